From an optimization exercise on the open Yosys and OpenROAD flow, aimed at small area; shortcuts taken in it are not production practice.
Where RTL was checked, it was by simulation tests only, not by an equivalence proof against the original.
The runs stand in the order in which they began. Some may have run side by side, so a run need not build on the results above it, and the first need not be the original design.
Not every run is shown, and edits may drop behaviour that the tests do not exercise.
Function not checked in runs 2, 3, 5 and 6: the RTL went through the layout flow alone.
The clock port is modelled as an ideal driver; clocking choices that lean on that would not hold on a real chip.
Power figures rest on the tool's default switching activity, not on a simulated workload.

$ cat design/flow/constraint.sdc
create_clock -name core_clock -period 14.0 [get_ports {clk}]
set_input_delay 2.8000 -clock core_clock [delete_from_list [all_inputs] [get_ports {clk}]]
set_output_delay 2.8000 -clock core_clock [all_outputs]
set_load 0.01 [all_outputs]
$ cat design/flow/config.mk
export PLATFORM = sky130hd
export DESIGN_NAME = cpu_top
export DESIGN_NICKNAME = cpu_top
export VERILOG_FILES = /design/flow/design.v
export SDC_FILE = /design/flow/constraint.sdc
export NUM_CORES = 4
export LEC_CHECK = 0
export CAP_MARGIN = 20
export CORE_MARGIN = 2
export CORE_UTILIZATION = 35
export SETUP_SLACK_MARGIN = 0.5
export SLEW_MARGIN = 20
$ cat design/flow/run.sh
#!/bin/bash
# synth_recipe.tcl (not shown) runs the flow's synth.tcl, then flattens the netlist and writes it again
# the make line also repeats each setting of config.mk as NAME=value (left out here)
make -C /OpenROAD-flow-scripts/flow DESIGN_CONFIG=/design/flow/config.mk WORK_HOME=/design/flow/orfs CLKGATE_MAP_FILE= SYNTH_SCRIPT=/design/flow/synth_recipe.tcl finish
$ cat design/flow/design.v
package cpu_pkg;
    localparam int XLEN = 64;
    typedef struct packed {
        logic            cs;
        logic            we;
        logic [XLEN-1:0] addr;
        logic [XLEN-1:0] wdata;
    } mem_req_t;
endpackage
module cpu_top (
    input  logic                     clk,
    input  logic                     arst_n,
    input  logic [cpu_pkg::XLEN-1:0] mem_rdata,
    output cpu_pkg::mem_req_t        mem_req,
    output logic                     halted
);
    typedef enum logic [2:0] {
        S_CLEAR,
        S_FETCH,
        S_EX1,
        S_EX2,
        S_EX3,
        S_HALT
    } state_e;
    state_e      state;
    logic [5:0]  cnt;
    logic [31:0] ir;
    logic [31:1][63:0] rf;
    logic [63:0] p_q;
    logic [63:0] a_q;
    logic [63:0] b_q;
    logic        cy;
    logic        eq;
    logic [5:0]  shamt;
    logic [6:0] opcode;
    logic [2:0] funct3;
    logic [6:0] funct7;
    logic       is_alu, is_sub, is_sll, is_srl, is_shift;
    logic       is_addi, is_ld, is_sd, is_beq, is_jal, is_lui, legal;
    assign opcode = ir[6:0];
    assign funct3 = ir[14:12];
    assign funct7 = ir[31:25];
    always_comb begin
        is_alu  = 1'b0;
        is_sub  = 1'b0;
        is_sll  = 1'b0;
        is_srl  = 1'b0;
        if (opcode == 7'b0110011) begin
            if (funct7 == 7'b0000000) begin
                is_alu = (funct3 == 3'b000) || (funct3 == 3'b100) ||
                         (funct3 == 3'b110) || (funct3 == 3'b111);
                is_sll = (funct3 == 3'b001);
                is_srl = (funct3 == 3'b101);
            end else if (funct7 == 7'b0100000 && funct3 == 3'b000) begin
                is_alu = 1'b1;
                is_sub = 1'b1;
            end
        end
    end
    assign is_shift = is_sll | is_srl;
    assign is_addi  = (opcode == 7'b0010011) && (funct3 == 3'b000);
    assign is_ld    = (opcode == 7'b0000011) && (funct3 == 3'b011);
    assign is_sd    = (opcode == 7'b0100011) && (funct3 == 3'b011);
    assign is_beq   = (opcode == 7'b1100011) && (funct3 == 3'b000);
    assign is_jal   = (opcode == 7'b1101111);
    assign is_lui   = (opcode == 7'b0110111);
    assign legal    = is_alu | is_shift | is_addi | is_ld | is_sd | is_beq | is_jal | is_lui;
    logic imm_bit;
    always_comb begin
        imm_bit = ir[31];
        if (is_lui) begin
            if (cnt < 6'd12)      imm_bit = 1'b0;
            else if (cnt < 6'd31) imm_bit = ir[cnt[4:0]];
        end else if (is_jal) begin
            if (cnt == 6'd0)      imm_bit = 1'b0;
            else if (cnt < 6'd11) imm_bit = ir[20 + cnt[3:0]];
            else if (cnt == 6'd11) imm_bit = ir[20];
            else if (cnt < 6'd20) imm_bit = ir[cnt[4:0]];
        end else if (is_beq) begin
            if (cnt == 6'd0)      imm_bit = 1'b0;
            else if (cnt < 6'd5)  imm_bit = ir[7 + cnt[2:0]];
            else if (cnt < 6'd11) imm_bit = ir[20 + cnt[3:0]];
            else if (cnt == 6'd11) imm_bit = ir[7];
        end else if (is_sd) begin
            if (cnt < 6'd5)       imm_bit = ir[7 + cnt[2:0]];
            else if (cnt < 6'd11) imm_bit = ir[20 + cnt[3:0]];
        end else begin
            if (cnt < 6'd11)      imm_bit = ir[20 + cnt[3:0]];
        end
    end
    logic rs1_bit, rs2_bit;
    logic [4:0] rs1_a, rs2_a, rd_a;
    assign rs1_a = ir[19:15];
    assign rs2_a = ir[24:20];
    assign rd_a  = ir[11:7];
    assign rs1_bit = (rs1_a == 5'd0) ? 1'b0 : rf[rs1_a][0];
    assign rs2_bit = (rs2_a == 5'd0) ? 1'b0 : rf[rs2_a][0];
    logic op_a, op_b, cin, sum, cout;
    logic in_fetch, in_ex1, in_ex2, in_ex3, in_clear;
    assign in_clear = (state == S_CLEAR);
    assign in_fetch = (state == S_FETCH);
    assign in_ex1   = (state == S_EX1);
    assign in_ex2   = (state == S_EX2);
    assign in_ex3   = (state == S_EX3);
    logic use_a;    
    assign use_a = is_jal | is_beq;
    always_comb begin
        if (in_fetch) begin
            op_a = p_q[0];
            op_b = (cnt == 6'd2);
        end else if (use_a) begin
            op_a = a_q[0];
            op_b = imm_bit;
        end else begin
            op_a = rs1_bit;
            op_b = is_alu ? (rs2_bit ^ is_sub) : imm_bit;
        end
    end
    assign cin  = (cnt == 6'd0) ? (is_sub & ~in_fetch) : cy;
    assign sum  = op_a ^ op_b ^ cin;
    assign cout = (op_a & op_b) | (op_a & cin) | (op_b & cin);
    logic [5:0] tap_idx;
    logic       tap_bit, shift_bit;
    assign tap_idx   = is_sll ? (6'd0 - shamt) : shamt;
    assign tap_bit   = b_q[tap_idx];
    assign shift_bit = is_sll ? (tap_bit & (cnt >= shamt)) : tap_bit;
    logic res_bit;
    always_comb begin
        if (in_ex3)                  res_bit = b_q[0];
        else if (is_shift)           res_bit = shift_bit;
        else if (is_jal)             res_bit = p_q[0];
        else if (is_lui)             res_bit = imm_bit;
        else if (!is_alu)            res_bit = sum;            
        else begin
            case (funct3)
                3'b100:  res_bit = rs1_bit ^ rs2_bit;
                3'b110:  res_bit = rs1_bit | rs2_bit;
                3'b111:  res_bit = rs1_bit & rs2_bit;
                default: res_bit = sum;
            endcase
        end
    end
    logic wen;
    assign wen = (in_ex1 & (is_alu | is_addi | is_lui | is_jal)) |
                 (in_ex2 & is_shift) |
                 (in_ex3);
    logic target;    
    assign target = (in_ex1 & is_jal) | (in_ex2 & is_beq & eq);
    logic p_in, a_in, b_in;
    always_comb begin
        if (in_clear)                   p_in = 1'b0;
        else if (in_fetch || target)    p_in = sum;
        else                            p_in = p_q[0];
    end
    always_comb begin
        if (in_clear)                          a_in = 1'b0;
        else if (target)                       a_in = sum;
        else if (in_ex1 && (is_ld || is_sd))   a_in = sum;
        else if ((in_ex1 && (is_alu || is_addi || is_lui)) || in_ex2)
                                               a_in = p_q[0];
        else                                   a_in = a_q[0];
    end
    always_comb begin
        if (in_clear)                    b_in = 1'b0;
        else if (in_ex1 && is_sd)        b_in = rs2_bit;
        else if (in_ex1 && is_shift)     b_in = rs1_bit;
        else if (in_ex2 && is_srl)       b_in = 1'b0;
        else                             b_in = b_q[0];
    end
    always_ff @(posedge clk) begin
        p_q <= {p_in, p_q[63:1]};
        a_q <= {a_in, a_q[63:1]};
        if (in_ex2 && is_ld && cnt == 6'd1)
            b_q <= {mem_rdata[1:0], mem_rdata[63:2]};
        else
            b_q <= {b_in, b_q[63:1]};
    end
    for (genvar r = 1; r < 32; r++) begin : g_rf
        logic sel;
        assign sel = in_clear | (wen & (rd_a == 5'(r)));
        always_ff @(posedge clk) begin
            rf[r] <= {sel ? (res_bit & ~in_clear) : rf[r][0], rf[r][63:1]};
        end
    end
    always_ff @(posedge clk) begin
        cy <= cout;
        if (in_fetch && cnt == 6'd1)
            ir <= mem_rdata[31:0];
        if (in_ex1 && is_beq)
            eq <= ((cnt == 6'd0) ? 1'b1 : eq) & (rs1_bit == rs2_bit);
        if (in_ex1 && is_shift && cnt < 6'd6)
            shamt <= {rs2_bit, shamt[5:1]};
    end
    state_e next_state;
    always_comb begin
        next_state = state;
        case (state)
            S_CLEAR: if (cnt == 6'd63) next_state = S_FETCH;
            S_FETCH: begin
                if (cnt == 6'd2 && !legal) next_state = S_HALT;
                else if (cnt == 6'd63)     next_state = S_EX1;
            end
            S_EX1: if (cnt == 6'd63)
                next_state = (is_shift || is_beq || is_ld || is_sd) ? S_EX2 : S_FETCH;
            S_EX2: if (cnt == 6'd63) next_state = is_ld ? S_EX3 : S_FETCH;
            S_EX3: if (cnt == 6'd63) next_state = S_FETCH;
            default: next_state = S_HALT;
        endcase
    end
    always_ff @(posedge clk or negedge arst_n) begin
        if (!arst_n) begin
            state <= S_CLEAR;
            cnt   <= '0;
        end else begin
            state <= next_state;
            cnt   <= cnt + 6'd1;
        end
    end
    assign halted        = (state == S_HALT);
    assign mem_req.cs    = (cnt == 6'd0) & (in_fetch | (in_ex2 & (is_ld | is_sd)));
    assign mem_req.we    = in_ex2 & is_sd;
    assign mem_req.addr  = a_q;
    assign mem_req.wdata = b_q;
endmodule
==> results_dict.tcl, run 1 <==
set metrics [dict create \
    status "complete, no violations" \
    end_kind "primary output" \
    synthCells 2935 \
    dr.pass1.iters 5 \
    dieArea_sq_mm 0.147 \
    rsz0062_at_grt "no" \
    grt_max_degree 36 \
    nets 3364 \
    netlist-cell-type-count 89 \
    synth_edf_count 39 \
    track_usage_pct 10.3 \
    final_area_sq_mm 0.0615 \
    grt_pass1_wl_um 119000 \
    htree_levels 4 \
    clk_latency_ps 830 \
    synth.top_cell.area_share_pct 86.4 \
    die_y_um 384 \
    fmax_ghz 0.149 \
    num_rows 139 \
    yosys.area.top_type "dfxtp_1" \
    synth_area_leaders "dfxtp_1 86%, edfxtp_1 2.3%, mux2_2 1.5%" \
    hold_buffers 0 \
    num_vias 21100 \
    tightest_slew_ps 955 \
    hold_violations 0 \
    grt.overflow.total 0 \
    reg2reg_slack_ps 8520 \
    routedWlPerCell_um 14.1 \
    maxCapViolCount 0 \
    drive_above_1_share_pct 14.6 \
    crit_fanout 9 \
    cts-resized-gates 0 \
    tritoncts "done" \
    portBuffers 196 \
    slew_violations 0 \
    cts_buffer_depth 3 \
    syn_area_sq_mm 0.0505 \
    place_area_sq_mm 0.0546 \
    start_util_pct 35.2 \
    syn-num-nets 3019 \
    avgViaCountPerCell 3.94 \
    n_fill_cell 12600 \
    cts_buffers 196 \
    required_ps 11200 \
    min_path_type "flip-flop to flip-flop" \
    routed_wl_um 75300 \
    hpwlAfterDp_um 44800 \
    start_kind "flip-flop" \
    setup_viol 0 \
    fin_crit_ps 6690 \
    min_period_over_period_pct 47.8 \
    drc_errors 0 \
    ios 197 \
    die_x_um 384 \
    gp_congestion 0.797 \
    drt_iter0_drc 1104 \
    drtAntennaViolNets 0 \
    yosysWarningCount 1 \
    seqCellArea_sq_mm 0.0450 \
    fp.coreArea_sq_mm 0.143 \
    first_global_vias 21500 \
    antenna_found_initial 0 \
    synth.yosys.seq_area_share_pct 89.1 \
    clock-sinks 2225 \
    slew_headroom_pct 36.2 \
    worst_hold_slack_ps 264 \
    synthFlopType "dfxtp_1" \
    syn-mean-instance-area_sq_um 17.2 \
    tns_ps 0 \
    clk_pin_slew_ps 60 \
    synthArstFlopShare_pct 0.404 \
    criticalPathCategory "flip-flop to primary output" \
    area_growth_pct 21.9 \
    synth_seq_cells 2225 \
    cts_root_buffer "clkbuf_16" \
    multi_input_area_sq_mm 0.00503 \
    arrival_ps 3890 \
    fin_skew_ps 82.5 \
    cts_setup_buffers 0 \
]
[synth_stat cells (4+ instances only)]
cell,instances
a2111oi_0,4
a211oi_1,20
a21oi_1,23
a22oi_1,9
a311oi_1,9
a31o_2,15
a41o_1,16
and2_1,4
and3_1,11
buf_1,4
buf_2,7
buf_4,4
buf_6,6
clkbuf_1,33
dfrtp_1,9
dfxtp_1,2177
edfxtp_1,39
ha_1,17
inv_1,49
mux2_2,65
mux2i_1,18
mux4_2,27
nand2_1,103
nand2b_1,10
nand3_1,23
nand4_1,12
nor2_1,27
nor2b_1,12
nor3_1,14
nor3b_1,4
o211ai_1,4
o21ai_0,31
o22ai_2,30
o31ai_1,8
or2_2,4
xnor2_1,8
xor2_1,5
[critical path, cell delays in order, from the launching register on]
cell,delay [ps]
dfrtp_1,480
or2_2,400
nor3_1,400
nand2_1,270
a2111oi_2,850
clkdlybuf4s50_1,690
[metal layers]
metal	vias up	global-route usage, %	part of all wire [%]
met3	157	2.95	5.3
li1	10400	-	-
met2	483	14.5	41
met5	-	0	0
met1	10100	14.7	51
met4	0	4.53	2.8
[placed cells by master (no fill, tap or decap), types with 30 or more instances in the layout]
master           count
clkdlybuf4s50_1    196
clkbuf_8            44
clkinv_2            35
o21ai_0             30
edfxtp_1            39
o22ai_2             30
mux2_2              65
clkbuf_1            43
dfxtp_1           2177
clkbuf_16          197
nand2_1            103
inv_1               49
[logic make-up (layout without fill, tap and decap cells)]
family | Yosys count | count (layout) | synth area share [%]
xor+xnor | 14 | 14 | 0.258
flops | 2225 | 2225 | 89.1
other cells | 0 | 2 | 0
buf+inv | 106 | 619 | 0.957
mux | 112 | 112 | 3.09
compound gates | 209 | 209 | 3.49
fa+ha+maj | 18 | 18 | 0.461
simple gates | 251 | 251 | 2.62
[metrics by stage]
step,utilization [%],std cells,setup WS [ps]
floorplan,-,2935,9090
global placement,38.1,4984,8140
detailed placement,38.1,4985,8100
CTS,42.9,5351,7180
global route,42.9,5351,7080
finish,42.9,5353,7310
[state kept, by name, indices dropped and copies added, names as in the netlist]
signal	cells
a_q	64
b_q	64
cnt	6
cy	1
eq	1
ir	32
p_q	64
rf	1984
shamt	6
state	3
[layout make-up]
| cell class | instances | share of cell area (%) |
|---|---|---|
| Multi-Input combinational cell | 604 | 8.18 |
| Clock buffer | 284 | 9.26 |
| Sequential cell | 2225 | 73.1 |
| Clock inverter | 82 | 1.99 |
| Antenna cell | 2 | 0.00814 |
| Timing Repair Buffer | 202 | 3.27 |
| Inverter | 51 | 0.311 |
| Tap cell | 1903 | 3.87 |
[path summary, 6_finish.rpt]
path                            startpoint            to  depth (start not counted)
worst min register to register     rf[272]       rf[271]                          0
worst min-delay path               rf[272]       rf[271]                          0
min in group asynchronous           arst_n        cnt[2]                          1
max in group asynchronous           arst_n      state[0]                          1
worst max-delay path                cnt[4]  mem_req[129]                          5
worst max register to register      ir[15]       rf[959]                         16
Power of run 1 is not shown: the default activity estimate is doubtful for this run.
==> run 2, diff against run 1 <==
==> design/flow/design.v (replaced) <==
package cpu_pkg;
    localparam int XLEN = 64;
    typedef struct packed {
        logic            cs;
        logic            we;
        logic [XLEN-1:0] addr;
        logic [XLEN-1:0] wdata;
    } mem_req_t;
endpackage
module cpu_top (
    input  logic                     clk,
    input  logic                     arst_n,
    input  logic [cpu_pkg::XLEN-1:0] mem_rdata,
    output cpu_pkg::mem_req_t        mem_req,
    output logic                     halted
);
    typedef enum logic [2:0] {
        S_CLEAR,
        S_FETCH,
        S_EX1,
        S_EX2,
        S_EX3,
        S_HALT
    } state_e;
    typedef enum logic [2:0] {
        C_ALU,
        C_SHIFT,
        C_ADDI,
        C_LUI,
        C_LD,
        C_SD,
        C_BEQ,
        C_JAL
    } class_e;
    state_e      state;
    logic [5:0]  cnt;
    class_e      cls;
    logic [31:7] ir;
    logic [31:1][63:0] rf;
    logic [63:0] p_q;
    logic [63:0] w_q;
    logic        cy;
    logic        eq;
    logic [5:0]  shamt;
    logic [31:0] nw;
    logic [6:0]  n_op;
    logic [2:0]  n_f3;
    logic [6:0]  n_f7;
    logic        n_legal;
    class_e      n_cls;
    assign nw   = mem_rdata[31:0];
    assign n_op = nw[6:0];
    assign n_f3 = nw[14:12];
    assign n_f7 = nw[31:25];
    always_comb begin
        n_legal = 1'b1;
        n_cls   = C_ALU;
        case (n_op)
            7'b0110011: begin
                if (n_f7 == 7'b0000000) begin
                    case (n_f3)
                        3'b000, 3'b100, 3'b110, 3'b111: n_cls = C_ALU;
                        3'b001, 3'b101:                 n_cls = C_SHIFT;
                        default:                        n_legal = 1'b0;
                    endcase
                end else if (n_f7 != 7'b0100000 || n_f3 != 3'b000) begin
                    n_legal = 1'b0;
                end
            end
            7'b0010011: begin n_cls = C_ADDI; n_legal = (n_f3 == 3'b000); end
            7'b0000011: begin n_cls = C_LD;   n_legal = (n_f3 == 3'b011); end
            7'b0100011: begin n_cls = C_SD;   n_legal = (n_f3 == 3'b011); end
            7'b1100011: begin n_cls = C_BEQ;  n_legal = (n_f3 == 3'b000); end
            7'b1101111: n_cls = C_JAL;
            7'b0110111: n_cls = C_LUI;
            default:    n_legal = 1'b0;
        endcase
    end
    logic is_alu, is_shift, is_addi, is_lui, is_ld, is_sd, is_beq, is_jal;
    logic is_sub, is_sll;
    assign is_alu   = (cls == C_ALU);
    assign is_shift = (cls == C_SHIFT);
    assign is_addi  = (cls == C_ADDI);
    assign is_lui   = (cls == C_LUI);
    assign is_ld    = (cls == C_LD);
    assign is_sd    = (cls == C_SD);
    assign is_beq   = (cls == C_BEQ);
    assign is_jal   = (cls == C_JAL);
    assign is_sub   = is_alu & ir[30];
    assign is_sll   = ~ir[14];
    logic [4:0] rs1_a, rs2_a, rd_a;
    logic       rs2_nz;
    assign rs1_a  = ir[19:15];
    assign rs2_a  = ir[24:20];
    assign rd_a   = ir[11:7];
    assign rs2_nz = (rs2_a != 5'd0);
    logic imm_bit;
    always_comb begin
        imm_bit = ir[31];
        if (is_lui) begin
            if (cnt < 6'd12)      imm_bit = 1'b0;
            else if (cnt < 6'd31) imm_bit = ir[cnt[4:0]];
        end else if (is_jal) begin
            if (cnt == 6'd0)      imm_bit = 1'b0;
            else if (cnt < 6'd11) imm_bit = ir[20 + cnt[3:0]];
            else if (cnt == 6'd11) imm_bit = ir[20];
            else if (cnt < 6'd20) imm_bit = ir[cnt[4:0]];
        end else if (is_beq) begin
            if (cnt == 6'd0)      imm_bit = 1'b0;
            else if (cnt < 6'd5)  imm_bit = ir[7 + cnt[2:0]];
            else if (cnt < 6'd11) imm_bit = ir[20 + cnt[3:0]];
            else if (cnt == 6'd11) imm_bit = ir[7];
        end else if (is_sd) begin
            if (cnt < 6'd5)       imm_bit = ir[7 + cnt[2:0]];
            else if (cnt < 6'd11) imm_bit = ir[20 + cnt[3:0]];
        end else begin
            if (cnt < 6'd11)      imm_bit = ir[20 + cnt[3:0]];
        end
    end
    logic rs1_bit, rs2_bit;
    assign rs1_bit = (rs1_a == 5'd0) ? 1'b0 : rf[rs1_a][0];
    assign rs2_bit = (rs2_a == 5'd0) ? 1'b0 : rf[rs2_a][0];
    logic in_clear, in_fetch, in_ex1, in_ex2, in_ex3;
    assign in_clear = (state == S_CLEAR);
    assign in_fetch = (state == S_FETCH);
    assign in_ex1   = (state == S_EX1);
    assign in_ex2   = (state == S_EX2);
    assign in_ex3   = (state == S_EX3);
    logic op_a, op_b, cin, sum, cout;
    always_comb begin
        if (in_fetch) begin
            op_a = p_q[0];
            op_b = (cnt == 6'd2);
        end else if (is_jal || is_beq) begin
            op_a = p_q[0];
            op_b = imm_bit;
        end else begin
            op_a = rs1_bit;
            op_b = is_alu ? (rs2_bit ^ is_sub) : imm_bit;
        end
    end
    assign cin  = (cnt == 6'd0) ? (is_sub & ~in_fetch) : cy;
    assign sum  = op_a ^ op_b ^ cin;
    assign cout = (op_a & op_b) | (op_a & cin) | (op_b & cin);
    logic [5:0] tap_idx;
    logic       tap_bit, shift_bit;
    assign tap_idx   = is_sll ? (6'd0 - shamt) : shamt;
    assign tap_bit   = w_q[tap_idx];
    assign shift_bit = is_sll ? (tap_bit & (cnt >= shamt)) : tap_bit;
    logic res_bit;
    always_comb begin
        if (in_ex3)                  res_bit = p_q[0];
        else if (is_shift)           res_bit = shift_bit;
        else if (is_jal || is_sd)    res_bit = w_q[0];
        else if (is_lui)             res_bit = imm_bit;
        else if (is_addi)            res_bit = sum;
        else begin
            case (ir[14:12])
                3'b100:  res_bit = rs1_bit ^ rs2_bit;
                3'b110:  res_bit = rs1_bit | rs2_bit;
                3'b111:  res_bit = rs1_bit & rs2_bit;
                default: res_bit = sum;
            endcase
        end
    end
    logic       wen;
    logic [4:0] wa;
    assign wen = (in_ex1 & ~is_shift & ~is_beq & ~is_ld) |
                 (in_ex2 & (is_shift | is_sd)) |
                 in_ex3;
    assign wa  = is_sd ? rs2_a : rd_a;
    logic p_in, w_in;
    always_comb begin
        p_in = p_q[0];
        if (in_clear) begin
            p_in = 1'b0;
        end else if (in_ex1) begin
            if (is_jal || is_ld || is_sd)         p_in = sum;
            else if (!is_beq)                     p_in = w_q[0];
        end else if (in_ex2) begin
            if (is_beq)                           p_in = eq ? sum : w_q[0];
            else if (is_sd)                       p_in = rs2_nz ? rs2_bit : w_q[0];
        end else if (in_ex3) begin
            p_in = w_q[0];
        end
    end
    always_comb begin
        w_in = w_q[0];
        if (in_clear)                            w_in = 1'b0;
        else if (in_fetch)                       w_in = sum;
        else if (in_ex1 && is_shift)             w_in = rs1_bit;
        else if (in_ex1 && is_sd && rs2_nz)      w_in = rs2_bit;
        else if (in_ex2 && is_shift && !is_sll)  w_in = 1'b0;
    end
    always_ff @(posedge clk) begin
        w_q <= {w_in, w_q[63:1]};
        if (in_ex2 && is_ld && cnt == 6'd1)
            p_q <= {mem_rdata[1:0], mem_rdata[63:2]};
        else
            p_q <= {p_in, p_q[63:1]};
    end
    for (genvar r = 1; r < 32; r++) begin : g_rf
        logic sel;
        assign sel = in_clear | (wen & (wa == 5'(r)));
        always_ff @(posedge clk) begin
            rf[r] <= {sel ? (res_bit & ~in_clear) : rf[r][0], rf[r][63:1]};
        end
    end
    always_ff @(posedge clk) begin
        cy <= cout;
        if (in_fetch && cnt == 6'd1) begin
            ir  <= nw[31:7];
            cls <= n_cls;
        end
        if (in_ex1 && is_beq)
            eq <= ((cnt == 6'd0) ? 1'b1 : eq) & (rs1_bit == rs2_bit);
        if (in_ex1 && is_shift && cnt < 6'd6)
            shamt <= {rs2_bit, shamt[5:1]};
    end
    state_e next_state;
    always_comb begin
        next_state = state;
        case (state)
            S_CLEAR: if (cnt == 6'd63) next_state = S_FETCH;
            S_FETCH: begin
                if (cnt == 6'd1 && !n_legal) next_state = S_HALT;
                else if (cnt == 6'd63)       next_state = S_EX1;
            end
            S_EX1: if (cnt == 6'd63)
                next_state = (is_shift || is_beq || is_ld || is_sd) ? S_EX2 : S_FETCH;
            S_EX2: if (cnt == 6'd63) next_state = is_ld ? S_EX3 : S_FETCH;
            S_EX3: if (cnt == 6'd63) next_state = S_FETCH;
            default: next_state = S_HALT;
        endcase
    end
    always_ff @(posedge clk or negedge arst_n) begin
        if (!arst_n) begin
            state <= S_CLEAR;
            cnt   <= '0;
        end else begin
            state <= next_state;
            cnt   <= cnt + 6'd1;
        end
    end
    assign halted        = (state == S_HALT);
    assign mem_req.cs    = (cnt == 6'd0) & (in_fetch | (in_ex2 & (is_ld | is_sd)));
    assign mem_req.we    = in_ex2 & is_sd;
    assign mem_req.addr  = p_q;
    assign mem_req.wdata = w_q & {64{rs2_nz}};
endmodule
==> design/flow/flow/run.sh (new file) <==
#!/bin/bash
# Standard ORFS layout with a smaller port buffer cell and a leaner clock tree.
set -euo pipefail
export BUFFER_PORTS_ARGS="-buffer_cell sky130_fd_sc_hd__buf_1"
export CTS_ARGS="-sink_clustering_enable -repair_clock_nets -dont_use_dummy_load -sink_clustering_size 24 -sink_clustering_max_diameter 50 -buf_list {sky130_fd_sc_hd__clkbuf_16}"
bash standard.sh finish > flow_make.log 2>&1
==> design/flow/standard.sh (new file) <==
#!/bin/bash
# synth_recipe.tcl (not shown) runs the flow's synth.tcl, then flattens the netlist and writes it again
# the make line also repeats each setting of config.mk as NAME=value (left out here)
make -C /OpenROAD-flow-scripts/flow DESIGN_CONFIG=/design/flow/config.mk WORK_HOME=/design/flow/orfs CLKGATE_MAP_FILE= SYNTH_SCRIPT=/design/flow/synth_recipe.tcl "${@:-finish}"
removed: design/flow/run.sh
==> results_dict.tcl, run 2 <==
set metrics [dict create \
    netlist-cell-type-count 84 \
    first_global_vias 20100 \
    die_y_um 379 \
    use_met3_pct 2.63 \
    setup_viol 0 \
    area_growth_pct 12.6 \
    fin_skew_ps 82.3 \
    antenna_cells 0 \
    critPathLaunch "cnt[0]" \
    synthMuxAreaShare_pct 3.62 \
    tns_ps 0 \
    antenna_found_initial 1 \
    drc_errors 0 \
    largest_reg_flops 1984 \
    routedWlPerCell_um 14.3 \
    start_util_pct 35.2 \
    routed_wl_um 72000 \
    nets 3259 \
    top_usage_layer "met2" \
    required_ps 14510 \
    final_common_cell "dfxtp_1" \
    arrival_ps 7030 \
    gp_congestion 0.797 \
    synthSimpleGateAreaFrac_pct 3.00 \
    fp.coreArea_sq_mm 0.140 \
    crit_fanout 31 \
    syn-mean-instance-area_sq_um 17.0 \
    crit_family "compound AO/OA/AOI/OAI gates" \
    avgViaCountPerCell 4.03 \
    fmax_ghz 0.153 \
    hold_violations 0 \
    yosysWarningCount 1 \
    synth-compound-area-share_pct 3.08 \
    tritoncts "done" \
    num_rows 137 \
    synth-adder-area-share_pct 0.473 \
    synthCells 2895 \
    grt_max_degree 68 \
    grtUsageMet1_pct 14.4 \
    cpMostUsedCell "a21oi_1" \
    syn_area_sq_mm 0.0492 \
    maxCapViolCount 0 \
    worstHoldEndpoint "rf[1854]" \
    cts_buffers 134 \
    die_x_um 379 \
    yosys.area.top_type "dfxtp_1" \
    grt.overflow.total 0 \
    start_kind "flip-flop" \
    tightest_slew_ps 1000 \
    portBuffers 196 \
    synth_area_leaders "dfxtp_1 86%, edfxtp_1 2.1%, mux2_2 1.5%" \
    reg_top3 "rf (1984), p_q (64), w_q (64)" \
    whs_path_depth 0 \
    place_area_sq_mm 0.0520 \
    final_area_sq_mm 0.0554 \
    synth.top_cell.area_share_pct 86.1 \
    slew_headroom_pct 32.9 \
    drtAntennaViolNets 0 \
    dieArea_sq_mm 0.143 \
    grt_pass1_wl_um 113000 \
    synth_seq_cells 2157 \
    cts_setup_buffers 0 \
    synthTopCellsByCount "2113 x dfxtp_1, 80 x nand2_1, 72 x nor2b_1" \
    r2r_cells 15 \
    regMostFlops "rf" \
    criticalPathCategory "flip-flop to flip-flop" \
    end_kind "flip-flop" \
    synth_comb_area_leader "multiplexers" \
    synth.most_common_cell "dfxtp_1" \
    dr.pass1.iters 7 \
    clk_latency_ps 740 \
    clock-sinks 2157 \
    cts-resized-gates 0 \
    rr_endpoint "rf[1087]" \
    synth.yosys.seq_area_share_pct 88.7 \
    min_period_over_period_pct 46.6 \
    synthFlopType "dfxtp_1" \
    syn-num-nets 2979 \
    n_fill_cell 12800 \
    path_cells "inv_1, ha_1, mux2i_1, mux4_2, o32a_1, nand3_1, o211ai_1, a221o_1, fa_1, a21oi_1, or3_1, a21oi_1, a2111oi_2, a41oi_4, o31ai_1" \
    fin_crit_ps 6520 \
    synth-xor-area-share_pct 0.229 \
    crit_buf_inv 1 \
    drive_above_1_share_pct 8.48 \
    utilization_pct 39.7 \
    min_path_type "flip-flop to flip-flop" \
    use_met2_pct 14.6 \
    reg2reg_from "cnt[0]" \
    htree_levels 4 \
    ios 197 \
    hold_buffers 0 \
    hpwlAfterDp_um 44500 \
    synthArstFlopShare_pct 0.417 \
    reg2reg_slack_ps 7480 \
    slew_violations 0 \
    clk_pin_slew_ps 80 \
    synth_edf_count 35 \
    cpPeakStageDelay_ps 930 \
    cts_root_buffer "clkbuf_16" \
    rsz0062_at_grt "no" \
    layout_common_cells "2113 x dfxtp_1, 196 x buf_1, 134 x clkbuf_16" \
    num_vias 20300 \
    status "complete, no violations" \
    track_usage_pct 10.1 \
    crit_path_top_delay_cell "ha_1" \
    hold_path_startpoint "rf[1855]" \
    drt_iter0_drc 981 \
    cts_buffer_depth 3 \
]
==> run 2: area by class of cell <==
class	instances	area, sq um	share of cell area [%]
Clock buffer	134	3350	6.06
Inverter	31	116	0.210
Multi-Input combinational cell	644	5140	9.29
Sequential cell	2157	43600	78.7
Tap cell	1876	2350	4.24
Timing Repair Buffer	207	818	1.48
==> run 2: logic make-up after synthesis <==
kind of cell | Yosys count
multiplexers | 119
buffers and inverters | 94
AND/OR/NAND/NOR | 287
flip-flops | 2157
AO/OA/AOI/OAI | 208
adder cells (fa/ha/maj) | 18
XOR/XNOR | 12
==> run 2: routing by layer <==
metal / vias to the layer above / wire (um)
met5: - / 0
met4: 0 / 1990
met3: 170 / 4020
met2: 482 / 29900
met1: 9711 / 36100
li1: 9964 / -
==> run 2: worst max-delay path by stage <==
stage / to / slack (ps) / depth (start not counted)
4_1_cts: rf[1087] / 7400 / 15
3_3_place_gp: rf[831] / 7430 / 16
5_1_grt: rf[1087] / 6980 / 15
3_5_place_dp: rf[1087] / 7450 / 15
6_report: rf[1087] / 7480 / 15
2_1_floorplan: rf[1855] / 9380 / 20
==> run 2: per-stage QoR <==
| step | setup slack [ps] | hold slack, ps | std cells |
|---|---|---|---|
| floorplan | 9380 | 310 | 2895 |
| global placement | 7430 | 310 | 4915 |
| detailed placement | 7450 | 312 | 4915 |
| CTS | 7400 | 256 | 5049 |
| global route | 6980 | 266 | 5049 |
| finish | 7480 | 258 | 5049 |
Power of run 2 is not shown: the default activity estimate is doubtful for this run.
==> run 3, diff against run 2 <==
==> design/flow/flow/run.sh (replaced) <==
#!/bin/bash
# Standard ORFS layout with a smaller port buffer cell and a leaner clock tree.
set -euo pipefail
export BUFFER_PORTS_ARGS="-buffer_cell sky130_fd_sc_hd__buf_1"
export CTS_ARGS="-sink_clustering_enable -repair_clock_nets -dont_use_dummy_load -sink_clustering_size 18 -sink_clustering_max_diameter 50 -buf_list {sky130_fd_sc_hd__clkbuf_8}"
bash standard.sh finish > flow_make.log 2>&1
==> results_dict.tcl, run 3 <==
set metrics [dict create \
    status "complete, no violations" \
    cts-resized-gates 0 \
    path_cells "inv_1, ha_1, mux2i_1, mux4_2, o32a_1, nand3_1, o211ai_1, a221o_1, fa_1, a21oi_1, or3_1, a21oi_1, a2111oi_2, a41oi_4, o31ai_1" \
    arrival_ps 7110 \
    grt.overflow.total 0 \
    netlist-cell-type-count 84 \
    first_global_vias 20200 \
    regMostFlops "rf" \
    rsz0062_at_grt "no" \
    num_vias 20300 \
    synth.yosys.seq_area_share_pct 88.7 \
    layout_common_cells "2113 x dfxtp_1, 196 x buf_1, 154 x clkbuf_8" \
    gp_congestion 0.797 \
    drive_above_1_share_pct 9.05 \
    routedWlPerCell_um 14.2 \
    grt_max_degree 68 \
    slew_headroom_pct 32.2 \
    min_path_type "flip-flop to flip-flop" \
    dieArea_sq_mm 0.143 \
    die_y_um 379 \
    min_period_over_period_pct 46.3 \
    avgViaCountPerCell 4.01 \
    hpwlAfterDp_um 44500 \
    hold_violations 0 \
    synthTopCellsByCount "2113 x dfxtp_1, 80 x nand2_1, 72 x nor2b_1" \
    largest_reg_flops 1984 \
    slew_violations 0 \
    setup_viol 0 \
    drt_iter0_drc 1124 \
    synth_seq_cells 2157 \
    num_rows 137 \
    cts_buffer_depth 3 \
    syn-num-nets 2979 \
    cts_root_buffer "clkbuf_8" \
    whs_path_depth 0 \
    die_x_um 379 \
    htree_levels 4 \
    synth_edf_count 35 \
    tns_ps 0 \
    crit_family "compound AO/OA/AOI/OAI gates" \
    r2r_cells 15 \
    reg2reg_slack_ps 7510 \
    fin_crit_ps 6490 \
    syn_area_sq_mm 0.0492 \
    area_growth_pct 10.1 \
    antenna_cells 0 \
    synth.most_common_cell "dfxtp_1" \
    n_fill_cell 13000 \
    yosysWarningCount 1 \
    synth.top_cell.area_share_pct 86.1 \
    crit_fanout 31 \
    crit_path_top_delay_cell "ha_1" \
    maxCapViolCount 0 \
    fin_skew_ps 108 \
    clock-sinks 2157 \
    dr.pass1.iters 5 \
    grt_pass1_wl_um 114000 \
    end_kind "flip-flop" \
    worstHoldEndpoint "rf[1854]" \
    synthArstFlopShare_pct 0.417 \
    drc_errors 0 \
    portBuffers 196 \
    track_usage_pct 10.1 \
    fmax_ghz 0.154 \
    final_common_cell "dfxtp_1" \
    crit_buf_inv 1 \
    criticalPathCategory "flip-flop to flip-flop" \
    reg2reg_from "cnt[0]" \
    start_kind "flip-flop" \
    cts_setup_buffers 0 \
    required_ps 14620 \
    cts_buffers 154 \
    ios 197 \
    cpPeakStageDelay_ps 930 \
    clk_pin_slew_ps 100 \
    clk_latency_ps 840 \
    tightest_slew_ps 1010 \
    rr_endpoint "rf[1087]" \
    yosys.area.top_type "dfxtp_1" \
    start_util_pct 35.2 \
    syn-mean-instance-area_sq_um 17.0 \
    synthCells 2895 \
    synthFlopType "dfxtp_1" \
    hold_buffers 0 \
    tritoncts "done" \
    antenna_found_initial 1 \
    nets 3279 \
    synth_area_leaders "dfxtp_1 86%, edfxtp_1 2.1%, mux2_2 1.5%" \
    drtAntennaViolNets 0 \
    routed_wl_um 72200 \
    hold_path_startpoint "rf[1855]" \
    reg_top3 "rf (1984), p_q (64), w_q (64)" \
    fp.coreArea_sq_mm 0.140 \
    cpMostUsedCell "a21oi_1" \
]
==> run 3: cell counts after synthesis <==
Identical to the previous run, type by type.
==> run 3: cell type report <==
type                    instances  area (sq um)  area share (%)
flip-flops and latches       2157         43600            80.5
multi-input cells             644          5140            9.50
well taps                    1876          2350            4.34
clock buffers                 154          2120            3.92
repair buffers                207           818            1.51
inverters                      31           116           0.215
==> run 3: routing by layer <==
layer,routed length (um),global-route usage (%)
met3,4300,2.88
met5,0,0
met2,29800,14.6
met1,36200,14.4
met4,1890,3.79
==> run 3: cell families after synthesis <==
family	Yosys count	share of synthesized area [%]
muxes	119	3.62
xor gates and xnor gates	12	0.229
AOI/OAI and AO/OA	208	3.08
adders and majority gates	18	0.473
and+or+nand+nor	287	3.00
DFF	2157	88.7
buffers and inverters	94	0.937
==> run 3: how the worst max path moves through the flow <==
stage                     slack [ps]       end  depth (start not counted)  startpoint
final                           7510  rf[1087]                         15      cnt[0]
after global routing            7010   rf[127]                         15      cnt[0]
after CTS                       7440  rf[1087]                         15      cnt[0]
after detailed placement        7450  rf[1087]                         15      cnt[0]
after global placement          7430   rf[831]                         16      cnt[0]
after floorplan                 9380  rf[1855]                         20      ir[20]
==> run 3: metrics by stage <==
step | hold slack (ps) | worst slack [ps] | instance area, sq um | instances | util, %
after floorplan | 310 | 9380 | 49200 | 2895 | -
after global placement | 310 | 7430 | 52000 | 4915 | 37.3
after detailed placement | 312 | 7450 | 52000 | 4915 | 37.3
after CTS | 251 | 7440 | 54100 | 5069 | 38.8
after global routing | 253 | 7010 | 54100 | 5069 | 38.8
final | 255 | 7510 | 54100 | 5069 | 38.8
Power of run 3 is not shown: the default activity estimate is doubtful for this run.
==> run 4, diff against run 3 <==
--- a/design/flow/design.v
+++ b/design/flow/design.v
@@ -40,8 +40,10 @@
     logic [63:0] p_q;
     logic [63:0] w_q;
     logic        cy;
-    logic        eq;
-    logic [5:0]  shamt;
+    logic        eq;       
+    logic [5:0]  shamt;    
+    assign eq    = ir[12];
+    assign shamt = ir[30:25];
     logic [31:0] nw;
     logic [6:0]  n_op;
     logic [2:0]  n_f3;
@@ -88,12 +90,14 @@
     assign is_jal   = (cls == C_JAL);
     assign is_sub   = is_alu & ir[30];
     assign is_sll   = ~ir[14];
-    logic [4:0] rs1_a, rs2_a, rd_a;
-    logic       rs2_nz;
+    logic [4:0] rs1_a, rs2_a, rd_a, rb_a;
+    logic       rs2_nz, rd_nz;
     assign rs1_a  = ir[19:15];
     assign rs2_a  = ir[24:20];
     assign rd_a   = ir[11:7];
     assign rs2_nz = (rs2_a != 5'd0);
+    assign rd_nz  = (rd_a != 5'd0);
+    assign rb_a   = is_ld ? rd_a : rs2_a;
     logic imm_bit;
     always_comb begin
         imm_bit = ir[31];
@@ -119,7 +123,7 @@
     end
     logic rs1_bit, rs2_bit;
     assign rs1_bit = (rs1_a == 5'd0) ? 1'b0 : rf[rs1_a][0];
-    assign rs2_bit = (rs2_a == 5'd0) ? 1'b0 : rf[rs2_a][0];
+    assign rs2_bit = (rb_a == 5'd0) ? 1'b0 : rf[rb_a][0];
     logic in_clear, in_fetch, in_ex1, in_ex2, in_ex3;
     assign in_clear = (state == S_CLEAR);
     assign in_fetch = (state == S_FETCH);
@@ -149,9 +153,8 @@
     assign shift_bit = is_sll ? (tap_bit & (cnt >= shamt)) : tap_bit;
     logic res_bit;
     always_comb begin
-        if (in_ex3)                  res_bit = p_q[0];
-        else if (is_shift)           res_bit = shift_bit;
-        else if (is_jal || is_sd)    res_bit = w_q[0];
+        if (is_shift)                res_bit = shift_bit;
+        else if (is_jal || is_sd || is_ld) res_bit = w_q[0];
         else if (is_lui)             res_bit = imm_bit;
         else if (is_addi)            res_bit = sum;
         else begin
@@ -165,7 +168,7 @@
     end
     logic       wen;
     logic [4:0] wa;
-    assign wen = (in_ex1 & ~is_shift & ~is_beq & ~is_ld) |
+    assign wen = (in_ex1 & ~is_shift & ~is_beq) |
                  (in_ex2 & (is_shift | is_sd)) |
                  in_ex3;
     assign wa  = is_sd ? rs2_a : rd_a;
@@ -175,13 +178,12 @@
         if (in_clear) begin
             p_in = 1'b0;
         end else if (in_ex1) begin
-            if (is_jal || is_ld || is_sd)         p_in = sum;
+            if (is_jal || is_sd || (is_ld && rd_nz)) p_in = sum;
             else if (!is_beq)                     p_in = w_q[0];
         end else if (in_ex2) begin
             if (is_beq)                           p_in = eq ? sum : w_q[0];
             else if (is_sd)                       p_in = rs2_nz ? rs2_bit : w_q[0];
-        end else if (in_ex3) begin
-            p_in = w_q[0];
+            else if (is_ld)                       p_in = rs2_bit;
         end
     end
     always_comb begin
@@ -190,14 +192,14 @@
         else if (in_fetch)                       w_in = sum;
         else if (in_ex1 && is_shift)             w_in = rs1_bit;
         else if (in_ex1 && is_sd && rs2_nz)      w_in = rs2_bit;
+        else if (in_ex1 && is_ld)                w_in = 1'b0;
         else if (in_ex2 && is_shift && !is_sll)  w_in = 1'b0;
     end
+    logic ld_cap;
+    assign ld_cap = in_ex2 & is_ld & (cnt == 6'd1);
     always_ff @(posedge clk) begin
-        w_q <= {w_in, w_q[63:1]};
-        if (in_ex2 && is_ld && cnt == 6'd1)
-            p_q <= {mem_rdata[1:0], mem_rdata[63:2]};
-        else
-            p_q <= {p_in, p_q[63:1]};
+        w_q <= {w_in, w_q[63:1]} | ({64{ld_cap}} & {mem_rdata[1:0], mem_rdata[63:2]});
+        p_q <= {p_in, p_q[63:1]};
     end
     for (genvar r = 1; r < 32; r++) begin : g_rf
         logic sel;
@@ -213,9 +215,9 @@
             cls <= n_cls;
         end
         if (in_ex1 && is_beq)
-            eq <= ((cnt == 6'd0) ? 1'b1 : eq) & (rs1_bit == rs2_bit);
+            ir[12] <= ((cnt == 6'd0) ? 1'b1 : eq) & (rs1_bit == rs2_bit);
         if (in_ex1 && is_shift && cnt < 6'd6)
-            shamt <= {rs2_bit, shamt[5:1]};
+            ir[30:25] <= {rs2_bit, ir[30:26]};
     end
     state_e next_state;
     always_comb begin
@@ -227,7 +229,7 @@
                 else if (cnt == 6'd63)       next_state = S_EX1;
             end
             S_EX1: if (cnt == 6'd63)
-                next_state = (is_shift || is_beq || is_ld || is_sd) ? S_EX2 : S_FETCH;
+                next_state = (is_shift || is_beq || (is_ld && rd_nz) || is_sd) ? S_EX2 : S_FETCH;
             S_EX2: if (cnt == 6'd63) next_state = is_ld ? S_EX3 : S_FETCH;
             S_EX3: if (cnt == 6'd63) next_state = S_FETCH;
             default: next_state = S_HALT;
==> design/flow/flow/run.sh (replaced) <==
#!/bin/bash
# Standard ORFS layout with a smaller port buffer cell and a leaner clock tree
# (clkbuf_8 leaves over small sink clusters, no dummy loads).
set -euo pipefail
export BUFFER_PORTS_ARGS="-buffer_cell sky130_fd_sc_hd__buf_1"
export CTS_ARGS="-sink_clustering_enable -repair_clock_nets -dont_use_dummy_load -sink_clustering_size 20 -sink_clustering_max_diameter 50 -buf_list {sky130_fd_sc_hd__clkbuf_8}"
bash standard.sh finish > flow_make.log 2>&1
--- a/design/flow/config.mk
+++ b/design/flow/config.mk
@@ -7,6 +7,6 @@
 export LEC_CHECK = 0
 export CAP_MARGIN = 20
 export CORE_MARGIN = 2
-export CORE_UTILIZATION = 35
+export CORE_UTILIZATION = 70
 export SETUP_SLACK_MARGIN = 0.5
 export SLEW_MARGIN = 20
==> results_dict.tcl, run 4 <==
set metrics [dict create \
    synth_area_leaders "dfxtp_1 87%, edfxtp_1 1.7%, a21o_1 1.0%" \
    synthTopCellsByCount "2113 x dfxtp_1, 77 x and2_1, 68 x a21o_1, 68 x nand2_1, 61 x clkbuf_1" \
    synth.yosys.seq_area_share_pct 89.0 \
    synth_edf_count 28 \
    criticalPathCategory "flip-flop to flip-flop" \
    routedWlPerCell_um 22.6 \
    min_path_type "flip-flop to flip-flop" \
    nets 3307 \
    end_kind "flip-flop" \
    required_ps 14720 \
    synth.top_cell.area_share_pct 86.8 \
    min_period_over_period_pct 54.6 \
    cts-resized-gates 0 \
    drc_errors 0 \
    grt.overflow.total 0 \
    grt_pass1_wl_um 141000 \
    cts_root_buffer "clkbuf_8" \
    slew_violations 0 \
    fmax_ghz 0.131 \
    avgViaCountPerCell 5.13 \
    synthCells 2951 \
    syn-mean-instance-area_sq_um 16.5 \
    yosys.area.top_type "dfxtp_1" \
    clk_pin_slew_ps 120 \
    fin_crit_ps 7640 \
    cts_setup_buffers 0 \
    dr.pass1.iters 5 \
    yosysWarningCount 1 \
    dp_slack_ps 6560 \
    drive_above_1_share_pct 6.43 \
    ios 197 \
    cpPeakStageDelay_ps 770 \
    track_usage_pct 26.8 \
    syn_area_sq_mm 0.0487 \
    worst_slack_ps 6360 \
    synth_seq_cells 2150 \
    gp_congestion 0.847 \
    rsz0062_at_grt "no" \
    hold_violations 0 \
    num_vias 21300 \
    antenna_found_initial 5 \
    start_kind "flip-flop" \
    start_util_pct 70.9 \
    tritoncts "done" \
    path_cells "or3b_1, mux2i_4, ha_1, or3b_2, a41oi_1, nor4_1, nor3_1, o31ai_1, o211ai_2, xnor2_1, a211oi_2, fa_1, nor2b_1, a41o_1, a2111oi_0, a21oi_1, o221ai_1, nand4_1, o41ai_2, buf_4, mux2_2" \
    die_y_um 268 \
    crit_path_top_delay_cell "edfxtp_1" \
    portBuffers 196 \
    hpwlAfterDp_um 58300 \
    maxCapViolCount 0 \
    grt_max_degree 65 \
    drt_iter0_drc 1534 \
    synth.most_common_cell "dfxtp_1" \
    regMostFlops "rf" \
    clock-sinks 2150 \
    cts_buffer_depth 3 \
    fp.coreArea_sq_mm 0.0687 \
    tightest_slew_ps 1120 \
    die_x_um 268 \
    tns_ps 0 \
    synthArstFlopShare_pct 0.419 \
    routed_wl_um 94100 \
    cts_buffers 132 \
    first_global_vias 22900 \
    syn-num-nets 3036 \
    synthFlopType "dfxtp_1" \
    final_common_cell "dfxtp_1" \
    area_growth_pct 7.25 \
    netlist-cell-type-count 67 \
    hold_buffers 0 \
    largest_reg_flops 1984 \
    fin_skew_ps 88.4 \
    reg_top3 "rf (1984), p_q (64), w_q (64)" \
    slew_headroom_pct 25.3 \
    htree_levels 4 \
    crit_fanout 31 \
    num_rows 96 \
    layout_common_cells "2113 x dfxtp_1, 196 x buf_1, 132 x clkbuf_8" \
    dieArea_sq_mm 0.0718 \
    setup_viol 0 \
    drtAntennaViolNets 0 \
    arrival_ps 8360 \
    status "complete, no violations" \
    clk_latency_ps 790 \
]
run 4: stage by stage:
step,util (%),area [sq um],instances,hold WS [ps]
floorplan,-,48700,2951,310
global placement,73.4,50400,4019,310
detailed placement,73.4,50500,4019,312
CTS,76.1,52300,4151,252
global route,76.1,52300,4152,234
finish,76.1,52300,4154,241
run 4: kinds of logic (layout without fill, tap and decap cells):
family                     after synthesis  in the layout  synth area share, %
DFF                                   2150           2150                 89.0
and+or+nand+nor                        349            349                 3.84
AOI/OAI and AO/OA                      241            241                 3.41
buffers and inverters                   97            366                0.801
muxes                                   75             75                 2.12
xor gates and xnor gates                20             20                0.359
adders and majority gates               19             19                0.503
other                                    0              3                    0
run 4: per-layer routing:
layer | global-route usage, % | wire (um)
met5 | 0 | 13
met3 | 5.01 | 4270
met1 | 34.5 | 39400
met2 | 45.2 | 47000
met4 | 10.6 | 3360
run 4: cell type report:
type                            count  area [sq um]
Sequential cell                  2150         43400
Fill cell                        3449         16400
Multi-Input combinational cell    704          5010
Clock buffer                      132          1820
Tap cell                          931          1160
Timing Repair Buffer              205           803
Inverter                           29           109
Antenna cell                        3          7.51
run 4: final timing paths:
check,to,from,slack [ps],depth (start not counted)
worst max-delay path,rf[191],cls[2],6360,21
worst min-delay path,rf[1409],rf[1410],240,0
worst max register to register,rf[191],cls[2],6360,21
worst min register to register,rf[1409],rf[1410],240,0
max in group asynchronous,cnt[0],arst_n,11410,1
min in group asynchronous,state[1],arst_n,2060,1
run 4: critical path: cells and delay by family, from the launching register on:
family	cells	cell delay [ps]
AOI/OAI and AO/OA	9	2350
and+or+nand+nor	6	1560
adders and majority gates	2	1300
muxes	2	970
DFF	1	770
buffers and inverters	1	370
xor gates and xnor gates	1	260
Power of run 4 is not shown: the default activity estimate is doubtful for this run.
==> run 5, diff against run 4 <==
--- a/design/flow/design.v
+++ b/design/flow/design.v
@@ -201,11 +201,21 @@
         w_q <= {w_in, w_q[63:1]} | ({64{ld_cap}} & {mem_rdata[1:0], mem_rdata[63:2]});
         p_q <= {p_in, p_q[63:1]};
     end
+    logic [3:0] wsel_lo;
+    logic [7:0] wsel_hi;
+    logic       wbit;
+    for (genvar k = 0; k < 4; k++) begin : g_wlo
+        assign wsel_lo[k] = in_clear | (wa[1:0] == 2'(k));
+    end
+    for (genvar k = 0; k < 8; k++) begin : g_whi
+        assign wsel_hi[k] = in_clear | (wen & (wa[4:2] == 3'(k)));
+    end
+    assign wbit = res_bit & ~in_clear;
     for (genvar r = 1; r < 32; r++) begin : g_rf
         logic sel;
-        assign sel = in_clear | (wen & (wa == 5'(r)));
+        assign sel = wsel_lo[r % 4] & wsel_hi[r / 4];
         always_ff @(posedge clk) begin
-            rf[r] <= {sel ? (res_bit & ~in_clear) : rf[r][0], rf[r][63:1]};
+            rf[r] <= {sel ? wbit : rf[r][0], rf[r][63:1]};
         end
     end
     always_ff @(posedge clk) begin
==> design/flow/flow/run.sh (replaced) <==
#!/bin/bash
# Standard ORFS layout with a smaller port buffer cell and a leaner clock tree
# (small sink clusters, no dummy loads).
set -euo pipefail
export BUFFER_PORTS_ARGS="-buffer_cell sky130_fd_sc_hd__buf_1"
export CTS_ARGS="-sink_clustering_enable -repair_clock_nets -dont_use_dummy_load -sink_clustering_size 22 -sink_clustering_max_diameter 35 -buf_list {sky130_fd_sc_hd__clkbuf_8}"
bash standard.sh finish > flow_make.log 2>&1
==> results_dict.tcl, run 5 <==
set metrics [dict create \
    synthArstFlopShare_pct 0.419 \
    yosys.area.top_type "dfxtp_1" \
    hpwlAfterDp_um 56100 \
    first_global_vias 22200 \
    min_period_over_period_pct 45.1 \
    fp.coreArea_sq_mm 0.0687 \
    cts_buffer_depth 3 \
    num_vias 21000 \
    maxCapViolCount 0 \
    rsz0062_at_grt "no" \
    layout_common_cells "2113 x dfxtp_1, 196 x buf_1, 172 x clkbuf_8" \
    instances_no_fill 4188 \
    dp_slack_ps 7800 \
    avgViaCountPerCell 5.01 \
    start_util_pct 70.9 \
    die_x_um 268 \
    dr.pass1.iters 5 \
    fin_crit_ps 6320 \
    clock-sinks 2150 \
    end_kind "flip-flop" \
    slew_headroom_pct 31.5 \
    synth_edf_count 28 \
    synthFlopType "dfxtp_1" \
    largest_reg_flops 1984 \
    drc_errors 0 \
    tritoncts "done" \
    cts-resized-gates 0 \
    synth_seq_cells 2150 \
    slew_violations 0 \
    worst_hold_slack_ps 255 \
    synth.most_common_cell "dfxtp_1" \
    grt_max_degree 65 \
    arrival_ps 6940 \
    min_path_type "flip-flop to flip-flop" \
    drive_above_1_share_pct 7.34 \
    syn_area_sq_mm 0.0487 \
    die_y_um 268 \
    track_usage_pct 23.8 \
    synthTopCellsByCount "2113 x dfxtp_1, 97 x o21ai_0, 86 x nand2_1" \
    netlist-cell-type-count 78 \
    hold_buffers 0 \
    nets 3343 \
    portBuffers 196 \
    clk_latency_ps 810 \
    yosysWarningCount 1 \
    hold_violations 0 \
    final_common_cell "dfxtp_1" \
    dieArea_sq_mm 0.0717 \
    setup_viol 0 \
    tightest_slew_ps 1010 \
    tns_ps 0 \
    grt.overflow.total 0 \
    cts_root_buffer "clkbuf_8" \
    clk_pin_slew_ps 90 \
    crit_fanout 31 \
    syn-mean-instance-area_sq_um 16.6 \
    dp.cells 4015 \
    fmax_ghz 0.158 \
    regMostFlops "rf" \
    start_kind "flip-flop" \
    htree_levels 4 \
    synth.top_cell.area_share_pct 86.8 \
    criticalPathCategory "flip-flop to flip-flop" \
    grt_pass1_wl_um 127000 \
    worst_slack_ps 7680 \
    fin_skew_ps 101 \
    cts_setup_buffers 0 \
    syn-num-nets 3028 \
    num_rows 96 \
    antenna_found_initial 5 \
    synthCells 2943 \
    drtAntennaViolNets 0 \
    synth.yosys.seq_area_share_pct 89.0 \
    area_growth_pct 8.43 \
    gp_congestion 0.869 \
    cts_buffers 172 \
    drt_iter0_drc 1254 \
    status "complete, no violations" \
    ios 197 \
    routed_wl_um 83700 \
    routedWlPerCell_um 20.0 \
    reg2reg_slack_ps 7680 \
    synth_area_leaders "dfxtp_1 87%, edfxtp_1 1.7%, mux4_2 1.7%" \
    reg_top3 "rf (1984), p_q (64), w_q (64)" \
    required_ps 14620 \
]
run 5: changes by cell type in the layout (fill, tap and decap cells not counted), moves of 17 or more:
cell and delta:
o21ai_0 +62, clkbuf_8 +40, a211oi_1 -36, and3_1 -34, mux2_2 -30, mux4_2 +18
nand2_1 +18, a21oi_1 -17
run 5: kinds of logic after synthesis:
logic type	count (synthesis)	synth area share, %
XOR/XNOR	17	0.321
adder cells (fa/ha/maj)	20	0.524
buffers and inverters	95	0.786
AND/OR/NAND/NOR	331	3.51
AO/OA/AOI/OAI	270	3.68
multiplexers	60	2.19
flip-flops	2150	89.0
run 5: critical path, stage by stage, from the launching register on:
cell,delay (ps)
edfxtp_1,590
or3b_1,760
mux2i_4,530
ha_1,400
inv_2,250
mux4_2,570
a221oi_1,280
a211oi_1,150
a31oi_4,370
xnor2_1,130
a211oi_2,280
fa_1,490
inv_1,100
a21oi_1,100
a2111oi_4,320
buf_4,380
nand2_1,90
o21ai_0,370
run 5: per-stage QoR:
step | area (sq um) | util [%]
finish | 52800 | 76.9
detailed placement | 50500 | 73.5
global placement | 50500 | 73.5
floorplan | 48700 | -
CTS | 52800 | 76.9
global route | 52800 | 76.9
run 5: worst paths after layout:
check                        from  endpoint  cells past startpoint
hold / removal              rf[8]     rf[7]                      0
max in group asynchronous  arst_n    cnt[4]                      1
setup reg to reg           cls[2]  rf[1087]                     17
hold reg to reg             rf[8]     rf[7]                      0
setup / recovery           cls[2]  rf[1087]                     17
min in group asynchronous  arst_n    cnt[2]                      1
run 5: cell type report:
cell class / count / area (sq um)
Tap cell: 931 / 1160
Timing Repair Buffer: 208 / 826
Fill cell: 3512 / 15900
Multi-Input combinational cell: 698 / 5010
Antenna cell: 1 / 2.50
Inverter: 28 / 105
Clock buffer: 172 / 2370
Sequential cell: 2150 / 43400
run 5: routing by layer:
metal  vias up  track usage [%]  wire length, um
met5         -                0               30
met4         4             9.77             2840
met3       233             5.40             4700
met2       667             39.5            41000
met1     10000             30.4            35200
li1      10100                -                -
Power of run 5 is not shown: the default activity estimate is doubtful for this run.
==> run 6, diff against run 5 <==
==> design/flow/flow/run.sh (replaced) <==
#!/bin/bash
# Standard ORFS layout with a smaller port buffer cell and a leaner clock tree
# (small sink clusters, no dummy loads).
set -euo pipefail
export BUFFER_PORTS_ARGS="-buffer_cell sky130_fd_sc_hd__buf_1"
export CTS_ARGS="-sink_clustering_enable -repair_clock_nets -dont_use_dummy_load -sink_clustering_size 11 -sink_clustering_max_diameter 30 -buf_list {sky130_fd_sc_hd__clkbuf_4}"
bash standard.sh finish > flow_make.log 2>&1
==> results_dict.tcl, run 6 <==
set metrics [dict create \
    status "complete, no violations" \
    area_growth_pct 7.27 \
    crit_family "simple AND/OR/NAND/NOR gates" \
    grt_pass1_wl_um 128000 \
    cts_buffers 238 \
    nets 3409 \
    fp.coreArea_sq_mm 0.0687 \
    place_area_sq_mm 0.0505 \
    avgViaCountPerCell 5.03 \
    dieArea_sq_mm 0.0717 \
    clock-sinks 2150 \
    synth_edf_count 28 \
    min_period_over_period_pct 46.5 \
    ios 197 \
    cts-resized-gates 0 \
    cts_setup_buffers 0 \
    routedWlPerCell_um 19.7 \
    drt_iter0_drc 1260 \
    num_vias 21400 \
    layout_common_cells "2113 x dfxtp_1, 238 x clkbuf_4, 196 x buf_1" \
    gp_congestion 0.869 \
    yosys.area.top_type "dfxtp_1" \
    reg_top3 "rf (1984), p_q (64), w_q (64)" \
    drc_errors 0 \
    slew_violations 0 \
    synthCells 2943 \
    synth.top_cell.area_share_pct 86.8 \
    grt.overflow.total 0 \
    synth_area_leaders "dfxtp_1 87%, edfxtp_1 1.7%, mux4_2 1.7%" \
    cts_root_buffer "clkbuf_4" \
    final_area_sq_mm 0.0523 \
    maxCapViolCount 0 \
    syn-num-nets 3028 \
    criticalPathCategory "flip-flop to primary output" \
    required_ps 11200 \
    slew_headroom_pct 30.0 \
    final_common_cell "dfxtp_1" \
    htree_levels 4 \
    tritoncts "done" \
    start_util_pct 70.9 \
    synthTopCellsByCount "2113 x dfxtp_1, 97 x o21ai_0, 86 x nand2_1" \
    end_kind "primary output" \
    dr.pass1.iters 5 \
    hold_violations 0 \
    synth_seq_cells 2150 \
    yosysWarningCount 1 \
    synth.most_common_cell "dfxtp_1" \
    path_cells "nor3_1, nand2_1, buf_4, and2_1, buf_1" \
    fin_crit_ps 6500 \
    clk_pin_slew_ps 100 \
    fmax_ghz 0.154 \
    regMostFlops "rf" \
    drtAntennaViolNets 0 \
    grt_max_degree 65 \
    synthArstFlopShare_pct 0.419 \
    die_y_um 268 \
    syn_area_sq_mm 0.0487 \
    largest_reg_flops 1984 \
    start_kind "flip-flop" \
    track_usage_pct 24.0 \
    first_global_vias 22700 \
    min_path_type "flip-flop to flip-flop" \
    cpPeakStageDelay_ps 690 \
    crit_path_top_delay_cell "nor3_1" \
    clk_latency_ps 1100 \
    rsz0062_at_grt "no" \
    tightest_slew_ps 1040 \
    arrival_ps 3700 \
    die_x_um 268 \
    num_rows 96 \
    netlist-cell-type-count 78 \
    routed_wl_um 83900 \
    hpwlAfterDp_um 56100 \
    portBuffers 196 \
    syn-mean-instance-area_sq_um 16.6 \
    setup_viol 0 \
    crit_buf_inv 2 \
    drive_above_1_share_pct 9.18 \
    synthFlopType "dfxtp_1" \
    antenna_found_initial 6 \
    fin_skew_ps 135 \
    tns_ps 0 \
    crit_fanout 46 \
    synth.yosys.seq_area_share_pct 89.0 \
    hold_buffers 0 \
    cts_buffer_depth 3 \
]
-- run 6: layer usage --
layer	GRT usage, %	wire (um)	share of wire, %	vias to the layer above
met2	39.4	41100	49	676
met5	0	30	0.036	-
met1	30.6	35400	42	10200
met3	5.22	4340	5.2	216
li1	-	-	-	10300
met4	11.6	2950	3.5	4
-- run 6: logic make-up after synthesis --
kind of cell    share of synthesized area, %
compound gates                          3.68
xor+xnor                               0.321
fa+ha+maj                              0.524
buf+inv                                0.786
flops                                   89.0
mux                                     2.19
simple gates                            3.51
-- run 6: layout make-up --
cell class              count  area, sq um
well taps                 931         1160
fillers                  3728        16400
multi-input cells         698         5010
repair buffers            208          826
clock buffers             238         1790
inverters                  28          105
flip-flops and latches   2150        43400
diodes                      8         20.0
-- run 6: final timing paths --
check | start | end | slack, ps | cells past startpoint
worst max-delay path | ir[22] | mem_req[61] | 7500 | 5
worst min-delay path | rf[8] | rf[7] | 220 | 0
worst max register to register | cls[0] | rf[1087] | 7690 | 17
worst min register to register | rf[8] | rf[7] | 220 | 0
max in group asynchronous | arst_n | cnt[4] | 11710 | 1
min in group asynchronous | arst_n | state[2] | 1800 | 1
-- run 6: stage by stage --
stage / instances / setup slack [ps] / hold slack (ps) / util, %
floorplan: 2943 / 9090 / 310 / -
global placement: 4015 / 8200 / 310 / 73.5
detailed placement: 4015 / 7800 / 312 / 73.5
CTS: 4253 / 7560 / 221 / 76.1
global route: 4255 / 7300 / 209 / 76.1
finish: 4261 / 7500 / 218 / 76.1
Power of run 6 is not shown: the default activity estimate is doubtful for this run.
==> run 7, diff against run 6 <==
--- a/design/flow/design.v
+++ b/design/flow/design.v
@@ -97,7 +97,7 @@
     assign rd_a   = ir[11:7];
     assign rs2_nz = (rs2_a != 5'd0);
     assign rd_nz  = (rd_a != 5'd0);
-    assign rb_a   = is_ld ? rd_a : rs2_a;
+    assign rb_a   = (is_ld || (is_shift && in_ex2)) ? rd_a : rs2_a;
     logic imm_bit;
     always_comb begin
         imm_bit = ir[31];
@@ -146,11 +146,26 @@
     assign cin  = (cnt == 6'd0) ? (is_sub & ~in_fetch) : cy;
     assign sum  = op_a ^ op_b ^ cin;
     assign cout = (op_a & op_b) | (op_a & cin) | (op_b & cin);
-    logic [5:0] tap_idx;
-    logic       tap_bit, shift_bit;
-    assign tap_idx   = is_sll ? (6'd0 - shamt) : shamt;
-    assign tap_bit   = w_q[tap_idx];
-    assign shift_bit = is_sll ? (tap_bit & (cnt >= shamt)) : tap_bit;
+    logic [2:0] sk, sj, c_hi, c_lo, sk_neg;
+    logic       tap_c, tap_f, tap_fl;
+    logic       sll_coarse, sll_fine, srl_coarse, srl_fine, shift_bit;
+    assign sk     = shamt[5:3];
+    assign sj     = shamt[2:0];
+    assign c_hi   = cnt[5:3];
+    assign c_lo   = cnt[2:0];
+    assign sk_neg = 3'd0 - sk;
+    assign tap_c  = w_q[{(is_sll ? sk_neg : sk), 3'b000}];    
+    assign tap_f  = w_q[{3'b000, sj}];                         
+    assign tap_fl = w_q[6'd63 - {3'b000, sj} + 6'd1];          
+    assign sll_coarse = (c_hi >= sk) & ((sk == 3'd0) ? rs1_bit : tap_c);
+    assign sll_fine   = ((c_hi != 3'd0) || (c_lo >= sj)) & ((sj == 3'd0) ? rs2_bit : tap_fl);
+    assign srl_coarse = ({1'b0, c_hi} + {1'b0, sk} <= 4'd7) & tap_c;
+    assign srl_fine   = ((c_hi != 3'd7) || ({1'b0, c_lo} + {1'b0, sj} <= 4'd7)) & tap_f;
+    always_comb begin
+        if (!is_sll)     shift_bit = srl_fine;
+        else if (in_ex1) shift_bit = sll_coarse;
+        else             shift_bit = sll_fine;
+    end
     logic res_bit;
     always_comb begin
         if (is_shift)                res_bit = shift_bit;
@@ -168,8 +183,8 @@
     end
     logic       wen;
     logic [4:0] wa;
-    assign wen = (in_ex1 & ~is_shift & ~is_beq) |
-                 (in_ex2 & (is_shift | is_sd)) |
+    assign wen = (in_ex1 & ~(is_shift & ~is_sll) & ~is_beq) |
+                 (in_ex2 & ((is_shift & is_sll) | is_sd)) |
                  in_ex3;
     assign wa  = is_sd ? rs2_a : rd_a;
     logic p_in, w_in;
@@ -193,7 +208,7 @@
         else if (in_ex1 && is_shift)             w_in = rs1_bit;
         else if (in_ex1 && is_sd && rs2_nz)      w_in = rs2_bit;
         else if (in_ex1 && is_ld)                w_in = 1'b0;
-        else if (in_ex2 && is_shift && !is_sll)  w_in = 1'b0;
+        else if (in_ex2 && is_shift)             w_in = is_sll ? rs2_bit : srl_coarse;
     end
     logic ld_cap;
     assign ld_cap = in_ex2 & is_ld & (cnt == 6'd1);
@@ -226,8 +241,10 @@
         end
         if (in_ex1 && is_beq)
             ir[12] <= ((cnt == 6'd0) ? 1'b1 : eq) & (rs1_bit == rs2_bit);
-        if (in_ex1 && is_shift && cnt < 6'd6)
-            ir[30:25] <= {rs2_bit, ir[30:26]};
+        if (in_fetch && is_shift && cnt >= 6'd2 && cnt < 6'd6)
+            ir[30:27] <= {rs2_bit, ir[30:28]};
+        if (in_ex1 && is_shift && cnt < 6'd2)
+            ir[26:25] <= {rs2_bit, ir[26]};
     end
     state_e next_state;
     always_comb begin
@@ -240,7 +257,7 @@
             end
             S_EX1: if (cnt == 6'd63)
                 next_state = (is_shift || is_beq || (is_ld && rd_nz) || is_sd) ? S_EX2 : S_FETCH;
-            S_EX2: if (cnt == 6'd63) next_state = is_ld ? S_EX3 : S_FETCH;
+            S_EX2: if (cnt == 6'd63) next_state = (is_ld || (is_shift && !is_sll)) ? S_EX3 : S_FETCH;
             S_EX3: if (cnt == 6'd63) next_state = S_FETCH;
             default: next_state = S_HALT;
         endcase
==> design/flow/flow/run.sh (replaced) <==
#!/bin/bash
# The standard ORFS layout, with three changes:
#  - synthesis maps the logic with an area-only ABC script (flow/abc_area.script,
#    no buffering or upsizing) and without the adder-cell mapping; registers
#    are mapped exactly as in the standard synthesis;
#  - ports are buffered with buf_1 instead of a delay cell;
#  - the clock tree uses small sink clusters and no dummy loads.
set -euo pipefail
rm -rf scripts_area
cp -r "$FLOW_HOME/scripts" scripts_area
cp flow/abc_area.script scripts_area/abc_area.script
export SCRIPTS_DIR="$PWD/scripts_area"
export ABC_AREA=1
export ADDER_MAP_FILE=
export BUFFER_PORTS_ARGS="-buffer_cell sky130_fd_sc_hd__buf_1"
export CTS_ARGS="-sink_clustering_enable -repair_clock_nets -dont_use_dummy_load -sink_clustering_size 11 -sink_clustering_max_diameter 30 -buf_list {sky130_fd_sc_hd__clkbuf_4}"
bash standard.sh finish > flow_make.log 2>&1
==> design/flow/flow/abc_area.script (new file) <==
strash
dc2
dch -f
amap
strash
dch -f
amap
==> results_dict.tcl, run 7 <==
set metrics [dict create \
    track_usage_pct 26.4 \
    num_rows 95 \
    synthCells 2953 \
    layout_common_cells "2113 x dfxtp_1, 234 x clkbuf_4, 216 x clkinv_1" \
    switching_share_pct 22.8 \
    end_kind "flip-flop" \
    synth_comb_area_leader "compound AO/OA/AOI/OAI gates" \
    regMostFlops "rf" \
    reg2reg_from "cls[2]" \
    dieArea_sq_mm 0.0696 \
    syn_area_sq_mm 0.0473 \
    synth.top_cell.area_share_pct 89.5 \
    synth.yosys.seq_area_share_pct 91.7 \
    tns_ps 0 \
    clock-sinks 2150 \
    synth_edf_count 28 \
    synthArstFlopShare_pct 0.419 \
    drtAntennaViolNets 0 \
    hold_buffers 0 \
    synth-compound-area-share_pct 3.99 \
    synth_seq_cells 2150 \
    criticalPathCategory "flip-flop to flip-flop" \
    drc_errors 0 \
    syn-mean-instance-area_sq_um 16.0 \
    arrival_ps 8900 \
    ir_drop_uv 164 \
    first_global_vias 23200 \
    synth.most_common_cell "dfxtp_1" \
    dp_slack_ps 6080 \
    grt_max_degree 67 \
    antenna_found_initial 4 \
    grt.overflow.total 0 \
    pwr-share-seq_pct 72.4 \
    grt_pass1_wl_um 137000 \
    fp.coreArea_sq_mm 0.0670 \
    num_vias 21500 \
    tritoncts "done" \
    setup_viol 0 \
    area_growth_pct 7.77 \
    switchingPower_mw 2.38 \
    p_leak_nw 20.1 \
    fin_skew_ps 159 \
    ios 197 \
    htree_levels 4 \
    largest_reg_flops 1984 \
    status "complete, no violations" \
    fmax_ghz 0.124 \
    worst_slack_ps 5920 \
    p_per_area_mw_per_mm2 205 \
    cts_setup_buffers 0 \
    power_frac_clock_pct 23.7 \
    internal_power_mw 8.06 \
    synth_area_leaders "dfxtp_1 89%, edfxtp_1 1.8%, clkinv_1 1.7%" \
    crit_buf_inv 7 \
    hpwlAfterDp_um 57100 \
    synthMuxAreaShare_pct 0 \
    fin_total_pwr_mw 10.4 \
    crit_fanout 31 \
    synthSimpleGateAreaFrac_pct 2.54 \
    whs_path_depth 0 \
    reg2reg_slack_ps 5920 \
    netlist-cell-type-count 40 \
    dr.pass1.iters 5 \
    synth-adder-area-share_pct 0 \
    syn-num-nets 3019 \
    synthFlopType "dfxtp_1" \
    clk_latency_ps 1080 \
    die_x_um 264 \
    required_ps 14830 \
    rr_endpoint "rf[191]" \
    reg_top3 "rf (1984), p_q (64), w_q (64)" \
    routedWlPerCell_um 20.9 \
    slew_headroom_pct 31.2 \
    maxCapViolCount 0 \
    synth-xor-area-share_pct 0 \
    routed_wl_um 89400 \
    yosys.area.top_type "dfxtp_1" \
    die_y_um 264 \
    crit_path_top_delay_cell "o22ai_1" \
    final_common_cell "dfxtp_1" \
    clk_pin_slew_ps 110 \
    cts_root_buffer "clkbuf_4" \
    cpPeakStageDelay_ps 670 \
    worstHoldEndpoint "rf[1700]" \
    tightest_slew_ps 1030 \
    hold_path_startpoint "rf[1701]" \
    crit_family "compound AO/OA/AOI/OAI gates" \
    min_period_over_period_pct 57.7 \
    combPwrFrac_pct 3.9 \
    start_util_pct 70.5 \
    fin_crit_ps 8080 \
    hold_violations 0 \
    cts_buffer_depth 3 \
    slew_violations 0 \
    cts_buffers 234 \
    drt_iter0_drc 1544 \
    min_path_type "flip-flop to flip-flop" \
    synthTopCellsByCount "2113 x dfxtp_1, 217 x clkinv_1, 193 x nor2_1" \
    avgViaCountPerCell 5.03 \
    gp_congestion 0.887 \
    portBuffers 196 \
    rsz0062_at_grt "no" \
    drive_above_1_share_pct 7.25 \
    cts-resized-gates 0 \
    start_kind "flip-flop" \
    yosysWarningCount 1 \
    nets 3459 \
    cpMostUsedCell "clkinv_1" \
    r2r_cells 29 \
]
[run 7: logic make-up (layout without fill, tap and decap cells)]
group,after synthesis,count (layout)
buf+inv,217,655
other cells,0,5
flops,2150,2150
compound gates,288,288
simple gates,298,298
[run 7: power groups by stage]
stage / clock, mW / combinational (mW) / sequential, mW
2_1_floorplan: 0 / 0.208 / 7.48
3_3_place_gp: 0 / 0.381 / 7.57
3_5_place_dp: 0 / 0.403 / 7.67
4_1_cts: 2.54 / 0.409 / 7.58
5_1_grt: 2.76 / 0.446 / 7.63
6_report: 2.47 / 0.410 / 7.56
[run 7: worst reg2reg max path: cells and delay by family (launching register included)]
family | cells | cell delay, ps
and+or+nand+nor | 11 | 2210
AOI/OAI and AO/OA | 11 | 3320
buffers and inverters | 7 | 2000
DFF | 1 | 380
[run 7: layout make-up]
cell class	instances	area, sq um
inverters	217	816
flip-flops and latches	2150	43400
diodes	5	12.5
repair buffers	204	796
fillers	3555	16100
clock buffers	234	1760
well taps	873	1090
multi-input cells	586	3100
[run 7: how the worst max path moves through the flow]
stage                     startpoint  endpoint  slack [ps]  cells after the start
after floorplan               cls[2]  rf[1023]        6740                     27
after global placement        cls[2]   rf[319]        6190                     29
after detailed placement      cls[2]   rf[191]        6080                     29
after CTS                     cls[2]   rf[191]        5950                     29
after global routing          cls[2]   rf[191]        5200                     29
final                         cls[2]   rf[191]        5920                     29
[run 7: layer usage]
| metal | vias to the layer above | GRT usage [%] | part of all wire, % |
|---|---|---|---|
| met5 | - | 0 | 0 |
| met4 | 0 | 10.8 | 3.0 |
| met3 | 203 | 5.35 | 5.1 |
| met2 | 773 | 45.5 | 51 |
| met1 | 10200 | 32.7 | 41 |
| li1 | 10300 | - | - |
[run 7: stage by stage]
| stage | instance area, sq um | instances | hold slack, ps | utilization (%) |
|---|---|---|---|---|
| after floorplan | 47300 | 2953 | 310 | - |
| after global placement | 49200 | 4030 | 310 | 73.3 |
| after detailed placement | 49200 | 4030 | 312 | 73.3 |
| after CTS | 50900 | 4264 | 234 | 76.0 |
| after global routing | 50900 | 4268 | 237 | 76.0 |
| final | 50900 | 4269 | 248 | 76.0 |
==> run 8, diff against run 7 <==
--- a/design/flow/flow/run.sh
+++ b/design/flow/flow/run.sh
@@ -4,7 +4,9 @@
 #    no buffering or upsizing) and without the adder-cell mapping; registers
 #    are mapped exactly as in the standard synthesis;
 #  - ports are buffered with buf_1 instead of a delay cell;
-#  - the clock tree uses small sink clusters and no dummy loads.
+#  - the clock tree uses small sink clusters and no dummy loads, and after
+#    CTS the clock buffers of any flip-flop with a slow clock edge are
+#    upsized (flow/post_cts.tcl).
 set -euo pipefail
 rm -rf scripts_area
 cp -r "$FLOW_HOME/scripts" scripts_area
@@ -14,4 +16,5 @@
 export ADDER_MAP_FILE=
 export BUFFER_PORTS_ARGS="-buffer_cell sky130_fd_sc_hd__buf_1"
 export CTS_ARGS="-sink_clustering_enable -repair_clock_nets -dont_use_dummy_load -sink_clustering_size 11 -sink_clustering_max_diameter 30 -buf_list {sky130_fd_sc_hd__clkbuf_4}"
+export POST_CTS_TCL="$PWD/flow/post_cts.tcl"
 bash standard.sh finish > flow_make.log 2>&1
==> design/flow/flow/abc_area.script (replaced) <==
strash
&get -n
&deepsyn -T 120
&put
dch -f
&get -n
&nf -R 1000 -p -a
&put
==> design/flow/flow/post_cts.tcl (new file) <==
set limit 0.110
for {set pass 0} {$pass < 4} {incr pass} {
  estimate_parasitics -placement
  set drivers [dict create]
  foreach pin [all_registers -clock_pins] {
    if {[get_property $pin slew_max] > $limit} {
      set net [get_nets -of_objects $pin]
      foreach d [get_pins -of_objects $net -filter "direction == output"] {
        dict set drivers [get_full_name [get_cells -of_objects $d]] 1
      }
    }
  }
  set n 0
  foreach name [dict keys $drivers] {
    set cell [get_cells $name]
    set ref [get_property $cell ref_name]
    set next ""
    if {$ref eq "sky130_fd_sc_hd__clkbuf_1"} { set next sky130_fd_sc_hd__clkbuf_2 }
    if {$ref eq "sky130_fd_sc_hd__clkbuf_2"} { set next sky130_fd_sc_hd__clkbuf_4 }
    if {$ref eq "sky130_fd_sc_hd__clkbuf_4"} { set next sky130_fd_sc_hd__clkbuf_8 }
    if {$ref eq "sky130_fd_sc_hd__clkbuf_8"} { set next sky130_fd_sc_hd__clkbuf_16 }
    if {$next ne ""} { replace_cell $cell $next; incr n }
  }
  puts "post_cts: pass $pass upsized $n clock buffers"
  if {$n == 0} { break }
  detailed_placement
}
estimate_parasitics -placement
set worst 0
foreach pin [all_registers -clock_pins] { set s [get_property $pin slew_max]; if {$s > $worst} { set worst $s } }
puts "post_cts: worst flip-flop clock pin slew [format %.4f $worst] ns"
==> results_dict.tcl, run 8 <==
set metrics [dict create \
    status "complete, no violations" \
    start_kind "flip-flop" \
    synthCells 2750 \
    syn_area_sq_mm 0.0471 \
    tightest_slew_ps 995 \
    n_fill_cell 3518 \
    final_common_cell "dfxtp_1" \
    arrival_ps 3140 \
    drtAntennaViolNets 0 \
    grt_max_degree 67 \
    multi_input_area_sq_mm 0.00365 \
    start_util_pct 70.3 \
    fp.coreArea_sq_mm 0.0669 \
    yosys.area.top_type "dfxtp_1" \
    hold_violations 0 \
    area_growth_pct 7.79 \
    rsz0062_at_grt "no" \
    synth.most_common_cell "dfxtp_1" \
    crit_family "simple AND/OR/NAND/NOR gates" \
    die_x_um 263 \
    min_period_over_period_pct 42.4 \
    synthFlopType "dfxtp_1" \
    routedWlPerCell_um 18.8 \
    track_usage_pct 22.6 \
    fmax_ghz 0.168 \
    gp_congestion 0.856 \
    first_global_vias 20900 \
    fin_crit_ps 5940 \
    layout_common_cells "2113 x dfxtp_1, 232 x clkbuf_4, 196 x buf_1" \
    antenna_found_initial 6 \
    crit_fanout 13 \
    die_y_um 263 \
    seqCellArea_sq_mm 0.0434 \
    netlist-cell-type-count 55 \
    regMostFlops "rf" \
    syn-mean-instance-area_sq_um 17.1 \
    crit_path_top_delay_cell "or4_1" \
    synth_area_leaders "dfxtp_1 90%, edfxtp_1 1.8%, a21o_1 1.0%" \
    maxCapViolCount 0 \
    drc_errors 0 \
    synth_seq_cells 2150 \
    syn-num-nets 2816 \
    end_kind "primary output" \
    cpPeakStageDelay_ps 650 \
    required_ps 11200 \
    clock-sinks 2150 \
    tns_ps 0 \
    path_cells "clkinv_1, or4_1, a211oi_1, buf_1" \
    clk_pin_slew_ps 100 \
    synth_edf_count 28 \
    synthTopCellsByCount "2113 x dfxtp_1, 85 x nor2_1, 76 x nor2b_1" \
    criticalPathCategory "flip-flop to primary output" \
    ios 197 \
    routed_wl_um 76300 \
    dieArea_sq_mm 0.0693 \
    num_rows 95 \
    num_vias 19700 \
    grt_pass1_wl_um 119000 \
    synth.yosys.seq_area_share_pct 92.1 \
    slew_headroom_pct 33.0 \
    min_path_type "flip-flop to flip-flop" \
    hpwlAfterDp_um 49300 \
    yosysWarningCount 1 \
    clk_latency_ps 1070 \
    slew_violations 0 \
    reg_top3 "rf (1984), p_q (64), w_q (64)" \
    setup_viol 0 \
    avgViaCountPerCell 4.86 \
    fin_skew_ps 170 \
    synth.top_cell.area_share_pct 89.9 \
    drive_above_1_share_pct 7.66 \
    portBuffers 196 \
    largest_reg_flops 1984 \
    tritoncts "done" \
    grt.overflow.total 0 \
    synthArstFlopShare_pct 0.419 \
    dr.pass1.iters 5 \
    drt_iter0_drc 1059 \
    nets 3254 \
    crit_buf_inv 2 \
]
-- run 8: cell count changes after synthesis, sizes merged, moves of 24 or more --
cell	before	now
mux2	0	36
clkinv	217	21
o21ai	109	31
o22ai	38	14
nor2b	1	76
a21o	0	65
nor2	193	85
-- run 8: stage by stage --
stage / setup WS [ps] / area, sq um / cells / hold slack (ps) / utilization [%]
2_1_floorplan: 5190 / 47100 / 2750 / 310 / -
3_3_place_gp: 7990 / 49000 / 3825 / 310 / 73.2
3_5_place_dp: 8060 / 49000 / 3825 / 312 / 73.2
5_1_grt: 7550 / 50700 / 4060 / 202 / 75.8
6_report: 8060 / 50700 / 4062 / 225 / 75.8
-- run 8: area by class of cell --
cell class                 count  area share [%]
multi-input combinational    579            7.19
sequential                  2150            85.5
inverter                      21           0.155
antenna                        3          0.0148
tap                          873            2.15
clock buffer                 234            3.49
timing repair buffer         202            1.54
-- run 8: logic make-up (layout without fill, tap and decap cells) --
family,Yosys count,count (layout),share of synthesized area [%]
other cells,0,3,0
xor+xnor,4,4,0.0744
simple gates,313,313,3.30
buf+inv,21,457,0.167
flops,2150,2150,92.1
mux,45,45,1.08
compound gates,212,212,3.15
fa+ha+maj,5,5,0.106
-- run 8: worst paths after layout --
kind                              start      endpoint  slack (ps)  cells after the start
worst max-delay path             cls[2]  mem_req[129]        8060                      4
worst min-delay path            rf[908]       rf[907]         220                      0
worst max register to register   cls[0]      rf[1919]        8130                     18
worst min register to register  rf[908]       rf[907]         220                      0
max in group asynchronous        arst_n        cnt[0]       11520                      1
min in group asynchronous        arst_n      state[0]        1880                      1
-- run 8: routing by layer --
layer	global-route usage [%]	vias up	part of all wire, %
li1	-	9731	-
met2	36.0	482	48
met3	4.91	111	4.6
met5	0	-	0.017
met1	31.2	9418	46
met4	7.51	2	1.7
Power of run 8 is not shown: the default activity estimate is doubtful for this run.
==> run 9, diff against run 8 <==
--- a/design/flow/design.v
+++ b/design/flow/design.v
@@ -39,6 +39,8 @@
     logic [31:1][63:0] rf;
     logic [63:0] p_q;
     logic [63:0] w_q;
+    logic [63:0] wn_q;     
+    assign w_q = ~wn_q;
     logic        cy;
     logic        eq;       
     logic [5:0]  shamt;    
@@ -213,7 +215,7 @@
     logic ld_cap;
     assign ld_cap = in_ex2 & is_ld & (cnt == 6'd1);
     always_ff @(posedge clk) begin
-        w_q <= {w_in, w_q[63:1]} | ({64{ld_cap}} & {mem_rdata[1:0], mem_rdata[63:2]});
+        wn_q <= {~w_in, wn_q[63:1]} & ~({64{ld_cap}} & {mem_rdata[1:0], mem_rdata[63:2]});
         p_q <= {p_in, p_q[63:1]};
     end
     logic [3:0] wsel_lo;
@@ -275,5 +277,5 @@
     assign mem_req.cs    = (cnt == 6'd0) & (in_fetch | (in_ex2 & (is_ld | is_sd)));
     assign mem_req.we    = in_ex2 & is_sd;
     assign mem_req.addr  = p_q;
-    assign mem_req.wdata = w_q & {64{rs2_nz}};
+    assign mem_req.wdata = ~(wn_q | {64{~rs2_nz}});
 endmodule
==> results_dict.tcl, run 9 <==
set metrics [dict create \
    status "complete, no violations" \
    drt_iter0_drc 1425 \
    syn_area_sq_mm 0.0468 \
    min_period_over_period_pct 43.2 \
    layout_common_cells "2113 x dfxtp_1, 196 x buf_1, 192 x clkbuf_4" \
    synthTopCellsByCount "2113 x dfxtp_1, 132 x nor2_1, 62 x a21boi_0" \
    grt.overflow.total 0 \
    synth_seq_cells 2150 \
    grt_max_degree 66 \
    synth_edf_count 28 \
    netlist-cell-type-count 54 \
    start_kind "flip-flop" \
    track_usage_pct 25.1 \
    tns_ps 0 \
    setup_viol 0 \
    wl_met2_um 42100 \
    end_kind "primary output" \
    avgViaCountPerCell 5.00 \
    hold_violations 0 \
    yosys.area.top_type "dfxtp_1" \
    clock-sinks 2150 \
    wl_met1_um 35800 \
    routedWlPerCell_um 20.8 \
    synthCells 2732 \
    reg_top3 "rf (1984), p_q (64), wn_q (64)" \
    routed_wl_um 84000 \
    first_global_vias 22300 \
    fin_crit_ps 6050 \
    start_util_pct 71.0 \
    hpwlAfterDp_um 52100 \
    regMostFlops "rf" \
    slew_headroom_pct 32.2 \
    clk_latency_ps 1070 \
    tritoncts "done" \
    drtAntennaViolNets 0 \
    seqCellArea_sq_mm 0.0434 \
    die_x_um 263 \
    area_growth_pct 8.27 \
    num_rows 94 \
    dieArea_sq_mm 0.0690 \
    min_path_type "flip-flop to flip-flop" \
    fin_skew_ps 166 \
    maxCapViolCount 0 \
    arrival_ps 3250 \
    top_layer "met5" \
    grt_pass1_wl_um 131000 \
    nets 3233 \
    crit_fanout 13 \
    synth.most_common_cell "dfxtp_1" \
    largest_reg_flops 1984 \
    synth_area_leaders "dfxtp_1 90%, edfxtp_1 1.8%, nor2_1 1.1%" \
    drc_errors 0 \
    syn-mean-instance-area_sq_um 17.1 \
    num_vias 20200 \
    ios 197 \
    wl_met3_um 4280 \
    rsz0062_at_grt "no" \
    synthArstFlopShare_pct 0.419 \
    synth.yosys.seq_area_share_pct 92.6 \
    antenna_found_initial 3 \
    die_y_um 263 \
    syn-num-nets 2798 \
    synthFlopType "dfxtp_1" \
    fp.coreArea_sq_mm 0.0660 \
    multi_input_area_sq_mm 0.00336 \
    required_ps 11200 \
    criticalPathCategory "flip-flop to primary output" \
    drive_above_1_share_pct 7.74 \
    synth.top_cell.area_share_pct 90.4 \
    yosysWarningCount 1 \
    final_common_cell "dfxtp_1" \
    clk_pin_slew_ps 110 \
    dr.pass1.iters 6 \
    fmax_ghz 0.165 \
    slew_violations 0 \
    portBuffers 196 \
    tightest_slew_ps 1010 \
    n_fill_cell 3313 \
    gp_congestion 0.875 \
]
-- run 9: cell count changes in the layout (fill, tap and decap cells not counted), sizes merged, moves of 8 or more --
cell,previous run,this run
nor2,85,132
a21o,65,2
nor2b,76,10
nor4,10,2
mux2,36,25
a21boi,1,62
a21oi,28,38
a22oi,11,1
nand2,73,60
o21ai,31,54
-- run 9: cell families after synthesis --
kind of cell / Yosys count / share of synthesized area, %
fa+ha+maj: 3 / 0.0641
xor+xnor: 7 / 0.131
simple gates: 276 / 2.63
compound gates: 228 / 3.26
buf+inv: 28 / 0.224
mux: 40 / 1.06
flops: 2150 / 92.6
-- run 9: critical path, stage by stage (launching register included) --
cell,delay [ps]
dfrtp_1,520
or3_1,530
or2_0,310
nor2_1,230
nand2_1,170
a21oi_1,320
buf_1,240
-- run 9: path summary, 6_finish.rpt --
check	startpoint	to	slack, ps	cells after the start
worst min register to register	rf[145]	rf[144]	190	0
worst min-delay path	rf[145]	rf[144]	190	0
worst max register to register	cls[2]	rf[63]	8520	21
max in group asynchronous	arst_n	state[1]	11600	1
min in group asynchronous	arst_n	state[0]	1810	1
worst max-delay path	cnt[3]	mem_req[129]	7950	6
-- run 9: cell type report --
class                   instances  area share [%]
inverters                      28           0.207
clock buffers                 231            3.90
diodes                          5          0.0247
repair buffers                202            1.54
multi-input cells             554            6.63
flip-flops and latches       2150            85.6
well taps                     864            2.13
-- run 9: metal layers --
| metal | track usage [%] | up-vias |
|---|---|---|
| met4 | 8.26 | 2 |
| met1 | 32.2 | 9712 |
| met5 | 0 | - |
| li1 | - | 9655 |
| met3 | 5.80 | 181 |
| met2 | 42.6 | 623 |
-- run 9: metrics by stage --
step	hold slack (ps)	cell area, sq um	cells	setup slack [ps]	util, %
after global placement	310	48700	3798	8640	73.8
final	185	50700	4034	7950	76.8
after floorplan	310	46800	2732	5230	-
after detailed placement	312	48700	3798	8490	73.8
after global routing	185	50700	4033	7610	76.8
Power of run 9 is not shown: the default activity estimate is doubtful for this run.
==> run 10, diff against run 9 <==
--- a/design/flow/flow/run.sh
+++ b/design/flow/flow/run.sh
@@ -5,8 +5,8 @@
 #    are mapped exactly as in the standard synthesis;
 #  - ports are buffered with buf_1 instead of a delay cell;
 #  - the clock tree uses small sink clusters and no dummy loads, and after
-#    CTS the clock buffers of any flip-flop with a slow clock edge are
-#    upsized (flow/post_cts.tcl).
+#    global routing the clock buffers of any flip-flop with a slow clock
+#    edge are upsized (flow/post_grt.tcl).
 set -euo pipefail
 rm -rf scripts_area
 cp -r "$FLOW_HOME/scripts" scripts_area
@@ -16,5 +16,5 @@
 export ADDER_MAP_FILE=
 export BUFFER_PORTS_ARGS="-buffer_cell sky130_fd_sc_hd__buf_1"
 export CTS_ARGS="-sink_clustering_enable -repair_clock_nets -dont_use_dummy_load -sink_clustering_size 11 -sink_clustering_max_diameter 30 -buf_list {sky130_fd_sc_hd__clkbuf_4}"
-export POST_CTS_TCL="$PWD/flow/post_cts.tcl"
+export POST_GLOBAL_ROUTE_TCL="$PWD/flow/post_grt.tcl"
 bash standard.sh finish > flow_make.log 2>&1
==> design/flow/flow/abc_area.script (replaced) <==
strash
dc2
&get -n
&dch -f
&nf -R 1000 -p -F 8 -A 4 -a
&put
==> design/flow/flow/post_grt.tcl (new file) <==
set limit 0.121
for {set pass 0} {$pass < 4} {incr pass} {
  estimate_parasitics -global_routing
  set drivers [dict create]
  foreach pin [all_registers -clock_pins] {
    if {[get_property $pin slew_max] > $limit} {
      set net [get_nets -of_objects $pin]
      foreach d [get_pins -of_objects $net -filter "direction == output"] {
        dict set drivers [get_full_name [get_cells -of_objects $d]] 1
      }
    }
  }
  set todo {}
  foreach name [dict keys $drivers] {
    set cell [get_cells $name]
    set ref [get_property $cell ref_name]
    set next ""
    if {$ref eq "sky130_fd_sc_hd__clkbuf_1"} { set next sky130_fd_sc_hd__clkbuf_2 }
    if {$ref eq "sky130_fd_sc_hd__clkbuf_2"} { set next sky130_fd_sc_hd__clkbuf_4 }
    if {$ref eq "sky130_fd_sc_hd__clkbuf_4"} { set next sky130_fd_sc_hd__clkbuf_8 }
    if {$ref eq "sky130_fd_sc_hd__clkbuf_8"} { set next sky130_fd_sc_hd__clkbuf_16 }
    if {$next ne ""} { lappend todo [list $cell $next] }
  }
  puts "post_grt: pass $pass upsizes [llength $todo] clock buffers"
  if {[llength $todo] == 0} { break }
  global_route -start_incremental
  foreach t $todo { replace_cell [lindex $t 0] [lindex $t 1] }
  detailed_placement
  global_route -end_incremental
}
estimate_parasitics -global_routing
set worst 0
foreach pin [all_registers -clock_pins] { set s [get_property $pin slew_max]; if {$s > $worst} { set worst $s } }
puts "post_grt: worst flip-flop clock pin slew [format %.4f $worst] ns"
write_guides $::env(RESULTS_DIR)/route.guide
removed: design/flow/flow/post_cts.tcl
==> results_dict.tcl, run 10 <==
set metrics [dict create \
    layout_common_cells "2113 x dfxtp_1, 196 x buf_1, 165 x clkbuf_4" \
    end_kind "flip-flop" \
    area_growth_pct 8.68 \
    drtAntennaViolNets 0 \
    tritoncts "done" \
    p_leak_nw 20.3 \
    cts_root_buffer "clkbuf_4" \
    yosys.area.top_type "dfxtp_1" \
    drc_errors 0 \
    path_cells "nor2b_1, nor2b_1, a21oi_1, mux2i_1, nand2_1, xnor2_1, a221o_1, o21ai_0, a22o_1, maj3_1, nand2_1, xnor2_1, a21oi_1, nand2_1, o21ai_0, xnor2_1, xnor2_1, o22ai_1, a21oi_1, a211oi_1, a311oi_1, nor4_2, buf_4, mux2_1" \
    start_kind "flip-flop" \
    slew_headroom_pct 34.1 \
    cts_setup_buffers 0 \
    fp.coreArea_sq_mm 0.0669 \
    min_path_type "flip-flop to flip-flop" \
    crit_family "compound AO/OA/AOI/OAI gates" \
    dp_slack_ps 6830 \
    start_util_pct 70.3 \
    critPathLaunch "cls[0]" \
    seqCellArea_sq_mm 0.0434 \
    synth_seq_cells 2150 \
    reg_top3 "rf (1984), p_q (64), wn_q (64)" \
    hold_violations 0 \
    final_common_cell "dfxtp_1" \
    cpMostUsedCell "xnor2_1" \
    die_y_um 263 \
    grt_pass1_wl_um 130000 \
    first_global_vias 22000 \
    crit_fanout 31 \
    dr.pass1.iters 7 \
    syn-num-nets 2816 \
    hpwlAfterDp_um 51900 \
    num_vias 20400 \
    antenna_found_initial 4 \
    reg2reg_from "cls[0]" \
    synthCells 2750 \
    synthTopCellsByCount "2113 x dfxtp_1, 112 x nor2_1, 64 x a21boi_0, 64 x nand2_1, 48 x a21oi_1" \
    tightest_slew_ps 983 \
    clock-sinks 2150 \
    clk_pin_slew_ps 110 \
    synth_edf_count 28 \
    cts_buffer_depth 3 \
    worst_slack_ps 6790 \
    synth.top_cell.area_share_pct 89.9 \
    crit_path_top_delay_cell "mux2i_1" \
    syn_area_sq_mm 0.0471 \
    synthArstFlopShare_pct 0.419 \
    criticalPathCategory "flip-flop to flip-flop" \
    ios 197 \
    avgViaCountPerCell 5.02 \
    crit_buf_inv 1 \
    netlist-cell-type-count 50 \
    track_usage_pct 24.9 \
    rr_endpoint "rf[447]" \
    required_ps 14770 \
    place_area_sq_mm 0.0490 \
    status "complete, no violations" \
    routed_wl_um 85800 \
    portBuffers 196 \
    ir_drop_uv 174 \
    fin_crit_ps 7210 \
    hold_path_startpoint "rf[1804]" \
    nets 3252 \
    final_area_sq_mm 0.0512 \
    hold_buffers 0 \
    cts_buffers 232 \
    largest_reg_flops 1984 \
    synth.yosys.seq_area_share_pct 92.1 \
    num_rows 95 \
    synth.most_common_cell "dfxtp_1" \
    yosysWarningCount 1 \
    setup_viol 0 \
    worstHoldEndpoint "rf[1803]" \
    drt_iter0_drc 1354 \
    reg2reg_slack_ps 6790 \
    p_per_area_mw_per_mm2 197 \
    slew_violations 0 \
    maxCapViolCount 0 \
    grt_max_degree 68 \
    multi_input_area_sq_mm 0.00364 \
    routedWlPerCell_um 21.1 \
    cpPeakStageDelay_ps 620 \
    whs_path_depth 0 \
    cts-resized-gates 0 \
    min_period_over_period_pct 51.5 \
    r2r_cells 24 \
    dieArea_sq_mm 0.0693 \
    htree_levels 4 \
    gp_congestion 0.880 \
    syn-mean-instance-area_sq_um 17.1 \
    n_fill_cell 3338 \
    drive_above_1_share_pct 7.79 \
    die_x_um 263 \
    regMostFlops "rf" \
    tns_ps 0 \
    synthFlopType "dfxtp_1" \
    fin_skew_ps 181 \
    clk_latency_ps 1070 \
    grt.overflow.total 0 \
    fmax_ghz 0.139 \
    synth_area_leaders "dfxtp_1 90%, edfxtp_1 1.8%, a21boi_0 1.0%" \
    arrival_ps 7980 \
]
run 10: cell count changes after synthesis, moves of 7 or more:
cell      change
a22oi_1       +8
mux2i_1       +8
a211oi_1      +7
o21ai_0      -17
mux2_1        +8
a31oi_1       +8
nor2_1       -20
a21oi_1      +10
run 10: worst register-to-register path: stages (launching register included):
cell	delay (ps)
edfxtp_1	480
nor2b_1	220
nor2b_1	580
a21oi_1	390
mux2i_1	620
nand2_1	310
xnor2_1	620
a221o_1	190
o21ai_0	90
a22o_1	260
maj3_1	370
nand2_1	300
xnor2_1	170
a21oi_1	80
nand2_1	80
o21ai_0	150
xnor2_1	200
xnor2_1	470
o22ai_1	160
a21oi_1	150
a211oi_1	60
a311oi_1	300
nor4_2	90
buf_4	290
mux2_1	410
run 10: how the worst max path moves through the flow:
stage	to	slack, ps	depth (start not counted)
finish	rf[447]	6790	24
CTS	rf[447]	6770	24
detailed placement	rf[447]	6830	24
global placement	rf[1215]	6990	24
floorplan	mem_req[0]	6760	3
run 10: area by class of cell:
class,instances,share of cell area (%)
Sequential cell,2150,84.8
Multi-Input combinational cell,575,7.11
Clock buffer,232,4.22
Tap cell,873,2.13
Timing Repair Buffer,202,1.55
Inverter,25,0.183
Antenna cell,7,0.0342
run 10: metrics by stage:
stage / hold WS, ps / util [%] / total power, mW / instances
2_1_floorplan: 310 / - / 7.21 / 2750
3_5_place_dp: 312 / 73.2 / 7.47 / 3824
3_3_place_gp: 310 / 73.2 / 7.41 / 3824
6_report: 200 / 76.5 / 10.1 / 4064
4_1_cts: 204 / 75.8 / 9.91 / 4056
run 10: where the power goes:
| part | switching, mW | internal, mW | total (mW) |
|---|---|---|---|
| sequential | 0.251 | 6.78 | 7.04 |
| clock | 1.76 | 0.957 | 2.72 |
| combinational | 0.214 | 0.114 | 0.329 |
run 10: cells by family after synthesis:
group                    share of synthesized area (%)
adder cells (fa/ha/maj)                          0.128
XOR/XNOR                                         0.223
buffers and inverters                            0.199
flip-flops                                        92.1
AND/OR/NAND/NOR                                   2.49
multiplexers                                      1.46
AO/OA/AOI/OAI                                     3.38
run 10: metal layers:
layer / vias to the layer above / wire length, um / track usage [%]
met3: 160 / 3760 / 4.81
li1: 9744 / - / -
met5: - / 0 / 0
met2: 572 / 42800 / 41.8
met4: 0 / 1970 / 8.12
met1: 9937 / 37300 / 32.9
==> run 11, diff against run 10 <==
--- a/design/flow/flow/run.sh
+++ b/design/flow/flow/run.sh
@@ -5,8 +5,8 @@
 #    are mapped exactly as in the standard synthesis;
 #  - ports are buffered with buf_1 instead of a delay cell;
 #  - the clock tree uses small sink clusters and no dummy loads, and after
-#    global routing the clock buffers of any flip-flop with a slow clock
-#    edge are upsized (flow/post_grt.tcl).
+#    CTS the clock buffers of any flip-flop with a slow clock edge are
+#    upsized (flow/post_cts.tcl).
 set -euo pipefail
 rm -rf scripts_area
 cp -r "$FLOW_HOME/scripts" scripts_area
@@ -16,5 +16,5 @@
 export ADDER_MAP_FILE=
 export BUFFER_PORTS_ARGS="-buffer_cell sky130_fd_sc_hd__buf_1"
 export CTS_ARGS="-sink_clustering_enable -repair_clock_nets -dont_use_dummy_load -sink_clustering_size 11 -sink_clustering_max_diameter 30 -buf_list {sky130_fd_sc_hd__clkbuf_4}"
-export POST_GLOBAL_ROUTE_TCL="$PWD/flow/post_grt.tcl"
+export POST_CTS_TCL="$PWD/flow/post_cts.tcl"
 bash standard.sh finish > flow_make.log 2>&1
==> design/flow/flow/abc_area.script (replaced) <==
strash
&get -n
&deepsyn -T 120
&put
dch -f
&get -n
&nf -R 1000 -p -a
&put
==> design/flow/flow/post_cts.tcl (new file) <==
set limit 0.118
for {set pass 0} {$pass < 4} {incr pass} {
  estimate_parasitics -placement
  set drivers [dict create]
  foreach pin [all_registers -clock_pins] {
    if {[get_property $pin slew_max] > $limit} {
      set net [get_nets -of_objects $pin]
      foreach d [get_pins -of_objects $net -filter "direction == output"] {
        dict set drivers [get_full_name [get_cells -of_objects $d]] 1
      }
    }
  }
  set n 0
  foreach name [dict keys $drivers] {
    set cell [get_cells $name]
    set ref [get_property $cell ref_name]
    set next ""
    if {$ref eq "sky130_fd_sc_hd__clkbuf_1"} { set next sky130_fd_sc_hd__clkbuf_2 }
    if {$ref eq "sky130_fd_sc_hd__clkbuf_2"} { set next sky130_fd_sc_hd__clkbuf_4 }
    if {$ref eq "sky130_fd_sc_hd__clkbuf_4"} { set next sky130_fd_sc_hd__clkbuf_8 }
    if {$ref eq "sky130_fd_sc_hd__clkbuf_8"} { set next sky130_fd_sc_hd__clkbuf_16 }
    if {$next ne ""} { replace_cell $cell $next; incr n }
  }
  puts "post_cts: pass $pass upsized $n clock buffers"
  if {$n == 0} { break }
  detailed_placement
}
estimate_parasitics -placement
set worst 0
foreach pin [all_registers -clock_pins] { set s [get_property $pin slew_max]; if {$s > $worst} { set worst $s } }
puts "post_cts: worst flip-flop clock pin slew [format %.4f $worst] ns"
removed: design/flow/flow/post_grt.tcl
==> results_dict.tcl, run 11 <==
set metrics [dict create \
    cpMostUsedCell "nand3_1" \
    worst_slack_ps 7300 \
    hpwlAfterDp_um 50300 \
    crit_fanout 24 \
    min_path_type "flip-flop to flip-flop" \
    regMostFlops "rf" \
    start_util_pct 71.1 \
    layout_common_cells "2113 x dfxtp_1, 226 x clkbuf_4, 196 x buf_1" \
    drc_errors 0 \
    drtAntennaViolNets 0 \
    drt_iter0_drc 983 \
    reg_top3 "rf (1984), p_q (64), wn_q (64)" \
    dr.pass1.iters 6 \
    die_x_um 263 \
    reg2reg_slack_ps 7300 \
    synthArstFlopShare_pct 0.419 \
    num_vias 20200 \
    ios 197 \
    portBuffers 196 \
    avgViaCountPerCell 4.96 \
    die_y_um 263 \
    rsz0062_at_grt "no" \
    synth_area_leaders "dfxtp_1 90%, edfxtp_1 1.8%, nor2_1 1.3%" \
    synthTopCellsByCount "2113 x dfxtp_1, 162 x nor2_1, 64 x a21boi_0" \
    dieArea_sq_mm 0.0691 \
    num_rows 94 \
    required_ps 14790 \
    crit_path_top_delay_cell "a31oi_1" \
    n_fill_cell 3385 \
    syn_area_sq_mm 0.0469 \
    synthFlopType "dfxtp_1" \
    slew_violations 0 \
    netlist-cell-type-count 54 \
    grt_pass1_wl_um 126000 \
    fin_skew_ps 173 \
    largest_reg_flops 1984 \
    yosysWarningCount 1 \
    drive_above_1_share_pct 7.84 \
    instances_no_fill 4061 \
    path_cells "nor2b_1, and4_1, nor3b_1, a31oi_1, nand3_1, nor2_1, o221ai_1, a31oi_2, a21oi_1, a211oi_1, xor2_1, o311ai_0, a2111oi_2, buf_4, nand3_1, o41ai_1" \
    grt.overflow.total 0 \
    slew_headroom_pct 30.6 \
    antenna_found_initial 9 \
    final_common_cell "dfxtp_1" \
    syn-num-nets 2820 \
    routed_wl_um 81000 \
    maxCapViolCount 0 \
    yosys.area.top_type "dfxtp_1" \
    multi_input_area_sq_mm 0.00349 \
    seqCellArea_sq_mm 0.0434 \
    end_kind "flip-flop" \
    tightest_slew_ps 1040 \
    first_global_vias 21700 \
    track_usage_pct 24.2 \
    setup_viol 0 \
    arrival_ps 7490 \
    synth.top_cell.area_share_pct 90.2 \
    tritoncts "done" \
    area_growth_pct 7.94 \
    nets 3258 \
    tns_ps 0 \
    min_period_over_period_pct 47.8 \
    clk_latency_ps 1070 \
    synth.most_common_cell "dfxtp_1" \
    hold_violations 0 \
    synth_seq_cells 2150 \
    synth_edf_count 28 \
    fin_crit_ps 6700 \
    cpPeakStageDelay_ps 770 \
    dp.cells 3820 \
    whs_path_depth 0 \
    clock-sinks 2150 \
    gp_congestion 0.846 \
    fmax_ghz 0.149 \
    dp_slack_ps 7290 \
    start_kind "flip-flop" \
    clk_pin_slew_ps 100 \
    r2r_cells 16 \
    status "complete, no violations" \
    grt_max_degree 65 \
    synth.yosys.seq_area_share_pct 92.5 \
    syn-mean-instance-area_sq_um 17.0 \
    routedWlPerCell_um 20.0 \
    synthCells 2754 \
    fp.coreArea_sq_mm 0.0660 \
    criticalPathCategory "flip-flop to flip-flop" \
]
## run 11: changes by cell type after synthesis, moves of 7 or more
cell,change
nand2_1,-8
clkinv_1,-7
nor2_1,+50
a21oi_1,-16
nor3_1,+8
mux2i_1,-11
## run 11: final cells by class
class,instances,area share (%)
sequential,2150,85.7
multi-input combinational,586,6.90
clock buffer,234,3.57
tap,864,2.14
timing repair buffer,202,1.54
inverter,18,0.134
antenna,7,0.0346
## run 11: logic make-up after synthesis
group	synth area share [%]
simple gates	3.07
buf+inv	0.144
mux	0.990
compound gates	3.12
xor+xnor	0.112
fa+ha+maj	0.0640
flops	92.5
## run 11: metrics by stage
stage | instance area (sq um) | hold slack [ps] | utilization [%]
after floorplan | 46900 | 310 | -
after global placement | 48800 | 309 | 73.9
after detailed placement | 48800 | 312 | 73.9
after global routing | 50600 | 159 | 76.7
final | 50600 | 185 | 76.7
## run 11: routing by layer
layer	vias to the layer above	routed length, um	GRT usage [%]
li1	9739	-	-
met5	-	10	0
met1	9616	34100	30.5
met2	652	41000	41.4
met4	2	1970	8.96
met3	151	3980	5.20
## run 11: path summary, 6_finish.rpt
path                           from       end
min reg2reg                rf[1468]  rf[1467]
max                        state[1]   rf[831]
max in group asynchronous    arst_n    cnt[2]
min                        rf[1468]  rf[1467]
min in group asynchronous    arst_n    cnt[3]
max reg2reg                state[1]   rf[831]
## run 11: worst max-delay path: cells and delay by family (launching register included)
kind	cells	cell delay, ps
DFF	1	440
AOI/OAI and AO/OA	8	3330
xor gates and xnor gates	1	310
buffers and inverters	1	340
and+or+nand+nor	6	2050
Power of run 11 is not shown: the default activity estimate is doubtful for this run.
==> run 12, diff against run 11 <==
--- a/design/flow/design.v
+++ b/design/flow/design.v
@@ -104,23 +104,23 @@
     always_comb begin
         imm_bit = ir[31];
         if (is_lui) begin
-            if (cnt < 6'd12)      imm_bit = 1'b0;
-            else if (cnt < 6'd31) imm_bit = ir[cnt[4:0]];
+            if (cnt < 6'd12)       imm_bit = 1'b0;
+            else if (cnt < 6'd31)  imm_bit = w_q[0];
         end else if (is_jal) begin
-            if (cnt == 6'd0)      imm_bit = 1'b0;
-            else if (cnt < 6'd11) imm_bit = ir[20 + cnt[3:0]];
+            if (cnt == 6'd0)       imm_bit = 1'b0;
+            else if (cnt < 6'd11)  imm_bit = w_q[20];
             else if (cnt == 6'd11) imm_bit = ir[20];
-            else if (cnt < 6'd20) imm_bit = ir[cnt[4:0]];
+            else if (cnt < 6'd20)  imm_bit = w_q[0];
         end else if (is_beq) begin
-            if (cnt == 6'd0)      imm_bit = 1'b0;
-            else if (cnt < 6'd5)  imm_bit = ir[7 + cnt[2:0]];
-            else if (cnt < 6'd11) imm_bit = ir[20 + cnt[3:0]];
+            if (cnt == 6'd0)       imm_bit = 1'b0;
+            else if (cnt < 6'd5)   imm_bit = w_q[7];
+            else if (cnt < 6'd11)  imm_bit = w_q[20];
             else if (cnt == 6'd11) imm_bit = ir[7];
         end else if (is_sd) begin
-            if (cnt < 6'd5)       imm_bit = ir[7 + cnt[2:0]];
-            else if (cnt < 6'd11) imm_bit = ir[20 + cnt[3:0]];
+            if (cnt < 6'd5)        imm_bit = w_q[7];
+            else if (cnt < 6'd11)  imm_bit = w_q[20];
         end else begin
-            if (cnt < 6'd11)      imm_bit = ir[20 + cnt[3:0]];
+            if (cnt < 6'd11)       imm_bit = w_q[20];
         end
     end
     logic rs1_bit, rs2_bit;
@@ -134,7 +134,7 @@
     assign in_ex3   = (state == S_EX3);
     logic op_a, op_b, cin, sum, cout;
     always_comb begin
-        if (in_fetch) begin
+        if (in_fetch || (is_jal && in_ex1) || (is_beq && !eq)) begin
             op_a = p_q[0];
             op_b = (cnt == 6'd2);
         end else if (is_jal || is_beq) begin
@@ -171,9 +171,9 @@
     logic res_bit;
     always_comb begin
         if (is_shift)                res_bit = shift_bit;
-        else if (is_jal || is_sd || is_ld) res_bit = w_q[0];
+        else if (is_sd || is_ld)     res_bit = in_ex1 ? p_q[0] : w_q[0];
         else if (is_lui)             res_bit = imm_bit;
-        else if (is_addi)            res_bit = sum;
+        else if (is_addi || is_jal)  res_bit = sum;
         else begin
             case (ir[14:12])
                 3'b100:  res_bit = rs1_bit ^ rs2_bit;
@@ -187,33 +187,38 @@
     logic [4:0] wa;
     assign wen = (in_ex1 & ~(is_shift & ~is_sll) & ~is_beq) |
                  (in_ex2 & ((is_shift & is_sll) | is_sd)) |
-                 in_ex3;
+                 (in_ex3 & ~(is_shift & is_sll));
     assign wa  = is_sd ? rs2_a : rd_a;
     logic p_in, w_in;
     always_comb begin
         p_in = p_q[0];
         if (in_clear) begin
             p_in = 1'b0;
+        end else if (in_fetch) begin
+            if (!is_jal && !is_beq)               p_in = sum;
         end else if (in_ex1) begin
-            if (is_jal || is_sd || (is_ld && rd_nz)) p_in = sum;
-            else if (!is_beq)                     p_in = w_q[0];
+            if (is_sd || (is_ld && rd_nz))        p_in = sum;
         end else if (in_ex2) begin
-            if (is_beq)                           p_in = eq ? sum : w_q[0];
+            if (is_jal || is_beq)                 p_in = sum;
             else if (is_sd)                       p_in = rs2_nz ? rs2_bit : w_q[0];
             else if (is_ld)                       p_in = rs2_bit;
         end
     end
     always_comb begin
-        w_in = w_q[0];
-        if (in_clear)                            w_in = 1'b0;
-        else if (in_fetch)                       w_in = sum;
-        else if (in_ex1 && is_shift)             w_in = rs1_bit;
-        else if (in_ex1 && is_sd && rs2_nz)      w_in = rs2_bit;
-        else if (in_ex1 && is_ld)                w_in = 1'b0;
-        else if (in_ex2 && is_shift)             w_in = is_sll ? rs2_bit : srl_coarse;
+        w_in = 1'b0;
+        if (in_fetch) begin
+            w_in = w_q[0];
+        end else if (in_ex1) begin
+            if (is_shift)                         w_in = rs1_bit;
+            else if (is_sd)                       w_in = rs2_nz ? rs2_bit : p_q[0];
+            else if (is_jal || is_beq)            w_in = w_q[0];
+        end else if (in_ex2) begin
+            if (is_shift)                         w_in = is_sll ? rs2_bit : srl_coarse;
+            else if (is_ld)                       w_in = w_q[0];
+        end
     end
     logic ld_cap;
-    assign ld_cap = in_ex2 & is_ld & (cnt == 6'd1);
+    assign ld_cap = (in_fetch | (in_ex2 & is_ld)) & (cnt == 6'd1);
     always_ff @(posedge clk) begin
         wn_q <= {~w_in, wn_q[63:1]} & ~({64{ld_cap}} & {mem_rdata[1:0], mem_rdata[63:2]});
         p_q <= {p_in, p_q[63:1]};
@@ -258,8 +263,8 @@
                 else if (cnt == 6'd63)       next_state = S_EX1;
             end
             S_EX1: if (cnt == 6'd63)
-                next_state = (is_shift || is_beq || (is_ld && rd_nz) || is_sd) ? S_EX2 : S_FETCH;
-            S_EX2: if (cnt == 6'd63) next_state = (is_ld || (is_shift && !is_sll)) ? S_EX3 : S_FETCH;
+                next_state = (is_shift || is_beq || is_jal || (is_ld && rd_nz) || is_sd) ? S_EX2 : S_FETCH;
+            S_EX2: if (cnt == 6'd63) next_state = (is_ld || is_shift) ? S_EX3 : S_FETCH;
             S_EX3: if (cnt == 6'd63) next_state = S_FETCH;
             default: next_state = S_HALT;
         endcase
==> results_dict.tcl, run 12 <==
set metrics [dict create \
    whs_path_depth 0 \
    routed_wl_um 83700 \
    crit_path_top_delay_cell "mux2i_1" \
    min_period_over_period_pct 50.6 \
    gp_congestion 0.892 \
    grt.overflow.total 0 \
    use_met2_pct 43.4 \
    synth.top_cell.area_share_pct 90.5 \
    grt_pass1_wl_um 130000 \
    synthFlopType "dfxtp_1" \
    die_y_um 262 \
    reg_top3 "rf (1984), p_q (64), wn_q (64)" \
    fp.coreArea_sq_mm 0.0660 \
    nets 3210 \
    portBuffers 196 \
    antenna_found_initial 3 \
    reg2reg_slack_ps 6910 \
    crit_fanout 31 \
    hold_violations 0 \
    worstHoldEndpoint "rf[706]" \
    use_met3_pct 4.80 \
    rr_endpoint "rf[63]" \
    synthCells 2711 \
    track_usage_pct 25.1 \
    dieArea_sq_mm 0.0689 \
    cpMostUsedCell "nor2_1" \
    regMostFlops "rf" \
    clk_latency_ps 1070 \
    criticalPathCategory "flip-flop to flip-flop" \
    layout_common_cells "2113 x dfxtp_1, 211 x clkbuf_4, 196 x buf_1" \
    synth_edf_count 28 \
    synth_seq_cells 2150 \
    clock-sinks 2150 \
    ios 197 \
    grt_max_degree 66 \
    synthTopCellsByCount "2113 x dfxtp_1, 113 x nor2_1, 69 x nand2_1" \
    yosys.area.top_type "dfxtp_1" \
    min_path_type "flip-flop to flip-flop" \
    tritoncts "done" \
    synthArstFlopShare_pct 0.419 \
    drtAntennaViolNets 0 \
    synth.most_common_cell "dfxtp_1" \
    syn-num-nets 2777 \
    start_kind "flip-flop" \
    netlist-cell-type-count 53 \
    setup_viol 0 \
    drt_iter0_drc 1117 \
    required_ps 14880 \
    area_growth_pct 8.03 \
    syn_area_sq_mm 0.0467 \
    start_util_pct 70.8 \
    fmax_ghz 0.141 \
    hpwlAfterDp_um 49200 \
    dr.pass1.iters 5 \
    hold_path_startpoint "rf[707]" \
    cpPeakStageDelay_ps 760 \
    top_usage_layer "met2" \
    fin_crit_ps 7090 \
    synth_area_leaders "dfxtp_1 91%, edfxtp_1 1.8%, a21boi_0 1.0%" \
    grtUsageMet1_pct 31.4 \
    final_common_cell "dfxtp_1" \
    avgViaCountPerCell 4.97 \
    num_vias 19900 \
    slew_headroom_pct 23.4 \
    n_fill_cell 3291 \
    worst_hold_slack_ps 224 \
    tightest_slew_ps 1140 \
    drc_errors 0 \
    die_x_um 262 \
    largest_reg_flops 1984 \
    rsz0062_at_grt "no" \
    status "complete, no violations" \
    maxCapViolCount 0 \
    slew_violations 0 \
    end_kind "flip-flop" \
    synth.yosys.seq_area_share_pct 92.8 \
    reg2reg_from "cls[2]" \
    yosysWarningCount 1 \
    fin_skew_ps 169 \
    drive_above_1_share_pct 7.70 \
    tns_ps 0 \
    first_global_vias 22100 \
    arrival_ps 7960 \
    r2r_cells 22 \
    num_rows 94 \
    path_cells "nor2b_1, nand2_1, a21oi_1, nor2_1, nor2_1, nor2_1, mux2i_1, nor2_1, and2_0, nand2_1, nand3_1, and3_1, o31ai_1, buf_4, nor3b_1, o32ai_1, xor2_1, o21ai_0, o221ai_1, nand4b_1, a31oi_4, mux2_1" \
    clk_pin_slew_ps 100 \
    routedWlPerCell_um 20.9 \
    syn-mean-instance-area_sq_um 17.2 \
]
-- run 12: cell count changes in the layout (fill, tap and decap cells not counted), sizes merged, moves of 4 or more --
cell     before  now
a31oi        10    6
mux2         27   32
nand2        56   69
nor2        162  113
nor2b         9   15
nor3         24   17
nor4          9    4
o2111ai       6    0
o21ai        39   33
o221ai        5    1
o22ai        10   17
or2           8    3
-- run 12: layer usage --
layer / share of wire (%) / wire length (um)
met5: 0.016 / 13
met4: 3.0 / 2490
met3: 4.6 / 3840
met2: 50 / 42200
met1: 42 / 35200
-- run 12: cell type report --
type	count	area, sq um	share of cell area, %
Multi-Input combinational cell	545	3340	6.62
Timing Repair Buffer	199	758	1.50
Sequential cell	2150	43400	85.9
Inverter	16	60.1	0.119
Clock buffer	232	1870	3.71
Antenna cell	4	10.0	0.0198
Tap cell	864	1080	2.14
-- run 12: cells by family (layout without fill, tap and decap cells) --
kind of cell             after synthesis  count (layout)  share of synthesized area [%]
other                                  0               4                              0
AO/OA/AOI/OAI                        205             205                           2.95
flip-flops                          2150            2150                           92.8
buffers and inverters                 16             447                          0.128
AND/OR/NAND/NOR                      281             281                           2.74
XOR/XNOR                              10              10                          0.187
adder cells (fa/ha/maj)                4               4                         0.0857
multiplexers                          45              45                           1.13
-- run 12: stage by stage --
stage | worst slack (ps) | cell area (sq um) | instances | util (%)
finish | 6910 | 50500 | 4010 | 76.5
detailed placement | 6960 | 48600 | 3774 | 73.7
global route | 6280 | 50500 | 4010 | 76.5
floorplan | 8190 | 46700 | 2711 | -
global placement | 6690 | 48600 | 3774 | 73.6
-- run 12: worst max path at each step --
stage,startpoint,endpoint,cells after the start
after floorplan,state[2],rf[511],21
after global placement,cls[2],rf[511],23
after detailed placement,state[2],rf[831],21
after global routing,cls[2],rf[1599],22
final,cls[2],rf[63],22
-- run 12: critical path: cells and delay by family (launching register included) --
kind	cells	cell delay, ps
and+or+nand+nor	12	2710
AOI/OAI and AO/OA	6	2120
muxes	2	1080
DFF	1	570
buffers and inverters	1	270
xor gates and xnor gates	1	250
Power of run 12 is not shown: the default activity estimate is doubtful for this run.
==> run 13, diff against run 12 <==
--- a/design/flow/flow/run.sh
+++ b/design/flow/flow/run.sh
@@ -5,8 +5,9 @@
 #    are mapped exactly as in the standard synthesis;
 #  - ports are buffered with buf_1 instead of a delay cell;
 #  - the clock tree uses small sink clusters and no dummy loads, and after
-#    CTS the clock buffers of any flip-flop with a slow clock edge are
-#    upsized (flow/post_cts.tcl).
+#    CTS (flow/post_cts.tcl) and again after global routing
+#    (flow/post_grt.tcl) the clock buffers of any flip-flop with a slow
+#    clock edge are upsized.
 set -euo pipefail
 rm -rf scripts_area
 cp -r "$FLOW_HOME/scripts" scripts_area
@@ -17,4 +18,5 @@
 export BUFFER_PORTS_ARGS="-buffer_cell sky130_fd_sc_hd__buf_1"
 export CTS_ARGS="-sink_clustering_enable -repair_clock_nets -dont_use_dummy_load -sink_clustering_size 11 -sink_clustering_max_diameter 30 -buf_list {sky130_fd_sc_hd__clkbuf_4}"
 export POST_CTS_TCL="$PWD/flow/post_cts.tcl"
+export POST_GLOBAL_ROUTE_TCL="$PWD/flow/post_grt.tcl"
 bash standard.sh finish > flow_make.log 2>&1
==> design/flow/flow/abc_area.script (replaced) <==
strash
&get -n
&deepsyn -T 240
&put
dch -f
&get -n
&nf -R 1000 -p -a
&put
--- a/design/flow/flow/post_cts.tcl
+++ b/design/flow/flow/post_cts.tcl
@@ -1,4 +1,4 @@
-set limit 0.118
+set limit 0.123
 for {set pass 0} {$pass < 4} {incr pass} {
   estimate_parasitics -placement
   set drivers [dict create]
==> design/flow/flow/post_grt.tcl (new file) <==
set limit 0.125
for {set pass 0} {$pass < 4} {incr pass} {
  estimate_parasitics -global_routing
  set drivers [dict create]
  foreach pin [all_registers -clock_pins] {
    if {[get_property $pin slew_max] > $limit} {
      set net [get_nets -of_objects $pin]
      foreach d [get_pins -of_objects $net -filter "direction == output"] {
        dict set drivers [get_full_name [get_cells -of_objects $d]] 1
      }
    }
  }
  set todo {}
  foreach name [dict keys $drivers] {
    set cell [get_cells $name]
    set ref [get_property $cell ref_name]
    set next ""
    if {$ref eq "sky130_fd_sc_hd__clkbuf_1"} { set next sky130_fd_sc_hd__clkbuf_2 }
    if {$ref eq "sky130_fd_sc_hd__clkbuf_2"} { set next sky130_fd_sc_hd__clkbuf_4 }
    if {$ref eq "sky130_fd_sc_hd__clkbuf_4"} { set next sky130_fd_sc_hd__clkbuf_8 }
    if {$ref eq "sky130_fd_sc_hd__clkbuf_8"} { set next sky130_fd_sc_hd__clkbuf_16 }
    if {$next ne ""} { lappend todo [list $cell $next] }
  }
  puts "post_grt: pass $pass upsizes [llength $todo] clock buffers"
  if {[llength $todo] == 0} { break }
  global_route -start_incremental
  foreach t $todo { replace_cell [lindex $t 0] [lindex $t 1] }
  detailed_placement
  global_route -end_incremental
}
estimate_parasitics -global_routing
set worst 0
foreach pin [all_registers -clock_pins] { set s [get_property $pin slew_max]; if {$s > $worst} { set worst $s } }
puts "post_grt: worst flip-flop clock pin slew [format %.4f $worst] ns"
write_guides $::env(RESULTS_DIR)/route.guide
==> results_dict.tcl, run 13 <==
set metrics [dict create \
    n_fill_cell 3190 \
    layout_common_cells "2113 x dfxtp_1, 196 x buf_1, 171 x clkbuf_4" \
    drc_errors 0 \
    num_vias 20300 \
    required_ps 14880 \
    synthTopCellsByCount "2113 x dfxtp_1, 130 x nor2_1, 78 x nand2_1" \
    yosys.area.top_type "dfxtp_1" \
    first_global_vias 22700 \
    synth_area_leaders "dfxtp_1 91%, edfxtp_1 1.8%, nor2_1 1.0%" \
    syn-mean-instance-area_sq_um 17.2 \
    fp.coreArea_sq_mm 0.0660 \
    dieArea_sq_mm 0.0688 \
    fmax_ghz 0.132 \
    final_common_cell "dfxtp_1" \
    synth.most_common_cell "dfxtp_1" \
    start_util_pct 70.8 \
    path_cells "clkinv_1, nor2_1, nand2_1, nor2_1, nor2_1, nor2_1, nor2_1, mux2i_1, nor3_1, nand2_1, a21oi_1, a21oi_1, nor2_1, a31oi_1, o21ai_1, buf_4, xnor2_1, a21oi_1, o21bai_1, xnor2_1, a222oi_1, or4_1, a31oi_4, mux2_1" \
    end_kind "flip-flop" \
    reg_top3 "rf (1984), p_q (64), wn_q (64)" \
    yosysWarningCount 1 \
    dr.pass1.iters 5 \
    num_rows 94 \
    synth_seq_cells 2150 \
    regMostFlops "rf" \
    portBuffers 196 \
    nets 3211 \
    hold_violations 0 \
    synth_comb_area_leader "simple AND/OR/NAND/NOR gates" \
    ios 197 \
    synth-xor-area-share_pct 0.206 \
    synth.yosys.seq_area_share_pct 92.8 \
    grt_max_degree 67 \
    status "complete, no violations" \
    synth_edf_count 28 \
    cpPeakStageDelay_ps 1000 \
    start_kind "flip-flop" \
    syn_area_sq_mm 0.0467 \
    hpwlAfterDp_um 54300 \
    die_y_um 262 \
    grt_pass1_wl_um 138000 \
    netlist-cell-type-count 55 \
    fin_crit_ps 7590 \
    setup_viol 0 \
    worst_hold_slack_ps 192 \
    routedWlPerCell_um 22.7 \
    tightest_slew_ps 1160 \
    drtAntennaViolNets 0 \
    largest_reg_flops 1984 \
    slew_headroom_pct 21.8 \
    drt_iter0_drc 1222 \
    grt.overflow.total 0 \
    tns_ps 0 \
    maxCapViolCount 0 \
    tritoncts "done" \
    gp_congestion 0.844 \
    clk_pin_slew_ps 100 \
    synthCells 2711 \
    antenna_found_initial 4 \
    synthArstFlopShare_pct 0.419 \
    track_usage_pct 27.1 \
    area_growth_pct 8.58 \
    avgViaCountPerCell 5.06 \
    min_path_type "flip-flop to flip-flop" \
    arrival_ps 8470 \
    routed_wl_um 91300 \
    synthSimpleGateAreaFrac_pct 2.95 \
    drive_above_1_share_pct 7.67 \
    synthMuxAreaShare_pct 1.16 \
    clk_latency_ps 1100 \
    crit_family "simple AND/OR/NAND/NOR gates" \
    synth.top_cell.area_share_pct 90.5 \
    synth-compound-area-share_pct 2.70 \
    criticalPathCategory "flip-flop to flip-flop" \
    min_period_over_period_pct 54.2 \
    crit_buf_inv 2 \
    crit_path_top_delay_cell "nor3_1" \
    synth-adder-area-share_pct 0.0857 \
    crit_fanout 31 \
    clock-sinks 2150 \
    die_x_um 262 \
    syn-num-nets 2777 \
    slew_violations 0 \
    cpMostUsedCell "nor2_1" \
    fin_skew_ps 168 \
    synthFlopType "dfxtp_1" \
]
[run 13: changes by cell type after synthesis, moves of 6 or more]
cell / change
nor2_1: +17
nand2_1: +9
a21oi_1: -11
a222oi_1: +8
nand2b_1: -7
o21ai_0: -6
o22ai_1: -16
[run 13: kinds of logic after synthesis]
| kind of cell | after synthesis |
|---|---|
| compound gates | 179 |
| xor+xnor | 11 |
| fa+ha+maj | 4 |
| buf+inv | 14 |
| flops | 2150 |
| mux | 47 |
| simple gates | 306 |
[run 13: worst register-to-register path: stages, from the launching register on]
cell	delay, ps
edfxtp_1	490
clkinv_1	140
nor2_1	130
nand2_1	300
nor2_1	170
nor2_1	220
nor2_1	60
nor2_1	810
mux2i_1	580
nor3_1	1000
nand2_1	180
a21oi_1	230
a21oi_1	100
nor2_1	120
a31oi_1	60
o21ai_1	190
buf_4	220
xnor2_1	140
a21oi_1	80
o21bai_1	210
xnor2_1	310
a222oi_1	160
or4_1	480
a31oi_4	770
mux2_1	340
[run 13: final timing paths]
check / start / end / slack (ps) / cells after the start
hold reg to reg: rf[125] / rf[124] / 190 / 0
hold / removal: rf[125] / rf[124] / 190 / 0
min in group asynchronous: arst_n / cnt[3] / 1700 / 1
max in group asynchronous: arst_n / state[1] / 11840 / 1
setup reg to reg: cls[2] / rf[1279] / 6410 / 24
setup / recovery: cls[2] / rf[1279] / 6410 / 24
[run 13: per-stage QoR]
stage | std cells | instance area, sq um | utilization (%) | setup slack, ps
6_report | 4015 | 50700 | 76.9 | 6410
3_5_place_dp | 3776 | 48600 | 73.7 | 6680
3_3_place_gp | 3776 | 48600 | 73.7 | 6430
2_1_floorplan | 2711 | 46700 | - | 5140
[run 13: per-layer routing]
| layer | wire length (um) | share of wire, % | global-route usage, % |
|---|---|---|---|
| met2 | 48000 | 53 | 48.8 |
| met4 | 3210 | 3.5 | 11.4 |
| met1 | 35600 | 39 | 31.8 |
| met5 | 0 | 0 | 0 |
| met3 | 4440 | 4.9 | 5.19 |
[run 13: cell type report]
| type | count | area [sq um] | share of cell area (%) |
|---|---|---|---|
| antenna | 8 | 20.0 | 0.0395 |
| clock buffer | 231 | 2110 | 4.16 |
| inverter | 14 | 52.6 | 0.104 |
| multi-input combinational | 547 | 3340 | 6.58 |
| sequential | 2150 | 43400 | 85.5 |
| tap | 864 | 1080 | 2.13 |
| timing repair buffer | 201 | 773 | 1.52 |
Power of run 13 is not shown: the default activity estimate is doubtful for this run.
==> run 14, diff against run 13 <==
--- a/design/flow/flow/post_grt.tcl
+++ b/design/flow/flow/post_grt.tcl
@@ -1,4 +1,4 @@
-set limit 0.125
+set limit 0.140
 for {set pass 0} {$pass < 4} {incr pass} {
   estimate_parasitics -global_routing
   set drivers [dict create]
==> results_dict.tcl, run 14 <==
set metrics [dict create \
    reg_top3 "rf (1984), p_q (64), wn_q (64)" \
    nets 3211 \
    wl_met3_um 4640 \
    synth-xor-area-share_pct 0.206 \
    synth.most_common_cell "dfxtp_1" \
    drive_above_1_share_pct 7.67 \
    regMostFlops "rf" \
    min_period_over_period_pct 53.5 \
    yosysWarningCount 1 \
    min_path_type "flip-flop to flip-flop" \
    first_global_vias 22700 \
    criticalPathCategory "flip-flop to flip-flop" \
    track_usage_pct 27.1 \
    synth_comb_area_leader "simple AND/OR/NAND/NOR gates" \
    fin_crit_ps 7490 \
    synthArstFlopShare_pct 0.419 \
    cpPeakStageDelay_ps 950 \
    clock-sinks 2150 \
    slew_violations 0 \
    gp_congestion 0.844 \
    netlist-cell-type-count 55 \
    drtAntennaViolNets 0 \
    num_rows 94 \
    hpwlAfterDp_um 54300 \
    largest_reg_flops 1984 \
    routedWlPerCell_um 22.6 \
    tns_ps 0 \
    syn_area_sq_mm 0.0467 \
    num_vias 20300 \
    arrival_ps 8370 \
    drt_iter0_drc 1211 \
    crit_buf_inv 2 \
    grt_max_degree 67 \
    start_util_pct 70.8 \
    synth.top_cell.area_share_pct 90.5 \
    fin_skew_ps 225 \
    top_layer "met4" \
    clk_latency_ps 1140 \
    dieArea_sq_mm 0.0688 \
    antenna_found_initial 4 \
    wl_met2_um 47900 \
    slew_headroom_pct 25.5 \
    n_fill_cell 3275 \
    synthMuxAreaShare_pct 1.16 \
    die_y_um 262 \
    synth_area_leaders "dfxtp_1 91%, edfxtp_1 1.8%, nor2_1 1.0%" \
    grt_pass1_wl_um 138000 \
    fmax_ghz 0.133 \
    syn-mean-instance-area_sq_um 17.2 \
    grt.overflow.total 0 \
    fp.coreArea_sq_mm 0.0660 \
    syn-num-nets 2777 \
    ios 197 \
    synth-adder-area-share_pct 0.0857 \
    area_growth_pct 7.94 \
    yosys.area.top_type "dfxtp_1" \
    final_common_cell "dfxtp_1" \
    synth_seq_cells 2150 \
    crit_fanout 31 \
    synthSimpleGateAreaFrac_pct 2.95 \
    crit_path_top_delay_cell "nor3_1" \
    status "complete, no violations" \
    synthTopCellsByCount "2113 x dfxtp_1, 130 x nor2_1, 78 x nand2_1" \
    synth-compound-area-share_pct 2.70 \
    synthCells 2711 \
    wl_met1_um 35300 \
    hold_violations 0 \
    portBuffers 196 \
    drc_errors 0 \
    layout_common_cells "2113 x dfxtp_1, 219 x clkbuf_4, 196 x buf_1" \
    crit_family "simple AND/OR/NAND/NOR gates" \
    setup_viol 0 \
    synthFlopType "dfxtp_1" \
    required_ps 14870 \
    avgViaCountPerCell 5.05 \
    maxCapViolCount 0 \
    path_cells "clkinv_1, nor2_1, nand2_1, nor2_1, nor2_1, nor2_1, nor2_1, mux2i_1, nor3_1, nand2_1, a21oi_1, a21oi_1, nor2_1, a31oi_1, o21ai_1, buf_4, xnor2_1, a21oi_1, o21bai_1, xnor2_1, a222oi_1, or4_1, a31oi_4, mux2_1" \
    dr.pass1.iters 9 \
    tritoncts "done" \
    synth_edf_count 28 \
    clk_pin_slew_ps 110 \
    start_kind "flip-flop" \
    routed_wl_um 90900 \
    die_x_um 262 \
    end_kind "flip-flop" \
    tightest_slew_ps 1110 \
    synth.yosys.seq_area_share_pct 92.8 \
    cpMostUsedCell "nor2_1" \
]
[run 14: cell type report]
class / instances / area [sq um] / area share, %
Multi-Input combinational cell: 547 / 3340 / 6.62
Timing Repair Buffer: 201 / 773 / 1.53
Clock buffer: 231 / 1810 / 3.59
Sequential cell: 2150 / 43400 / 86.0
Inverter: 14 / 52.6 / 0.104
Antenna cell: 10 / 25.0 / 0.0496
Tap cell: 864 / 1080 / 2.14
[run 14: cells by family after synthesis]
logic type / Yosys count
XOR/XNOR: 11
buffers and inverters: 14
multiplexers: 47
AND/OR/NAND/NOR: 306
adder cells (fa/ha/maj): 4
flip-flops: 2150
AO/OA/AOI/OAI: 179
[run 14: path summary, 6_finish.rpt]
| check | from | endpoint | slack [ps] | depth (start not counted) |
|---|---|---|---|---|
| max reg2reg | cls[2] | rf[1023] | 6510 | 24 |
| min | rf[464] | rf[463] | 220 | 0 |
| max | cls[2] | rf[1023] | 6510 | 24 |
| min reg2reg | rf[464] | rf[463] | 220 | 0 |
| min in group asynchronous | arst_n | cnt[3] | 1710 | 1 |
| max in group asynchronous | arst_n | cnt[1] | 11850 | 1 |
[run 14: per-layer routing]
layer / GRT usage [%] / vias up
li1: - / 9545
met1: 31.8 / 9815
met2: 48.8 / 717
met3: 5.19 / 206
met4: 11.4 / 0
met5: 0 / -
[run 14: stage by stage]
stage,cells,area [sq um],utilization (%),worst slack (ps),hold WS [ps]
3_3_place_gp,3776,48600,73.7,6430,310
3_5_place_dp,3776,48600,73.7,6680,312
2_1_floorplan,2711,46700,-,5140,310
6_report,4017,50400,76.5,6510,218
Power of run 14 is not shown: the default activity estimate is doubtful for this run.
==> run 15, diff against run 14 <==
--- a/design/flow/flow/run.sh
+++ b/design/flow/flow/run.sh
@@ -5,9 +5,8 @@
 #    are mapped exactly as in the standard synthesis;
 #  - ports are buffered with buf_1 instead of a delay cell;
 #  - the clock tree uses small sink clusters and no dummy loads, and after
-#    CTS (flow/post_cts.tcl) and again after global routing
-#    (flow/post_grt.tcl) the clock buffers of any flip-flop with a slow
-#    clock edge are upsized.
+#    CTS the clock buffers of any flip-flop with a slow clock edge are
+#    upsized (flow/post_cts.tcl).
 set -euo pipefail
 rm -rf scripts_area
 cp -r "$FLOW_HOME/scripts" scripts_area
@@ -18,5 +17,4 @@
 export BUFFER_PORTS_ARGS="-buffer_cell sky130_fd_sc_hd__buf_1"
 export CTS_ARGS="-sink_clustering_enable -repair_clock_nets -dont_use_dummy_load -sink_clustering_size 11 -sink_clustering_max_diameter 30 -buf_list {sky130_fd_sc_hd__clkbuf_4}"
 export POST_CTS_TCL="$PWD/flow/post_cts.tcl"
-export POST_GLOBAL_ROUTE_TCL="$PWD/flow/post_grt.tcl"
 bash standard.sh finish > flow_make.log 2>&1
--- a/design/flow/flow/post_cts.tcl
+++ b/design/flow/flow/post_cts.tcl
@@ -1,4 +1,4 @@
-set limit 0.123
+set limit 0.121
 for {set pass 0} {$pass < 4} {incr pass} {
   estimate_parasitics -placement
   set drivers [dict create]
removed: design/flow/flow/post_grt.tcl
==> results_dict.tcl, run 15 <==
set metrics [dict create \
    endpoint "rf[1023]" \
    die_y_um 262 \
    synth_edf_count 28 \
    slew_violations 0 \
    track_usage_pct 27.1 \
    antenna_found_initial 4 \
    dieArea_sq_mm 0.0688 \
    hold_violations 0 \
    synth.most_common_cell "dfxtp_1" \
    start_kind "flip-flop" \
    ios 197 \
    die_x_um 262 \
    gp_congestion 0.844 \
    tns_ps 0 \
    area_growth_pct 7.98 \
    synthArstFlopShare_pct 0.419 \
    routedWlPerCell_um 22.7 \
    layout_common_cells "2113 x dfxtp_1, 216 x clkbuf_4, 196 x buf_1" \
    fmax_ghz 0.133 \
    num_vias 20300 \
    portBuffers 196 \
    avgViaCountPerCell 5.05 \
    clk_pin_slew_ps 110 \
    final_common_cell "dfxtp_1" \
    clk_latency_ps 1140 \
    tightest_slew_ps 1170 \
    min_period_over_period_pct 53.6 \
    synthFlopType "dfxtp_1" \
    crit_fanout 31 \
    instances_no_fill 4016 \
    num_rows 94 \
    required_ps 14870 \
    netlist-cell-type-count 55 \
    reg_top3 "rf (1984), p_q (64), wn_q (64)" \
    utilization_pct 76.5 \
    r2r_cells 24 \
    synthCells 2711 \
    reg2reg_slack_ps 6490 \
    drt_iter0_drc 1250 \
    hpwlAfterDp_um 54300 \
    rr_endpoint "rf[1023]" \
    syn-num-nets 2777 \
    drtAntennaViolNets 0 \
    reg2reg_from "cls[2]" \
    grt.overflow.total 0 \
    fp.coreArea_sq_mm 0.0660 \
    setup_viol 0 \
    yosys.area.top_type "dfxtp_1" \
    rsz0062_at_grt "no" \
    synth.yosys.seq_area_share_pct 92.8 \
    grt_pass1_wl_um 138000 \
    grt_max_degree 67 \
    arrival_ps 8380 \
    critPathLaunch "cls[2]" \
    min_path_type "flip-flop to flip-flop" \
    end_kind "flip-flop" \
    tritoncts "done" \
    drc_errors 0 \
    nets 3211 \
    largest_reg_flops 1984 \
    synth_seq_cells 2150 \
    fin_skew_ps 226 \
    maxCapViolCount 0 \
    routed_wl_um 91100 \
    synth_area_leaders "dfxtp_1 91%, edfxtp_1 1.8%, nor2_1 1.0%" \
    dp.cells 3776 \
    status "complete, no violations" \
    dr.pass1.iters 6 \
    start_util_pct 70.8 \
    drive_above_1_share_pct 7.67 \
    clock-sinks 2150 \
    regMostFlops "rf" \
    syn-mean-instance-area_sq_um 17.2 \
    criticalPathCategory "flip-flop to flip-flop" \
    fin_crit_ps 7510 \
    n_fill_cell 3268 \
    syn_area_sq_mm 0.0467 \
    synthTopCellsByCount "2113 x dfxtp_1, 130 x nor2_1, 78 x nand2_1" \
    first_global_vias 22600 \
    synth.top_cell.area_share_pct 90.5 \
    yosysWarningCount 1 \
    slew_headroom_pct 21.7 \
]
[run 15: metal layers]
layer | GRT usage, % | up-vias | part of all wire (%)
met4 | 11.3 | 0 | 3.3
met3 | 5.25 | 209 | 4.9
met1 | 31.8 | 9830 | 39
li1 | - | 9547 | -
met2 | 48.8 | 705 | 53
met5 | 0 | - | 0
[run 15: how the worst min path moves through the flow]
stage | from | endpoint | slack [ps] | cells past startpoint
final | rf[464] | rf[463] | 220 | 0
after detailed placement | rf[1473] | rf[1472] | 310 | 0
after global routing | rf[464] | rf[463] | 200 | 0
after floorplan | rf[1] | rf[0] | 310 | 0
after global placement | rf[703] | rf[702] | 310 | 0
[run 15: critical path: stages (launching register included)]
cell and delay (ps):
edfxtp_1 490, clkinv_1 140, nor2_1 130, nand2_1 300
nor2_1 170, nor2_1 220, nor2_1 60, nor2_1 790
mux2i_1 570, nor3_1 950, nand2_1 180, a21oi_1 230
a21oi_1 100, nor2_1 120, a31oi_1 60, o21ai_1 190
buf_4 220, xnor2_1 130, a21oi_1 80, o21bai_1 210
xnor2_1 330, a222oi_1 160, or4_1 480, a31oi_4 750
mux2_1 300
[run 15: final cells by class]
class	instances	area (sq um)	area share [%]
Sequential cell	2150	43400	85.9
Antenna cell	9	22.5	0.0446
Inverter	14	52.6	0.104
Tap cell	864	1080	2.14
Clock buffer	231	1830	3.62
Multi-Input combinational cell	547	3340	6.62
Timing Repair Buffer	201	773	1.53
[run 15: cell families after synthesis]
| kind of cell | Yosys count | share of synthesized area, % |
|---|---|---|
| AO/OA/AOI/OAI | 179 | 2.70 |
| adder cells (fa/ha/maj) | 4 | 0.0857 |
| multiplexers | 47 | 1.16 |
| buffers and inverters | 14 | 0.112 |
| flip-flops | 2150 | 92.8 |
| XOR/XNOR | 11 | 0.206 |
| AND/OR/NAND/NOR | 306 | 2.95 |
[run 15: per-stage QoR]
stage | cell area, sq um | setup slack [ps] | hold WS [ps]
after floorplan | 46700 | 5140 | 310
after global placement | 48600 | 6430 | 310
after detailed placement | 48600 | 6680 | 312
after global routing | 50400 | 5810 | 200
final | 50500 | 6490 | 217
Power of run 15 is not shown: the default activity estimate is doubtful for this run.
==> run 16, diff against run 15 <==
--- a/design/flow/design.v
+++ b/design/flow/design.v
@@ -45,7 +45,7 @@
     logic        eq;       
     logic [5:0]  shamt;    
     assign eq    = ir[12];
-    assign shamt = ir[30:25];
+    assign shamt = {ir[31:30], ir[13:12], ir[26:25]};
     logic [31:0] nw;
     logic [6:0]  n_op;
     logic [2:0]  n_f3;
@@ -249,7 +249,7 @@
         if (in_ex1 && is_beq)
             ir[12] <= ((cnt == 6'd0) ? 1'b1 : eq) & (rs1_bit == rs2_bit);
         if (in_fetch && is_shift && cnt >= 6'd2 && cnt < 6'd6)
-            ir[30:27] <= {rs2_bit, ir[30:28]};
+            {ir[31:30], ir[13:12]} <= {rs2_bit, ir[31:30], ir[13]};
         if (in_ex1 && is_shift && cnt < 6'd2)
             ir[26:25] <= {rs2_bit, ir[26]};
     end
--- a/design/flow/flow/run.sh
+++ b/design/flow/flow/run.sh
@@ -5,8 +5,9 @@
 #    are mapped exactly as in the standard synthesis;
 #  - ports are buffered with buf_1 instead of a delay cell;
 #  - the clock tree uses small sink clusters and no dummy loads, and after
-#    CTS the clock buffers of any flip-flop with a slow clock edge are
-#    upsized (flow/post_cts.tcl).
+#    CTS (flow/post_cts.tcl) and again after global routing
+#    (flow/post_grt.tcl) the clock buffers of any flip-flop with a slow
+#    clock edge are upsized.
 set -euo pipefail
 rm -rf scripts_area
 cp -r "$FLOW_HOME/scripts" scripts_area
@@ -17,4 +18,5 @@
 export BUFFER_PORTS_ARGS="-buffer_cell sky130_fd_sc_hd__buf_1"
 export CTS_ARGS="-sink_clustering_enable -repair_clock_nets -dont_use_dummy_load -sink_clustering_size 11 -sink_clustering_max_diameter 30 -buf_list {sky130_fd_sc_hd__clkbuf_4}"
 export POST_CTS_TCL="$PWD/flow/post_cts.tcl"
+export POST_GLOBAL_ROUTE_TCL="$PWD/flow/post_grt.tcl"
 bash standard.sh finish > flow_make.log 2>&1
--- a/design/flow/flow/post_cts.tcl
+++ b/design/flow/flow/post_cts.tcl
@@ -1,4 +1,4 @@
-set limit 0.121
+set limit 0.120
 for {set pass 0} {$pass < 4} {incr pass} {
   estimate_parasitics -placement
   set drivers [dict create]
==> design/flow/flow/post_grt.tcl (new file) <==
set limit 0.135
for {set pass 0} {$pass < 4} {incr pass} {
  estimate_parasitics -global_routing
  set drivers [dict create]
  foreach pin [all_registers -clock_pins] {
    if {[get_property $pin slew_max] > $limit} {
      set net [get_nets -of_objects $pin]
      foreach d [get_pins -of_objects $net -filter "direction == output"] {
        dict set drivers [get_full_name [get_cells -of_objects $d]] 1
      }
    }
  }
  set todo {}
  foreach name [dict keys $drivers] {
    set cell [get_cells $name]
    set ref [get_property $cell ref_name]
    set next ""
    if {$ref eq "sky130_fd_sc_hd__clkbuf_1"} { set next sky130_fd_sc_hd__clkbuf_2 }
    if {$ref eq "sky130_fd_sc_hd__clkbuf_2"} { set next sky130_fd_sc_hd__clkbuf_4 }
    if {$ref eq "sky130_fd_sc_hd__clkbuf_4"} { set next sky130_fd_sc_hd__clkbuf_8 }
    if {$ref eq "sky130_fd_sc_hd__clkbuf_8"} { set next sky130_fd_sc_hd__clkbuf_16 }
    if {$next ne ""} { lappend todo [list $cell $next] }
  }
  puts "post_grt: pass $pass upsizes [llength $todo] clock buffers"
  if {[llength $todo] == 0} { break }
  global_route -start_incremental
  foreach t $todo { replace_cell [lindex $t 0] [lindex $t 1] }
  detailed_placement
  global_route -end_incremental
}
estimate_parasitics -global_routing
set worst 0
foreach pin [all_registers -clock_pins] { set s [get_property $pin slew_max]; if {$s > $worst} { set worst $s } }
puts "post_grt: worst flip-flop clock pin slew [format %.4f $worst] ns"
write_guides $::env(RESULTS_DIR)/route.guide
==> results_dict.tcl, run 16 <==
set metrics [dict create \
    status "complete, no violations" \
    slew_headroom_pct 31.1 \
    required_ps 14810 \
    synth_area_leaders "dfxtp_1 91%, edfxtp_1 1.6%, a21boi_0 1.0%" \
    critPathLaunch "cls[0]" \
    avgViaCountPerCell 4.98 \
    num_vias 20000 \
    routed_wl_um 84800 \
    synth_edf_count 25 \
    grt_max_degree 65 \
    portBuffers 196 \
    reg_top3 "rf (1984), p_q (64), wn_q (64)" \
    clk_latency_ps 1060 \
    regMostFlops "rf" \
    min_path_type "flip-flop to flip-flop" \
    ios 197 \
    arrival_ps 8080 \
    criticalPathCategory "flip-flop to flip-flop" \
    maxCapViolCount 0 \
    area_growth_pct 7.98 \
    synthFlopType "dfxtp_1" \
    drc_errors 0 \
    dr.pass1.iters 5 \
    antenna_found_initial 5 \
    synthCells 2707 \
    die_x_um 262 \
    gp_congestion 0.860 \
    slew_violations 0 \
    start_kind "flip-flop" \
    track_usage_pct 25.1 \
    drive_above_1_share_pct 7.83 \
    drtAntennaViolNets 0 \
    synthTopCellsByCount "2113 x dfxtp_1, 111 x nor2_1, 88 x nand2_1" \
    synth.most_common_cell "dfxtp_1" \
    tns_ps 0 \
    reg2reg_from "cls[0]" \
    yosysWarningCount 1 \
    tightest_slew_ps 1010 \
    grt_pass1_wl_um 128000 \
    fmax_ghz 0.138 \
    syn-mean-instance-area_sq_um 17.2 \
    syn_area_sq_mm 0.0466 \
    synth_seq_cells 2147 \
    netlist-cell-type-count 52 \
    min_period_over_period_pct 51.9 \
    layout_common_cells "2113 x dfxtp_1, 223 x clkbuf_4, 196 x buf_1" \
    fp.coreArea_sq_mm 0.0659 \
    synth.top_cell.area_share_pct 90.8 \
    start_util_pct 70.7 \
    die_y_um 262 \
    nets 3211 \
    clock-sinks 2147 \
    num_rows 94 \
    fin_crit_ps 7270 \
    dieArea_sq_mm 0.0686 \
    synthArstFlopShare_pct 0.419 \
    tritoncts "done" \
    largest_reg_flops 1984 \
    clk_pin_slew_ps 110 \
    hold_path_startpoint "rf[762]" \
    syn-num-nets 2773 \
    final_common_cell "dfxtp_1" \
    drt_iter0_drc 984 \
    fin_skew_ps 153 \
    grt.overflow.total 0 \
    synth.yosys.seq_area_share_pct 92.9 \
    crit_fanout 24 \
    first_global_vias 21700 \
    setup_viol 0 \
    hpwlAfterDp_um 51900 \
    yosys.area.top_type "dfxtp_1" \
    hold_violations 0 \
    routedWlPerCell_um 21.1 \
    end_kind "flip-flop" \
]
==> run 16: cell families (layout without fill, tap and decap cells) <==
kind of cell    Yosys count  after routing  share of synthesized area (%)
compound gates          210            210                           3.15
xor+xnor                  7              7                          0.132
fa+ha+maj                 1              1                         0.0215
buf+inv                  16            452                          0.129
flops                  2147           2147                           92.9
mux                      37             37                          0.953
other cells               0             10                              0
simple gates            289            289                           2.74
==> run 16: cell type report <==
cell class | count | area [sq um]
repair buffers | 207 | 838
diodes | 10 | 25.0
multi-input cells | 544 | 3280
inverters | 16 | 60.1
fillers | 3319 | 15500
well taps | 864 | 1080
flip-flops and latches | 2147 | 43300
clock buffers | 229 | 1760
==> run 16: final timing paths <==
kind                                 end  slack, ps  cells past startpoint
worst max-delay path            rf[1727]       6730                     20
worst min-delay path             rf[761]        230                      0
worst max register to register  rf[1727]       6730                     20
worst min register to register   rf[761]        230                      0
max in group asynchronous         cnt[1]      11670                      1
min in group asynchronous         cnt[0]       1850                      1
==> run 16: per-stage QoR <==
stage / instances / hold WS [ps] / worst slack, ps / utilization, % / cell area [sq um]
6_report: 4017 / 226 / 6730 / 76.4 / 50300
2_1_floorplan: 2707 / 310 / 5550 / - / 46600
3_5_place_dp: 3777 / 312 / 6590 / 73.6 / 48500
3_3_place_gp: 3777 / 310 / 6790 / 73.6 / 48500
==> run 16: worst max-delay path: stages, from the launching register on <==
cell	delay [ps]
edfxtp_1	580
nor2b_1	700
nand2_1	390
o21ai_0	580
a21oi_2	320
mux2_1	490
a222oi_1	430
a221oi_1	160
a21oi_1	150
a31oi_1	70
a221oi_1	340
buf_4	270
mux2i_1	200
a21oi_1	90
a31oi_1	270
xnor2_1	160
o311a_1	360
a2111oi_0	860
nor2_1	80
buf_4	270
mux2_1	370
==> run 16: layer usage <==
| layer | wire (um) | up-vias | track usage, % |
|---|---|---|---|
| li1 | - | 9596 | - |
| met1 | 36000 | 9608 | 31.6 |
| met2 | 42500 | 615 | 42.6 |
| met3 | 3780 | 179 | 5.68 |
| met4 | 2520 | 2 | 9.87 |
| met5 | 13 | - | 0 |
Power of run 16 is not shown: the default activity estimate is doubtful for this run.
==> run 17, diff against run 16 <==
==> design/flow/flow/abc_area.script (replaced) <==
strash
&get -n
&deepsyn -T 300
&put
dch -f
&get -n
&nf -R 1000 -p -a
&put
--- a/design/flow/flow/post_cts.tcl
+++ b/design/flow/flow/post_cts.tcl
@@ -1,4 +1,4 @@
-set limit 0.120
+set limit 0.119
 for {set pass 0} {$pass < 4} {incr pass} {
   estimate_parasitics -placement
   set drivers [dict create]
--- a/design/flow/flow/post_grt.tcl
+++ b/design/flow/flow/post_grt.tcl
@@ -1,4 +1,4 @@
-set limit 0.135
+set limit 0.140
 for {set pass 0} {$pass < 4} {incr pass} {
   estimate_parasitics -global_routing
   set drivers [dict create]
==> results_dict.tcl, run 17 <==
set metrics [dict create \
    routed_wl_um 82500 \
    grt_pass1_wl_um 125000 \
    tritoncts "done" \
    synth.most_common_cell "dfxtp_1" \
    drtAntennaViolNets 0 \
    layout_common_cells "2113 x dfxtp_1, 221 x clkbuf_4, 196 x buf_1" \
    synth.yosys.seq_area_share_pct 92.8 \
    largest_reg_flops 1984 \
    num_rows 94 \
    dp_slack_ps 7390 \
    syn-mean-instance-area_sq_um 17.1 \
    min_period_over_period_pct 47.1 \
    setup_viol 0 \
    clock-sinks 2147 \
    syn_area_sq_mm 0.0466 \
    regMostFlops "rf" \
    dr.pass1.iters 8 \
    status "complete, no violations" \
    start_util_pct 70.8 \
    synthTopCellsByCount "2113 x dfxtp_1, 115 x nor2_1, 87 x nand2_1" \
    netlist-cell-type-count 56 \
    drt_iter0_drc 1111 \
    synth_edf_count 25 \
    required_ps 14820 \
    ios 197 \
    final_common_cell "dfxtp_1" \
    hold_violations 0 \
    fmax_ghz 0.152 \
    fin_skew_ps 147 \
    min_path_type "flip-flop to flip-flop" \
    nets 3225 \
    maxCapViolCount 0 \
    synth_area_leaders "dfxtp_1 91%, edfxtp_1 1.6%, a21boi_0 1.0%" \
    worst_slack_ps 7410 \
    criticalPathCategory "flip-flop to flip-flop" \
    slew_headroom_pct 37.9 \
    syn-num-nets 2788 \
    avgViaCountPerCell 4.94 \
    drive_above_1_share_pct 7.67 \
    crit_fanout 25 \
    drc_errors 0 \
    dieArea_sq_mm 0.0687 \
    die_y_um 262 \
    synthFlopType "dfxtp_1" \
    grt.overflow.total 0 \
    area_growth_pct 7.94 \
    synth_seq_cells 2147 \
    num_vias 19900 \
    n_fill_cell 3319 \
    clk_pin_slew_ps 110 \
    hpwlAfterDp_um 50900 \
    gp_congestion 0.825 \
    tightest_slew_ps 908 \
    tns_ps 0 \
    end_kind "flip-flop" \
    arrival_ps 7410 \
    synth.top_cell.area_share_pct 90.7 \
    fp.coreArea_sq_mm 0.0659 \
    synthCells 2722 \
    die_x_um 262 \
    antenna_found_initial 4 \
    slew_violations 0 \
    clk_latency_ps 1060 \
    track_usage_pct 24.5 \
    reg_top3 "rf (1984), p_q (64), wn_q (64)" \
    start_kind "flip-flop" \
    yosys.area.top_type "dfxtp_1" \
    fin_crit_ps 6590 \
    grt_max_degree 66 \
    first_global_vias 21500 \
    routedWlPerCell_um 20.5 \
    yosysWarningCount 1 \
    portBuffers 196 \
    synthArstFlopShare_pct 0.419 \
]
[run 17: changes by cell type in the layout (fill, tap and decap cells not counted), moves of 5 or more]
| cell | before | now |
|---|---|---|
| nand3_1 | 22 | 17 |
| a31oi_1 | 11 | 3 |
| nor2b_1 | 13 | 19 |
| a221oi_1 | 13 | 2 |
| a22o_1 | 8 | 3 |
| clkinv_1 | 16 | 21 |
| o21ai_0 | 35 | 44 |
| diode_2 | 10 | 3 |
| o211ai_1 | 9 | 3 |
[run 17: metrics by stage]
| step | hold WS [ps] | instances | area [sq um] | util (%) |
|---|---|---|---|---|
| 6_report | 183 | 4024 | 50300 | 76.4 |
| 3_5_place_dp | 312 | 3790 | 48500 | 73.7 |
| 3_3_place_gp | 310 | 3790 | 48500 | 73.7 |
| 2_1_floorplan | 310 | 2722 | 46600 | - |
[run 17: logic make-up (layout without fill, tap and decap cells)]
kind of cell / after synthesis / after routing / share of synthesized area [%]
multiplexers: 37 / 37 / 0.904
buffers and inverters: 21 / 456 / 0.169
AND/OR/NAND/NOR: 296 / 296 / 2.85
adder cells (fa/ha/maj): 3 / 3 / 0.0644
other: 0 / 3 / 0
flip-flops: 2147 / 2147 / 92.8
AO/OA/AOI/OAI: 210 / 210 / 3.09
XOR/XNOR: 8 / 8 / 0.150
[run 17: layout make-up]
type / count / area, sq um / share of cell area, %
flip-flops and latches: 2147 / 43300 / 86.0
diodes: 3 / 7.51 / 0.0149
multi-input cells: 554 / 3300 / 6.56
repair buffers: 205 / 816 / 1.62
inverters: 21 / 78.8 / 0.157
clock buffers: 230 / 1780 / 3.54
well taps: 864 / 1080 / 2.15
[run 17: worst max-delay path, stage by stage (launching register included)]
cell       delay (ps)
edfxtp_1          570
nor2b_1           510
nand2_1           400
o22ai_1           460
a21oi_1           360
o21ai_0           740
a222oi_1          250
and3_1            250
a2111oi_0         350
nor3_1            110
buf_4             200
o21ai_0           170
a21oi_1            60
o22a_1            210
xnor2_1           140
xnor2_1           320
o311ai_0          190
a41oi_1           190
buf_4             330
nand2_1           240
o21ai_0           320
[run 17: worst paths after layout]
check / slack [ps] / start / cells after the start / end
max: 7410 / cls[0] / 20 / rf[1023]
max in group asynchronous: 11770 / arst_n / 1 / state[0]
min: 180 / rf[699] / 0 / rf[698]
min in group asynchronous: 1770 / arst_n / 1 / cnt[2]
min reg2reg: 180 / rf[699] / 0 / rf[698]
max reg2reg: 7410 / cls[0] / 20 / rf[1023]
[run 17: metal layers]
metal / wire length (um) / GRT usage, %
met1: 35200 / 30.8
met3: 4030 / 5.22
met5: 0 / 0
met4: 2620 / 10.4
met2: 40700 / 41.5
Power of run 17 is not shown: the default activity estimate is doubtful for this run.

afterwards: timing with drivers on the ports:
The flow's constraints put no driver on any port. The routed layouts listed below were extracted and timed again, unchanged, in two steps.
Step 1, drivers: a clkbuf_16 drives clk and a buf_2 each remaining input, both assumed.
Step 2 moves the port delays by t, midway between the first and last clock arrival at a register: inputs arrive t later, outputs are due t later. That takes back most of the time a late clock gives input paths.
Three values: no drivers, after step 1, after step 2; two values: the first two.
run	t (ns)	setup slack, ns	hold WS [ns]	latest minus earliest clock arrival (ns)	slew at the worst register clock pin (ns)
run 1	0.857	7.306 / 7.233 / 8.090	0.264 / 0.264 / 0.264	0.097 / 0.098	0.07 / 0.07
run 2	0.762	7.478 / 7.478 / 7.478	0.258 / 0.258 / 0.258	0.095 / 0.094	0.09 / 0.09
run 3	0.843	7.514 / 7.514 / 7.514	0.255 / 0.255 / 0.255	0.127 / 0.127	0.11 / 0.11
run 4	0.828	6.363 / 6.363 / 6.363	0.241 / 0.241 / 0.241	0.115 / 0.114	0.12 / 0.12
run 5	0.836	7.683 / 7.683 / 7.683	0.255 / 0.255 / 0.255	0.132 / 0.131	0.12 / 0.12
run 6	1.103	7.496 / 7.433 / 7.689	0.218 / 0.218 / 0.218	0.150 / 0.150	0.11 / 0.11
run 7	1.060	5.921 / 5.921 / 5.921	0.248 / 0.248 / 0.248	0.159 / 0.159	0.12 / 0.12
run 8	1.048	8.061 / 8.000 / 8.131	0.225 / 0.225 / 0.225	0.176 / 0.176	0.12 / 0.12
run 9	1.057	7.948 / 7.891 / 8.516	0.185 / 0.185 / 0.185	0.196 / 0.197	0.11 / 0.11
run 10	1.062	6.794 / 6.794 / 6.794	0.200 / 0.200 / 0.200	0.211 / 0.211	0.11 / 0.11
run 11	1.054	7.304 / 7.304 / 7.304	0.185 / 0.185 / 0.185	0.178 / 0.178	0.12 / 0.12
run 12	1.062	6.913 / 6.913 / 6.913	0.224 / 0.224 / 0.224	0.194 / 0.194	0.12 / 0.12
run 13	1.101	6.414 / 6.414 / 6.414	0.192 / 0.192 / 0.192	0.202 / 0.202	0.12 / 0.12
run 14	1.093	6.506 / 6.506 / 6.506	0.218 / 0.218 / 0.218	0.227 / 0.226	0.12 / 0.12
run 15	1.095	6.491 / 6.491 / 6.491	0.217 / 0.217 / 0.217	0.228 / 0.228	0.12 / 0.12
run 16	1.060	6.730 / 6.730 / 6.730	0.226 / 0.226 / 0.226	0.185 / 0.185	0.12 / 0.12
run 17	1.067	7.410 / 7.410 / 7.410	0.183 / 0.183 / 0.183	0.182 / 0.183	0.12 / 0.12
After both steps every run listed still meets setup and hold.
